What follows belongs to an exercise in optimizing a design on an open flow for small area, a short achievable clock period and few clock cycles per item; a production flow would make more cautious choices.
RTL that was checked went through simulation tests only; none was proved equivalent to the original.
Order is by start time. A run may have started before the one above it ended, and the first run may already hold edits.
Not every run is shown, and edits may drop behaviour that the tests do not exercise.
No functional check of the RTL was part of runs 3 and 6 to 10.
Power figures rest on the tool's default switching activity, not on a simulated workload.

==> design/flow/design.v <==
`default_nettype none
package mcp_pkg;
    localparam int DATA_W     = 16;
    localparam int NUM_C      = 2;
    localparam int IADDR_W    = 8;
    localparam int IRAM_DEPTH = 256;
    localparam int DADDR_W    = 6;
    localparam int DRAM_DEPTH = 64;
    localparam int CONST_BASE = 0;    
    localparam int A_BASE     = 16;   
    localparam int B_BASE     = 20;
    localparam int C_BASE     = 24;
    typedef enum logic [DATA_W-1:0] {
        LDAC  = 16'd5,
        MVACR = 16'd29,
        MVACC = 16'd30,
        MVA   = 16'd31,
        MVB   = 16'd32,
        MVC   = 16'd33,
        INAC  = 16'd34,
        CLAC  = 16'd35,
        ADD   = 16'd36,
        SUB   = 16'd38,
        MUL   = 16'd40,
        JPNZ  = 16'd48,
        NOP   = 16'd50,
        ENDOP = 16'd51,
        MVACA = 16'd52,
        MVACB = 16'd53,
        MVACD = 16'd54,
        LDDAC = 16'd55,
        STDAC = 16'd59,
        MVCID = 16'd64,
        MVD   = 16'd65
    } opcode_e;
    typedef enum logic [2:0] {
        IDLE,
        FETCH,
        DECODE,
        OPERAND,
        MEM,
        EXEC,
        HALT
    } core_state_e;
    typedef struct packed {
        logic               we;
        logic [DADDR_W-1:0] addr;
        logic [DATA_W-1:0]  wdata;
    } dmem_req_t;
    typedef struct packed {
        logic [DATA_W-1:0] rdata;
    } dmem_rsp_t;
endpackage
`default_nettype wire
`timescale 1ns/1ps
`default_nettype none
import mcp_pkg::*;
module mcp_iram
(
    input  logic                             clk,
    input  logic [NUM_C-1:0][IADDR_W-1:0]    fetch_addr,
    output logic [NUM_C-1:0][DATA_W-1:0]     fetch_data
);
    logic [DATA_W-1:0] rom [IRAM_DEPTH];
    initial begin
        $readmemh("mcp_rom.hex", rom);
    end
    always_ff @(posedge clk) begin
        for (int i = 0; i < NUM_C; i++) begin
            fetch_data[i] <= rom[fetch_addr[i]];
        end
    end
endmodule
`default_nettype wire
`timescale 1ns/1ps
`default_nettype none
import mcp_pkg::*;
module mcp_core
(
    input  logic                clk,
    input  logic                rst,
    input  logic                cid,
    input  logic                run,
    output logic                halted,
    output logic [IADDR_W-1:0]  fetch_addr,
    input  logic [DATA_W-1:0]   fetch_data,
    output logic                dm_req,
    output logic                dm_req_we,
    output logic [DADDR_W-1:0]  dm_req_addr,
    output logic [DATA_W-1:0]   dm_req_wdata,
    input  logic                dm_ack,
    input  logic [DATA_W-1:0]   dm_rsp_rdata
);
    mcp_pkg::core_state_e        state;
    logic [IADDR_W-1:0] pc;
    mcp_pkg::opcode_e            ir;
    mcp_pkg::opcode_e            dec_op;
    logic [DATA_W-1:0]  opnd;
    logic [DATA_W-1:0]  ac;
    logic [DATA_W-1:0]  r;
    logic [DATA_W-1:0]  a;
    logic [DATA_W-1:0]  b;
    logic [DATA_W-1:0]  c;
    logic [DATA_W-1:0]  d;
    logic               has_opnd;
    logic               is_mem;
    assign dec_op   = mcp_pkg::opcode_e'(fetch_data);
    assign has_opnd = (dec_op == LDAC) || (dec_op == JPNZ);
    assign is_mem   = (dec_op == LDDAC) || (dec_op == STDAC);
    assign fetch_addr = pc;
    assign halted     = (state == HALT);
    assign dm_req            = (state == MEM);
    assign dm_req_we = (ir == STDAC);
    assign dm_req_addr = (ir == LDAC) ? opnd[DADDR_W-1:0] : d[DADDR_W-1:0];
    assign dm_req_wdata = ac;
    always_ff @(posedge clk) begin
        if (rst) begin
            state <= IDLE;
            pc    <= '0;
        end else begin
            case (state)
                IDLE: begin
                    if (run) begin
                        state <= FETCH;
                        pc    <= '0;   
                    end
                end
                FETCH: begin
                    pc    <= pc + 1'b1;   
                    state <= DECODE;
                end
                DECODE: begin
                    if (has_opnd) begin
                        pc    <= pc + 1'b1;   
                        state <= OPERAND;
                    end else if (is_mem) begin
                        state <= MEM;
                    end else begin
                        state <= EXEC;
                    end
                end
                OPERAND: begin
                    state <= (ir == LDAC) ? MEM : EXEC;
                end
                MEM: begin
                    if (dm_ack) begin
                        state <= EXEC;
                    end
                end
                EXEC: begin
                    if (ir == ENDOP) begin
                        state <= HALT;
                    end else begin
                        if (ir == JPNZ && ac != '0) begin
                            pc <= opnd[IADDR_W-1:0];
                        end
                        state <= FETCH;
                    end
                end
                HALT: begin
                    if (!run) begin
                        state <= IDLE;
                    end
                end
                default: state <= IDLE;
            endcase
        end
    end
    always_ff @(posedge clk) begin
        case (state)
            DECODE:  ir <= dec_op;
            OPERAND: opnd <= fetch_data;
            MEM: begin
                if (dm_ack && ir != STDAC) begin
                    ac <= dm_rsp_rdata;   
                end
            end
            EXEC: begin
                case (ir)
                    MVACR:   r <= ac;
                    MVACA:   a <= ac;
                    MVACB:   b <= ac;
                    MVACC:   c <= ac;
                    MVACD:   d <= ac;
                    MVA:     ac <= a;
                    MVB:     ac <= b;
                    MVC:     ac <= c;
                    MVD:     ac <= d;
                    MVCID:   ac <= DATA_W'(cid);
                    INAC:    ac <= ac + 1'b1;
                    CLAC:    ac <= '0;
                    ADD:     ac <= ac + r;
                    SUB:     ac <= ac - r;
                    MUL:     ac <= ac * r;   
                    default: ;
                endcase
            end
            default: ;
        endcase
    end
endmodule
`default_nettype wire
`timescale 1ns/1ps
`default_nettype none
import mcp_pkg::*;
module mcp_dmem_arb
(
    input  logic                     clk,
    input  logic                     rst,
    input  logic [NUM_C-1:0]         core_req,
    input  logic [NUM_C-1:0]                core_req_we,
    input  logic [NUM_C-1:0][DADDR_W-1:0]   core_req_addr,
    input  logic [NUM_C-1:0][DATA_W-1:0]    core_req_wdata,
    output logic [NUM_C-1:0]         core_ack,
    output logic [NUM_C-1:0][DATA_W-1:0]    core_rsp_rdata,
    input  logic                     host_we,
    input  logic [DADDR_W-1:0]       host_addr,
    input  logic [DATA_W-1:0]        host_wdata,
    output logic [DATA_W-1:0]        host_rdata
);
    logic [DATA_W-1:0] mem [DRAM_DEPTH];
    logic [NUM_C-1:0]  pend;
    logic [NUM_C-1:0]  gnt;
    logic              last_q;    
    logic              sel;
    logic              sel_we;
    logic [DADDR_W-1:0] sel_addr;
    logic [DATA_W-1:0] sel_wdata;
    assign pend = core_req & ~core_ack;
    always_comb begin
        gnt = '0;
        if (pend[0] && pend[1]) begin
            sel = ~last_q;   
        end else begin
            sel = pend[1];
        end
        if (|pend) begin
            gnt[sel] = 1'b1;
        end
    end
    assign sel_we    = core_req_we[sel];
    assign sel_addr  = core_req_addr[sel];
    assign sel_wdata = core_req_wdata[sel];
    always_ff @(posedge clk) begin
        if (rst) begin
            core_ack <= '0;
            last_q   <= 1'b1;   
        end else begin
            core_ack <= (core_ack & core_req) | gnt;
            if (|pend) begin
                last_q <= sel;
            end
        end
    end
    always_ff @(posedge clk) begin
        if (|pend) begin
            if (sel_we) begin
                mem[sel_addr] <= sel_wdata;
            end
            core_rsp_rdata[sel] <= mem[sel_addr];
        end else if (host_we && core_req == '0) begin
            mem[host_addr] <= host_wdata;
        end
        host_rdata <= mem[host_addr];
    end
endmodule
`default_nettype wire
`timescale 1ns/1ps
`default_nettype none
import mcp_pkg::*;
module mcp_top
(
    input  logic                clk,
    input  logic                rst,
    input  logic                start_req,
    output logic                start_ack,
    input  logic                host_we,
    input  logic [DADDR_W-1:0]  host_addr,
    input  logic [DATA_W-1:0]   host_wdata,
    output logic [DATA_W-1:0]   host_rdata
);
    logic                             run;
    logic [NUM_C-1:0]                 halted;
    logic [NUM_C-1:0][IADDR_W-1:0]    fetch_addr;
    logic [NUM_C-1:0][DATA_W-1:0]     fetch_data;
    logic [NUM_C-1:0]                 dm_req;
    logic [NUM_C-1:0]                 dm_ack;
    logic [NUM_C-1:0]                 dm_req_we;
    logic [NUM_C-1:0][DADDR_W-1:0]    dm_req_addr;
    logic [NUM_C-1:0][DATA_W-1:0]     dm_req_wdata;
    logic [NUM_C-1:0][DATA_W-1:0]     dm_rsp_rdata;
    assign run = start_req & ~start_ack;   
    always_ff @(posedge clk) begin
        if (rst) begin
            start_ack <= 1'b0;
        end else if (start_ack) begin
            start_ack <= start_req;
        end else begin
            start_ack <= start_req & (&halted);
        end
    end
    mcp_iram u_iram (
        .clk        (clk),
        .fetch_addr (fetch_addr),
        .fetch_data (fetch_data)
    );
    mcp_core u_core0 (
        .clk         (clk),
        .rst         (rst),
        .cid         (1'b0),
        .run         (run),
        .halted      (halted[0]),
        .fetch_addr  (fetch_addr[0]),
        .fetch_data  (fetch_data[0]),
        .dm_req      (dm_req[0]),
        .dm_req_we    (dm_req_we[0]),
        .dm_req_addr  (dm_req_addr[0]),
        .dm_req_wdata (dm_req_wdata[0]),
        .dm_ack       (dm_ack[0]),
        .dm_rsp_rdata (dm_rsp_rdata[0])
    );
    mcp_core u_core1 (
        .clk         (clk),
        .rst         (rst),
        .cid         (1'b1),
        .run         (run),
        .halted      (halted[1]),
        .fetch_addr  (fetch_addr[1]),
        .fetch_data  (fetch_data[1]),
        .dm_req      (dm_req[1]),
        .dm_req_we    (dm_req_we[1]),
        .dm_req_addr  (dm_req_addr[1]),
        .dm_req_wdata (dm_req_wdata[1]),
        .dm_ack       (dm_ack[1]),
        .dm_rsp_rdata (dm_rsp_rdata[1])
    );
    mcp_dmem_arb u_dmem_arb (
        .clk           (clk),
        .rst           (rst),
        .core_req      (dm_req),
        .core_req_we    (dm_req_we),
        .core_req_addr  (dm_req_addr),
        .core_req_wdata (dm_req_wdata),
        .core_ack       (dm_ack),
        .core_rsp_rdata (dm_rsp_rdata),
        .host_we       (host_we),
        .host_addr     (host_addr),
        .host_wdata    (host_wdata),
        .host_rdata    (host_rdata)
    );
endmodule
`default_nettype wire
==> design/flow/mcp_rom.hex <==
0005
0002
001d
0040
0028
001d
0005
0003
0024
0034
0005
0004
0035
0023
001e
001f
0036
0037
001d
0020
0036
0037
0028
001d
0021
0024
001e
001f
0022
0034
0005
0002
001d
0020
0024
0035
0005
0002
001d
0040
0028
001d
0005
0003
0024
001d
0005
0002
0024
001d
001f
0026
0030
000f
0005
0004
001d
0020
0026
0036
0005
0002
001d
0041
0026
0026
0036
0005
0002
001d
0040
0028
001d
0041
0024
001d
0005
0005
0024
0036
0021
003b
0005
0002
001d
001f
0026
0034
0020
0026
0036
0005
0001
001d
0041
0026
0035
0005
0004
001d
0020
0026
001d
0005
0002
0026
0030
000d
0033
0032
0032
0032
0032
0032
0032
0032
0032
0032
0032
0032
0032
0032
0032
0032
0032
0032
0032
0032
0032
0032
0032
0032
0032
0032
0032
0032
0032
0032
0032
0032
0032
0032
0032
0032
0032
0032
0032
0032
0032
0032
0032
0032
0032
0032
0032
0032
0032
0032
0032
0032
0032
0032
0032
0032
0032
0032
0032
0032
0032
0032
0032
0032
0032
0032
0032
0032
0032
0032
0032
0032
0032
0032
0032
0032
0032
0032
0032
0032
0032
0032
0032
0032
0032
0032
0032
0032
0032
0032
0032
0032
0032
0032
0032
0032
0032
0032
0032
0032
0032
0032
0032
0032
0032
0032
0032
0032
0032
0032
0032
0032
0032
0032
0032
0032
0032
0032
0032
0032
0032
0032
0032
0032
0032
0032
0032
0032
0032
0032
0032
0032
0032
0032
0032
0032
0032
0032
0032
0032
0032
0032
0032
0032
0032
0032
0032
0032
==> design/flow/run.sh <==
#!/bin/bash
# synth_recipe.tcl (not shown) runs the flow's synth.tcl, then flattens the netlist and writes it again
# the make line also repeats each setting of config.mk as NAME=value (left out here)
make -C /OpenROAD-flow-scripts/flow DESIGN_CONFIG=/design/flow/config.mk WORK_HOME=/design/flow/orfs CLKGATE_MAP_FILE= SYNTH_SCRIPT=/design/flow/synth_recipe.tcl finish
==> design/flow/config.mk <==
export PLATFORM = sky130hd
export DESIGN_NAME = mcp_top
export DESIGN_NICKNAME = mcp_top
export VERILOG_FILES = /design/flow/design.v
export SDC_FILE = /design/flow/constraint.sdc
export NUM_CORES = 4
export LEC_CHECK = 0
export CAP_MARGIN = 20
export CORE_MARGIN = 2
export CORE_UTILIZATION = 40
export PLACE_DENSITY = 0.6
export SLEW_MARGIN = 20
==> design/flow/constraint.sdc <==
create_clock -name core_clock -period 8.0 [get_ports {clk}]
set_input_delay 1.6000 -clock core_clock [delete_from_list [all_inputs] [get_ports {clk}]]
set_output_delay 1.6000 -clock core_clock [all_outputs]
set_load 0.01 [all_outputs]
==> results.cfg, run 1 <==
[timing]
max-slew-margin-rel = 0.2020
worst_pin_slew_ns = 1.196
finalHoldViolCount = 0
setup_viol_count_final = 0
rsz0062_at_grt = false
fmax_ghz = 0.1648
setup_slack_ns = 1.932
fin_skew_ns = 0.03414
period_share = 0.7586
slew_viol_final = 0
fin_crit_ns = 6.068
whs_ns = 0.5095
fin_setup_tns_ns = 0

[drt]
vias = 50300
ant_nets = 0
viasPerCell = 6.320
drc_errors = 0
finalWirelength_mm = 238.8
drt-initial-drc-count = 7565
routed_wire_length_per_instance_microns = 30.00
drt_pass1_iterations = 8

[setup_path]
crit_arrival_ns = 6.66
cpMaxStageDelayCell = edfxtp_1
end_kind = flip-flop
crit_type = flip-flop to flip-flop
critical_path.most_common_cell = fa_1
cpPeakStageDelay_ns = 0.77
r2r_slack_ns = 1.93
crit_chain = nand2_1, fa_1, fa_1, fa_1, fa_1, inv_1, fa_1, inv_1, fa_1, inv_1, ha_1, nand3_1, nand2_1, a41o_1, o41a_1, xnor2_1, a21oi_1, o32ai_1
crit_fanout = 17
startpoint_type = flip-flop
critPathRequiredTime_ns = 8.59
reg2reg_depth = 18

[hold_path]
hold_depth = 0
hold_class = flip-flop to flip-flop

[synth]
avgSynthCellArea_sq_um = 13.20
ys_async_sr_fraction = 0
synth_area_leaders = edfxtp_1 52%, mux4_2 13%, fa_1 4.4%
syn-instance-count = 5550
synth_seq_cells = 1332
synth_ff_type = edfxtp_1
synth_top_area_cell = edfxtp_1
synth_cell_type_count = 83
synth_enable_flop_cells = 1276
yosys_warnings = 4
ys_seq_area_frac = 0.5382
syn-cell-area_sq_um = 73280
synthDominantCellAreaShare = 0.5229

[finish]
post-route-util = 0.4467
register_area_sq_um = 39440
multi_input_area_sq_um = 32100
final_nets = 5804
syn_to_final_growth_pct = 11.25
drive_above_1_share = 0.1770
num-fill-cells = 16160

[floorplanning]
fp.dieH_microns = 432.0
rows = 157
die_x_microns = 432.0
core_sq_um = 182500
start_util = 0.4016
boundaryPins = 43
dieArea_sq_um = 186600

[global_route]
grt_max_degree = 137
grt_overflow = 0
grt_pass1_wl_mm = 343.1
grtUsageTotal = 0.2531
grt_pass1_vias = 48010
grt_antenna_before_repair = 10

[clock_network]
cts.sinks = 1332
cts.repair.resized = 0
ctsHoldBuffers = 0
cts-htree-levels = 4
cts_buffers = 139
clock_path_buffers = 3
cts_tree = done
clockRootBuffer = clkbuf_16
cts.clk_slew.worst_paths_ns = 0.06
clk_latency_ns = 0.80
cts_setup_buffers = 0

[place]
gp_congestion = 0.9228
dp_hpwl_mm = 151.5
io_buffer_count = 42
dp_slack_ns = 1.953

[status]
run_status = timing/DRC/antenna clean

[pwr]
vdd_drop_max_mv = 0.2335
p_leak_uw = 0.02782
p_per_area_nw_per_um2 = 228.2
power.total_uw = 18600

[run]
max_cap_violations = 0
## final cells by class
type,instances,share of cell area
flip-flops and latches,1332,0.4838
multi-input cells,3565,0.3937
clock buffers,178,0.04716
well taps,2385,0.03660
repair buffers,158,0.01773
inverters,262,0.01206
clock inverters,76,0.008856
diodes,3,0.00009209
## layout by cell type, fill, tap and decap left out, drive strengths merged, types with 64 or more instances in the layout
cell,instances
a21oi,145
a31oi,89
and2,133
and3,136
buf,121
clkbuf,178
edfxtp,1276
fa,162
ha,158
inv,264
mux2,126
mux2i,74
mux4,414
nand2,751
nand3,123
nor2,305
nor2b,94
nor3,76
o21ai,123
o221ai,64
xnor2,85
## critical path: cells and delay by family, from the launching register on
kind	cells	cell delay, ns
XOR/XNOR	1	0.24
buffers and inverters	3	0.15
AO/OA/AOI/OAI	4	0.96
adder cells (fa/ha/maj)	7	3.42
AND/OR/NAND/NOR	3	0.34
flip-flops	1	0.77
## path summary, 6_finish.rpt
check / start / to
setup / recovery: u_core0.r[1] / u_core0.ac[15]
hold / removal: u_iram.fetch_data[4] / u_core0.opnd[4]
setup reg to reg: u_core0.r[1] / u_core0.ac[15]
hold reg to reg: u_iram.fetch_data[4] / u_core0.opnd[4]
## registers in the layout, indices dropped and copies added, names as in the netlist, 7 cells and up, named ones only
signal	count
u_core1.ac	16
u_core0.ir	7
u_core0.opnd	7
u_core1.b	16
u_core1.a	16
u_core0.c	16
u_core1.pc	8
u_core0.b	16
u_core0.a	16
u_core0.ac	16
u_dmem_arb.mem	1024
u_iram.fetch_data	14
u_core1.r	16
u_core0.pc	8
u_core1.ir	7
u_core0.r	16
u_core0.d	16
u_core1.opnd	7
u_core1.c	16
u_core1.d	16
u_dmem_arb.host_rdata	16
## layer usage
layer | share of wire | up-vias | routed length (microns) | GRT usage
li1 | - | 20910 | - | -
met1 | 0.40 | 26000 | 94470 | 0.3506
met2 | 0.45 | 2934 | 107000 | 0.3811
met3 | 0.12 | 446 | 28230 | 0.07094
met4 | 0.038 | 8 | 9056 | 0.09034
met5 | 0.00021 | - | 51 | 0
## cell families after synthesis
kind of cell / Yosys count / synth area share
buf+inv: 653 / 0.03587
xor+xnor: 128 / 0.01530
fa+ha+maj: 320 / 0.07123
flops: 1332 / 0.5382
mux: 614 / 0.1571
simple gates: 1761 / 0.1121
compound gates: 742 / 0.07018
## stage by stage
stage / instance area (sq um) / instances
floorplan: 73280 / 5550
global placement: 76950 / 7702
detailed placement: 76950 / 7702
CTS: 81510 / 7956
global route: 81520 / 7957
finish: 81520 / 7959
## power breakdown
group / leakage (uW) / switching (uW) / internal (uW) / total [uW]
sequential: 0.0119 / 193 / 8190 / 8380
clock: 0.00223 / 2810 / 3820 / 6620
combinational: 0.0137 / 2420 / 1180 / 3600
total: 0.0278 / 5420 / 13200 / 18600
## synthesized netlist by cell type, drive strengths merged (24+ instances only)
cell type	count
o221ai	64
xor2	43
clkbuf	277
a211oi	50
mux4	414
o211ai	24
fa	162
o21ai	123
dfxtp	56
nand3	123
xnor2	85
mux2	126
ha	158
edfxtp	1276
a21oi	145
nor4	33
nand2	751
nor2	305
nor2b	94
a2111oi	45
and3	136
and2	133
buf	114
mux2i	74
a31oi	89
inv	260
nor3	76
Testbench counts, summed over its fixed seeds: cycles 55,616, runs 64.
==> run 2: changes to the inputs <==
==> design/flow/design.v (replaced) <==
`timescale 1ns/1ps
`default_nettype none
module mcp_top
(
    input  logic        clk,
    input  logic        rst,
    input  logic        start_req,
    output logic        start_ack,
    input  logic        host_we,
    input  logic [5:0]  host_addr,
    input  logic [15:0] host_wdata,
    output logic [15:0] host_rdata
);
    logic [15:0] mem [64];
    logic [15:0] a00, a01, a10, a11, b00, b01, b10, b11;
    logic [15:0] P [8];                     
    logic [7:0]  pv;                        
    logic        job_v;                     
    logic [2:0]  job_w;                     
    logic [15:0] mul_a [2];
    logic [15:0] mul_b [2];
    logic [15:0] mul_p [2];
    logic [2:0]  mul_d [2];                 
    logic [15:0] csum [4];                  
    assign a00 = mem[16];
    assign a01 = mem[17];
    assign a10 = mem[18];
    assign a11 = mem[19];
    assign b00 = mem[20];
    assign b01 = mem[21];
    assign b10 = mem[22];
    assign b11 = mem[23];
    always_comb begin
        case (job_w)
            3'b000: begin mul_a[0] = a00; mul_b[0] = b00; mul_a[1] = a00; mul_b[1] = b01; end
            3'b001: begin mul_a[0] = a01; mul_b[0] = b10; mul_a[1] = a01; mul_b[1] = b11; end
            3'b010: begin mul_a[0] = a10; mul_b[0] = b00; mul_a[1] = a10; mul_b[1] = b01; end
            3'b011: begin mul_a[0] = a11; mul_b[0] = b10; mul_a[1] = a11; mul_b[1] = b11; end
            3'b100: begin mul_a[0] = a00; mul_b[0] = b00; mul_a[1] = a10; mul_b[1] = b00; end
            3'b101: begin mul_a[0] = a00; mul_b[0] = b01; mul_a[1] = a10; mul_b[1] = b01; end
            3'b110: begin mul_a[0] = a01; mul_b[0] = b10; mul_a[1] = a11; mul_b[1] = b10; end
            default: begin mul_a[0] = a01; mul_b[0] = b11; mul_a[1] = a11; mul_b[1] = b11; end
        endcase
        for (int j = 0; j < 2; j++) begin
            if (job_w[2]) begin
                mul_d[j] = {j[0], job_w[1], job_w[0]};
            end else begin
                mul_d[j] = {job_w[1], job_w[0], j[0]};
            end
            mul_p[j] = mul_a[j] * mul_b[j];
        end
    end
    always_ff @(posedge clk) begin
        for (int i = 0; i < 8; i++) begin
            if (job_v && mul_d[0] == 3'(i)) begin
                P[i] <= mul_p[0];
            end else if (job_v && mul_d[1] == 3'(i)) begin
                P[i] <= mul_p[1];
            end
        end
    end
    logic [7:0] pv_next;
    logic [3:0] ref_need;                   
    logic       ref_v;
    logic [1:0] ref_w;
    logic       host_job;
    always_comb begin
        pv_next = pv;
        for (int i = 0; i < 8; i++) begin
            if (job_v && (mul_d[0] == 3'(i) || mul_d[1] == 3'(i))) pv_next[i] = 1'b1;
        end
        for (int i = 0; i < 4; i++) begin
            ref_need[i] = ~pv[2*i] | ~pv[2*i + 1];
            if (job_v && job_w == 3'(i)) ref_need[i] = 1'b0;
        end
        ref_v = 1'b0;
        ref_w = 2'd0;
        for (int i = 3; i >= 0; i--) begin
            if (ref_need[i]) begin
                ref_v = 1'b1;
                ref_w = 2'(i);
            end
        end
    end
    assign host_job = host_we && host_addr[5:3] == 3'b010;
    always_ff @(posedge clk) begin
        if (rst) begin
            job_v <= 1'b0;
            pv    <= '0;
        end else begin
            pv <= pv_next;
            if (host_job) begin
                job_v <= 1'b1;
                job_w <= host_addr[2:0];
            end else begin
                job_v <= start_req & ~start_ack & ref_v;
                job_w <= {1'b0, ref_w};
            end
        end
    end
    assign csum[0] = P[0] + P[2];
    assign csum[1] = P[1] + P[3];
    assign csum[2] = P[4] + P[6];
    assign csum[3] = P[5] + P[7];
    always_ff @(posedge clk) begin
        if (rst) begin
            start_ack <= 1'b0;
        end else begin
            start_ack <= start_req & (start_ack | (&pv_next));
        end
    end
    logic [63:0] rsel;
    logic [63:0] wsel;
    logic [15:0] rval [64];
    logic [15:0] rdata;
    always_comb begin
        for (int i = 0; i < 64; i++) begin
            rsel[i] = host_addr == 6'(i);
            wsel[i] = rsel[i] & host_we & ~rst;
            rval[i] = mem[i];
        end
        for (int i = 0; i < 4; i++) begin
            if (start_ack) rval[24 + i] = csum[i];
        end
        rdata = '0;
        for (int i = 0; i < 64; i++) begin
            rdata = rdata | (rval[i] & {16{rsel[i]}});
        end
    end
    always_ff @(posedge clk) begin
        for (int i = 0; i < 64; i++) begin
            if (i >= 24 && i < 28 && start_ack) begin
                mem[i] <= csum[i - 24];
            end else if (wsel[i]) begin
                mem[i] <= host_wdata;
            end
        end
        host_rdata <= rdata;
    end
endmodule
`default_nettype wire
removed: design/flow/mcp_rom.hex
==> run 2 against run 1 <==
Worst setup slack got worse by 1.4 ns; largest cell class unchanged; synthesized cell count decreased by 23%; sequential share of layout area increased by 5.9 points; sequential cell count decreased by 151; design area decreased by 20%; cell count decreased by 19%.
==> results.cfg, run 2 <==
[finish]
largest_reg_flops = 1024
multi_input_area_sq_um = 19970
final_nets = 4834
num-fill-cells = 12600
fin_area_sq_um = 64830
most-common-layout-cells = 1,155 x edfxtp_1, 476 x nand2_1, 441 x a22oi_1
post-route-util = 0.4635
final_common_cell = edfxtp_1
syn_to_final_growth_pct = 14.64
register_area_sq_um = 35210
drive_above_1_share = 0.1345
top_regs = mem x1024, P x128, host_rdata x16
top_register = mem

[status]
run_status = timing/DRC/antenna clean

[pwr]
p_per_area_nw_per_um2 = 324.5
p_sw_frac = 0.3467
p_switching_uw = 7294
power.internal_uw = 13740
power.total_uw = 21030
pwr-share-clk = 0.276
comb_power_share = 0.363
vdd_drop_max_mv = 0.5504
p_leak_uw = 0.02309
p_seq_frac = 0.361

[synth]
yosys_warnings = 9
synth_cell_type_count = 85
ys_async_sr_fraction = 0
synth_area_leaders = edfxtp_1 61%, a22oi_1 5.9%, fa_1 5.8%
syn-instance-count = 4273
ys_top_cells_by_count = 1,155 x edfxtp_1, 478 x nand2_1, 441 x a22oi_1
synth_enable_flop_cells = 1155
synth_seq_cells = 1181
yosysMostFrequentCell = edfxtp_1
synthDominantCellAreaShare = 0.6133
ys_seq_area_frac = 0.6225
synth_top_area_cell = edfxtp_1
avgSynthCellArea_sq_um = 13.23
syn-cell-area_sq_um = 56550
synth_ff_type = edfxtp_1

[timing]
fin_skew_ns = 0.07359
fmax_ghz = 0.1333
fin_crit_ns = 7.499
period_share = 0.9374
max-slew-margin-rel = 0.1607
setup_viol_count_final = 0
worst_pin_slew_ns = 1.252
rsz0062_at_grt = false
fin_setup_tns_ns = 0
finalHoldViolCount = 0
slew_viol_final = 0

[clock_network]
cts.sinks = 1181
cts_buffers = 115
clockRootBuffer = clkbuf_16
clock_path_buffers = 3
cts.clk_slew.worst_paths_ns = 0.07
clk_latency_ns = 0.77
cts_setup_buffers = 0
cts-htree-levels = 3
cts_tree = done

[place]
gp_congestion = 0.9797
io_buffer_count = 42
dpl_cell_area_sq_um = 60770
dp_hpwl_mm = 157.3

[hold_path]
hold_class = flip-flop to flip-flop

[setup_path]
startpoint_type = flip-flop
r2r_slack_ns = 0.50
end_kind = flip-flop
crit_type = flip-flop to flip-flop
crit_arrival_ns = 8.07
critPathRequiredTime_ns = 8.57
crit_fanout = 8

[global_route]
grt_pass1_vias = 38570
grt_antenna_before_repair = 9
grt_max_degree = 63
grtUsageTotal = 0.3103
grt_overflow = 0
grt_pass1_wl_mm = 311.7

[floorplanning]
core_sq_um = 139900
start_util = 0.4043
fp.dieH_microns = 380.0
boundaryPins = 43
rows = 137
die_x_microns = 380.0
dieArea_sq_um = 144400

[drt]
route.top_layer_used = met5
met2_wirelength_mm = 98.79
routed_wire_length_per_instance_microns = 35.32
drt-initial-drc-count = 6599
drt-met1-wl_mm = 83.73
drt_pass1_iterations = 6
vias = 40760
finalWirelength_mm = 228.5
dr_wl_met3_mm = 30.83
viasPerCell = 6.300
ant_nets = 0
drc_errors = 0

[run]
max_cap_violations = 0
==> run 2: cell count changes after synthesis, sizes merged, moves of 60 or more <==
cell    previous run  this run
edfxtp          1276      1155
mux2             126        22
clkbuf           277       153
and3             136        14
nand2            751       478
buf              114        47
nor2             305       245
nand3            123        29
a22oi             21       441
and2             133        42
mux4             414         1
a31oi             89        14
==> run 2: critical path: stages (launching register included) <==
cell      delay (ns)
edfxtp_1        0.54
nor2b_2         0.54
buf_4           0.28
mux2_2          0.34
o21ai_1         0.27
nor2_1          0.11
fa_1            0.55
inv_1           0.06
fa_1            0.54
inv_1           0.06
fa_1            0.50
fa_1            0.55
inv_1           0.05
fa_1            0.45
fa_1            0.42
xor2_1          0.17
xnor2_1         0.19
xnor2_1         0.15
xnor2_1         0.15
xnor2_1         0.11
xnor2_1         0.41
xnor3_1         0.63
o31ai_1         0.24
==> run 2: final timing paths <==
path | from | depth (start not counted) | endpoint
max | job_w[0] | 22 | P[0][15]
min | pv[4] | 2 | pv[4]
max reg2reg | job_w[0] | 22 | P[0][15]
min reg2reg | pv[4] | 2 | pv[4]
==> run 2: logic make-up after synthesis <==
family                   after synthesis  synth area share
AND/OR/NAND/NOR                     1120           0.09056
multiplexers                          92           0.01706
adder cells (fa/ha/maj)              322           0.09302
buffers and inverters                479           0.03454
AO/OA/AOI/OAI                        943            0.1200
XOR/XNOR                             136           0.02232
flip-flops                          1181            0.6225
==> run 2: routing by layer <==
metal,global-route usage,up-vias
met5,0,-
met4,0.1679,6
met3,0.1031,692
met1,0.4030,20460
li1,-,16460
met2,0.4592,3154
==> run 2: repair_timing <==
action                                  4_1_cts  5_1_grt
endpoints found under the setup margin        0        6
hold buffers                                  0        0
resized for setup                             0        4
==> run 2: layout make-up <==
| class | count | share of cell area |
|---|---|---|
| Antenna cell | 6 | 0.0002316 |
| Timing Repair Buffer | 296 | 0.03486 |
| Multi-Input combinational cell | 2613 | 0.3080 |
| Sequential cell | 1181 | 0.5431 |
| Clock buffer | 133 | 0.04543 |
| Tap cell | 1876 | 0.03621 |
| Inverter | 279 | 0.01615 |
| Clock inverter | 86 | 0.01604 |
==> run 2: per-stage QoR <==
step	hold slack [ns]	cells	worst slack [ns]
after floorplan	0.4514	4273	1.136
after global placement	0.4636	6245	0.5680
after detailed placement	0.4763	6245	0.5161
after CTS	0.4905	6464	0.4793
after global routing	0.5214	6465	0.01536
final	0.4874	6470	0.5007
==> run 2: power by group through the flow <==
stage / combinational [uW] / clock (uW) / sequential, uW
floorplan: 4550 / 0 / 7710
global placement: 7510 / 0 / 7720
finish: 7640 / 5800 / 7590
detailed placement: 7640 / 0 / 7720
global route: 8450 / 6050 / 7600
CTS: 7700 / 5810 / 7590
Testbench counts for the RTL of run 2, summed over its fixed seeds: cycles 832, runs 64.
==> run 3: changes to the inputs <==
==> design/flow/design.v (replaced) <==
`timescale 1ns/1ps
`default_nettype none
module mcp_top
(
    input  logic        clk,
    input  logic        rst,
    input  logic        start_req,
    output logic        start_ack,
    input  logic        host_we,
    input  logic [5:0]  host_addr,
    input  logic [15:0] host_wdata,
    output logic [15:0] host_rdata
);
    logic [15:0] mem [64];
    logic [15:0] a00, a01, a10, a11, b00, b01, b10, b11;
    logic [15:0] P [8];                     
    logic [15:0] csum [4];                  
    assign a00 = mem[16];
    assign a01 = mem[17];
    assign a10 = mem[18];
    assign a11 = mem[19];
    assign b00 = mem[20];
    assign b01 = mem[21];
    assign b10 = mem[22];
    assign b11 = mem[23];
    logic        job;
    logic [15:0] x [2];
    logic [2:0]  dst [2];
    assign job = host_we & ~rst & (host_addr[5:3] == 3'b010);
    always_comb begin
        if (host_addr[2]) begin
            x[0]   = host_addr[1] ? a01 : a00;
            x[1]   = host_addr[1] ? a11 : a10;
            dst[0] = {1'b0, host_addr[1:0]};
            dst[1] = {1'b1, host_addr[1:0]};
        end else begin
            x[0]   = host_addr[0] ? b10 : b00;
            x[1]   = host_addr[0] ? b11 : b01;
            dst[0] = {host_addr[1:0], 1'b0};
            dst[1] = {host_addr[1:0], 1'b1};
        end
    end
    logic [7:0]  bneg, bone, btwo;
    logic [15:0] bcor;                      
    always_comb begin
        for (int i = 0; i < 8; i++) begin
            logic lo;
            lo      = (i == 0) ? 1'b0 : host_wdata[2*i - 1];
            bneg[i] = host_wdata[2*i + 1];
            bone[i] = host_wdata[2*i] ^ lo;
            btwo[i] = (host_wdata[2*i + 1] & ~host_wdata[2*i] & ~lo)
                    | (~host_wdata[2*i + 1] & host_wdata[2*i] & lo);
        end
        bcor = '0;
        for (int i = 0; i < 8; i++) bcor[2*i] = bneg[i];
    end
    function automatic logic [15:0] maj3(input logic [15:0] a, input logic [15:0] b,
                                         input logic [15:0] c);
        logic [15:0] m;
        m = (a & b) | (a & c) | (b & c);
        maj3 = {m[14:0], 1'b0};
    endfunction
    logic [15:0] s1 [2][6];                 
    logic [15:0] s1_q [2][6];
    logic [2:0]  dst_q [2];
    logic        job_q;
    always_comb begin
        for (int j = 0; j < 2; j++) begin
            logic [15:0] row [9];
            for (int i = 0; i < 8; i++) begin
                logic [15:0] m;
                m = ({16{bone[i]}} & x[j]) | ({16{btwo[i]}} & {x[j][14:0], 1'b0});
                row[i] = (m ^ {16{bneg[i]}}) << (2*i);
            end
            row[8] = bcor;
            for (int g = 0; g < 3; g++) begin
                s1[j][2*g]     = row[3*g] ^ row[3*g + 1] ^ row[3*g + 2];
                s1[j][2*g + 1] = maj3(row[3*g], row[3*g + 1], row[3*g + 2]);
            end
        end
    end
    always_ff @(posedge clk) begin
        job_q <= job;
        for (int j = 0; j < 2; j++) begin
            dst_q[j] <= dst[j];
            for (int i = 0; i < 6; i++) s1_q[j][i] <= s1[j][i];
        end
    end
    logic [15:0] prod [2];
    always_comb begin
        for (int j = 0; j < 2; j++) begin
            logic [15:0] t0, t1, t2, t3, u0, u1, v0, v1;
            t0 = s1_q[j][0] ^ s1_q[j][1] ^ s1_q[j][2];
            t1 = maj3(s1_q[j][0], s1_q[j][1], s1_q[j][2]);
            t2 = s1_q[j][3] ^ s1_q[j][4] ^ s1_q[j][5];
            t3 = maj3(s1_q[j][3], s1_q[j][4], s1_q[j][5]);
            u0 = t0 ^ t1 ^ t2;
            u1 = maj3(t0, t1, t2);
            v0 = u0 ^ u1 ^ t3;
            v1 = maj3(u0, u1, t3);
            prod[j] = v0 + v1;
        end
    end
    always_ff @(posedge clk) begin
        for (int i = 0; i < 8; i++) begin
            if (job_q && dst_q[0] == 3'(i)) begin
                P[i] <= prod[0];
            end else if (job_q && dst_q[1] == 3'(i)) begin
                P[i] <= prod[1];
            end
        end
    end
    assign csum[0] = P[0] + P[2];
    assign csum[1] = P[1] + P[3];
    assign csum[2] = P[4] + P[6];
    assign csum[3] = P[5] + P[7];
    always_ff @(posedge clk) begin
        if (rst) begin
            start_ack <= 1'b0;
        end else begin
            start_ack <= start_req;
        end
    end
    logic [63:0] rsel;
    logic [63:0] wsel;
    logic [15:0] rval [64];
    logic [15:0] rdata;
    always_comb begin
        for (int i = 0; i < 64; i++) begin
            rsel[i] = host_addr == 6'(i);
            wsel[i] = rsel[i] & host_we & ~rst;
            rval[i] = mem[i];
        end
        for (int i = 0; i < 4; i++) begin
            if (start_ack) rval[24 + i] = csum[i];
        end
        rdata = '0;
        for (int i = 0; i < 64; i++) begin
            rdata = rdata | (rval[i] & {16{rsel[i]}});
        end
    end
    always_ff @(posedge clk) begin
        for (int i = 0; i < 64; i++) begin
            if (i >= 24 && i < 28 && start_ack) begin
                mem[i] <= csum[i - 24];
            end else if (wsel[i]) begin
                mem[i] <= host_wdata;
            end
        end
        host_rdata <= rdata;
    end
endmodule
`default_nettype wire
--- a/design/flow/config.mk
+++ b/design/flow/config.mk
@@ -5,8 +5,10 @@
 export SDC_FILE = /design/flow/constraint.sdc
 export NUM_CORES = 4
 export LEC_CHECK = 0
+export ABC_CLOCK_PERIOD_IN_PS = 3000
 export CAP_MARGIN = 20
 export CORE_MARGIN = 2
 export CORE_UTILIZATION = 40
 export PLACE_DENSITY = 0.6
+export SETUP_SLACK_MARGIN = 5
 export SLEW_MARGIN = 20
==> run 3 against run 2 <==
Maximum frequency is 100% higher; sequential cell count up 104; first-iteration DRC count up 29%; global-route usage grew 2.9 points; synthesized cell count is 4.3% higher; design area grew 19%; die area is 2.6% higher.
==> results.cfg, run 3 <==
[finish]
final_nets = 5278
drive_above_1_share = 0.3359
top_regs = mem x1024, P x128, s1_q x110
most-common-layout-cells = 1,152 x edfxtp_1, 426 x buf_4, 363 x a22oi_1
fin_cells = 7060
fin_area_sq_um = 76920
syn_to_final_growth_pct = 32.50
final_common_cell = edfxtp_1
top_register = mem
largest_reg_flops = 1024

[synth]
synth_seq_cells = 1285
ys_async_sr_fraction = 0
synth_cell_type_count = 79
avgSynthCellArea_sq_um = 13.02
yosys_warnings = 13
synth_top_area_cell = edfxtp_1
ys_top_cells_by_count = 1,152 x edfxtp_1, 476 x a22oi_1, 360 x nand2_1
ys_seq_area_frac = 0.6418
syn-cell-area_sq_um = 58050
synth_area_leaders = edfxtp_1 60%, a22oi_1 6.2%, dfxtp_1 4.6%
synth_enable_flop_cells = 1152
synthDominantCellAreaShare = 0.5959
yosysMostFrequentCell = edfxtp_1
synth_ff_type = edfxtp_1
syn-instance-count = 4458

[pwr]
power.total_uw = 23430
p_sw_frac = 0.3436
power.internal_uw = 15380
p_per_area_nw_per_um2 = 304.6
p_leak_uw = 0.02730
comb_power_share = 0.376
vdd_drop_max_mv = 0.5287
pwr-share-clk = 0.272
p_seq_frac = 0.352
p_switching_uw = 8051

[setup_path]
crit_arrival_ns = 4.18
crit_fanout = 8
crit_buf_inv = 3
end_kind = flip-flop
crit_family = adder cells
crit_type = flip-flop to flip-flop
critPathRequiredTime_ns = 8.51
crit_chain = fa_1, inv_2, fa_1, inv_2, ha_4, ha_4, nand3_4, o21ai_4, a41oi_4, a211o_4, buf_12, xor2_4, mux2i_1
startpoint_type = flip-flop
cpMaxStageDelayCell = fa_1
r2r_slack_ns = 4.33
cpPeakStageDelay_ns = 0.60

[place]
dp_hpwl_mm = 157.7
io_buffer_count = 42
dpl_cell_area_sq_um = 63110
gp_congestion = 1.022
numPlacedInstances = 6282
dp_slack_ns = 2.045

[status]
run_status = timing/DRC/antenna clean

[timing]
slew_viol_final = 0
fin_setup_tns_ns = 0
setup_viol_count_final = 0
period_share = 0.4591
worst_pin_slew_ns = 1.144
max-slew-margin-rel = 0.2377
fin_crit_ns = 3.673
fin_skew_ns = 0.04565
fmax_ghz = 0.2723
finalHoldViolCount = 0
rsz0062_at_grt = true
setup_slack_ns = 4.327

[global_route]
grt_antenna_before_repair = 17
top_usage_layer = met2
grt_util_met3 = 0.1481
grt_pass1_vias = 42010
grt_max_degree = 78
grt_overflow = 0
grt_pass1_wl_mm = 344.7
grtUsageTotal = 0.3392
met2_usage = 0.4827
grt_use_met1 = 0.4268

[floorplanning]
dieArea_sq_um = 148200
core_sq_um = 143800
die_x_microns = 385.0
boundaryPins = 43
rows = 139
fp.dieH_microns = 385.0
start_util = 0.4036

[clock_network]
cts_buffers = 137
ctsHoldBuffers = 0
cts.sinks = 1285
clock_path_buffers = 3
cts.clk_slew.worst_paths_ns = 0.06
cts_tree = done
cts-htree-levels = 4
clockRootBuffer = clkbuf_16
clk_latency_ns = 0.80

[drt]
drt_pass1_iterations = 10
drc_errors = 0
ant_nets = 0
routed_wire_length_per_instance_microns = 37.72
viasPerCell = 6.703
finalWirelength_mm = 266.3
drt-initial-drc-count = 8524
vias = 47320

[hold_path]
hold_class = flip-flop to flip-flop

[run]
max_cap_violations = 0
==> run 3: cell types whose count changed in the layout (fill, tap and decap cells not counted), moves of 78 or more <==
cell	delta
a22oi_1	-78
a22oi_2	+114
buf_12	+101
buf_4	+173
buf_6	+104
dfxtp_1	+85
fa_1	-108
inv_1	-186
nand2_1	-158
==> run 3: worst register-to-register path: stages (launching register included) <==
cell     delay, ns
dfxtp_2       0.32
fa_1          0.60
inv_2         0.06
fa_1          0.49
inv_2         0.05
ha_4          0.23
ha_4          0.28
nand3_4       0.07
o21ai_4       0.22
a41oi_4       0.15
a211o_4       0.39
buf_12        0.14
xor2_4        0.28
mux2i_1       0.13
==> run 3: per-layer routing <==
| metal | vias up | wire length, microns |
|---|---|---|
| met3 | 1058 | 42140 |
| met5 | - | 547 |
| met4 | 24 | 19430 |
| met2 | 4254 | 111500 |
| met1 | 23510 | 92700 |
| li1 | 18480 | - |
==> run 3: what timing repair did <==
action | in CTS | in global routing
setup endpoints to repair | 1247 | 432
gates resized for setup | 589 | 384
setup buffers | 306 | 172
gates cloned | 23 | 20
pin swaps | 219 | 262
==> run 3: area by class of cell <==
class	count	area (sq um)
Timing Repair Buffer	715	7855
Clock buffer	175	3705
Clock inverter	68	658.1
Antenna cell	13	32.53
Multi-Input combinational cell	2803	24610
Sequential cell	1285	37310
Inverter	98	367.9
Tap cell	1903	2381
Fill cell	11400	66910
==> run 3: cells by family (layout without fill, tap and decap cells) <==
| kind of cell | Yosys count | in the layout | share of synthesized area |
|---|---|---|---|
| buffers and inverters | 387 | 1056 | 0.02789 |
| AO/OA/AOI/OAI | 1219 | 1230 | 0.1423 |
| flip-flops | 1285 | 1285 | 0.6418 |
| multiplexers | 119 | 119 | 0.02177 |
| other | 0 | 13 | 0 |
| AND/OR/NAND/NOR | 1090 | 1096 | 0.08817 |
| XOR/XNOR | 146 | 146 | 0.02203 |
| adder cells (fa/ha/maj) | 212 | 212 | 0.05604 |
==> run 3: final timing paths <==
kind,start,to,depth (start not counted)
setup reg to reg,s1_q[0][6],P[4][13],13
hold / removal,mem[25][5],host_rdata[5],2
hold reg to reg,mem[25][5],host_rdata[5],2
setup / recovery,s1_q[0][6],P[4][13],13
==> run 3: metrics by stage <==
step                utilization  hold slack [ns]
floorplan                     -           0.4995
global placement         0.4383           0.5476
detailed placement       0.4388           0.5322
CTS                      0.5081           0.5282
global route             0.5346           0.5982
finish                   0.5348           0.5433
==> run 3: power by group through the flow <==
stage                     combinational [uW]  clock [uW]  sequential [uW]
after floorplan                         5100           0             8330
after global placement                  6690           0             8380
after detailed placement                6840           0             8380
after CTS                               7850        6340             8240
after global routing                    9510        6600             8250
final                                   8820        6370             8240
==> run 4: changes to the inputs <==
==> design/flow/design.v (replaced) <==
`timescale 1ns/1ps
`default_nettype none
module mcp_top
(
    input  logic        clk,
    input  logic        rst,
    input  logic        start_req,
    output logic        start_ack,
    input  logic        host_we,
    input  logic [5:0]  host_addr,
    input  logic [15:0] host_wdata,
    output logic [15:0] host_rdata
);
    logic [15:0] mem [64];
    function automatic logic [15:0] csa_s(input logic [15:0] a, input logic [15:0] b,
                                          input logic [15:0] c);
        csa_s = a ^ b ^ c;
    endfunction
    function automatic logic [15:0] csa_c(input logic [15:0] a, input logic [15:0] b,
                                          input logic [15:0] c);
        logic [15:0] m;
        m = (a & b) | (a & c) | (b & c);
        csa_c = {m[14:0], 1'b0};
    endfunction
    logic [15:0] A [4];                     
    logic [15:0] B [4];                     
    logic [15:0] P [8];                     
    logic [15:0] csum [4];                  
    always_comb begin
        for (int i = 0; i < 4; i++) begin
            A[i] = mem[16 + i];
            B[i] = mem[20 + i];
        end
    end
    logic        job;
    logic [15:0] x [2];
    assign job = host_we & ~rst & (host_addr[5:3] == 3'b010);
    always_comb begin
        for (int m = 0; m < 2; m++) begin
            if (host_addr[2]) begin
                x[m] = A[{host_addr[0] ^ m[0], host_addr[1]}];
            end else begin
                x[m] = B[{host_addr[0], host_addr[1] ^ m[0]}];
            end
        end
    end
    logic [7:0] bneg, bone, btwo;
    always_comb begin
        for (int i = 0; i < 8; i++) begin
            logic lo;
            lo      = (i == 0) ? 1'b0 : host_wdata[2*i - 1];
            bneg[i] = host_wdata[2*i + 1];
            bone[i] = host_wdata[2*i] ^ lo;
            btwo[i] = (host_wdata[2*i + 1] & ~host_wdata[2*i] & ~lo)
                    | (~host_wdata[2*i + 1] & host_wdata[2*i] & lo);
        end
    end
    logic [15:0] s1 [2][6];
    logic [15:0] s1_q [2][6];
    logic [2:0]  job_w_q;
    logic        job_q;
    always_comb begin
        for (int m = 0; m < 2; m++) begin
            logic [15:0] row [8];
            for (int i = 0; i < 7; i++) begin
                logic [15:0] mg;
                mg = ({16{bone[i]}} & x[m]) | ({16{btwo[i]}} & {x[m][14:0], 1'b0});
                row[i] = (mg ^ {16{bneg[i]}}) << (2*i);
                if (i > 0) row[i][2*i - 2] = bneg[i - 1];
            end
            begin
                logic [1:0] m7;
                m7 = ({2{bone[7]}} & x[m][1:0]) | ({2{btwo[7]}} & {x[m][0], 1'b0});
                row[7] = '0;
                row[7][14] = m7[0];
                row[7][15] = m7[1] ^ (bneg[7] & m7[0]);
                row[7][12] = bneg[6];
            end
            s1[m][0] = csa_s(row[0], row[1], row[2]);
            s1[m][1] = csa_c(row[0], row[1], row[2]);
            s1[m][2] = csa_s(row[3], row[4], row[5]);
            s1[m][3] = csa_c(row[3], row[4], row[5]);
            s1[m][4] = row[6];
            s1[m][5] = row[7];
        end
    end
    always_ff @(posedge clk) begin
        job_q   <= job;
        job_w_q <= host_addr[2:0];
        for (int m = 0; m < 2; m++) begin
            for (int i = 0; i < 6; i++) s1_q[m][i] <= s1[m][i];
        end
    end
    logic [15:0] prod [2];
    always_comb begin
        for (int m = 0; m < 2; m++) begin
            logic [15:0] t0, t1, t2, t3, u0, u1, v0, v1;
            t0 = csa_s(s1_q[m][0], s1_q[m][1], s1_q[m][2]);
            t1 = csa_c(s1_q[m][0], s1_q[m][1], s1_q[m][2]);
            t2 = csa_s(s1_q[m][3], s1_q[m][4], s1_q[m][5]);
            t3 = csa_c(s1_q[m][3], s1_q[m][4], s1_q[m][5]);
            u0 = csa_s(t0, t1, t2);
            u1 = csa_c(t0, t1, t2);
            v0 = csa_s(u0, u1, t3);
            v1 = csa_c(u0, u1, t3);
            prod[m] = v0 + v1;
        end
    end
    always_ff @(posedge clk) begin
        for (int r = 0; r < 2; r++) begin
            for (int k = 0; k < 2; k++) begin
                for (int c = 0; c < 2; c++) begin
                    if (job_q && (job_w_q[2] ? (job_w_q[1] == k[0] && job_w_q[0] == c[0])
                                             : (job_w_q[1] == r[0] && job_w_q[0] == k[0]))) begin
                        P[4*r + 2*k + c] <= prod[r ^ c];
                    end
                end
            end
        end
    end
    always_comb begin
        for (int r = 0; r < 2; r++) begin
            for (int c = 0; c < 2; c++) begin
                csum[2*r + c] = P[4*r + c] + P[4*r + 2 + c];
            end
        end
    end
    always_ff @(posedge clk) begin
        if (rst) begin
            start_ack <= 1'b0;
        end else begin
            start_ack <= start_req;
        end
    end
    logic [7:0]  lsel, hsel;
    logic [15:0] rval [64];
    logic [15:0] grp [8];
    logic [15:0] rdata;
    always_comb begin
        for (int i = 0; i < 8; i++) begin
            lsel[i] = host_addr[2:0] == 3'(i);
            hsel[i] = host_addr[5:3] == 3'(i);
        end
        for (int i = 0; i < 64; i++) rval[i] = mem[i];
        for (int i = 0; i < 4; i++) begin
            if (start_ack) rval[24 + i] = csum[i];
        end
        rdata = '0;
        for (int g = 0; g < 8; g++) begin
            grp[g] = '0;
            for (int l = 0; l < 8; l++) grp[g] = grp[g] | (rval[8*g + l] & {16{lsel[l]}});
            rdata = rdata | (grp[g] & {16{hsel[g]}});
        end
    end
    always_ff @(posedge clk) begin
        for (int i = 0; i < 64; i++) begin
            if (i >= 24 && i < 28 && start_ack) begin
                mem[i] <= csum[i - 24];
            end else if (host_we && !rst && lsel[i % 8] && hsel[i / 8]) begin
                mem[i] <= host_wdata;
            end
        end
        host_rdata <= rdata;
    end
endmodule
`default_nettype wire
--- a/design/flow/config.mk
+++ b/design/flow/config.mk
@@ -9,6 +9,8 @@
 export CAP_MARGIN = 20
 export CORE_MARGIN = 2
 export CORE_UTILIZATION = 40
+export CTS_BUF_LIST = sky130_fd_sc_hd__clkbuf_8
 export PLACE_DENSITY = 0.6
-export SETUP_SLACK_MARGIN = 5
+export SETUP_SLACK_MARGIN = 4.7
 export SLEW_MARGIN = 20
+export TNS_END_PERCENT = 20
==> run 4 against run 3 <==
Still clean; global-route usage fell by 8.0 points; non-clock buffer count fell by 465; synthesized cell count fell by 7.0%; combinational power decreased by 36%; sequential share of layout area up 6.4 points.
==> results.cfg, run 4 <==
[status]
run_status = timing/DRC/antenna clean

[synth]
yosysMostFrequentCell = edfxtp_1
synth_seq_cells = 1284
synth_cell_type_count = 90
synthDominantCellAreaShare = 0.5967
ys_seq_area_frac = 0.6423
ys_async_sr_fraction = 0
synth_top_area_cell = edfxtp_1
yosys_warnings = 14
synth_enable_flop_cells = 1152
synth_area_leaders = edfxtp_1 60%, dfxtp_1 4.6%, a22oi_1 3.4%
syn-cell-area_sq_um = 57970
avgSynthCellArea_sq_um = 13.99
ys_top_cells_by_count = 1,152 x edfxtp_1, 297 x nand2_1, 283 x nor2_1
syn-instance-count = 4145
synth_ff_type = edfxtp_1

[hold_path]
hold_depth = 0
hold_end = P[2][0]
hp-start = s1_q[0][0]
hold_class = flip-flop to flip-flop

[timing]
slew_viol_final = 0
fin_crit_ns = 3.507
worst_pin_slew_ns = 1.293
setup_slack_ns = 4.493
rsz0062_at_grt = true
fin_setup_tns_ns = 0
setup_viol_count_final = 0
max-slew-margin-rel = 0.1378
finalHoldViolCount = 0
period_share = 0.4384
fin_skew_ns = 0.06421
fmax_ghz = 0.2851

[drt]
routed_wire_length_per_instance_microns = 31.22
drt_pass1_iterations = 7
drt-met1-wl_mm = 78.35
route.top_layer_used = met5
dr_wl_met3_mm = 24.63
drt-initial-drc-count = 6134
finalWirelength_mm = 199.9
met2_wirelength_mm = 89.85
vias = 40060
ant_nets = 0
viasPerCell = 6.255
drc_errors = 0

[setup_path]
cpPeakStageDelay_ns = 0.59
r2r_slack_ns = 4.57
cpMaxStageDelayCell = nor2_4
critPathRequiredTime_ns = 8.56
regToRegEndpoint = P[4][15]
reg2reg_depth = 13
startpoint_type = primary input
crit_fanout = 33
end_kind = flip-flop
crit_arrival_ns = 4.07
r2r-start = s1_q[6][7]
crit_type = primary input to flip-flop
crit_chain = buf_16, buf_16, nor3_4, buf_6, nand2_4, nor2_4
critical_path.most_common_cell = buf_16

[place]
dpl_cell_area_sq_um = 60730
dp_slack_ns = 2.023
numPlacedInstances = 5879
dp_hpwl_mm = 113.6
gp_congestion = 0.8804
io_buffer_count = 42

[clock_network]
cts_tree = done
cts-htree-levels = 4
cts_buffers = 210
ctsHoldBuffers = 0
clk_latency_ns = 0.97
cts.clk_slew.worst_paths_ns = 0.06
cts.sinks = 1284
clock_path_buffers = 3
clockRootBuffer = clkbuf_8

[run]
max_cap_violations = 0

[finish]
syn_to_final_growth_pct = 17.12
fin_area_sq_um = 67890
top_regs = mem x1024, P x128, s1_q x111
top_register = mem
most-common-layout-cells = 1,152 x edfxtp_1, 284 x nand2_1, 264 x a22oi_1
drive_above_1_share = 0.2030
final_common_cell = edfxtp_1
fin_cells = 6404
final_nets = 4549
largest_reg_flops = 1024

[pwr]
comb_power_share = 0.289
p_leak_uw = 0.02313
power.total_uw = 19540
pwr-share-clk = 0.284
vdd_drop_max_mv = 0.5206
p_switching_uw = 6333
p_seq_frac = 0.427
p_sw_frac = 0.3241
power.internal_uw = 13210
p_per_area_nw_per_um2 = 287.8

[floorplanning]
rows = 139
boundaryPins = 43
die_x_microns = 384.7
core_sq_um = 143700
start_util = 0.4035
fp.dieH_microns = 384.7
dieArea_sq_um = 148000

[global_route]
grt_pass1_vias = 37680
grt_antenna_before_repair = 12
grtUsageTotal = 0.2590
grt_pass1_wl_mm = 276.1
grt_max_degree = 93
grt_overflow = 0
[run 4: changes by cell type after synthesis, sizes merged, moves of 25 or more]
cell    before  now
a22oi      477  265
a222oi       7   32
o22ai       97   60
nand2      360  298
a22o         7   44
inv         97   70
clkbuf     194  136
nand4       79   19
o211ai      14   39
mux4         0   65
nand3       58   27
o221ai       1   60
nor3       122   29
buf         95  162
[run 4: cell families (layout without fill, tap and decap cells)]
| kind of cell | after synthesis | in the layout | share of synthesized area |
|---|---|---|---|
| flops | 1284 | 1284 | 0.6423 |
| compound gates | 1202 | 1208 | 0.1482 |
| simple gates | 767 | 768 | 0.05759 |
| buf+inv | 372 | 717 | 0.03041 |
| fa+ha+maj | 208 | 208 | 0.05517 |
| mux | 183 | 183 | 0.04684 |
| xor+xnor | 129 | 129 | 0.01949 |
| other cells | 0 | 4 | 0 |
[run 4: through the flow]
stage / hold WS (ns) / util
2_1_floorplan: 0.4383 / -
3_3_place_gp: 0.5005 / 0.4226
3_5_place_dp: 0.5008 / 0.4228
4_1_cts: 0.5302 / 0.4637
5_1_grt: 0.5405 / 0.4726
6_report: 0.5290 / 0.4726
[run 4: how the worst max path moves through the flow]
stage                  startpoint            end  cells after the start
CTS                 host_rdata[2]  host_rdata[2]                      1
global route           s1_q[8][7]       P[6][14]                     13
detailed placement   host_addr[0]  host_rdata[6]                     11
finish               host_addr[2]    mem[41][10]                      6
floorplan            host_addr[0]     s1_q[6][4]                     13
global placement     host_addr[0]  host_rdata[6]                     11
[run 4: area by class of cell]
class / instances / area, sq um
fillers: 12540 / 75760
repair inverters: 1 / 8.758
well taps: 1903 / 2381
repair buffers: 250 / 3045
clock inverters: 159 / 824.5
clock buffers: 233 / 3207
multi-input cells: 2496 / 20830
flip-flops and latches: 1284 / 37270
inverters: 74 / 317.8
diodes: 4 / 10.01
[run 4: worst max-delay path, delay by kind of cell]
kind / cells / cell delay, ns
buffers and inverters: 3 / 0.87
and+or+nand+nor: 3 / 1.49
[run 4: power by group through the flow]
stage               Combinational (uW)  Clock [uW]  Sequential (uW)
floorplan                         2700           0             8400
finish                            5650        5550             8340
global route                      6040        5860             8350
global placement                  4310           0             8480
CTS                               4820        5580             8340
detailed placement                4370           0             8480
[run 4: repair_timing]
item / in CTS / in global routing
gates cloned: 20 / 14
resized for setup: 172 / 119
endpoints found under the setup margin: 1167 / 758
setup buffers: 52 / 41
pin swaps: 28 / 53
[run 4: metal layers]
metal / GRT usage / up-vias
li1: - / 16770
met1: 0.3549 / 20260
met2: 0.3961 / 2571
met3: 0.07622 / 449
met4: 0.08312 / 8
met5: 0 / -
Testbench counts for the RTL of run 4, summed over its fixed seeds: cycles 832, runs 64.
==> run 5: changes to the inputs <==
==> design/flow/flow/run.sh (new file) <==
#!/bin/bash
# The standard layout (standard.sh), with two ORFS settings changed:
#  - the input and output port buffers are buf_4 cells, not the delay-cell
#    buffer that buffer_ports picks on its own;
#  - ADDER_MAP_FILE is empty, so synthesis leaves adders as plain gates for
#    abc instead of mapping them to full/half adder cells.
# make's output goes to flow_make.log here; each tool's log is under orfs/logs.
set -euo pipefail
export BUFFER_PORTS_ARGS="-buffer_cell sky130_fd_sc_hd__buf_4"
bash standard.sh ADDER_MAP_FILE= finish > flow_make.log 2>&1
==> design/flow/standard.sh (new file) <==
#!/bin/bash
# synth_recipe.tcl (not shown) runs the flow's synth.tcl, then flattens the netlist and writes it again
# the make line also repeats each setting of config.mk as NAME=value (left out here)
make -C /OpenROAD-flow-scripts/flow DESIGN_CONFIG=/design/flow/config.mk WORK_HOME=/design/flow/orfs CLKGATE_MAP_FILE= SYNTH_SCRIPT=/design/flow/synth_recipe.tcl "${@:-finish}"
==> design/flow/config.mk (replaced) <==
export PLATFORM = sky130hd
export DESIGN_NAME = mcp_top
export DESIGN_NICKNAME = mcp_top
export VERILOG_FILES = /design/flow/design.v
export SDC_FILE = /design/flow/constraint.sdc
export NUM_CORES = 4
export LEC_CHECK = 0
export ABC_AREA = 1
export CAP_MARGIN = 20
export CORE_MARGIN = 2
export CORE_UTILIZATION = 55
export CTS_BUF_LIST = sky130_fd_sc_hd__clkbuf_8
export PLACE_DENSITY = 0.7
export SETUP_SLACK_MARGIN = 4.6
export SLEW_MARGIN = 20
export TNS_END_PERCENT = 5
removed: design/flow/run.sh
==> run 5 against run 4 <==
Design area shrank 3.5%; combinational power decreased by 36%; clock skew rose by 0.0059 ns; global-route usage increased by 6.7 points; via count is 12% higher; critical endpoint is now mem[39][6]; synthesized area grew 1.1%; register-to-register slack worse by 0.06 ns; highest routed layer unchanged; clock power shrank 3%; sequential cell count is the same; cell count grew 16%; non-clock buffer count shrank 137; still clean; hold slack got worse by 0.0012 ns.
==> results.cfg, run 5 <==
[synth]
syn-cell-area_sq_um = 58620
ys_seq_area_frac = 0.6352
synth_area_leaders = edfxtp_1 59%, nand2_1 11%, dfxtp_1 4.5%
synth_top_area_cell = edfxtp_1
ys_async_sr_fraction = 0
ys_top_cells_by_count = 1,737 x nand2_1, 1,152 x edfxtp_1, 539 x inv_1
synth_enable_flop_cells = 1152
yosysMostFrequentCell = nand2_1
synth_ff_type = edfxtp_1
yosys_warnings = 14
avgSynthCellArea_sq_um = 10.19
synthDominantCellAreaShare = 0.5901
synth_seq_cells = 1284
syn-instance-count = 5755
synth_cell_type_count = 58

[floorplanning]
die_x_microns = 330.5
rows = 119
fp.dieH_microns = 330.5
dieArea_sq_um = 109200
core_sq_um = 105600
start_util = 0.5553
boundaryPins = 43

[timing]
max-slew-margin-rel = 0.2082
period_share = 0.4571
fin_setup_tns_ns = 0
rsz0062_at_grt = true
setup_slack_ns = 4.344
fin_crit_ns = 3.656
fin_skew_ns = 0.07015
worst_pin_slew_ns = 1.186
whs_ns = 0.5278
setup_viol_count_final = 0
finalHoldViolCount = 0
slew_viol_final = 0
fmax_ghz = 0.2735

[global_route]
grt_antenna_before_repair = 11
grt_max_degree = 117
grt_pass1_wl_mm = 263.2
grt_overflow = 0
grtUsageTotal = 0.3261
grt_pass1_vias = 42020

[drt]
viasPerCell = 6.047
vias = 44960
drc_errors = 0
routed_wire_length_per_instance_microns = 24.21
drt-initial-drc-count = 5890
drt_pass1_iterations = 6
finalWirelength_mm = 180.0
ant_nets = 0

[clock_network]
clockRootBuffer = clkbuf_8
cts_buffers = 199
cts.sinks = 1284
cts-htree-levels = 4
cts.clk_slew.worst_paths_ns = 0.06
clk_latency_ns = 0.93
clock_path_buffers = 3
cts_tree = done
ctsHoldBuffers = 0

[setup_path]
crit_fanout = 41
crit_arrival_ns = 4.17
cpMaxStageDelayCell = nor2_4
cpPeakStageDelay_ns = 0.65
crit_type = primary input to flip-flop
end_kind = flip-flop
crit_chain = buf_12, clkinv_8, buf_4, nor2_4, buf_4, nand2_4, nor2_4
startpoint_type = primary input
r2r_slack_ns = 4.51
critPathRequiredTime_ns = 8.51

[pwr]
p_sw_frac = 0.3190
p_per_area_nw_per_um2 = 258.1
p_leak_uw = 0.02584
power.total_uw = 16920
pwr-share-clk = 0.317
comb_power_share = 0.215
p_switching_uw = 5395
vdd_drop_max_mv = 0.2007
p_seq_frac = 0.468
power.internal_uw = 11520

[finish]
syn_to_final_growth_pct = 11.79
final_nets = 5890
largest_reg_flops = 1024
top_regs = mem x1024, P x128, s1_q x111
final_common_cell = nand2_1
top_register = mem
most-common-layout-cells = 1,717 x nand2_1, 1,152 x edfxtp_1, 607 x inv_1
drive_above_1_share = 0.09208

[place]
dp_slack_ns = 1.993
gp_congestion = 0.9146
dp_hpwl_mm = 111.3
io_buffer_count = 42

[hold_path]
hold_class = flip-flop to flip-flop

[status]
run_status = timing/DRC/antenna clean

[run]
max_cap_violations = 0
run 5: cell count changes in the layout (fill, tap and decap cells not counted), sizes merged, moves of 75 or more:
cell,before,now
xnor2,102,27
ha,126,0
nor2,287,394
nand2,298,1741
nand3,27,268
a22oi,265,57
xor2,27,160
buf,208,110
inv,161,629
fa,80,0
run 5: through the flow:
step	instances	utilization	instance area, sq um
after global routing	7432	0.6207	65530
after CTS	7418	0.6185	65290
after floorplan	5755	-	59340
final	7434	0.6208	65530
after global placement	7033	0.5771	60920
after detailed placement	7033	0.5771	60920
run 5: layout make-up:
cell class,instances,area (sq um)
well taps,1391,1740
repair inverters,3,20.02
flip-flops and latches,1284,37240
multi-input cells,3704,19290
inverters,559,2168
fillers,8343,40030
clock inverters,156,880.8
clock buffers,219,3014
diodes,5,12.51
repair buffers,113,1172
run 5: path summary, 6_finish.rpt:
check / from / end / cells past startpoint
max: host_addr[2] / mem[39][6] / 7
max reg2reg: start_ack / host_rdata[2] / 9
min reg2reg: s1_q[0][0] / P[7][0] / 0
min: s1_q[0][0] / P[7][0] / 0
run 5: cells by family after synthesis:
kind of cell,count (synthesis),synth area share
xor gates and xnor gates,187,0.02794
buffers and inverters,767,0.05127
adders and majority gates,1,0.0001708
AOI/OAI and AO/OA,940,0.1071
DFF,1284,0.6352
and+or+nand+nor,2576,0.1783
run 5: power by group through the flow:
stage	Combinational (uW)	Sequential (uW)	Clock, uW
after floorplan	2440	8010	0
after global placement	3430	8050	0
after detailed placement	3520	8050	0
after CTS	3560	7910	5380
after global routing	4070	7930	5680
final	3630	7920	5370
run 5: critical path, delay by kind of cell:
family,cells,cell delay [ns]
buf+inv,4,1.16
simple gates,3,1.32
run 5: repair_timing:
action / in CTS / in global routing
pin swaps: 7 / 8
setup endpoints to repair: 1111 / 888
cloned: 3 / 2
gates resized for setup: 90 / 22
setup buffers: 7 / 9
run 5: routing by layer:
layer	vias to the layer above	track usage	part of all wire
met2	2744	0.5020	0.44
met5	-	0	0.00032
met3	452	0.07192	0.12
met4	8	0.1295	0.040
li1	20350	-	-
met1	21410	0.4534	0.39
==> run 6: changes to the inputs <==
--- a/design/flow/design.v
+++ b/design/flow/design.v
@@ -1,5 +1,25 @@
 `timescale 1ns/1ps
 `default_nettype none
+module mcp_dec
+(
+    input  logic [5:0]  addr,
+    input  logic        we,
+    output logic [63:0] rsel,
+    output logic [63:0] wen
+);
+    logic [7:0] lsel, hsel, hwe;
+    always_comb begin
+        for (int i = 0; i < 8; i++) begin
+            lsel[i] = addr[2:0] == 3'(i);
+            hsel[i] = addr[5:3] == 3'(i);
+            hwe[i]  = hsel[i] & we;
+        end
+        for (int i = 0; i < 64; i++) begin
+            rsel[i] = lsel[i % 8] & hsel[i / 8];
+            wen[i]  = lsel[i % 8] & hwe[i / 8];
+        end
+    end
+endmodule
 module mcp_top
 (
     input  logic        clk,
@@ -55,50 +75,47 @@
                     | (~host_wdata[2*i + 1] & host_wdata[2*i] & lo);
         end
     end
-    logic [15:0] s1 [2][6];
-    logic [15:0] s1_q [2][6];
+    logic [15:0] row [2][8];
+    logic [15:0] row_q [2][8];
     logic [2:0]  job_w_q;
     logic        job_q;
     always_comb begin
         for (int m = 0; m < 2; m++) begin
-            logic [15:0] row [8];
             for (int i = 0; i < 7; i++) begin
                 logic [15:0] mg;
                 mg = ({16{bone[i]}} & x[m]) | ({16{btwo[i]}} & {x[m][14:0], 1'b0});
-                row[i] = (mg ^ {16{bneg[i]}}) << (2*i);
-                if (i > 0) row[i][2*i - 2] = bneg[i - 1];
+                row[m][i] = (mg ^ {16{bneg[i]}}) << (2*i);
+                if (i > 0) row[m][i][2*i - 2] = bneg[i - 1];
             end
             begin
                 logic [1:0] m7;
                 m7 = ({2{bone[7]}} & x[m][1:0]) | ({2{btwo[7]}} & {x[m][0], 1'b0});
-                row[7] = '0;
-                row[7][14] = m7[0];
-                row[7][15] = m7[1] ^ (bneg[7] & m7[0]);
-                row[7][12] = bneg[6];
+                row[m][7] = '0;
+                row[m][7][14] = m7[0];
+                row[m][7][15] = m7[1] ^ (bneg[7] & m7[0]);
+                row[m][7][12] = bneg[6];
             end
-            s1[m][0] = csa_s(row[0], row[1], row[2]);
-            s1[m][1] = csa_c(row[0], row[1], row[2]);
-            s1[m][2] = csa_s(row[3], row[4], row[5]);
-            s1[m][3] = csa_c(row[3], row[4], row[5]);
-            s1[m][4] = row[6];
-            s1[m][5] = row[7];
         end
     end
     always_ff @(posedge clk) begin
         job_q   <= job;
         job_w_q <= host_addr[2:0];
         for (int m = 0; m < 2; m++) begin
-            for (int i = 0; i < 6; i++) s1_q[m][i] <= s1[m][i];
+            for (int i = 0; i < 8; i++) row_q[m][i] <= row[m][i];
         end
     end
     logic [15:0] prod [2];
     always_comb begin
         for (int m = 0; m < 2; m++) begin
-            logic [15:0] t0, t1, t2, t3, u0, u1, v0, v1;
-            t0 = csa_s(s1_q[m][0], s1_q[m][1], s1_q[m][2]);
-            t1 = csa_c(s1_q[m][0], s1_q[m][1], s1_q[m][2]);
-            t2 = csa_s(s1_q[m][3], s1_q[m][4], s1_q[m][5]);
-            t3 = csa_c(s1_q[m][3], s1_q[m][4], s1_q[m][5]);
+            logic [15:0] a0, a1, a2, a3, t0, t1, t2, t3, u0, u1, v0, v1;
+            a0 = csa_s(row_q[m][0], row_q[m][1], row_q[m][2]);
+            a1 = csa_c(row_q[m][0], row_q[m][1], row_q[m][2]);
+            a2 = csa_s(row_q[m][3], row_q[m][4], row_q[m][5]);
+            a3 = csa_c(row_q[m][3], row_q[m][4], row_q[m][5]);
+            t0 = csa_s(a0, a1, a2);
+            t1 = csa_c(a0, a1, a2);
+            t2 = csa_s(a3, row_q[m][6], row_q[m][7]);
+            t3 = csa_c(a3, row_q[m][6], row_q[m][7]);
             u0 = csa_s(t0, t1, t2);
             u1 = csa_c(t0, t1, t2);
             v0 = csa_s(u0, u1, t3);
@@ -125,38 +142,40 @@
             end
         end
     end
+    logic commit;
     always_ff @(posedge clk) begin
         if (rst) begin
             start_ack <= 1'b0;
+            commit    <= 1'b0;
         end else begin
             start_ack <= start_req;
+            commit    <= start_req & ~start_ack;
         end
     end
-    logic [7:0]  lsel, hsel;
-    logic [15:0] rval [64];
-    logic [15:0] grp [8];
-    logic [15:0] rdata;
+    logic [63:0]   rsel, wen;
+    logic [1023:0] rval;
+    logic [15:0]   rdata;
+    mcp_dec u_dec (
+        .addr (host_addr),
+        .we   (host_we & ~rst),
+        .rsel (rsel),
+        .wen  (wen)
+    );
     always_comb begin
-        for (int i = 0; i < 8; i++) begin
-            lsel[i] = host_addr[2:0] == 3'(i);
-            hsel[i] = host_addr[5:3] == 3'(i);
+        for (int i = 0; i < 64; i++) rval[16*i +: 16] = mem[i];
+        for (int i = 0; i < 4; i++) begin
+            if (commit) rval[16*(24 + i) +: 16] = csum[i];
         end
-        for (int i = 0; i < 64; i++) rval[i] = mem[i];
-        for (int i = 0; i < 4; i++) begin
-            if (start_ack) rval[24 + i] = csum[i];
-        end
+    end
+    always_comb begin
         rdata = '0;
-        for (int g = 0; g < 8; g++) begin
-            grp[g] = '0;
-            for (int l = 0; l < 8; l++) grp[g] = grp[g] | (rval[8*g + l] & {16{lsel[l]}});
-            rdata = rdata | (grp[g] & {16{hsel[g]}});
-        end
+        for (int i = 0; i < 64; i++) rdata = rdata | (rval[16*i +: 16] & {16{rsel[i]}});
     end
     always_ff @(posedge clk) begin
         for (int i = 0; i < 64; i++) begin
-            if (i >= 24 && i < 28 && start_ack) begin
+            if (i >= 24 && i < 28 && commit) begin
                 mem[i] <= csum[i - 24];
-            end else if (host_we && !rst && lsel[i % 8] && hsel[i / 8]) begin
+            end else if (wen[i]) begin
                 mem[i] <= host_wdata;
             end
         end
--- a/design/flow/config.mk
+++ b/design/flow/config.mk
@@ -8,9 +8,11 @@
 export ABC_AREA = 1
 export CAP_MARGIN = 20
 export CORE_MARGIN = 2
-export CORE_UTILIZATION = 55
+export CORE_UTILIZATION = 50
 export CTS_BUF_LIST = sky130_fd_sc_hd__clkbuf_8
-export PLACE_DENSITY = 0.7
-export SETUP_SLACK_MARGIN = 4.6
+export PLACE_DENSITY = 0.65
+export SETUP_SLACK_MARGIN = 4.7
 export SLEW_MARGIN = 20
+export SYNTH_HIERARCHICAL = 1
+export SYNTH_MINIMUM_KEEP_SIZE = 0
 export TNS_END_PERCENT = 5
==> run 6 against run 5 <==
Still clean; maximum frequency rose by 2.9%; wire length increased by 4.2%; clock power fell by 1%; global-route usage shrank 2.2 points; clock skew is 0.019 ns lower; non-clock buffer count increased by 187; synthesized cell count fell by 0.31%; critical endpoint is now row_q[9][8]; largest power group unchanged.
==> results.cfg, run 6 <==
[status]
run_status = timing/DRC/antenna clean

[setup_path]
end_kind = flip-flop
critPathRequiredTime_ns = 8.74
crit_chain = clkbuf_16, nand2_1, buf_4, clkinvlp_4, buf_4, a221oi_1, o211ai_1, nand2_4, o22ai_1, xor2_1
reg2reg_depth = 8
regToRegEndpoint = host_rdata[6]
cpPeakStageDelay_ns = 0.41
crit_fanout = 23
cpMaxStageDelayCell = clkinvlp_4
critPathCapture = row_q[9][8]
critical_path.startpoint = host_addr[0]
r2r-start = commit
crit_arrival_ns = 4.29
critical_path.most_common_cell = buf_4
crit_type = primary input to flip-flop
r2r_slack_ns = 4.57
startpoint_type = primary input

[global_route]
grt_pass1_vias = 41790
grt_max_degree = 74
grt_pass1_wl_mm = 271.2
grtUsageTotal = 0.3039
grt_overflow = 0
grt_antenna_before_repair = 5

[timing]
fin_setup_tns_ns = 0
whs_ns = 0.4310
slew_viol_final = 0
worst_pin_slew_ns = 1.149
rsz0062_at_grt = true
period_share = 0.4440
finalHoldViolCount = 0
fin_crit_ns = 3.552
fmax_ghz = 0.2815
max-slew-margin-rel = 0.2341
fin_skew_ns = 0.05072
setup_viol_count_final = 0

[clock_network]
ctsHoldBuffers = 0
cts_buffers = 210
clockRootBuffer = clkbuf_8
cts_tree = done
cts-htree-levels = 4
cts.sinks = 1325
clk_latency_ns = 0.94
clock_path_buffers = 3
cts.clk_slew.worst_paths_ns = 0.06

[floorplanning]
die_x_microns = 349.1
core_sq_um = 118100
rows = 126
boundaryPins = 43
fp.dieH_microns = 349.1
start_util = 0.5042
dieArea_sq_um = 121900

[synth]
ys_top_cells_by_count = 1,628 x nand2_1, 1,152 x edfxtp_1, 435 x inv_1
ys_seq_area_frac = 0.6392
synth_seq_cells = 1325
avgSynthCellArea_sq_um = 10.38
syn-cell-area_sq_um = 59540
synth_ff_type = edfxtp_1
synth_enable_flop_cells = 1152
synthDominantCellAreaShare = 0.5810
yosysMostFrequentCell = nand2_1
ys_async_sr_fraction = 0
synth_cell_type_count = 65
synth_area_leaders = edfxtp_1 58%, nand2_1 10%, dfxtp_1 5.8%
syn-instance-count = 5737
synth_top_area_cell = edfxtp_1
yosys_warnings = 17

[run]
max_cap_violations = 0

[finish]
largest_reg_flops = 1024
syn_to_final_growth_pct = 13.76
top_register = mem
num-fill-cells = 9874
register_area_sq_um = 38060
drive_above_1_share = 0.1420
top_regs = mem x1024, row_q x151, P x128
final_nets = 6057
most-common-layout-cells = 1,615 x nand2_1, 1,152 x edfxtp_1, 501 x inv_1
multi_input_area_sq_um = 19540
final_common_cell = nand2_1

[pwr]
power.internal_uw = 11780
vdd_drop_max_mv = 0.2274
comb_power_share = 0.241
pwr-share-clk = 0.299
p_per_area_nw_per_um2 = 261.7
power.total_uw = 17720
p_sw_frac = 0.3352
p_leak_uw = 0.02694
p_seq_frac = 0.460
p_switching_uw = 5942

[drt]
viasPerCell = 5.820
ant_nets = 0
vias = 45060
drc_errors = 0
drt_pass1_iterations = 8
drt-initial-drc-count = 5725
routed_wire_length_per_instance_microns = 24.21
finalWirelength_mm = 187.4

[place]
gp_congestion = 0.9625
io_buffer_count = 42
dp_hpwl_mm = 125.3

[hold_path]
hold_class = flip-flop to flip-flop
==> run 6: cell count changes after synthesis, sizes merged, moves of 46 or more <==
cell / delta
buf: -81
nand3: +131
clkbuf: +94
nand2: -46
inv: -77
a22oi: -57
==> run 6: worst min-delay path by stage <==
stage / cells past startpoint / endpoint / slack [ns] / startpoint
5_1_grt: 1 / commit / 0.44 / start_ack
6_report: 1 / commit / 0.43 / start_ack
3_3_place_gp: 1 / commit / 0.42 / start_ack
3_5_place_dp: 1 / commit / 0.43 / start_ack
4_1_cts: 1 / commit / 0.43 / start_ack
2_1_floorplan: 2 / host_rdata[0] / 0.44 / mem[7][0]
==> run 6: final cells by class <==
class                      count  area share
antenna                        3   0.0001108
clock buffer                 216     0.04389
clock inverter               168     0.01221
inverter                     478     0.02760
multi-input combinational   3713      0.2884
sequential                  1325      0.5619
tap                         1536     0.02837
timing repair buffer         300     0.03729
timing repair inverter         3   0.0002401
==> run 6: timing repair <==
action	CTS	global route
endpoints found under the setup margin	131	161
gates cloned	4	1
setup buffers	64	25
gates resized for setup	168	27
pin swaps	38	17
==> run 6: per-module statistics from Yosys, one instance, submodules excluded <==
| module | cells inside | cell area, sq um | copies in the design |
|---|---|---|---|
| mcp_top | 5556 | 58720 | 1 |
| mcp_dec | 181 | 823.3 | 1 |
==> run 6: cells by family after synthesis <==
kind of cell | Yosys count | synth area share
AND/OR/NAND/NOR | 2736 | 0.1995
buffers and inverters | 699 | 0.04539
XOR/XNOR | 201 | 0.03005
AO/OA/AOI/OAI | 776 | 0.08588
flip-flops | 1325 | 0.6392
==> run 6: worst max-delay path, delay by kind of cell <==
kind,cells,cell delay (ns)
compound gates,3,0.83
xor+xnor,1,0.20
buf+inv,4,1.23
simple gates,2,0.40
==> run 6: routing by layer <==
layer,global-route usage,vias to the layer above,share of wire
met3,0.06887,420,0.11
met4,0.1239,2,0.042
met1,0.4194,21470,0.40
li1,-,20660,-
met5,0,-,0.000069
met2,0.4656,2500,0.45
==> run 6: power by group through the flow <==
| stage | logic (uW) | clock network [uW] | registers [uW] |
|---|---|---|---|
| floorplan | 2740 | 0 | 8250 |
| global placement | 4120 | 0 | 8290 |
| detailed placement | 4210 | 0 | 8290 |
| CTS | 4280 | 5350 | 8150 |
| global route | 4670 | 5660 | 8170 |
| finish | 4270 | 5300 | 8150 |
==> run 6: stage by stage <==
step	util	area, sq um	setup WS (ns)	cells
global route	0.5736	67730	4.458	7740
global placement	0.5268	62210	1.992	7260
finish	0.5736	67740	4.448	7742
CTS	0.5707	67390	4.659	7713
detailed placement	0.5270	62230	2.070	7261
floorplan	-	59540	4.279	5737
==> run 7: changes to the inputs <==
--- a/design/flow/design.v
+++ b/design/flow/design.v
@@ -19,6 +19,14 @@
             wen[i]  = lsel[i % 8] & hwe[i / 8];
         end
     end
+endmodule
+module mcp_add16
+(
+    input  logic [15:0] a,
+    input  logic [15:0] b,
+    output logic [15:0] y
+);
+    assign y = a + b;
 endmodule
 module mcp_top
 (
@@ -75,52 +83,58 @@
                     | (~host_wdata[2*i + 1] & host_wdata[2*i] & lo);
         end
     end
-    logic [15:0] row [2][8];
-    logic [15:0] row_q [2][8];
+    logic [15:0] s1 [2][6];
+    logic [15:0] s1_q [2][6];
     logic [2:0]  job_w_q;
     logic        job_q;
     always_comb begin
         for (int m = 0; m < 2; m++) begin
+            logic [15:0] row [8];
             for (int i = 0; i < 7; i++) begin
                 logic [15:0] mg;
                 mg = ({16{bone[i]}} & x[m]) | ({16{btwo[i]}} & {x[m][14:0], 1'b0});
-                row[m][i] = (mg ^ {16{bneg[i]}}) << (2*i);
-                if (i > 0) row[m][i][2*i - 2] = bneg[i - 1];
+                row[i] = (mg ^ {16{bneg[i]}}) << (2*i);
+                if (i > 0) row[i][2*i - 2] = bneg[i - 1];
             end
             begin
                 logic [1:0] m7;
                 m7 = ({2{bone[7]}} & x[m][1:0]) | ({2{btwo[7]}} & {x[m][0], 1'b0});
-                row[m][7] = '0;
-                row[m][7][14] = m7[0];
-                row[m][7][15] = m7[1] ^ (bneg[7] & m7[0]);
-                row[m][7][12] = bneg[6];
+                row[7] = '0;
+                row[7][14] = m7[0];
+                row[7][15] = m7[1] ^ (bneg[7] & m7[0]);
+                row[7][12] = bneg[6];
             end
+            s1[m][0] = csa_s(row[0], row[1], row[2]);
+            s1[m][1] = csa_c(row[0], row[1], row[2]);
+            s1[m][2] = csa_s(row[3], row[4], row[5]);
+            s1[m][3] = csa_c(row[3], row[4], row[5]);
+            s1[m][4] = row[6];
+            s1[m][5] = row[7];
         end
     end
     always_ff @(posedge clk) begin
         job_q   <= job;
         job_w_q <= host_addr[2:0];
         for (int m = 0; m < 2; m++) begin
-            for (int i = 0; i < 8; i++) row_q[m][i] <= row[m][i];
+            for (int i = 0; i < 6; i++) s1_q[m][i] <= s1[m][i];
         end
     end
     logic [15:0] prod [2];
+    logic [15:0] v0 [2];
+    logic [15:0] v1 [2];
+    mcp_add16 u_add0 (.a(v0[0]), .b(v1[0]), .y(prod[0]));
+    mcp_add16 u_add1 (.a(v0[1]), .b(v1[1]), .y(prod[1]));
     always_comb begin
         for (int m = 0; m < 2; m++) begin
-            logic [15:0] a0, a1, a2, a3, t0, t1, t2, t3, u0, u1, v0, v1;
-            a0 = csa_s(row_q[m][0], row_q[m][1], row_q[m][2]);
-            a1 = csa_c(row_q[m][0], row_q[m][1], row_q[m][2]);
-            a2 = csa_s(row_q[m][3], row_q[m][4], row_q[m][5]);
-            a3 = csa_c(row_q[m][3], row_q[m][4], row_q[m][5]);
-            t0 = csa_s(a0, a1, a2);
-            t1 = csa_c(a0, a1, a2);
-            t2 = csa_s(a3, row_q[m][6], row_q[m][7]);
-            t3 = csa_c(a3, row_q[m][6], row_q[m][7]);
+            logic [15:0] t0, t1, t2, t3, u0, u1;
+            t0 = csa_s(s1_q[m][0], s1_q[m][1], s1_q[m][2]);
+            t1 = csa_c(s1_q[m][0], s1_q[m][1], s1_q[m][2]);
+            t2 = csa_s(s1_q[m][3], s1_q[m][4], s1_q[m][5]);
+            t3 = csa_c(s1_q[m][3], s1_q[m][4], s1_q[m][5]);
             u0 = csa_s(t0, t1, t2);
             u1 = csa_c(t0, t1, t2);
-            v0 = csa_s(u0, u1, t3);
-            v1 = csa_c(u0, u1, t3);
-            prod[m] = v0 + v1;
+            v0[m] = csa_s(u0, u1, t3);
+            v1[m] = csa_c(u0, u1, t3);
         end
     end
     always_ff @(posedge clk) begin
==> design/flow/run.sh (new file) <==
#!/bin/bash
# synth_recipe.tcl (not shown) runs the flow's synth.tcl, then flattens the netlist and writes it again
# the make line also repeats each setting of config.mk as NAME=value (left out here)
make -C /OpenROAD-flow-scripts/flow DESIGN_CONFIG=/design/flow/config.mk WORK_HOME=/design/flow/orfs CLKGATE_MAP_FILE= SYNTH_SCRIPT=/design/flow/synth_recipe.tcl finish
removed: design/flow/flow/run.sh
removed: design/flow/standard.sh
==> run 7 against run 6 <==
Still clean on timing, DRC and antenna; sequential cell count shrank 40; cell count shrank 2.6%; non-clock buffer count shrank 57; clock skew grew 0.033 ns; critical path type unchanged; largest power group unchanged.
==> results.cfg, run 7 <==
[synth]
synth_cell_type_count = 64
synth_seq_cells = 1285
ys_seq_area_frac = 0.6262
synth_enable_flop_cells = 1152
synthDominantCellAreaShare = 0.5815
synth_ff_type = edfxtp_1
yosys_warnings = 33
ys_async_sr_fraction = 0
avgSynthCellArea_sq_um = 10.66
yosysMostFrequentCell = nand2_1
synth_top_area_cell = edfxtp_1
syn-cell-area_sq_um = 59490
syn-instance-count = 5582
synth_area_leaders = edfxtp_1 58%, nand2_1 12%, dfxtp_1 4.5%
ys_top_cells_by_count = 1,933 x nand2_1, 1,152 x edfxtp_1, 395 x inv_1

[timing]
setup_viol_count_final = 0
slew_viol_final = 0
fin_crit_ns = 3.843
fin_setup_tns_ns = 0
period_share = 0.4803
rsz0062_at_grt = true
worst_pin_slew_ns = 1.180
fin_skew_ns = 0.08418
fmax_ghz = 0.2602
max-slew-margin-rel = 0.2112
finalHoldViolCount = 0

[drt]
drt_pass1_iterations = 6
drt-met1-wl_mm = 81.63
drt-initial-drc-count = 7845
drc_errors = 0
vias = 45960
routed_wire_length_per_instance_microns = 30.80
route.top_layer_used = met5
dr_wl_met3_mm = 33.71
ant_nets = 0
met2_wirelength_mm = 97.31
finalWirelength_mm = 232.2
viasPerCell = 6.095

[run]
max_cap_violations = 0

[setup_path]
regToRegEndpoint = P[2][15]
cpMaxStageDelayCell = nor2_2
r2r-start = s1_q[3][14]
cpPeakStageDelay_ns = 1.00
crit_arrival_ns = 4.46
r2r_slack_ns = 4.43
crit_chain = clkdlybuf4s50_1, inv_1, nor2_1, buf_4, nand4_2, nor2_2, buf_4
critPathRequiredTime_ns = 8.62
worstSetupPathDepth = 7
end_kind = flip-flop
critical_path.startpoint = host_we
crit_buf_inv = 4
critical_path.most_common_cell = buf_4
startpoint_type = primary input
crit_family = simple AND/OR/NAND/NOR gates
reg2reg_depth = 12
crit_type = primary input to flip-flop
crit_fanout = 10
critPathCapture = mem[13][8]

[finish]
drive_above_1_share = 0.1273
top_regs = mem x1024, P x128, s1_q x111
most-common-layout-cells = 1,925 x nand2_1, 1,152 x edfxtp_1, 460 x inv_1
final_nets = 6071
largest_reg_flops = 1024
final_common_cell = nand2_1
top_register = mem
syn_to_final_growth_pct = 13.08
post-route-util = 0.5697

[hold_path]
hold_class = flip-flop to flip-flop

[clock_network]
cts.sinks = 1285
clk_latency_ns = 0.99
cts.clk_slew.worst_paths_ns = 0.06
cts-htree-levels = 4
cts_buffers = 208
clock_path_buffers = 3
clockRootBuffer = clkbuf_8
cts_tree = done

[floorplanning]
rows = 126
die_x_microns = 348.9
fp.dieH_microns = 348.9
boundaryPins = 43
core_sq_um = 118100
dieArea_sq_um = 121800
start_util = 0.5038

[pwr]
p_leak_uw = 0.02647
vdd_drop_max_mv = 0.4629
p_per_area_nw_per_um2 = 304.5
power.total_uw = 20490

[global_route]
grt_overflow = 0
grtUsageTotal = 0.3795
grt_max_degree = 66
grt_antenna_before_repair = 11
grt_pass1_wl_mm = 320.6
grt_pass1_vias = 43040

[place]
io_buffer_count = 42
gp_congestion = 1.038
dp_hpwl_mm = 156.9

[status]
run_status = timing/DRC/antenna clean
[run 7: final cells by class]
type                            count  area [sq um]
Antenna cell                        2         5.005
Inverter                          421          1648
Clock inverter                    157         890.9
Fill cell                        9974         50810
Timing Repair Buffer              243          2013
Clock buffer                      226          3110
Multi-Input combinational cell   3670         20420
Tap cell                         1536          1922
Sequential cell                  1285         37260
[run 7: repair_timing]
action                                  4_1_cts  5_1_grt
hold buffers                                  0        0
pin swaps                                    17        5
setup buffers                                31        9
endpoints found under the setup margin      759      532
resized for setup                           156       13
cloned                                        3        0
[run 7: modules after synthesis (local to each module, per instance)]
module     copies in the design  cells inside  area (sq um)
mcp_top                       1          5049         56810
mcp_add16                     2           176         930.9
mcp_dec                       1           181         823.3
[run 7: through the flow]
| step | instances | hold slack [ns] | worst slack, ns | area [sq um] |
|---|---|---|---|---|
| floorplan | 5593 | 0.4617 | 4.279 | 59530 |
| global placement | 7110 | 0.3999 | 1.368 | 62200 |
| detailed placement | 7112 | 0.4017 | 2.104 | 62270 |
| CTS | 7529 | 0.4098 | 4.280 | 67140 |
| global route | 7540 | 0.4333 | 4.215 | 67270 |
| finish | 7540 | 0.3926 | 4.157 | 67270 |
[run 7: cells by family after synthesis]
kind of cell,Yosys count,share of synthesized area
simple gates,2828,0.1998
flops,1285,0.6262
buf+inv,641,0.04490
compound gates,473,0.05285
fa+ha+maj,216,0.05578
xor+xnor,138,0.02032
other cells,1,0.00006303
[run 7: power by group]
part / internal, uW / switching [uW] / leakage (uW)
Sequential: 8300 / 127 / 0.0115
Combinational: 1830 / 4700 / 0.0127
Clock: 2780 / 2750 / 0.00230
[run 7: worst register-to-register path, stage by stage, from the launching register on]
cell and delay (ns):
dfxtp_1 0.32, fa_1 0.53, inv_1 0.06, fa_1 0.54, inv_1 0.05, fa_1 0.45, ha_1 0.40, a21oi_1 0.24
nand2_1 0.09, a21oi_1 0.16, nand2_1 0.07, nand2_1 0.06, nand2_1 0.25
[run 7: worst min-delay path by stage]
stage / from / endpoint / cells after the start / slack (ns)
after global routing: start_ack / commit / 1 / 0.43
after global placement: start_ack / commit / 1 / 0.40
after floorplan: start_ack / commit / 1 / 0.46
final: start_ack / commit / 1 / 0.39
after CTS: start_ack / commit / 1 / 0.41
after detailed placement: start_ack / commit / 1 / 0.40
[run 7: per-layer routing]
layer | vias up | global-route usage
li1 | 19620 | -
met1 | 21840 | 0.4853
met2 | 3632 | 0.5464
met3 | 852 | 0.1246
met4 | 10 | 0.2635
met5 | - | 0
==> run 8: changes to the inputs <==
--- a/design/flow/config.mk
+++ b/design/flow/config.mk
@@ -9,7 +9,9 @@
 export CAP_MARGIN = 20
 export CORE_MARGIN = 2
 export CORE_UTILIZATION = 50
-export CTS_BUF_LIST = sky130_fd_sc_hd__clkbuf_8
+export CTS_BUF_LIST = sky130_fd_sc_hd__clkbuf_16
+export CTS_CLUSTER_DIAMETER = 80
+export CTS_CLUSTER_SIZE = 20
 export PLACE_DENSITY = 0.65
 export SETUP_SLACK_MARGIN = 4.7
 export SLEW_MARGIN = 20
==> run 8 against run 7 <==
Still clean; synthesized area is the same; sequential power about the same; core utilization is 0.59 points lower; design area decreased by 1.0%; hold slack improved by 0.020 ns; die area unchanged; worst setup slack worse by 0.090 ns; sequential cell count is the same; synthesized cell count unchanged; non-clock buffer count rose by 55; critical path type unchanged; largest power group unchanged.
==> results.cfg, run 8 <==
[floorplanning]
dieArea_sq_um = 121800
core_sq_um = 118100
fp.dieH_microns = 348.9
boundaryPins = 43
die_x_microns = 348.9
start_util = 0.5038
rows = 126

[finish]
largest_reg_flops = 1024
post-route-util = 0.5638
fin_cells = 7344
num-fill-cells = 9931
final_common_cell = nand2_1
fin_area_sq_um = 66580
most-common-layout-cells = 1,919 x nand2_1, 1,152 x edfxtp_1, 415 x inv_1
top_regs = mem x1024, P x128, s1_q x111
top_register = mem
drive_above_1_share = 0.1146
final_nets = 5998
syn_to_final_growth_pct = 11.91

[pwr]
pwr-share-clk = 0.223
vdd_drop_max_mv = 0.4613
p_per_area_nw_per_um2 = 289.5
p_seq_frac = 0.437
comb_power_share = 0.340
p_switching_uw = 7171
p_leak_uw = 0.02582
p_sw_frac = 0.3721
power.internal_uw = 12100

[setup_path]
cpPeakStageDelay_ns = 0.88
crit_chain = clkdlybuf4s50_1, inv_1, nor2_1, buf_4, nand4_2, nor2_2, buf_4
crit_family = simple AND/OR/NAND/NOR gates
crit_type = primary input to flip-flop
cpMaxStageDelayCell = nor2_2
r2r_slack_ns = 4.41
crit_fanout = 10
crit_arrival_ns = 4.34
critPathRequiredTime_ns = 8.41
critical_path.most_common_cell = buf_4
startpoint_type = primary input
end_kind = flip-flop
crit_buf_inv = 4

[run]
max_cap_violations = 0

[synth]
synthDominantCellAreaShare = 0.5815
synth_top_area_cell = edfxtp_1
ys_seq_area_frac = 0.6262
synth_ff_type = edfxtp_1
ys_async_sr_fraction = 0
syn-instance-count = 5582
synth_enable_flop_cells = 1152
ys_top_cells_by_count = 1,933 x nand2_1, 1,152 x edfxtp_1, 395 x inv_1
synth_area_leaders = edfxtp_1 58%, nand2_1 12%, dfxtp_1 4.5%
avgSynthCellArea_sq_um = 10.66
synth_seq_cells = 1285
synth_cell_type_count = 64
yosys_warnings = 33
syn-cell-area_sq_um = 59490
yosysMostFrequentCell = nand2_1

[timing]
finalHoldViolCount = 0
fmax_ghz = 0.2543
fin_skew_ns = 0.05387
period_share = 0.4916
rsz0062_at_grt = true
worst_pin_slew_ns = 1.270
slew_viol_final = 0
whs_ns = 0.4122
fin_setup_tns_ns = 0
setup_viol_count_final = 0
max-slew-margin-rel = 0.1479
fin_crit_ns = 3.933

[place]
gp_congestion = 1.038
dp_hpwl_mm = 156.9
io_buffer_count = 42
dpl_cell_area_sq_um = 62270
numPlacedInstances = 7112

[global_route]
grt_pass1_vias = 42310
grt_max_degree = 66
grt_pass1_wl_mm = 320.6
grtUsageTotal = 0.3792
grt_overflow = 0
grt_antenna_before_repair = 14

[clock_network]
cts.sinks = 1285
cts_tree = done
cts_buffers = 78
clock_path_buffers = 3
clk_latency_ns = 0.73
clockRootBuffer = clkbuf_16
cts-htree-levels = 3
cts.clk_slew.worst_paths_ns = 0.08

[drt]
routed_wire_length_per_instance_microns = 31.65
drt_pass1_iterations = 6
drt-initial-drc-count = 7913
viasPerCell = 6.212
ant_nets = 0
vias = 45620
finalWirelength_mm = 232.4
drc_errors = 0

[hold_path]
hold_class = flip-flop to flip-flop

[status]
run_status = timing/DRC/antenna clean
[run 8: cell count changes in the layout (fill, tap and decap cells not counted), moves of 7 or more]
| cell | delta |
|---|---|
| clkbuf_16 | +80 |
| clkbuf_8 | -226 |
| clkinv_1 | -44 |
| buf_12 | +10 |
| buf_4 | +24 |
| clkinv_2 | -21 |
| buf_6 | +20 |
| inv_1 | -45 |
| nor2_4 | +7 |
[run 8: worst paths after layout]
check,from,to,depth (start not counted)
worst max-delay path,host_we,mem[13][13],7
worst min-delay path,start_ack,commit,1
worst max register to register,s1_q[3][14],P[0][15],12
worst min register to register,start_ack,commit,1
[run 8: what timing repair did]
action                     4_1_cts  5_1_grt
hold buffers                     0        0
setup buffers                   85        9
pin swaps                       42        2
setup endpoints to repair     1070      747
gates cloned                     6        0
gates resized for setup        249        3
[run 8: worst register-to-register path: cells and delay by family (launching register included)]
kind	cells	cell delay, ns
and+or+nand+nor	4	0.48
adders and majority gates	4	1.93
buffers and inverters	2	0.11
DFF	1	0.33
AOI/OAI and AO/OA	2	0.40
[run 8: Yosys stat by module (local to each module, per instance)]
module     cells inside  flip-flops and latches  copies in the design  area (sq um)
mcp_add16           176                       0                     2         930.9
mcp_top            5049                    1285                     1         56810
mcp_dec             181                       0                     1         823.3
[run 8: layout make-up]
| type | instances | area, sq um | share of cell area |
|---|---|---|---|
| repair buffers | 298 | 2679 | 0.04024 |
| diodes | 4 | 10.01 | 0.0001503 |
| clock buffers | 80 | 2002 | 0.03007 |
| clock inverters | 48 | 432.9 | 0.006503 |
| flip-flops and latches | 1285 | 37260 | 0.5596 |
| multi-input cells | 3672 | 20600 | 0.3094 |
| well taps | 1536 | 1922 | 0.02887 |
| inverters | 421 | 1678 | 0.02520 |
[run 8: power groups by stage]
| stage | combinational, uW | sequential [uW] | clock [uW] |
|---|---|---|---|
| finish | 6550 | 8410 | 4300 |
| global route | 7220 | 8440 | 4520 |
| CTS | 6640 | 8420 | 4300 |
| detailed placement | 6530 | 8570 | 0 |
| global placement | 6390 | 8560 | 0 |
| floorplan | 3890 | 8520 | 0 |
[run 8: per-layer routing]
metal	global-route usage	wire length (microns)
met1	0.4866	81150
met2	0.5494	97440
met3	0.1197	33720
met4	0.2599	20050
met5	0	61
[run 8: kinds of logic (layout without fill, tap and decap cells)]
| group | count (synthesis) | after routing | synth area share |
|---|---|---|---|
| AO/OA/AOI/OAI | 473 | 473 | 0.05285 |
| XOR/XNOR | 138 | 138 | 0.02032 |
| adder cells (fa/ha/maj) | 216 | 216 | 0.05578 |
| buffers and inverters | 641 | 847 | 0.04490 |
| flip-flops | 1285 | 1285 | 0.6262 |
| other | 1 | 16 | 0.00006303 |
| AND/OR/NAND/NOR | 2828 | 2833 | 0.1998 |
[run 8: stage by stage]
step | worst slack, ns | power (uW)
after floorplan | 4.279 | 12410
after global placement | 1.368 | 14960
after detailed placement | 2.104 | 15100
after CTS | 4.075 | 19360
after global routing | 4.161 | 20180
final | 4.067 | 19270
==> run 9: changes to the inputs <==
--- a/design/flow/design.v
+++ b/design/flow/design.v
@@ -27,6 +27,38 @@
     output logic [15:0] y
 );
     assign y = a + b;
+endmodule
+module mcp_xsel
+(
+    input  logic [2:0]   wa,                
+    input  logic [127:0] ab,                
+    output logic [15:0]  x0,
+    output logic [15:0]  x1
+);
+    logic [7:0]  d;
+    logic [15:0] A [4];
+    logic [15:0] B [4];
+    always_comb begin
+        for (int i = 0; i < 4; i++) begin
+            A[i] = ab[16*i +: 16];
+            B[i] = ab[64 + 16*i +: 16];
+        end
+        for (int k = 0; k < 8; k++) d[k] = wa == 3'(k);
+        x0 = '0;
+        x1 = '0;
+        for (int k = 0; k < 8; k++) begin
+            logic [15:0] c0, c1;
+            if (k < 4) begin
+                c0 = B[2*(k % 2) + (k / 2) % 2];
+                c1 = B[2*(k % 2) + 1 - (k / 2) % 2];
+            end else begin
+                c0 = A[2*(k % 2) + (k / 2) % 2];
+                c1 = A[2*(1 - k % 2) + (k / 2) % 2];
+            end
+            x0 = x0 | (c0 & {16{d[k]}});
+            x1 = x1 | (c1 & {16{d[k]}});
+        end
+    end
 endmodule
 module mcp_top
 (
@@ -63,15 +95,19 @@
     logic        job;
     logic [15:0] x [2];
     assign job = host_we & ~rst & (host_addr[5:3] == 3'b010);
-    always_comb begin
-        for (int m = 0; m < 2; m++) begin
-            if (host_addr[2]) begin
-                x[m] = A[{host_addr[0] ^ m[0], host_addr[1]}];
-            end else begin
-                x[m] = B[{host_addr[0], host_addr[1] ^ m[0]}];
-            end
-        end
-    end
+    logic [127:0] ab;
+    always_comb begin
+        for (int i = 0; i < 4; i++) begin
+            ab[16*i +: 16]      = A[i];
+            ab[64 + 16*i +: 16] = B[i];
+        end
+    end
+    mcp_xsel u_xsel (
+        .wa (host_addr[2:0]),
+        .ab (ab),
+        .x0 (x[0]),
+        .x1 (x[1])
+    );
     logic [7:0] bneg, bone, btwo;
     always_comb begin
         for (int i = 0; i < 8; i++) begin
--- a/design/flow/config.mk
+++ b/design/flow/config.mk
@@ -9,9 +9,7 @@
 export CAP_MARGIN = 20
 export CORE_MARGIN = 2
 export CORE_UTILIZATION = 50
-export CTS_BUF_LIST = sky130_fd_sc_hd__clkbuf_16
-export CTS_CLUSTER_DIAMETER = 80
-export CTS_CLUSTER_SIZE = 20
+export CTS_BUF_LIST = sky130_fd_sc_hd__clkbuf_8
 export PLACE_DENSITY = 0.65
 export SETUP_SLACK_MARGIN = 4.7
 export SLEW_MARGIN = 20
==> run 9 against run 8 <==
Highest routed layer unchanged; sequential power is 2% higher; wire length shrank 2.8%; critical path depth up 6; largest power group unchanged; clock skew down 0.0036 ns; core utilization up 0.26 points; die area decreased by 0.28%; largest cell class unchanged; power increased by 11%; design area increased by 0.33%; synthesized area fell by 0.29%; synthesized cell count is 3.9% lower; worst setup slack gained 0.14 ns.
==> results.cfg, run 9 <==
[synth]
syn-cell-area_sq_um = 59320
ys_seq_area_frac = 0.6280
yosysMostFrequentCell = nand2_1
syn-instance-count = 5364
synth_seq_cells = 1285
synth_enable_flop_cells = 1152
synthDominantCellAreaShare = 0.5832
synth_cell_type_count = 56
synth_area_leaders = edfxtp_1 58%, nand2_1 10%, dfxtp_1 4.5%
ys_top_cells_by_count = 1,621 x nand2_1, 1,152 x edfxtp_1, 354 x nor2_1
synth_top_area_cell = edfxtp_1
ys_async_sr_fraction = 0
synth_ff_type = edfxtp_1
yosys_warnings = 35
avgSynthCellArea_sq_um = 11.06

[timing]
fin_crit_ns = 3.788
fin_setup_tns_ns = 0
worst_pin_slew_ns = 1.199
setup_viol_count_final = 0
period_share = 0.4735
max-slew-margin-rel = 0.1987
whs_ns = 0.4321
slew_viol_final = 0
fin_skew_ns = 0.05024
finalHoldViolCount = 0
rsz0062_at_grt = true
fmax_ghz = 0.2640

[clock_network]
cts_buffers = 203
clk_latency_ns = 0.98
cts_tree = done
clockRootBuffer = clkbuf_8
clock_path_buffers = 3
cts.clk_slew.worst_paths_ns = 0.06
cts.sinks = 1285
cts-htree-levels = 4

[setup_path]
critical_path.most_common_cell = nor2_1
reg2reg_depth = 10
r2r_slack_ns = 4.42
cpMaxStageDelayCell = a221oi_1
startpoint_type = primary input
regToRegEndpoint = P[0][14]
cpPeakStageDelay_ns = 0.43
critPathRequiredTime_ns = 8.84
crit_type = primary input to flip-flop
end_kind = flip-flop
r2r-start = s1_q[0][13]
critPathCapture = host_rdata[6]
crit_chain = clkdlybuf4s15_2, inv_4, nand3_2, nor2_1, buf_4, nand2_1, nand2_1, a221oi_1, nand3_1, nor2_1, nand3_1, nor2_1, nand3b_1
crit_arrival_ns = 4.63
critical_path.startpoint = host_addr[5]
crit_fanout = 15

[drt]
viasPerCell = 6.263
drc_errors = 0
routed_wire_length_per_instance_microns = 31.08
ant_nets = 0
vias = 45500
drt-initial-drc-count = 7560
drt_pass1_iterations = 6
finalWirelength_mm = 225.8

[hold_path]
hold_class = flip-flop to flip-flop
hp-start = start_ack

[pwr]
vdd_drop_max_mv = 0.7627
p_per_area_nw_per_um2 = 320.1
p_leak_uw = 0.02579
power.total_uw = 21380

[finish]
final_nets = 5794
syn_to_final_growth_pct = 12.61
final_common_cell = nand2_1
post-route-util = 0.5665
top_register = mem
top_regs = mem x1024, P x128, s1_q x111
largest_reg_flops = 1024
drive_above_1_share = 0.1252
num-fill-cells = 9978
most-common-layout-cells = 1,612 x nand2_1, 1,152 x edfxtp_1, 352 x nand4_1

[floorplanning]
rows = 126
fp.dieH_microns = 348.4
dieArea_sq_um = 121400
start_util = 0.5030
die_x_microns = 348.4
boundaryPins = 43
core_sq_um = 117900

[place]
gp_congestion = 1.085
io_buffer_count = 42
dp_hpwl_mm = 148.8

[global_route]
grt_overflow = 0
grt_antenna_before_repair = 14
grt_max_degree = 84
grtUsageTotal = 0.3684
grt_pass1_vias = 41630
grt_pass1_wl_mm = 312.1

[status]
run_status = timing/DRC/antenna clean

[run]
max_cap_violations = 0
-- run 9: changes by cell type after synthesis, sizes merged, moves of 21 or more --
| cell | change |
|---|---|
| nand2 | -327 |
| a221oi | +23 |
| nand4 | +171 |
| buf | +99 |
| o21ai | -65 |
| inv | -147 |
| nor3 | -21 |
| o22ai | +61 |
| clkbuf | -41 |
| nor2 | +26 |
| xor2 | +50 |
-- run 9: power by group --
part	leakage [uW]	switching (uW)	internal [uW]
Clock	0.00221	2730	2640
Sequential	0.0115	141	8420
Combinational	0.0121	5400	2060
-- run 9: timing repair --
item,4_1_cts,5_1_grt
gates cloned,4,0
pin swaps,16,10
gates resized for setup,103,49
endpoints found under the setup margin,894,1094
hold buffers,0,0
setup buffers,24,8
-- run 9: logic make-up after synthesis --
logic type / Yosys count / synth area share
compound gates: 444 / 0.04877
xor+xnor: 195 / 0.02879
fa+ha+maj: 216 / 0.05594
buf+inv: 557 / 0.04375
flops: 1285 / 0.6280
other cells: 1 / 0.00006322
simple gates: 2666 / 0.1947
-- run 9: final cells by class --
| type | count | area (sq um) | area share |
|---|---|---|---|
| Tap cell | 1536 | 1922 | 0.02877 |
| Sequential cell | 1285 | 37260 | 0.5578 |
| Clock inverter | 158 | 839.6 | 0.01257 |
| Inverter | 279 | 1131 | 0.01693 |
| Antenna cell | 8 | 20.02 | 0.0002997 |
| Clock buffer | 216 | 2973 | 0.04450 |
| Multi-Input combinational cell | 3534 | 20260 | 0.3033 |
| Timing Repair Buffer | 249 | 2392 | 0.03581 |
-- run 9: worst min path at each step --
stage	end	slack, ns	depth (start not counted)
after floorplan	host_rdata[12]	0.45	2
final	commit	0.43	1
after global placement	commit	0.41	1
after CTS	commit	0.44	1
after global routing	commit	0.45	1
after detailed placement	commit	0.43	1
-- run 9: per-module statistics from Yosys, one instance, submodules excluded --
module     flip-flops and latches  times used
mcp_top                      1285           1
mcp_xsel                        0           1
mcp_add16                       0           2
mcp_dec                         0           1
-- run 9: critical path: cells and delay by family --
family / cells / cell delay [ns]
AND/OR/NAND/NOR: 9 / 1.78
buffers and inverters: 3 / 0.78
AO/OA/AOI/OAI: 1 / 0.43
-- run 9: metal layers --
layer	GRT usage	vias up	part of all wire
met5	0.01441	-	0.0014
met2	0.5250	3538	0.42
li1	-	19240	-
met4	0.1958	16	0.061
met3	0.1347	686	0.15
met1	0.4904	22030	0.36
-- run 9: through the flow --
step | worst slack [ns] | instances | instance area [sq um]
after floorplan | 4.279 | 5375 | 59360
after global placement | 2.211 | 6840 | 61620
after detailed placement | 2.250 | 6847 | 61800
after CTS | 4.109 | 7249 | 66440
after global routing | 4.296 | 7259 | 66780
final | 4.212 | 7265 | 66800
==> run 10: changes to the inputs <==
--- a/design/flow/design.v
+++ b/design/flow/design.v
@@ -19,14 +19,6 @@
             wen[i]  = lsel[i % 8] & hwe[i / 8];
         end
     end
-endmodule
-module mcp_add16
-(
-    input  logic [15:0] a,
-    input  logic [15:0] b,
-    output logic [15:0] y
-);
-    assign y = a + b;
 endmodule
 module mcp_xsel
 (
@@ -119,58 +111,52 @@
                     | (~host_wdata[2*i + 1] & host_wdata[2*i] & lo);
         end
     end
-    logic [15:0] s1 [2][6];
-    logic [15:0] s1_q [2][6];
+    logic [15:0] row [2][8];
+    logic [15:0] row_q [2][8];
     logic [2:0]  job_w_q;
     logic        job_q;
     always_comb begin
         for (int m = 0; m < 2; m++) begin
-            logic [15:0] row [8];
             for (int i = 0; i < 7; i++) begin
                 logic [15:0] mg;
                 mg = ({16{bone[i]}} & x[m]) | ({16{btwo[i]}} & {x[m][14:0], 1'b0});
-                row[i] = (mg ^ {16{bneg[i]}}) << (2*i);
-                if (i > 0) row[i][2*i - 2] = bneg[i - 1];
+                row[m][i] = (mg ^ {16{bneg[i]}}) << (2*i);
+                if (i > 0) row[m][i][2*i - 2] = bneg[i - 1];
             end
             begin
                 logic [1:0] m7;
                 m7 = ({2{bone[7]}} & x[m][1:0]) | ({2{btwo[7]}} & {x[m][0], 1'b0});
-                row[7] = '0;
-                row[7][14] = m7[0];
-                row[7][15] = m7[1] ^ (bneg[7] & m7[0]);
-                row[7][12] = bneg[6];
-            end
-            s1[m][0] = csa_s(row[0], row[1], row[2]);
-            s1[m][1] = csa_c(row[0], row[1], row[2]);
-            s1[m][2] = csa_s(row[3], row[4], row[5]);
-            s1[m][3] = csa_c(row[3], row[4], row[5]);
-            s1[m][4] = row[6];
-            s1[m][5] = row[7];
+                row[m][7] = '0;
+                row[m][7][14] = m7[0];
+                row[m][7][15] = m7[1] ^ (bneg[7] & m7[0]);
+                row[m][7][12] = bneg[6];
+            end
         end
     end
     always_ff @(posedge clk) begin
         job_q   <= job;
         job_w_q <= host_addr[2:0];
         for (int m = 0; m < 2; m++) begin
-            for (int i = 0; i < 6; i++) s1_q[m][i] <= s1[m][i];
+            for (int i = 0; i < 8; i++) row_q[m][i] <= row[m][i];
         end
     end
     logic [15:0] prod [2];
-    logic [15:0] v0 [2];
-    logic [15:0] v1 [2];
-    mcp_add16 u_add0 (.a(v0[0]), .b(v1[0]), .y(prod[0]));
-    mcp_add16 u_add1 (.a(v0[1]), .b(v1[1]), .y(prod[1]));
     always_comb begin
         for (int m = 0; m < 2; m++) begin
-            logic [15:0] t0, t1, t2, t3, u0, u1;
-            t0 = csa_s(s1_q[m][0], s1_q[m][1], s1_q[m][2]);
-            t1 = csa_c(s1_q[m][0], s1_q[m][1], s1_q[m][2]);
-            t2 = csa_s(s1_q[m][3], s1_q[m][4], s1_q[m][5]);
-            t3 = csa_c(s1_q[m][3], s1_q[m][4], s1_q[m][5]);
+            logic [15:0] a0, a1, a2, a3, t0, t1, t2, t3, u0, u1, v0, v1;
+            a0 = csa_s(row_q[m][0], row_q[m][1], row_q[m][2]);
+            a1 = csa_c(row_q[m][0], row_q[m][1], row_q[m][2]);
+            a2 = csa_s(row_q[m][3], row_q[m][4], row_q[m][5]);
+            a3 = csa_c(row_q[m][3], row_q[m][4], row_q[m][5]);
+            t0 = csa_s(a0, a1, a2);
+            t1 = csa_c(a0, a1, a2);
+            t2 = csa_s(a3, row_q[m][6], row_q[m][7]);
+            t3 = csa_c(a3, row_q[m][6], row_q[m][7]);
             u0 = csa_s(t0, t1, t2);
             u1 = csa_c(t0, t1, t2);
-            v0[m] = csa_s(u0, u1, t3);
-            v1[m] = csa_c(u0, u1, t3);
+            v0 = csa_s(u0, u1, t3);
+            v1 = csa_c(u0, u1, t3);
+            prod[m] = v0 + v1;
         end
     end
     always_ff @(posedge clk) begin
==> design/flow/flow/run.sh (new file) <==
#!/bin/bash
# The standard layout (standard.sh), with two ORFS settings changed:
#  - the input and output port buffers are buf_4 cells, not the delay-cell
#    buffer that buffer_ports picks on its own;
#  - ADDER_MAP_FILE is empty, so synthesis leaves adders as plain gates for
#    abc instead of mapping them to full/half adder cells.
# make's output goes to flow_make.log here; each tool's log is under orfs/logs.
set -euo pipefail
export BUFFER_PORTS_ARGS="-buffer_cell sky130_fd_sc_hd__buf_4"
bash standard.sh ADDER_MAP_FILE= finish > flow_make.log 2>&1
==> design/flow/standard.sh (new file) <==
#!/bin/bash
# synth_recipe.tcl (not shown) runs the flow's synth.tcl, then flattens the netlist and writes it again
# the make line also repeats each setting of config.mk as NAME=value (left out here)
make -C /OpenROAD-flow-scripts/flow DESIGN_CONFIG=/design/flow/config.mk WORK_HOME=/design/flow/orfs CLKGATE_MAP_FILE= SYNTH_SCRIPT=/design/flow/synth_recipe.tcl "${@:-finish}"
==> design/flow/config.mk (replaced) <==
export PLATFORM = sky130hd
export DESIGN_NAME = mcp_top
export DESIGN_NICKNAME = mcp_top
export VERILOG_FILES = /design/flow/design.v
export SDC_FILE = /design/flow/constraint.sdc
export NUM_CORES = 4
export LEC_CHECK = 0
export ABC_AREA = 1
export CAP_MARGIN = 20
export CORE_MARGIN = 2
export CORE_UTILIZATION = 45
export CTS_BUF_LIST = sky130_fd_sc_hd__clkbuf_16
export CTS_CLUSTER_DIAMETER = 80
export CTS_CLUSTER_SIZE = 20
export PLACE_DENSITY = 0.6
export SETUP_SLACK_MARGIN = 4.8
export SLEW_MARGIN = 20
export SYNTH_HIERARCHICAL = 1
export SYNTH_MINIMUM_KEEP_SIZE = 0
export TNS_END_PERCENT = 20
removed: design/flow/run.sh
==> run 10 against run 9 <==
Power shrank 24%; combinational power shrank 46%; first-iteration DRC count shrank 22%; hold slack lost 0.0090 ns; still clean; sequential power shrank 5.3%; maximum frequency shrank 0.24%; worst setup slack lost 0.0092 ns; largest cell class unchanged; critical path type unchanged; clock skew shrank 0.0020 ns.
==> results.cfg, run 10 <==
[drt]
finalWirelength_mm = 190.6
vias = 45720
drc_errors = 0
viasPerCell = 5.774
ant_nets = 0
routed_wire_length_per_instance_microns = 24.07
drt-initial-drc-count = 5888
drt_pass1_iterations = 6

[synth]
synth_top_area_cell = edfxtp_1
synth_seq_cells = 1325
synth_cell_type_count = 57
yosysMostFrequentCell = nand2_1
syn-instance-count = 5964
avgSynthCellArea_sq_um = 10.15
ys_async_sr_fraction = 0
ys_top_cells_by_count = 1,747 x nand2_1, 1,152 x edfxtp_1, 431 x nor2_1
synthDominantCellAreaShare = 0.5712
yosys_warnings = 28
synth_enable_flop_cells = 1152
synth_ff_type = edfxtp_1
syn-cell-area_sq_um = 60560
ys_seq_area_frac = 0.6284
synth_area_leaders = edfxtp_1 57%, nand2_1 11%, dfxtp_1 5.7%

[finish]
diodes = 0
fin_cells = 7917
post-route-util = 0.5111
top_regs = mem x1024, row_q x151, P x128
final_nets = 6138
drive_above_1_share = 0.1213
syn_to_final_growth_pct = 12.63
final_common_cell = nand2_1
register_area_sq_um = 38060
most-common-layout-cells = 1,736 x nand2_1, 1,152 x edfxtp_1, 412 x inv_1
top_register = mem
multi_input_area_sq_um = 20660
num-fill-cells = 11770
largest_reg_flops = 1024

[pwr]
p_per_area_nw_per_um2 = 238.6
power.total_uw = 16270
vdd_drop_max_mv = 0.1852
p_leak_uw = 0.02706

[timing]
finalHoldViolCount = 0
max-slew-margin-rel = 0.2542
slew_viol_final = 0
setup_slack_ns = 4.203
rsz0062_at_grt = true
period_share = 0.4747
fin_setup_tns_ns = 0
fin_skew_ns = 0.04826
worst_pin_slew_ns = 1.119
setup_viol_count_final = 0
fin_crit_ns = 3.797
fmax_ghz = 0.2633

[setup_path]
critPathRequiredTime_ns = 8.59
cpPeakStageDelay_ns = 0.36
critical_path.most_common_cell = nand4_1
cpMaxStageDelayCell = nor4_2
crit_arrival_ns = 4.39
end_kind = flip-flop
crit_family = simple AND/OR/NAND/NOR gates
startpoint_type = primary input
crit_chain = buf_16, clkinvlp_4, buf_12, nand3_4, buf_6, nor2_4, buf_6, buf_12, nand2_4, nand4_1, a21oi_2, nand4_1, nor4_2, buf_4, nand4_1, nor4_4, nand4_1
crit_buf_inv = 7
crit_type = primary input to flip-flop
crit_fanout = 5

[place]
gp_congestion = 0.8936
io_buffer_count = 42
numPlacedInstances = 7656
dp_slack_ns = 2.004
dp_hpwl_mm = 123.9

[global_route]
grt_max_degree = 91
grtUsageTotal = 0.2715
grt_overflow = 0
grt_antenna_before_repair = 8
grt_pass1_vias = 41370
grt_pass1_wl_mm = 276.1

[clock_network]
cts.clk_slew.worst_paths_ns = 0.08
cts.sinks = 1325
clock_path_buffers = 3
cts_buffers = 78
clk_latency_ns = 0.73
cts-htree-levels = 3
ctsHoldBuffers = 0
cts_tree = done
clockRootBuffer = clkbuf_16

[floorplanning]
rows = 134
boundaryPins = 43
start_util = 0.4538
core_sq_um = 133500
dieArea_sq_um = 137500
die_x_microns = 370.8
fp.dieH_microns = 370.8

[status]
run_status = timing/DRC/antenna clean

[run]
max_cap_violations = 0

[hold_path]
hold_class = flip-flop to flip-flop
## run 10: logic make-up (layout without fill, tap and decap cells)
family / after synthesis / in the layout / synth area share
AND/OR/NAND/NOR: 3111 / 3115 / 0.2253
flip-flops: 1325 / 1325 / 0.6284
buffers and inverters: 707 / 887 / 0.05027
AO/OA/AOI/OAI: 617 / 618 / 0.06647
XOR/XNOR: 204 / 204 / 0.02950
## run 10: area by class of cell
type,count,share of cell area
Sequential cell,1325,0.5580
Clock buffer,78,0.02862
Clock inverter,39,0.004733
Inverter,425,0.02511
Timing Repair Buffer,345,0.04828
Tap cell,1768,0.03243
Multi-Input combinational cell,3937,0.3029
## run 10: path summary, 6_finish.rpt
| check | startpoint | slack, ns | depth (start not counted) | endpoint |
|---|---|---|---|---|
| hold reg to reg | start_ack | 0.42 | 1 | commit |
| setup reg to reg | commit | 4.43 | 8 | host_rdata[10] |
| setup / recovery | host_addr[0] | 4.20 | 17 | host_rdata[6] |
| hold / removal | start_ack | 0.42 | 1 | commit |
## run 10: report_power, final
part	leakage, uW	internal, uW	switching [uW]	total (uW)
combinational	0.0140	1190	2810	3990
clock	0.00120	1840	2330	4170
sequential	0.0118	7990	114	8110
total	0.0271	11000	5250	16300
## run 10: what timing repair did
item | in CTS | in global routing
cloned | 6 | 7
pin swaps | 51 | 43
gates resized for setup | 160 | 82
setup buffers | 70 | 61
endpoints found under the setup margin | 243 | 218
## run 10: routing by layer
metal | track usage | part of all wire
met1 | 0.3991 | 0.43
met2 | 0.4163 | 0.45
met3 | 0.04187 | 0.093
met4 | 0.07871 | 0.030
met5 | 0 | 0.00019
## run 10: stage by stage
stage | hold slack [ns] | area (sq um)
floorplan | 0.4476 | 60920
global placement | 0.4070 | 63160
detailed placement | 0.4184 | 63180
CTS | 0.4305 | 67160
finish | 0.4231 | 68210
global route | 0.4523 | 68210
## run 10: modules after synthesis, one instance, submodules excluded
module	flip-flops and latches	cells inside	cell area (sq um)	copies in the design
mcp_dec	0	181	823.3	1
mcp_top	1325	5225	56750	1
mcp_xsel	0	558	2987	1
==> run 11: changes to the inputs <==
==> design/flow/design.v: back to that of run 4 <==
==> design/flow/run.sh (new file) <==
#!/bin/bash
# synth_recipe.tcl (not shown) runs the flow's synth.tcl, then flattens the netlist and writes it again
# the make line also repeats each setting of config.mk as NAME=value (left out here)
make -C /OpenROAD-flow-scripts/flow DESIGN_CONFIG=/design/flow/config.mk WORK_HOME=/design/flow/orfs CLKGATE_MAP_FILE= SYNTH_SCRIPT=/design/flow/synth_recipe.tcl finish
==> design/flow/config.mk (replaced) <==
export PLATFORM = sky130hd
export DESIGN_NAME = mcp_top
export DESIGN_NICKNAME = mcp_top
export VERILOG_FILES = /design/flow/design.v
export SDC_FILE = /design/flow/constraint.sdc
export NUM_CORES = 4
export LEC_CHECK = 0
export ABC_AREA = 1
export CAP_MARGIN = 20
export CORE_MARGIN = 2
export CORE_UTILIZATION = 55
export CTS_BUF_LIST = sky130_fd_sc_hd__clkbuf_8
export PLACE_DENSITY = 0.7
export SETUP_SLACK_MARGIN = 4.6
export SLEW_MARGIN = 20
export TNS_END_PERCENT = 5
removed: design/flow/flow/run.sh
removed: design/flow/standard.sh
==> run 11 against run 10 <==
Still clean; maximum frequency is 4.8% higher; global-route usage grew 4.2 points; first-iteration DRC count increased by 1.9%; combinational power increased by 63%; core utilization up 12 points; synthesized cell count is 17% lower; die area decreased by 23%; non-clock buffer count fell by 165; count of clock-buffer cells in the layout up 140; via count decreased by 11%; synthesized area fell by 5.9%; critical endpoint is now mem[23][10].
==> results.cfg, run 11 <==
[place]
io_buffer_count = 42
dp_hpwl_mm = 104.3
gp_congestion = 0.9397

[finish]
num-fill-cells = 7890
multi_input_area_sq_um = 18780
syn_to_final_growth_pct = 13.50
register_area_sq_um = 37240
largest_reg_flops = 1024
final_nets = 5340
most-common-layout-cells = 1,343 x nand2_1, 1,152 x edfxtp_1, 357 x inv_1
top_register = mem
post-route-util = 0.6274
top_regs = mem x1024, P x128, s1_q x111
drive_above_1_share = 0.1194
final_common_cell = nand2_1

[synth]
synthDominantCellAreaShare = 0.6073
ys_seq_area_frac = 0.6537
synth_enable_flop_cells = 1152
avgSynthCellArea_sq_um = 11.55
ys_top_cells_by_count = 1,373 x nand2_1, 1,152 x edfxtp_1, 296 x inv_1
yosysMostFrequentCell = nand2_1
synth_top_area_cell = edfxtp_1
yosys_warnings = 14
ys_async_sr_fraction = 0
syn-instance-count = 4930
synth_area_leaders = edfxtp_1 61%, nand2_1 9.0%, dfxtp_1 4.6%
synth_ff_type = edfxtp_1
synth_cell_type_count = 52
synth_seq_cells = 1284
syn-cell-area_sq_um = 56960

[global_route]
grtUsageTotal = 0.3139
grt_pass1_vias = 38190
grt_max_degree = 114
grt_pass1_wl_mm = 246.6
grt_antenna_before_repair = 5
grt_overflow = 0

[status]
run_status = timing/DRC/antenna clean

[pwr]
p_leak_uw = 0.02408
p_per_area_nw_per_um2 = 314.2
vdd_drop_max_mv = 0.6653

[floorplanning]
fp.dieH_microns = 325.8
rows = 118
dieArea_sq_um = 106200
die_x_microns = 325.8
core_sq_um = 103100
start_util = 0.5527
boundaryPins = 43

[timing]
period_share = 0.4528
fin_setup_tns_ns = 0
finalHoldViolCount = 0
slew_viol_final = 0
setup_viol_count_final = 0
rsz0062_at_grt = true
worst_pin_slew_ns = 1.308
max-slew-margin-rel = 0.1144
fin_skew_ns = 0.04518
fmax_ghz = 0.2761
fin_crit_ns = 3.622

[setup_path]
crit_arrival_ns = 4.13
critPathRequiredTime_ns = 8.51
startpoint_type = primary input
crit_fanout = 16
crit_type = primary input to flip-flop
end_kind = flip-flop
r2r_slack_ns = 4.50

[drt]
vias = 40720
drt_pass1_iterations = 8
routed_wire_length_per_instance_microns = 25.61
drc_errors = 0
drt-initial-drc-count = 5999
ant_nets = 0
finalWirelength_mm = 170.2
viasPerCell = 6.126

[clock_network]
clk_latency_ns = 0.90
cts-htree-levels = 4
cts_buffers = 199
clockRootBuffer = clkbuf_8
cts.clk_slew.worst_paths_ns = 0.06
cts.sinks = 1284
cts_tree = done
clock_path_buffers = 3

[hold_path]
hold_class = flip-flop to flip-flop

[run]
max_cap_violations = 0
==> run 11: timing repair <==
item,4_1_cts,5_1_grt
setup endpoints to repair,1175,1004
gates resized for setup,76,72
hold buffers,0,0
gates cloned,5,6
setup buffers,25,34
pin swaps,17,24
==> run 11: through the flow <==
stage | area [sq um] | power, uW | worst slack, ns | instances | hold WS, ns
2_1_floorplan | 57650 | 11990 | 4.488 | 4930 | 0.4383
3_3_place_gp | 59470 | 13990 | 2.263 | 6217 | 0.4519
3_5_place_dp | 59490 | 14110 | 2.453 | 6217 | 0.4691
4_1_cts | 63930 | 19370 | 4.380 | 6606 | 0.4804
5_1_grt | 64650 | 21190 | 4.373 | 6647 | 0.4947
6_report | 64650 | 20310 | 4.378 | 6647 | 0.4758
==> run 11: worst max-delay path, stage by stage <==
cell and delay, ns:
clkdlybuf4s50_1 0.46, inv_1 0.06, nor2_4 0.60, nand2_2 0.61, nor2_4 0.75
==> run 11: cell type report <==
type                       instances  area share
sequential                      1284      0.5760
multi-input combinational       3131      0.2905
clock buffer                     218     0.04641
timing repair buffer             180     0.02903
tap                             1380     0.02671
inverter                         307     0.01866
clock inverter                   141     0.01204
timing repair inverter             5   0.0005806
antenna                            1  0.00003871
==> run 11: layer usage <==
metal / part of all wire / track usage / vias to the layer above
met1: 0.39 / 0.4528 / 19700
met5: 0 / 0 / -
li1: - / - / 17910
met2: 0.45 / 0.4771 / 2697
met4: 0.038 / 0.1192 / 0
met3: 0.12 / 0.05907 / 406
==> run 11: power by group <==
part / switching, uW / total [uW] / internal, uW
registers: 135 / 8580 / 8440
clock network: 2590 / 5240 / 2640
logic: 4250 / 6500 / 2250
==> run 11: path summary, 6_finish.rpt <==
check / cells past startpoint / end / from
max reg2reg: 10 / P[1][11] / s1_q[6][10]
min reg2reg: 0 / P[2][0] / s1_q[0][0]
max: 5 / mem[23][10] / host_we
min: 0 / P[2][0] / s1_q[0][0]
==> run 11: kinds of logic after synthesis <==
family | Yosys count | share of synthesized area
and+or+nand+nor | 2023 | 0.1480
DFF | 1284 | 0.6537
AOI/OAI and AO/OA | 728 | 0.07991
buffers and inverters | 517 | 0.03611
adders and majority gates | 206 | 0.05579
xor gates and xnor gates | 172 | 0.02645
Testbench counts for the RTL of run 11, summed over its fixed seeds: cycles 832, runs 64.
==> run 12: changes to the inputs <==
--- a/design/flow/config.mk
+++ b/design/flow/config.mk
@@ -11,6 +11,6 @@
 export CORE_UTILIZATION = 55
 export CTS_BUF_LIST = sky130_fd_sc_hd__clkbuf_8
 export PLACE_DENSITY = 0.7
-export SETUP_SLACK_MARGIN = 4.6
+export SETUP_SLACK_MARGIN = 4.5
 export SLEW_MARGIN = 20
-export TNS_END_PERCENT = 5
+export TNS_END_PERCENT = 40
==> run 12 against run 11 <==
Die area is the same; critical path type unchanged; still clean on timing, DRC and antenna; critical endpoint is now host_rdata[13]; largest cell class unchanged; cell count grew 0.15%; power shrank 3.1%; non-clock buffer count grew 14; sequential power is essentially flat; via count grew 1.1%.
==> results.cfg, run 12 <==
[global_route]
grt_antenna_before_repair = 10
grt_pass1_vias = 38450
grt_pass1_wl_mm = 249.5
grt_overflow = 0
met2_usage = 0.4847
top_usage_layer = met2
grtUsageTotal = 0.3192
grt_max_degree = 74
grt_util_met3 = 0.07118
grt_use_met1 = 0.4493

[clock_network]
cts-htree-levels = 4
clk_latency_ns = 0.92
cts_buffers = 197
ctsHoldBuffers = 0
cts.sinks = 1284
clock_path_buffers = 3
cts.clk_slew.worst_paths_ns = 0.06
cts_tree = done
clockRootBuffer = clkbuf_8

[pwr]
p_leak_uw = 0.02418
power.total_uw = 19680
p_per_area_nw_per_um2 = 303.3
vdd_drop_max_mv = 0.5473

[setup_path]
cpPeakStageDelay_ns = 0.82
startpoint_type = primary input
cpMaxStageDelayCell = o21ai_0
crit_fanout = 29
r2r_slack_ns = 4.57
crit_arrival_ns = 4.47
crit_type = primary input to flip-flop
critPathRequiredTime_ns = 8.78
regToRegEndpoint = P[1][15]
crit_chain = buf_4, inv_2, nand2_8, buf_12, nor2_4, clkbuf_16, nand2_1, o2111ai_1, o21ai_0, nand3_1, nor2_1, nand2_1
worstSetupPathDepth = 12
crit_buf_inv = 4
reg2reg_depth = 10
crit_family = compound AO/OA/AOI/OAI gates
r2r-start = s1_q[6][13]
critical_path.most_common_cell = nand2_1
end_kind = flip-flop

[timing]
fmax_ghz = 0.2715
rsz0062_at_grt = true
setup_viol_count_final = 0
period_share = 0.4605
max-slew-margin-rel = 0.2283
fin_setup_tns_ns = 0
finalHoldViolCount = 0
fin_crit_ns = 3.684
slew_viol_final = 0
worst_pin_slew_ns = 1.155
fin_skew_ns = 0.08037

[synth]
ys_top_cells_by_count = 1,373 x nand2_1, 1,152 x edfxtp_1, 296 x inv_1
synth_seq_cells = 1284
synth_ff_type = edfxtp_1
ys_async_sr_fraction = 0
ys_seq_area_frac = 0.6537
synthDominantCellAreaShare = 0.6073
yosysMostFrequentCell = nand2_1
synth_cell_type_count = 52
syn-cell-area_sq_um = 56960
avgSynthCellArea_sq_um = 11.55
synth_top_area_cell = edfxtp_1
synth_enable_flop_cells = 1152
yosys_warnings = 14
syn-instance-count = 4930
synth_area_leaders = edfxtp_1 61%, nand2_1 9.0%, dfxtp_1 4.6%

[drt]
finalWirelength_mm = 173.6
routed_wire_length_per_instance_microns = 26.09
viasPerCell = 6.183
ant_nets = 0
drt-initial-drc-count = 6400
vias = 41160
drt_pass1_iterations = 6
drc_errors = 0

[place]
dp_hpwl_mm = 105.9
io_buffer_count = 42
dpl_cell_area_sq_um = 59340
gp_congestion = 0.9064

[finish]
most-common-layout-cells = 1,348 x nand2_1, 1,152 x edfxtp_1, 362 x inv_1
largest_reg_flops = 1024
num-fill-cells = 7836
syn_to_final_growth_pct = 13.90
fin_area_sq_um = 64880
drive_above_1_share = 0.1168
final_nets = 5351
final_common_cell = nand2_1
top_register = mem
top_regs = mem x1024, P x128, s1_q x111

[status]
run_status = timing/DRC/antenna clean

[floorplanning]
rows = 118
core_sq_um = 103100
start_util = 0.5527
die_x_microns = 325.8
dieArea_sq_um = 106200
fp.dieH_microns = 325.8
boundaryPins = 43

[hold_path]
hold_depth = 0
hp-start = s1_q[0][0]
hold_end = P[2][0]
hold_class = flip-flop to flip-flop

[run]
max_cap_violations = 0
run 12: cell count changes in the layout (fill, tap and decap cells not counted), sizes merged, moves of 2 or more:
cell           delta
buf              +16
clkbuf           -14
clkinv            +7
clkinvlp          -5
dlymetal6s2s      +5
inv               +5
clkdlybuf4s50     -4
bufbuf            -2
diode             +2
run 12: where the power goes:
group          internal, uW  switching (uW)
clock network          2550            2610
logic                  1970            3960
registers              8440             149
total                 13000            6720
run 12: how the worst max path moves through the flow:
| stage | end | slack, ns | startpoint |
|---|---|---|---|
| 2_1_floorplan | mem[18][0] | 4.28 | host_addr[4] |
| 4_1_cts | start_ack | 4.16 | start_ack |
| 6_report | host_rdata[13] | 4.32 | host_addr[1] |
| 5_1_grt | P[1][15] | 4.38 | s1_q[9][12] |
| 3_5_place_dp | host_rdata[5] | 2.16 | host_addr[0] |
| 3_3_place_gp | host_rdata[9] | 2.31 | host_addr[0] |
run 12: layer usage:
metal / vias to the layer above / wire length (microns)
li1: 17930 / -
met1: 19900 / 65810
met2: 2855 / 77350
met3: 471 / 22940
met4: 6 / 7489
met5: - / 64
run 12: cell type report:
cell class	instances	area, sq um	area share
multi-input cells	3131	18670	0.2878
clock buffers	204	2808	0.04328
inverters	307	1199	0.01848
repair buffers	194	2310	0.03560
diodes	3	7.507	0.0001157
flip-flops and latches	1284	37250	0.5741
repair inverters	4	30.03	0.0004629
well taps	1380	1727	0.02661
clock inverters	150	880.8	0.01358
run 12: logic make-up after synthesis:
kind of cell,after synthesis,synth area share
xor gates and xnor gates,172,0.02645
AOI/OAI and AO/OA,728,0.07991
buffers and inverters,517,0.03611
and+or+nand+nor,2023,0.1480
adders and majority gates,206,0.05579
DFF,1284,0.6537
run 12: repair_timing:
action	4_1_cts	5_1_grt
setup endpoints to repair	1057	792
pin swaps	30	18
gates resized for setup	93	83
cloned	3	5
setup buffers	53	26
run 12: through the flow:
stage	instances	util	hold WS, ns	setup slack, ns
after floorplan	4930	-	0.4383	4.283
after global placement	6211	0.5757	0.4852	2.313
after detailed placement	6212	0.5758	0.5059	2.164
after CTS	6622	0.6223	0.5255	4.159
after global routing	6655	0.6295	0.5334	4.381
final	6657	0.6295	0.5289	4.316
==> run 13: changes to the inputs <==
==> design/flow/flow/run.sh (new file) <==
#!/bin/bash
# The standard layout (standard.sh, unchanged synthesis), except that the
# input and output port buffers are buf_4 cells instead of the delay-cell
# buffer that buffer_ports picks on its own.
# make's output goes to flow_make.log here; each tool's log is under orfs/logs.
set -euo pipefail
export BUFFER_PORTS_ARGS="-buffer_cell sky130_fd_sc_hd__buf_4"
bash standard.sh finish > flow_make.log 2>&1
==> design/flow/standard.sh (new file) <==
#!/bin/bash
# synth_recipe.tcl (not shown) runs the flow's synth.tcl, then flattens the netlist and writes it again
# the make line also repeats each setting of config.mk as NAME=value (left out here)
make -C /OpenROAD-flow-scripts/flow DESIGN_CONFIG=/design/flow/config.mk WORK_HOME=/design/flow/orfs CLKGATE_MAP_FILE= SYNTH_SCRIPT=/design/flow/synth_recipe.tcl "${@:-finish}"
--- a/design/flow/config.mk
+++ b/design/flow/config.mk
@@ -11,6 +11,6 @@
 export CORE_UTILIZATION = 55
 export CTS_BUF_LIST = sky130_fd_sc_hd__clkbuf_8
 export PLACE_DENSITY = 0.7
-export SETUP_SLACK_MARGIN = 4.5
+export SETUP_SLACK_MARGIN = 4.6
 export SLEW_MARGIN = 20
-export TNS_END_PERCENT = 40
+export TNS_END_PERCENT = 5
removed: design/flow/run.sh
==> run 13 against run 12 <==
Wire length down 2.1%; register-to-register slack worse by 0.04 ns; power up 7.2%; hold slack worse by 0.036 ns; synthesized cell count unchanged; design area about the same; sequential cell count unchanged; highest routed layer unchanged; count of clock-buffer cells in the layout up 21; still clean; global-route usage down 0.48 points; combinational power up 16%; core utilization about the same; critical endpoint is now host_rdata[5]; synthesized area unchanged; largest cell class unchanged.
==> results.cfg, run 13 <==
[synth]
synth.area.mux_share = 0
yosysMostFrequentCell = nand2_1
yosys_warnings = 14
syn-cell-area_sq_um = 56960
synth_ff_type = edfxtp_1
synth_seq_cells = 1284
synth_top_area_cell = edfxtp_1
avgSynthCellArea_sq_um = 11.55
ys_top_cells_by_count = 1,373 x nand2_1, 1,152 x edfxtp_1, 296 x inv_1
synthDominantCellAreaShare = 0.6073
synth-simple-area-share = 0.1480
synth_comb_area_leader = simple AND/OR/NAND/NOR gates
ys_seq_area_frac = 0.6537
synth-adder-area-share = 0.05579
synth_area_leaders = edfxtp_1 61%, nand2_1 9.0%, dfxtp_1 4.6%
ys_async_sr_fraction = 0
synthXorXnorAreaFrac = 0.02645
syn-instance-count = 4930
synth_cell_type_count = 52
synth_enable_flop_cells = 1152
synth-compound-area-share = 0.07991

[finish]
drive_above_1_share = 0.1251
num-fill-cells = 7844
top_regs = mem x1024, P x128, s1_q x111
top_register = mem
most-common-layout-cells = 1,343 x nand2_1, 1,152 x edfxtp_1, 351 x inv_1
syn_to_final_growth_pct = 13.84
final_common_cell = nand2_1
largest_reg_flops = 1024
final_nets = 5325

[timing]
setup_viol_count_final = 0
worst_pin_slew_ns = 1.147
fin_setup_tns_ns = 0
max-slew-margin-rel = 0.2338
finalHoldViolCount = 0
fin_skew_ns = 0.05109
period_share = 0.4464
fmax_ghz = 0.2800
rsz0062_at_grt = true
slew_viol_final = 0
fin_crit_ns = 3.571

[floorplanning]
start_util = 0.5527
fp.dieH_microns = 325.8
die_x_microns = 325.8
boundaryPins = 43
core_sq_um = 103100
dieArea_sq_um = 106200
rows = 118

[setup_path]
cpMaxStageDelayCell = buf_4
worstSetupPathDepth = 13
end_kind = flip-flop
crit_chain = buf_4, nand2_2, buf_8, inv_2, nand2_2, inv_6, buf_4, nand2_1, nand4_1, o21ai_0, nand4_1, nor2_1, nand2_1
crit_type = primary input to flip-flop
critPathRequiredTime_ns = 8.78
reg2reg_depth = 9
startpoint_type = primary input
crit_fanout = 49
crit_arrival_ns = 4.36
cpPeakStageDelay_ns = 0.36
crit_family = simple AND/OR/NAND/NOR gates
crit_buf_inv = 5

[global_route]
grt_antenna_before_repair = 4
grt_pass1_vias = 38250
grt_max_degree = 101
grt_pass1_wl_mm = 246.6
grtUsageTotal = 0.3144
grt_overflow = 0

[place]
io_buffer_count = 42
dp_hpwl_mm = 104.0
gp_congestion = 0.9257

[pwr]
power.internal_uw = 13830
p_sw_frac = 0.3445
comb_power_share = 0.326
vdd_drop_max_mv = 0.6482
pwr-share-clk = 0.268
power.total_uw = 21100
p_seq_frac = 0.407
p_switching_uw = 7268
p_leak_uw = 0.02418
p_per_area_nw_per_um2 = 325.3

[clock_network]
cts.clk_slew.worst_paths_ns = 0.06
cts_buffers = 201
clockRootBuffer = clkbuf_8
clk_latency_ns = 0.91
cts.sinks = 1284
clock_path_buffers = 3
cts-htree-levels = 4
cts_tree = done

[drt]
drc_errors = 0
finalWirelength_mm = 170.0
ant_nets = 0
viasPerCell = 6.104
drt_pass1_iterations = 6
vias = 40570
drt-initial-drc-count = 5592
routed_wire_length_per_instance_microns = 25.58

[hold_path]
hold_depth = 0
hold_class = flip-flop to flip-flop

[status]
run_status = timing/DRC/antenna clean

[run]
max_cap_violations = 0
run 13: what timing repair did:
action / in CTS / in global routing
gates resized for setup: 47 / 90
setup buffers: 9 / 49
pin swaps: 9 / 41
cloned: 2 / 3
hold buffers: 0 / 0
endpoints found under the setup margin: 864 / 900
run 13: per-stage QoR:
stage	cell area, sq um	util	setup WS (ns)	instances	hold WS (ns)
finish	64850	0.6292	4.429	6647	0.4932
global route	64850	0.6292	4.426	6647	0.5024
detailed placement	59350	0.5759	3.099	6207	0.4782
CTS	63790	0.6190	4.296	6594	0.4966
global placement	59340	0.5758	3.109	6207	0.4700
floorplan	57650	-	4.488	4930	0.4383
run 13: path summary, 6_finish.rpt:
| path | from | endpoint | slack (ns) |
|---|---|---|---|
| setup reg to reg | s1_q[7][14] | P[3][15] | 4.53 |
| hold / removal | s1_q[6][0] | P[3][0] | 0.49 |
| setup / recovery | host_addr[0] | host_rdata[5] | 4.43 |
| hold reg to reg | s1_q[6][0] | P[3][0] | 0.49 |
run 13: cell families after synthesis:
| family | after synthesis |
|---|---|
| and+or+nand+nor | 2023 |
| DFF | 1284 |
| AOI/OAI and AO/OA | 728 |
| buffers and inverters | 517 |
| adders and majority gates | 206 |
| xor gates and xnor gates | 172 |
run 13: per-layer routing:
layer | global-route usage | wire length, microns
met1 | 0.4520 | 67210
met5 | 0 | 35
met2 | 0.4741 | 75560
met4 | 0.1210 | 6713
met3 | 0.06528 | 20490
run 13: final cells by class:
| class | instances | area [sq um] | area share |
|---|---|---|---|
| Antenna cell | 1 | 2.502 | 0.00003859 |
| Clock buffer | 225 | 3097 | 0.04776 |
| Clock inverter | 151 | 1030 | 0.01588 |
| Inverter | 307 | 1205 | 0.01858 |
| Multi-Input combinational cell | 3130 | 18780 | 0.2897 |
| Sequential cell | 1284 | 37240 | 0.5743 |
| Tap cell | 1380 | 1727 | 0.02663 |
| Timing Repair Buffer | 165 | 1733 | 0.02672 |
| Timing Repair inverter | 4 | 30.03 | 0.0004631 |
run 13: power groups by stage:
stage | clock network, uW | logic, uW | registers, uW
floorplan | 0 | 3330 | 8670
global placement | 0 | 5280 | 8720
detailed placement | 0 | 5440 | 8720
CTS | 5670 | 5560 | 8580
global route | 5960 | 7390 | 8600
finish | 5650 | 6870 | 8580
==> run 14: changes to the inputs <==
==> design/flow/run.sh (new file) <==
#!/bin/bash
# synth_recipe.tcl (not shown) runs the flow's synth.tcl, then flattens the netlist and writes it again
# the make line also repeats each setting of config.mk as NAME=value (left out here)
make -C /OpenROAD-flow-scripts/flow DESIGN_CONFIG=/design/flow/config.mk WORK_HOME=/design/flow/orfs CLKGATE_MAP_FILE= SYNTH_SCRIPT=/design/flow/synth_recipe.tcl finish
--- a/design/flow/config.mk
+++ b/design/flow/config.mk
@@ -6,11 +6,11 @@
 export NUM_CORES = 4
 export LEC_CHECK = 0
 export ABC_AREA = 1
-export CAP_MARGIN = 20
+export CAP_MARGIN = 10
 export CORE_MARGIN = 2
 export CORE_UTILIZATION = 55
 export CTS_BUF_LIST = sky130_fd_sc_hd__clkbuf_8
 export PLACE_DENSITY = 0.7
 export SETUP_SLACK_MARGIN = 4.6
-export SLEW_MARGIN = 20
+export SLEW_MARGIN = 10
 export TNS_END_PERCENT = 5
removed: design/flow/flow/run.sh
removed: design/flow/standard.sh
==> run 14 against run 13 <==
Sequential cell count is the same; non-clock buffer count grew 6; combinational power shrank 8.4%; still clean on timing, DRC and antenna; via count shrank 0.13%; count of clock-buffer cells in the layout shrank 3; worst setup slack lost 0.076 ns; power shrank 4.8%; register-to-register slack gained 0.03 ns; wire length is essentially flat; largest power group unchanged; critical path type unchanged; design area shrank 0.42%; sequential share of layout area grew 0.25 points.
==> results.cfg, run 14 <==
[global_route]
grtUsageTotal = 0.3174
grt_pass1_wl_mm = 249.0
grt_max_degree = 114
grt_antenna_before_repair = 7
grt_pass1_vias = 38220
grt_overflow = 0

[setup_path]
crit_fanout = 58
end_kind = flip-flop
crit_arrival_ns = 4.40
crit_type = primary input to flip-flop
critPathRequiredTime_ns = 8.75
startpoint_type = primary input

[pwr]
comb_power_share = 0.313
vdd_drop_max_mv = 0.6441
p_switching_uw = 6883
p_per_area_nw_per_um2 = 311.0
p_sw_frac = 0.3428
p_leak_uw = 0.02404
p_seq_frac = 0.427
pwr-share-clk = 0.260
power.internal_uw = 13200

[timing]
period_share = 0.4559
fin_setup_tns_ns = 0
finalHoldViolCount = 0
fmax_ghz = 0.2742
worst_pin_slew_ns = 1.267
max-slew-margin-rel = 0.1421
fin_crit_ns = 3.647
slew_viol_final = 0
rsz0062_at_grt = true
whs_ns = 0.4901
setup_viol_count_final = 0
fin_skew_ns = 0.04689

[floorplanning]
rows = 118
boundaryPins = 43
core_sq_um = 103100
die_x_microns = 325.8
fp.dieH_microns = 325.8
start_util = 0.5527
dieArea_sq_um = 106200

[finish]
final_nets = 5330
top_regs = mem x1024, P x128, s1_q x111
drive_above_1_share = 0.1146
most-common-layout-cells = 1,348 x nand2_1, 1,152 x edfxtp_1, 354 x inv_1
final_common_cell = nand2_1
top_register = mem
largest_reg_flops = 1024
syn_to_final_growth_pct = 13.36

[clock_network]
clk_latency_ns = 0.90
clock_path_buffers = 3
cts-htree-levels = 4
cts.clk_slew.worst_paths_ns = 0.06
cts.sinks = 1284
clockRootBuffer = clkbuf_8
cts_buffers = 198
cts_tree = done
ctsHoldBuffers = 0

[synth]
synth_area_leaders = edfxtp_1 61%, nand2_1 9.0%, dfxtp_1 4.6%
yosysMostFrequentCell = nand2_1
synth_enable_flop_cells = 1152
synth_seq_cells = 1284
ys_top_cells_by_count = 1,373 x nand2_1, 1,152 x edfxtp_1, 296 x inv_1
synth_cell_type_count = 52
ys_seq_area_frac = 0.6537
synthDominantCellAreaShare = 0.6073
synth_top_area_cell = edfxtp_1
synth_ff_type = edfxtp_1
avgSynthCellArea_sq_um = 11.55
ys_async_sr_fraction = 0
syn-instance-count = 4930
yosys_warnings = 14
syn-cell-area_sq_um = 56960

[drt]
drt-initial-drc-count = 5699
ant_nets = 0
drt_pass1_iterations = 8
vias = 40520
drc_errors = 0
routed_wire_length_per_instance_microns = 25.60
viasPerCell = 6.106
finalWirelength_mm = 169.9

[hold_path]
hold_class = flip-flop to flip-flop

[place]
dp_hpwl_mm = 104.2
io_buffer_count = 42
gp_congestion = 0.9397

[status]
run_status = timing/DRC/antenna clean

[run]
max_cap_violations = 0
## run 14: power groups by stage
stage,clock (uW),combinational (uW),sequential (uW)
after floorplan,0,3330,8670
after global placement,0,5270,8720
after detailed placement,0,5390,8720
after CTS,5230,5480,8580
after global routing,5520,6830,8590
final,5210,6290,8580
## run 14: per-stage QoR
| stage | instance area [sq um] | instances | worst slack [ns] | total power, uW | util |
|---|---|---|---|---|---|
| 2_1_floorplan | 57650 | 4930 | 4.488 | 11990 | - |
| 3_3_place_gp | 59470 | 6217 | 2.263 | 13990 | 0.5771 |
| 3_5_place_dp | 59470 | 6217 | 2.246 | 14110 | 0.5771 |
| 4_1_cts | 64120 | 6614 | 4.342 | 19290 | 0.6222 |
| 5_1_grt | 64570 | 6636 | 4.365 | 20940 | 0.6266 |
| 6_report | 64570 | 6636 | 4.353 | 20080 | 0.6266 |
## run 14: per-layer routing
| metal | vias up | part of all wire | track usage |
|---|---|---|---|
| li1 | 17880 | - | - |
| met1 | 19530 | 0.39 | 0.4506 |
| met2 | 2682 | 0.45 | 0.4759 |
| met3 | 414 | 0.12 | 0.07259 |
| met4 | 8 | 0.043 | 0.1311 |
| met5 | - | 0.00038 | 0 |
## run 14: path summary, 6_finish.rpt
| path | start | endpoint | slack (ns) | cells after the start |
|---|---|---|---|---|
| worst max-delay path | host_wdata[1] | s1_q[6][10] | 4.35 | 7 |
| worst min register to register | s1_q[0][0] | P[5][0] | 0.49 | 0 |
| worst max register to register | s1_q[9][14] | P[3][15] | 4.56 | 8 |
| worst min-delay path | s1_q[0][0] | P[5][0] | 0.49 | 0 |
## run 14: logic make-up (layout without fill, tap and decap cells)
| logic type | after synthesis | in the layout | synth area share |
|---|---|---|---|
| fa+ha+maj | 206 | 206 | 0.05579 |
| compound gates | 728 | 728 | 0.07991 |
| xor+xnor | 172 | 172 | 0.02645 |
| other cells | 0 | 1 | 0 |
| flops | 1284 | 1284 | 0.6537 |
| simple gates | 2023 | 2026 | 0.1480 |
| buf+inv | 517 | 839 | 0.03611 |
## run 14: area by class of cell
cell class / instances / area [sq um]
Tap cell: 1380 / 1727
Sequential cell: 1284 / 37240
Fill cell: 7805 / 38480
Clock buffer: 222 / 3055
Inverter: 307 / 1209
Timing Repair Buffer: 171 / 1884
Antenna cell: 1 / 2.502
Clock inverter: 135 / 689.4
Multi-Input combinational cell: 3132 / 18740
Timing Repair inverter: 4 / 30.03
## run 14: worst max-delay path, stage by stage
cell	delay, ns
buf_6	0.37
inv_1	0.28
nor2_2	0.43
clkinvlp_4	0.52
o22ai_1	0.32
xor2_1	0.33
fa_1	0.47
## run 14: what timing repair did
action	in CTS	in global routing
setup buffers	31	20
pin swaps	22	14
resized for setup	93	45
cloned	9	1
endpoints found under the setup margin	1188	930
==> run 15: changes to the inputs <==
--- a/design/flow/config.mk
+++ b/design/flow/config.mk
@@ -13,4 +13,4 @@
 export PLACE_DENSITY = 0.7
 export SETUP_SLACK_MARGIN = 4.6
 export SLEW_MARGIN = 10
-export TNS_END_PERCENT = 5
+export TNS_END_PERCENT = 0
==> run 15 against run 14 <==
Still clean on timing, DRC and antenna; clock power up 6.9%; sequential share of layout area up 0.16 points; clock skew up 0.017 ns; cell count about the same; sequential power about the same; global-route usage up 0.60 points; critical endpoint is now host_rdata[11]; largest cell class unchanged.
==> results.cfg, run 15 <==
[timing]
fmax_ghz = 0.2664
fin_crit_ns = 3.754
setup_viol_count_final = 0
finalHoldViolCount = 0
whs_ns = 0.5260
fin_skew_ns = 0.06402
max-slew-margin-rel = 0.2204
worst_pin_slew_ns = 1.169
slew_viol_final = 0
period_share = 0.4692
rsz0062_at_grt = true
fin_setup_tns_ns = 0

[finish]
top_register = mem
fin_area_sq_um = 64400
final_nets = 5318
final_common_cell = nand2_1
most-common-layout-cells = 1,349 x nand2_1, 1,152 x edfxtp_1, 359 x inv_1
drive_above_1_share = 0.1093
syn_to_final_growth_pct = 13.06
top_regs = mem x1024, P x128, s1_q x111
largest_reg_flops = 1024
fin_cells = 6635

[synth]
syn-cell-area_sq_um = 56960
yosys_warnings = 14
synthDominantCellAreaShare = 0.6073
synth_ff_type = edfxtp_1
avgSynthCellArea_sq_um = 11.55
ys_seq_area_frac = 0.6537
synth_seq_cells = 1284
synth_top_area_cell = edfxtp_1
synth_enable_flop_cells = 1152
ys_async_sr_fraction = 0
yosysMostFrequentCell = nand2_1
synth_cell_type_count = 52
ys_top_cells_by_count = 1,373 x nand2_1, 1,152 x edfxtp_1, 296 x inv_1
synth_area_leaders = edfxtp_1 61%, nand2_1 9.0%, dfxtp_1 4.6%
syn-instance-count = 4930

[place]
gp_congestion = 0.9453
io_buffer_count = 42
numPlacedInstances = 6221
dpl_cell_area_sq_um = 59490
dp_hpwl_mm = 109.0

[pwr]
p_leak_uw = 0.02402
p_per_area_nw_per_um2 = 312.4
vdd_drop_max_mv = 0.6133

[setup_path]
crit_buf_inv = 3
crit_arrival_ns = 4.53
regToRegEndpoint = P[1][11]
reg2reg_depth = 10
crit_chain = clkdlybuf4s15_2, nor2_4, nand2_4, inv_6, buf_4, nand2_1, o2111ai_1, o21ai_0, nand3_1, nor2_1, nand2_1
end_kind = flip-flop
critPathRequiredTime_ns = 8.78
r2r_slack_ns = 4.48
critical_path.most_common_cell = nand2_1
startpoint_type = primary input
crit_type = primary input to flip-flop
crit_fanout = 54
crit_family = buffers and inverters
cpMaxStageDelayCell = o21ai_0
r2r-start = s1_q[6][10]
critical_path.startpoint = host_addr[1]
cpPeakStageDelay_ns = 0.70

[global_route]
grt_antenna_before_repair = 12
grt_max_degree = 73
grtUsageTotal = 0.3235
grt_overflow = 0
grt_pass1_vias = 38580
grt_pass1_wl_mm = 252.6

[clock_network]
clock_path_buffers = 3
clk_latency_ns = 0.93
cts.clk_slew.worst_paths_ns = 0.07
cts.sinks = 1284
cts_buffers = 199
clockRootBuffer = clkbuf_8
cts-htree-levels = 4
cts_tree = done

[run]
max_cap_violations = 0

[hold_path]
hp-start = s1_q[6][0]
hold_end = P[3][0]
hold_class = flip-flop to flip-flop
hold_depth = 0

[status]
run_status = timing/DRC/antenna clean

[drt]
viasPerCell = 6.135
ant_nets = 0
drc_errors = 0
drt_pass1_iterations = 6
routed_wire_length_per_instance_microns = 26.00
vias = 40710
drt-initial-drc-count = 6049
finalWirelength_mm = 172.5

[floorplanning]
dieArea_sq_um = 106200
die_x_microns = 325.8
core_sq_um = 103100
start_util = 0.5527
fp.dieH_microns = 325.8
boundaryPins = 43
rows = 118
[run 15: cell counts after synthesis]
No cell type changed its count.
[run 15: kinds of logic (layout without fill, tap and decap cells)]
kind of cell / count (synthesis) / in the layout / share of synthesized area
other cells: 0 / 3 / 0
fa+ha+maj: 206 / 206 / 0.05579
simple gates: 2023 / 2027 / 0.1480
xor+xnor: 172 / 172 / 0.02645
flops: 1284 / 1284 / 0.6537
compound gates: 728 / 728 / 0.07991
buf+inv: 517 / 835 / 0.03611
[run 15: metrics by stage]
step / utilization / power [uW] / setup WS, ns
after floorplan: - / 11990 / 4.488
after global placement: 0.5773 / 14080 / 2.305
after detailed placement: 0.5773 / 14210 / 2.294
after CTS: 0.6233 / 19790 / 4.324
after global routing: 0.6249 / 21010 / 4.249
final: 0.6249 / 20120 / 4.246
[run 15: timing repair]
item / CTS / global route
setup buffers: 29 / 6
pin swaps: 22 / 6
gates resized for setup: 60 / 27
endpoints found under the setup margin: 1197 / 1178
hold buffers: 0 / 0
gates cloned: 8 / 1
[run 15: worst max-delay path by stage]
stage                           endpoint  slack (ns)  cells past startpoint
final                     host_rdata[11]        4.25                     11
after global routing         s1_q[2][14]        4.25                     12
after CTS                      start_ack        4.32                      2
after detailed placement   host_rdata[3]        2.29                     13
after global placement        mem[27][2]        2.31                      8
after floorplan               mem[18][0]        4.49                      5
[run 15: routing by layer]
layer	wire length, microns	GRT usage	vias up
li1	-	-	17860
met1	65820	0.4510	19600
met2	75630	0.4796	2765
met3	22490	0.08142	475
met4	8521	0.1522	8
met5	54	0	-
[run 15: area by class of cell]
type,count,area [sq um]
tap,1380,1727
clock buffer,211,2904
sequential,1284,37240
timing repair buffer,159,1582
inverter,307,1190
multi-input combinational,3133,18600
antenna,3,7.507
timing repair inverter,2,15.01
fill,7993,38650
clock inverter,156,1134
[run 15: power by group]
group / leakage [uW] / internal [uW] / total [uW] / switching (uW)
Clock: 0.00228 / 2940 / 5570 / 2630
Sequential: 0.0115 / 8440 / 8590 / 147
Combinational: 0.0102 / 1880 / 5960 / 4070
==> run 16: changes to the inputs <==
==> design/flow/config.mk (replaced) <==
export PLATFORM = sky130hd
export DESIGN_NAME = mcp_top
export DESIGN_NICKNAME = mcp_top
export VERILOG_FILES = /design/flow/design.v
export SDC_FILE = /design/flow/constraint.sdc
export NUM_CORES = 4
export LEC_CHECK = 0
export ABC_AREA = 1
export CAP_MARGIN = 20
export CORE_MARGIN = 2
export CORE_UTILIZATION = 47
export CTS_BUF_LIST = sky130_fd_sc_hd__clkbuf_8
export PLACE_DENSITY = 0.65
export SETUP_SLACK_MARGIN = 4.7
export SLEW_MARGIN = 20
export TNS_END_PERCENT = 20
==> run 16 against run 15 <==
Worst setup slack improved by 0.15 ns; still clean on timing, DRC and antenna; synthesized cell count unchanged; clock power decreased by 3%; critical endpoint is now mem[20][6]; hold slack improved by 0.023 ns; critical path depth decreased by 5; combinational power increased by 26%; die area increased by 17%; maximum frequency increased by 4.2%; clock skew about the same; largest cell class unchanged; sequential cell count unchanged; register-to-register slack improved by 0.15 ns.
==> results.cfg, run 16 <==
[run]
max_cap_violations = 0

[clock_network]
cts-htree-levels = 4
cts_tree = done
clock_path_buffers = 3
ctsHoldBuffers = 0
clockRootBuffer = clkbuf_8
cts.sinks = 1284
cts_buffers = 205
clk_latency_ns = 0.94
cts.clk_slew.worst_paths_ns = 0.06

[timing]
fin_crit_ns = 3.602
fin_skew_ns = 0.06444
setup_viol_count_final = 0
fin_setup_tns_ns = 0
setup_slack_ns = 4.398
fmax_ghz = 0.2777
max-slew-margin-rel = 0.2454
rsz0062_at_grt = true
period_share = 0.4502
slew_viol_final = 0
worst_pin_slew_ns = 1.131
finalHoldViolCount = 0

[synth]
synth_top_area_cell = edfxtp_1
yosysMostFrequentCell = nand2_1
synthDominantCellAreaShare = 0.6073
syn-instance-count = 4930
synth_cell_type_count = 52
synth_seq_cells = 1284
synth_ff_type = edfxtp_1
ys_seq_area_frac = 0.6537
synth_area_leaders = edfxtp_1 61%, nand2_1 9.0%, dfxtp_1 4.6%
avgSynthCellArea_sq_um = 11.55
synth_enable_flop_cells = 1152
ys_top_cells_by_count = 1,373 x nand2_1, 1,152 x edfxtp_1, 296 x inv_1
yosys_warnings = 14
syn-cell-area_sq_um = 56960
ys_async_sr_fraction = 0

[global_route]
top_usage_layer = met2
grt_max_degree = 97
grt_util_met3 = 0.06106
grt_pass1_vias = 38170
grtUsageTotal = 0.2784
grt_overflow = 0
grt_use_met1 = 0.4003
met2_usage = 0.4184
grt_pass1_wl_mm = 255.5
grt_antenna_before_repair = 8

[finish]
top_regs = mem x1024, P x128, s1_q x111
most-common-layout-cells = 1,339 x nand2_1, 1,152 x edfxtp_1, 344 x inv_1
register_area_sq_um = 37250
fin_cells = 6906
drive_above_1_share = 0.1319
post-route-util = 0.5464
final_nets = 5350
fin_area_sq_um = 65630
num-fill-cells = 10060
top_register = mem
multi_input_area_sq_um = 19130
largest_reg_flops = 1024
final_common_cell = nand2_1
syn_to_final_growth_pct = 15.22

[status]
run_status = timing/DRC/antenna clean

[drt]
finalWirelength_mm = 176.0
drt-initial-drc-count = 5324
routed_wire_length_per_instance_microns = 25.48
ant_nets = 0
drt_pass1_iterations = 7
viasPerCell = 5.896
vias = 40720
drc_errors = 0

[setup_path]
crit_arrival_ns = 4.15
critical_path.most_common_cell = inv_1
critPathRequiredTime_ns = 8.55
startpoint_type = primary input
r2r_slack_ns = 4.63
crit_type = primary input to flip-flop
cpPeakStageDelay_ns = 0.78
end_kind = flip-flop
crit_chain = clkdlybuf4s50_1, inv_1, nor3_2, buf_4, inv_1, nor2_4
cpMaxStageDelayCell = clkdlybuf4s50_1
crit_fanout = 18

[pwr]
p_switching_uw = 7588
p_sw_frac = 0.3532
vdd_drop_max_mv = 0.7499
power.internal_uw = 13890
pwr-share-clk = 0.252
p_seq_frac = 0.400
comb_power_share = 0.349
p_per_area_nw_per_um2 = 327.3
p_leak_uw = 0.02427

[floorplanning]
die_x_microns = 352.1
start_util = 0.4742
boundaryPins = 43
fp.dieH_microns = 352.1
core_sq_um = 120100
rows = 127
dieArea_sq_um = 124000

[place]
gp_congestion = 0.9101
dpl_cell_area_sq_um = 59870
dp_hpwl_mm = 109.5
io_buffer_count = 42
dp_slack_ns = 2.055
numPlacedInstances = 6447

[hold_path]
hold_class = flip-flop to flip-flop
## run 16: area by class of cell
class | count | area share
antenna | 3 | 0.0001144
clock buffer | 219 | 0.04592
clock inverter | 161 | 0.01357
inverter | 307 | 0.01899
multi-input combinational | 3129 | 0.2914
sequential | 1284 | 0.5676
tap | 1612 | 0.03073
timing repair buffer | 188 | 0.03134
timing repair inverter | 3 | 0.0003431
## run 16: stage by stage
stage               power [uW]  hold slack [ns]
detailed placement       14270           0.5179
floorplan                12000           0.4383
global route             22460           0.5787
CTS                      19760           0.5580
global placement         14120           0.5010
finish                   21480           0.5487
## run 16: routing by layer
| layer | vias to the layer above | share of wire |
|---|---|---|
| met4 | 6 | 0.035 |
| li1 | 17970 | - |
| met5 | - | 0.00030 |
| met1 | 19930 | 0.41 |
| met2 | 2464 | 0.44 |
| met3 | 355 | 0.11 |
## run 16: cells by family after synthesis
logic type	Yosys count	synth area share
and+or+nand+nor	2023	0.1480
DFF	1284	0.6537
AOI/OAI and AO/OA	728	0.07991
buffers and inverters	517	0.03611
adders and majority gates	206	0.05579
xor gates and xnor gates	172	0.02645
## run 16: repair_timing
action / CTS / global route
gates resized for setup: 113 / 89
pin swaps: 21 / 44
cloned: 6 / 0
setup endpoints to repair: 1205 / 784
setup buffers: 43 / 27
## run 16: critical path: cells and delay by family
| kind | cells | cell delay (ns) |
|---|---|---|
| buf+inv | 4 | 1.70 |
| simple gates | 2 | 0.80 |
## run 16: power groups by stage
stage                     Sequential [uW]  Combinational [uW]  Clock (uW)
final                                8590                7490        5400
after CTS                            8590                5730        5450
after global routing                 8610                8130        5720
after global placement               8720                5400           0
after detailed placement             8730                5540           0
after floorplan                      8670                3340           0
## run 16: path summary, 6_finish.rpt
path                 from         end  cells after the start
max reg2reg   s1_q[8][11]    P[4][15]                     12
min reg2reg    s1_q[0][0]     P[5][0]                      0
min            s1_q[0][0]     P[5][0]                      0
max          host_addr[4]  mem[20][6]                      6
==> run 17: changes to the inputs <==
--- a/design/flow/config.mk
+++ b/design/flow/config.mk
@@ -8,9 +8,9 @@
 export ABC_AREA = 1
 export CAP_MARGIN = 20
 export CORE_MARGIN = 2
-export CORE_UTILIZATION = 47
+export CORE_UTILIZATION = 40
 export CTS_BUF_LIST = sky130_fd_sc_hd__clkbuf_8
-export PLACE_DENSITY = 0.65
+export PLACE_DENSITY = 0.6
 export SETUP_SLACK_MARGIN = 4.7
 export SLEW_MARGIN = 20
 export TNS_END_PERCENT = 20
==> run 17 against run 16 <==
First-iteration DRC count down 5.3%; count of clock-buffer cells in the layout down 7; synthesized cell count unchanged; power up 2.8%; die area up 17%; sequential share of layout area down 0.54 points; clock power up 3%; clock skew down 0.0041 ns; cell count up 4.3%; core utilization down 7.8 points; highest routed layer unchanged.
==> results.cfg, run 17 <==
[status]
run_status = timing/DRC/antenna clean

[synth]
synthDominantCellAreaShare = 0.6073
ys_seq_area_frac = 0.6537
syn-cell-area_sq_um = 56960
synth_ff_type = edfxtp_1
synth_enable_flop_cells = 1152
synth_cell_type_count = 52
yosys_warnings = 14
synth_area_leaders = edfxtp_1 61%, nand2_1 9.0%, dfxtp_1 4.6%
synth_seq_cells = 1284
syn-instance-count = 4930
ys_async_sr_fraction = 0
avgSynthCellArea_sq_um = 11.55
ys_top_cells_by_count = 1,373 x nand2_1, 1,152 x edfxtp_1, 296 x inv_1
synth_top_area_cell = edfxtp_1
yosysMostFrequentCell = nand2_1

[timing]
finalHoldViolCount = 0
setup_slack_ns = 4.459
fin_setup_tns_ns = 0
whs_ns = 0.5002
rsz0062_at_grt = true
fin_crit_ns = 3.541
fmax_ghz = 0.2824
setup_viol_count_final = 0
max-slew-margin-rel = 0.2637
slew_viol_final = 0
period_share = 0.4426
worst_pin_slew_ns = 1.103
fin_skew_ns = 0.06031

[setup_path]
critPathRequiredTime_ns = 6.40
crit_arrival_ns = 1.94
startpoint_type = flip-flop
r2r_slack_ns = 4.66
cpPeakStageDelay_ns = 0.56
reg2reg_depth = 12
crit_family = buffers and inverters
end_kind = output pin
r2r-start = s1_q[0][11]
regToRegEndpoint = P[7][14]
cpMaxStageDelayCell = clkdlybuf4s50_1
crit_buf_inv = 1
crit_chain = clkdlybuf4s50_1
crit_type = flip-flop to output pin
crit_fanout = 1

[floorplanning]
fp.dieH_microns = 381.4
dieArea_sq_um = 145400
start_util = 0.4028
rows = 138
die_x_microns = 381.4
boundaryPins = 43
core_sq_um = 141400

[run]
max_cap_violations = 0

[hold_path]
hold_depth = 0
hold_class = flip-flop to flip-flop
hp-start = s1_q[0][0]
hold_end = P[0][0]

[pwr]
p_leak_uw = 0.02445
vdd_drop_max_mv = 0.7254
p_per_area_nw_per_um2 = 333.3

[clock_network]
cts_buffers = 204
clockRootBuffer = clkbuf_8
cts_tree = done
clock_path_buffers = 3
cts.clk_slew.worst_paths_ns = 0.07
clk_latency_ns = 0.98
cts-htree-levels = 4
cts.sinks = 1284

[drt]
viasPerCell = 5.637
vias = 40600
drt_pass1_iterations = 7
routed_wire_length_per_instance_microns = 25.03
drt-initial-drc-count = 5041
finalWirelength_mm = 180.3
drc_errors = 0
ant_nets = 0

[global_route]
grt_pass1_vias = 38290
grt_max_degree = 110
grt_pass1_wl_mm = 261.4
grt_overflow = 0
grt_antenna_before_repair = 6
grtUsageTotal = 0.2429

[finish]
final_common_cell = nand2_1
final_nets = 5369
most-common-layout-cells = 1,340 x nand2_1, 1,152 x edfxtp_1, 350 x inv_1
largest_reg_flops = 1024
fin_cells = 7203
top_regs = mem x1024, P x128, s1_q x111
drive_above_1_share = 0.1345
num-fill-cells = 12530
syn_to_final_growth_pct = 16.33
top_register = mem

[place]
numPlacedInstances = 6716
dp_slack_ns = 2.020
gp_congestion = 0.8862
dp_hpwl_mm = 111.8
io_buffer_count = 42
-- run 17: cell counts after synthesis --
Identical to the previous run, type by type.
-- run 17: metrics by stage --
| stage | utilization | area [sq um] | total power [uW] |
|---|---|---|---|
| final | 0.4686 | 66260 | 22090 |
| after global routing | 0.4686 | 66260 | 22980 |
| after CTS | 0.4634 | 65520 | 20090 |
| after detailed placement | 0.4255 | 60180 | 14340 |
| after global placement | 0.4255 | 60170 | 14250 |
| after floorplan | - | 57840 | 12000 |
-- run 17: where the power goes --
part / internal [uW] / switching, uW / leakage (uW)
Combinational: 2990 / 4940 / 0.0106
Clock: 2840 / 2740 / 0.00230
Sequential: 8440 / 139 / 0.0115
-- run 17: layout make-up --
cell class                 count  area (sq um)  area share
inverter                     307          1209     0.01824
clock inverter               167          1095     0.01652
clock buffer                 212          2918     0.04403
tap                         1890          2365     0.03569
timing repair inverter         3         22.52   0.0003399
sequential                  1284         37250      0.5622
multi-input combinational   3130         19120      0.2886
antenna                        3         7.507   0.0001133
timing repair buffer         207          2273     0.03431
-- run 17: worst max path at each step --
stage | startpoint | slack, ns | cells past startpoint | to
after floorplan | host_addr[0] | 4.54 | 12 | s1_q[2][10]
after global placement | host_addr[1] | 2.05 | 12 | host_rdata[0]
after detailed placement | host_addr[1] | 2.02 | 12 | host_rdata[0]
after CTS | host_rdata[11] | 4.41 | 1 | host_rdata[11]
after global routing | host_rdata[7] | 4.43 | 1 | host_rdata[7]
final | host_rdata[7] | 4.46 | 1 | host_rdata[7]
-- run 17: kinds of logic after synthesis --
kind of cell | share of synthesized area
AO/OA/AOI/OAI | 0.07991
flip-flops | 0.6537
XOR/XNOR | 0.02645
buffers and inverters | 0.03611
AND/OR/NAND/NOR | 0.1480
adder cells (fa/ha/maj) | 0.05579
-- run 17: metal layers --
layer  vias to the layer above  track usage  share of wire
li1                      17980            -              -
met1                     20070       0.3459           0.42
met2                      2212       0.3734           0.45
met3                       338      0.04761           0.10
met4                         2      0.07927          0.031
met5                         -            0        0.00011
-- run 17: repair_timing --
item | 4_1_cts | 5_1_grt
setup endpoints to repair | 1205 | 790
hold buffers | 0 | 0
hold endpoints to repair | 0 | 0
gates cloned | 4 | 0
setup buffers | 74 | 27
gates resized for setup | 106 | 91
pin swaps | 39 | 46
==> run 18: changes to the inputs <==
--- a/design/flow/config.mk
+++ b/design/flow/config.mk
@@ -11,6 +11,6 @@
 export CORE_UTILIZATION = 40
 export CTS_BUF_LIST = sky130_fd_sc_hd__clkbuf_8
 export PLACE_DENSITY = 0.6
-export SETUP_SLACK_MARGIN = 4.7
+export SETUP_SLACK_MARGIN = 4.85
 export SLEW_MARGIN = 20
-export TNS_END_PERCENT = 20
+export TNS_END_PERCENT = 30
==> run 18 against run 17 <==
Still clean; worst setup slack improved by 0.19 ns; core utilization grew 0.62 points; sequential share of layout area decreased by 0.74 points; cell count grew 0.39%; first-iteration DRC count down 1.1%; register-to-register slack is essentially flat; die area is the same; sequential cell count unchanged; maximum frequency grew 5.7%; design area up 1.3%; critical path type unchanged.
==> results.cfg, run 18 <==
[status]
run_status = timing/DRC/antenna clean

[floorplanning]
dieArea_sq_um = 145400
core_sq_um = 141400
start_util = 0.4028
die_x_microns = 381.4
fp.dieH_microns = 381.4
boundaryPins = 43
rows = 138

[synth]
synth_top_area_cell = edfxtp_1
yosysMostFrequentCell = nand2_1
synthDominantCellAreaShare = 0.6073
yosys_warnings = 14
syn-cell-area_sq_um = 56960
synth_enable_flop_cells = 1152
ys_seq_area_frac = 0.6537
synth_cell_type_count = 52
syn-instance-count = 4930
avgSynthCellArea_sq_um = 11.55
ys_async_sr_fraction = 0
synth_seq_cells = 1284
synth_area_leaders = edfxtp_1 61%, nand2_1 9.0%, dfxtp_1 4.6%
ys_top_cells_by_count = 1,373 x nand2_1, 1,152 x edfxtp_1, 296 x inv_1
synth_ff_type = edfxtp_1

[global_route]
grt_max_degree = 99
grt_pass1_vias = 38380
grtUsageTotal = 0.2449
grt_overflow = 0
grt_pass1_wl_mm = 262.5
grt_antenna_before_repair = 7

[pwr]
p_per_area_nw_per_um2 = 334.4
vdd_drop_max_mv = 0.8061
p_leak_uw = 0.02471

[setup_path]
cpMaxStageDelayCell = dfxtp_1
crit_buf_inv = 1
cpPeakStageDelay_ns = 0.45
startpoint_type = flip-flop
end_kind = output pin
crit_arrival_ns = 1.75
crit_fanout = 2
crit_chain = dlygate4sd2_1
crit_family = flip-flops
critPathRequiredTime_ns = 6.40
crit_type = flip-flop to output pin

[clock_network]
cts_buffers = 200
cts.sinks = 1284
cts_tree = done
ctsHoldBuffers = 0
clock_path_buffers = 3
cts.clk_slew.worst_paths_ns = 0.07
clockRootBuffer = clkbuf_8
cts-htree-levels = 4
clk_latency_ns = 0.94

[finish]
top_register = mem
drive_above_1_share = 0.1503
fin_cells = 7231
final_nets = 5399
top_regs = mem x1024, P x128, s1_q x111
post-route-util = 0.4748
final_common_cell = nand2_1
most-common-layout-cells = 1,332 x nand2_1, 1,152 x edfxtp_1, 332 x inv_1
largest_reg_flops = 1024
syn_to_final_growth_pct = 17.87

[drt]
drt_pass1_iterations = 6
drt-initial-drc-count = 4986
vias = 40650
routed_wire_length_per_instance_microns = 25.09
ant_nets = 0
finalWirelength_mm = 181.4
drc_errors = 0
viasPerCell = 5.621

[timing]
finalHoldViolCount = 0
max-slew-margin-rel = 0.2638
fmax_ghz = 0.2987
fin_skew_ns = 0.04802
fin_setup_tns_ns = 0
setup_viol_count_final = 0
whs_ns = 0.4884
period_share = 0.4185
fin_crit_ns = 3.348
rsz0062_at_grt = true
worst_pin_slew_ns = 1.090
slew_viol_final = 0

[place]
io_buffer_count = 42
dp_hpwl_mm = 109.3
numPlacedInstances = 6717
gp_congestion = 0.8952

[hold_path]
hold_class = flip-flop to flip-flop

[run]
max_cap_violations = 0
run 18: cell counts after synthesis:
No cell type changed its count.
run 18: timing repair:
action                                  in CTS  in global routing
gates resized for setup                    183                129
setup buffers                               77                 48
pin swaps                                   44                 70
endpoints found under the setup margin    1209                984
cloned                                      12                  1
run 18: per-stage QoR:
stage | area [sq um] | power, uW | worst slack (ns)
after floorplan | 57930 | 12010 | 4.541
after global placement | 60180 | 14180 | 2.136
after detailed placement | 60210 | 14280 | 2.108
after CTS | 65860 | 20060 | 4.525
after global routing | 67130 | 23410 | 4.538
final | 67140 | 22450 | 4.652
run 18: cell families after synthesis:
| logic type | synth area share |
|---|---|
| xor+xnor | 0.02645 |
| compound gates | 0.07991 |
| simple gates | 0.1480 |
| fa+ha+maj | 0.05579 |
| buf+inv | 0.03611 |
| flops | 0.6537 |
run 18: path summary, 6_finish.rpt:
check / to / from / cells after the start / slack (ns)
min: P[0][0] / s1_q[0][0] / 0 / 0.49
min reg2reg: P[0][0] / s1_q[0][0] / 0 / 0.49
max reg2reg: P[4][15] / s1_q[6][11] / 13 / 4.67
max: host_rdata[2] / host_rdata[2] / 1 / 4.65
run 18: final cells by class:
class / count / area (sq um)
Antenna cell: 5 / 12.51
Inverter: 307 / 1252
Sequential cell: 1284 / 37250
Timing Repair Buffer: 237 / 2861
Multi-Input combinational cell: 3133 / 19460
Timing Repair inverter: 4 / 30.03
Clock buffer: 218 / 3000
Fill cell: 12410 / 74270
Tap cell: 1890 / 2365
Clock inverter: 153 / 909.6
run 18: power breakdown:
group / internal (uW) / total [uW] / switching (uW)
Clock: 2780 / 5450 / 2660
Combinational: 3320 / 8430 / 5110
Sequential: 8440 / 8570 / 134
Total: 14500 / 22500 / 7910
run 18: metal layers:
metal | GRT usage | share of wire | vias up
met2 | 0.3833 | 0.46 | 2188
met4 | 0.08542 | 0.033 | 6
met5 | 0 | 0.00026 | -
li1 | - | - | 18060
met3 | 0.04836 | 0.10 | 386
met1 | 0.3402 | 0.41 | 20000
==> run 19: changes to the inputs <==
--- a/design/flow/config.mk
+++ b/design/flow/config.mk
@@ -11,6 +11,6 @@
 export CORE_UTILIZATION = 40
 export CTS_BUF_LIST = sky130_fd_sc_hd__clkbuf_8
 export PLACE_DENSITY = 0.6
-export SETUP_SLACK_MARGIN = 4.85
+export SETUP_SLACK_MARGIN = 5.0
 export SLEW_MARGIN = 20
-export TNS_END_PERCENT = 30
+export TNS_END_PERCENT = 50
==> run 19 against run 18 <==
Maximum frequency is 0.70% lower; largest cell class unchanged; register-to-register slack worse by 0.04 ns; critical path depth up 11; clock power up 1%; cell count increased by 1.7%; synthesized area stayed put; critical path type is now flip-flop to flip-flop; combinational power up 2%; design area rose by 4.2%.
==> results.cfg, run 19 <==
[timing]
setup_viol_count_final = 0
fin_crit_ns = 3.372
fin_skew_ns = 0.05659
rsz0062_at_grt = true
fin_setup_tns_ns = 0
whs_ns = 0.4903
fmax_ghz = 0.2966
setup_slack_ns = 4.628
finalHoldViolCount = 0
worst_pin_slew_ns = 1.084
max-slew-margin-rel = 0.2773
slew_viol_final = 0
period_share = 0.4215

[drt]
drt_pass1_iterations = 6
ant_nets = 0
viasPerCell = 5.692
drc_errors = 0
routed_wire_length_per_instance_microns = 26.12
vias = 41860
drt-initial-drc-count = 5631
finalWirelength_mm = 192.0

[synth]
synth_area_leaders = edfxtp_1 61%, nand2_1 9.0%, dfxtp_1 4.6%
synth_top_area_cell = edfxtp_1
syn-instance-count = 4930
synth_ff_type = edfxtp_1
ys_async_sr_fraction = 0
avgSynthCellArea_sq_um = 11.55
ys_seq_area_frac = 0.6537
syn-cell-area_sq_um = 56960
synth_cell_type_count = 52
synth_enable_flop_cells = 1152
ys_top_cells_by_count = 1,373 x nand2_1, 1,152 x edfxtp_1, 296 x inv_1
synth_seq_cells = 1284
yosysMostFrequentCell = nand2_1
synthDominantCellAreaShare = 0.6073
yosys_warnings = 14

[global_route]
grt_pass1_vias = 39330
grtUsageTotal = 0.2530
grt_overflow = 0
grt_pass1_wl_mm = 270.4
grt_antenna_before_repair = 12
grt_max_degree = 102

[run]
max_cap_violations = 0

[floorplanning]
dieArea_sq_um = 145400
boundaryPins = 43
core_sq_um = 141400
rows = 138
die_x_microns = 381.4
fp.dieH_microns = 381.4
start_util = 0.4028

[finish]
final_common_cell = nand2_1
drive_above_1_share = 0.1940
most-common-layout-cells = 1,331 x nand2_1, 1,152 x edfxtp_1, 337 x inv_1
final_nets = 5529
top_register = mem
top_regs = mem x1024, P x128, s1_q x111
largest_reg_flops = 1024
fin_area_sq_um = 69940
syn_to_final_growth_pct = 22.78

[setup_path]
startpoint_type = flip-flop
regToRegEndpoint = P[1][15]
reg2reg_depth = 12
r2r_slack_ns = 4.63
critPathRequiredTime_ns = 8.58
crit_arrival_ns = 3.95
end_kind = flip-flop
r2r-start = s1_q[6][11]
crit_fanout = 4
crit_type = flip-flop to flip-flop
critical_path.startpoint = s1_q[6][11]

[pwr]
p_per_area_nw_per_um2 = 324.8
comb_power_share = 0.379
p_seq_frac = 0.378
pwr-share-clk = 0.243
power.internal_uw = 14740
p_switching_uw = 7974
vdd_drop_max_mv = 0.9989
p_leak_uw = 0.02579
p_sw_frac = 0.3510

[clock_network]
cts-htree-levels = 4
clk_latency_ns = 0.95
cts.sinks = 1284
clockRootBuffer = clkbuf_8
cts_buffers = 200
cts_tree = done
cts.clk_slew.worst_paths_ns = 0.07
clock_path_buffers = 3

[hold_path]
hold_class = flip-flop to flip-flop
hold_end = P[4][0]
hp-start = s1_q[6][0]
hold_depth = 0

[place]
dp_hpwl_mm = 111.3
dp_slack_ns = 2.125
gp_congestion = 0.8830
dpl_cell_area_sq_um = 60300
io_buffer_count = 42

[status]
run_status = timing/DRC/antenna clean
-- run 19: cell counts after synthesis --
Identical to the previous run, type by type.
-- run 19: worst max path at each step --
stage | depth (start not counted) | slack, ns | to
after floorplan | 12 | 4.54 | s1_q[2][10]
after global placement | 12 | 2.03 | host_rdata[8]
after detailed placement | 12 | 2.13 | host_rdata[3]
after CTS | 12 | 4.68 | P[2][14]
after global routing | 12 | 4.51 | P[2][14]
final | 12 | 4.63 | P[1][15]
-- run 19: layer usage --
metal / global-route usage / wire (microns) / vias up
met3: 0.05394 / 20300 / 444
met1: 0.3524 / 77430 / 20580
met4: 0.08923 / 6832 / 12
li1: - / - / 18310
met2: 0.3915 / 87420 / 2512
met5: 0 / 69 / -
-- run 19: layout make-up --
class / instances / area [sq um]
timing repair inverter: 4 / 30.03
multi-input combinational: 3141 / 20540
timing repair buffer: 359 / 4464
sequential: 1284 / 37290
clock inverter: 148 / 982.2
fill: 12140 / 71480
clock buffer: 216 / 2973
inverter: 307 / 1284
tap: 1890 / 2365
antenna: 4 / 10.01
-- run 19: cell families (layout without fill, tap and decap cells) --
family,after synthesis,after routing,share of synthesized area
compound gates,728,728,0.07991
xor+xnor,172,172,0.02645
fa+ha+maj,206,206,0.05579
buf+inv,517,1034,0.03611
flops,1284,1284,0.6537
other cells,0,4,0
simple gates,2023,2035,0.1480
-- run 19: per-stage QoR --
step / total power [uW] / std cells / utilization
6_report: 22720 / 7353 / 0.4946
5_1_grt: 23630 / 7351 / 0.4945
4_1_cts: 20710 / 7250 / 0.4770
3_5_place_dp: 14180 / 6720 / 0.4264
3_3_place_gp: 14090 / 6719 / 0.4262
2_1_floorplan: 12010 / 4930 / -
-- run 19: power by group through the flow --
stage | Combinational [uW] | Sequential, uW | Clock, uW
after detailed placement | 5450 | 8720 | 0
after CTS | 6550 | 8580 | 5580
after global placement | 5370 | 8720 | 0
after global routing | 9160 | 8600 | 5860
after floorplan | 3350 | 8670 | 0
final | 8610 | 8580 | 5520
-- run 19: timing repair --
item / 4_1_cts / 5_1_grt
endpoints found under the setup margin: 1217 / 740
hold buffers: 0 / 0
setup buffers: 150 / 83
cloned: 16 / 16
gates resized for setup: 270 / 357
pin swaps: 89 / 107
hold endpoints to repair: 0 / 0
-- run 19: critical path: stages (launching register included) --
cell      delay [ns]
dfxtp_2         0.34
fa_1            0.53
inv_1           0.05
fa_1            0.49
fa_1            0.52
inv_2           0.06
ha_4            0.29
inv_4           0.05
nor3_4          0.18
nand2_1         0.11
o211ai_1        0.11
a31oi_1         0.08
xor2_1          0.22
==> run 20: changes to the inputs <==
--- a/design/flow/config.mk
+++ b/design/flow/config.mk
@@ -11,6 +11,6 @@
 export CORE_UTILIZATION = 40
 export CTS_BUF_LIST = sky130_fd_sc_hd__clkbuf_8
 export PLACE_DENSITY = 0.6
-export SETUP_SLACK_MARGIN = 5.0
+export SETUP_SLACK_MARGIN = 4.95
 export SLEW_MARGIN = 20
-export TNS_END_PERCENT = 50
+export TNS_END_PERCENT = 30
==> run 20 against run 19 <==
Largest power group unchanged; global-route usage fell by 0.31 points; count of clock-buffer cells in the layout rose by 5; largest cell class unchanged; highest routed layer unchanged; combinational power rose by 5.0%.
==> results.cfg, run 20 <==
[synth]
synth_cell_type_count = 52
synth_seq_cells = 1284
synth_enable_flop_cells = 1152
ys_seq_area_frac = 0.6537
ys_async_sr_fraction = 0
yosysMostFrequentCell = nand2_1
synth_area_leaders = edfxtp_1 61%, nand2_1 9.0%, dfxtp_1 4.6%
syn-cell-area_sq_um = 56960
ys_top_cells_by_count = 1,373 x nand2_1, 1,152 x edfxtp_1, 296 x inv_1
synth_ff_type = edfxtp_1
yosys_warnings = 14
syn-instance-count = 4930
avgSynthCellArea_sq_um = 11.55
synthDominantCellAreaShare = 0.6073
synth_top_area_cell = edfxtp_1

[clock_network]
clock_path_buffers = 3
cts.sinks = 1284
cts_buffers = 200
clk_latency_ns = 0.97
clockRootBuffer = clkbuf_8
cts_tree = done
cts.clk_slew.worst_paths_ns = 0.07
ctsHoldBuffers = 0
cts-htree-levels = 4

[hold_path]
hold_class = flip-flop to flip-flop
hold_depth = 0

[timing]
max-slew-margin-rel = 0.2174
worst_pin_slew_ns = 1.169
rsz0062_at_grt = true
fin_crit_ns = 3.384
fin_skew_ns = 0.05770
slew_viol_final = 0
finalHoldViolCount = 0
fin_setup_tns_ns = 0
fmax_ghz = 0.2955
setup_viol_count_final = 0
whs_ns = 0.5380
period_share = 0.4230

[place]
gp_congestion = 0.8637
dpl_cell_area_sq_um = 60260
io_buffer_count = 42
dp_hpwl_mm = 110.8

[drt]
ant_nets = 0
drc_errors = 0
viasPerCell = 5.658
vias = 41200
drt-initial-drc-count = 5235
finalWirelength_mm = 188.5
drt_pass1_iterations = 6
routed_wire_length_per_instance_microns = 25.88

[finish]
drive_above_1_share = 0.1633
most-common-layout-cells = 1,332 x nand2_1, 1,152 x edfxtp_1, 334 x inv_1
top_regs = mem x1024, P x128, s1_q x111
final_common_cell = nand2_1
fin_area_sq_um = 68280
largest_reg_flops = 1024
final_nets = 5467
top_register = mem
syn_to_final_growth_pct = 19.86

[status]
run_status = timing/DRC/antenna clean

[pwr]
p_per_area_nw_per_um2 = 336.9
p_leak_uw = 0.02514
vdd_drop_max_mv = 0.8718

[floorplanning]
dieArea_sq_um = 145400
core_sq_um = 141400
fp.dieH_microns = 381.4
rows = 138
start_util = 0.4028
boundaryPins = 43
die_x_microns = 381.4

[global_route]
grt_overflow = 0
grt_max_degree = 75
grt_pass1_vias = 39210
grtUsageTotal = 0.2499
grt_antenna_before_repair = 5
grt_pass1_wl_mm = 267.0

[setup_path]
reg2reg_depth = 13
r2r_slack_ns = 4.62
critPathCapture = P[4][15]
startpoint_type = flip-flop
end_kind = flip-flop
critical_path.startpoint = s1_q[6][11]
regToRegEndpoint = P[4][15]
crit_fanout = 4
crit_arrival_ns = 4.08
critPathRequiredTime_ns = 8.70
r2r-start = s1_q[6][11]
crit_type = flip-flop to flip-flop

[run]
max_cap_violations = 0
==> run 20: changes by cell type in the layout (fill, tap and decap cells not counted), sizes merged, moves of 3 or more <==
cell and change:
buf -73, dlygate4sd2 +12, bufinv -4, clkinv -3, nor2 +3
==> run 20: metal layers <==
layer	track usage	part of all wire
met5	0	0.00013
met3	0.05053	0.098
met2	0.3941	0.46
met1	0.3451	0.41
met4	0.08359	0.033
==> run 20: how the worst min path moves through the flow <==
stage | from | to | slack (ns)
after global placement | s1_q[0][0] | P[7][0] | 0.51
after detailed placement | s1_q[0][0] | P[7][0] | 0.52
after floorplan | s1_q[0][0] | P[0][0] | 0.44
after CTS | s1_q[6][0] | P[3][0] | 0.52
final | s1_q[0][0] | P[7][0] | 0.54
after global routing | s1_q[6][0] | P[3][0] | 0.54
==> run 20: critical path, stage by stage (launching register included) <==
cell and delay [ns]:
dfxtp_2 0.33, fa_1 0.56, inv_2 0.05, fa_1 0.48, fa_1 0.38, inv_1 0.12
ha_4 0.18, clkinvlp_4 0.12, o21bai_1 0.19, inv_1 0.12, o211ai_1 0.20, a31oi_1 0.09
xor2_2 0.17, buf_6 0.15
==> run 20: final cells by class <==
type	instances	area, sq um
antenna	3	7.507
clock buffer	221	3042
clock inverter	135	799.5
fill	12410	73140
inverter	307	1304
multi-input combinational	3142	19860
sequential	1284	37270
tap	1890	2365
timing repair buffer	291	3547
timing repair inverter	9	83.83
==> run 20: cells by family (layout without fill, tap and decap cells) <==
family	after synthesis	after routing	synth area share
AOI/OAI and AO/OA	728	728	0.07991
xor gates and xnor gates	172	172	0.02645
adders and majority gates	206	206	0.05579
buffers and inverters	517	963	0.03611
DFF	1284	1284	0.6537
other	0	3	0
and+or+nand+nor	2023	2036	0.1480
==> run 20: per-stage QoR <==
step           worst slack [ns]  total power (uW)  instances    util
2_1_floorplan             4.541             12010       4930       -
3_3_place_gp              1.811             14280       6716  0.4259
3_5_place_dp              1.763             14330       6716  0.4261
4_1_cts                   4.639             20590       7230  0.4724
5_1_grt                   4.554             23930       7280  0.4828
6_report                  4.616             23000       7282  0.4828
==> run 20: repair_timing <==
action / CTS / global route
setup endpoints to repair: 1213 / 941
cloned: 20 / 11
setup buffers: 138 / 38
gates resized for setup: 219 / 202
pin swaps: 69 / 70
==> run 20: power breakdown <==
| group | total, uW | internal, uW | leakage (uW) | switching, uW |
|---|---|---|---|---|
| registers | 8580 | 8440 | 0.0115 | 135 |
| logic | 9040 | 3590 | 0.0114 | 5450 |
| clock network | 5390 | 2740 | 0.00219 | 2650 |
==> run 21: changes to the inputs <==
--- a/design/flow/config.mk
+++ b/design/flow/config.mk
@@ -11,6 +11,6 @@
 export CORE_UTILIZATION = 40
 export CTS_BUF_LIST = sky130_fd_sc_hd__clkbuf_8
 export PLACE_DENSITY = 0.6
-export SETUP_SLACK_MARGIN = 4.95
+export SETUP_SLACK_MARGIN = 4.85
 export SLEW_MARGIN = 20
-export TNS_END_PERCENT = 30
+export TNS_END_PERCENT = 15
==> run 21 against run 20 <==
Synthesized cell count stayed put; critical path depth down 2; wire length decreased by 4.7%; cell count shrank 0.87%; still clean on timing, DRC and antenna; critical path type is now primary input to flip-flop; global-route usage shrank 0.72 points; worst setup slack got worse by 0.13 ns; first-iteration DRC count shrank 2.4%; register-to-register slack got worse by 0.09 ns; sequential share of layout area grew 1.5 points; critical endpoint is now host_rdata[10]; power down 2.1%; highest routed layer unchanged; synthesized area stayed put.
==> results.cfg, run 21 <==
[finish]
final_nets = 5385
most-common-layout-cells = 1,333 x nand2_1, 1,152 x edfxtp_1, 340 x inv_1
syn_to_final_growth_pct = 16.59
top_register = mem
final_common_cell = nand2_1
post-route-util = 0.4696
drive_above_1_share = 0.1433
largest_reg_flops = 1024
top_regs = mem x1024, P x128, s1_q x111

[timing]
setup_viol_count_final = 0
finalHoldViolCount = 0
slew_viol_final = 0
period_share = 0.4392
worst_pin_slew_ns = 1.104
max-slew-margin-rel = 0.2632
fin_crit_ns = 3.513
rsz0062_at_grt = true
fin_skew_ns = 0.07906
fmax_ghz = 0.2846
fin_setup_tns_ns = 0

[floorplanning]
rows = 138
dieArea_sq_um = 145400
boundaryPins = 43
core_sq_um = 141400
die_x_microns = 381.4
fp.dieH_microns = 381.4
start_util = 0.4028

[clock_network]
clock_path_buffers = 3
clockRootBuffer = clkbuf_8
ctsHoldBuffers = 0
cts-htree-levels = 4
cts.sinks = 1284
cts.clk_slew.worst_paths_ns = 0.06
cts_tree = done
clk_latency_ns = 0.96
cts_buffers = 202

[setup_path]
critPathRequiredTime_ns = 8.80
crit_chain = buf_2, buf_12, nor2_4, buf_4, buf_12, nand2_1, nand4_1, o21ai_0, nand4_1, a211oi_2, nand2_1
cpMaxStageDelayCell = o21ai_0
r2r-start = s1_q[1][11]
regToRegEndpoint = P[0][15]
end_kind = flip-flop
crit_buf_inv = 4
crit_family = buffers and inverters
crit_arrival_ns = 4.32
startpoint_type = primary input
crit_fanout = 52
crit_type = primary input to flip-flop
critical_path.startpoint = host_addr[2]
cpPeakStageDelay_ns = 0.40
worstSetupPathDepth = 11
critPathCapture = host_rdata[10]
reg2reg_depth = 13
r2r_slack_ns = 4.53

[synth]
synth_top_area_cell = edfxtp_1
syn-instance-count = 4930
yosysMostFrequentCell = nand2_1
yosys_warnings = 14
syn-cell-area_sq_um = 56960
synthDominantCellAreaShare = 0.6073
ys_seq_area_frac = 0.6537
synth_ff_type = edfxtp_1
synth_cell_type_count = 52
synth_area_leaders = edfxtp_1 61%, nand2_1 9.0%, dfxtp_1 4.6%
synth_enable_flop_cells = 1152
ys_top_cells_by_count = 1,373 x nand2_1, 1,152 x edfxtp_1, 296 x inv_1
synth_seq_cells = 1284
avgSynthCellArea_sq_um = 11.55
ys_async_sr_fraction = 0

[global_route]
grtUsageTotal = 0.2427
grt_max_degree = 114
grt_pass1_vias = 38180
grt_pass1_wl_mm = 260.2
grt_antenna_before_repair = 18
grt_overflow = 0

[drt]
viasPerCell = 5.607
drc_errors = 0
vias = 40480
drt_pass1_iterations = 6
drt-initial-drc-count = 5111
ant_nets = 0
routed_wire_length_per_instance_microns = 24.88
finalWirelength_mm = 179.6

[run]
max_cap_violations = 0

[hold_path]
hold_class = flip-flop to flip-flop

[pwr]
vdd_drop_max_mv = 0.7509
p_leak_uw = 0.02446
p_per_area_nw_per_um2 = 339.2

[place]
dp_hpwl_mm = 110.9
gp_congestion = 0.8761
io_buffer_count = 42

[status]
run_status = timing/DRC/antenna clean
[run 21: worst min path at each step]
stage | from | endpoint | slack [ns] | cells after the start
final | s1_q[0][0] | P[5][0] | 0.51 | 0
after global routing | s1_q[0][0] | P[0][0] | 0.53 | 0
after CTS | s1_q[0][0] | P[7][0] | 0.51 | 0
after detailed placement | s1_q[0][0] | P[5][0] | 0.49 | 0
after global placement | s1_q[0][0] | P[7][0] | 0.48 | 0
after floorplan | s1_q[0][0] | P[0][0] | 0.44 | 0
[run 21: area by class of cell]
class / count / area [sq um]
timing repair inverter: 4 / 30.03
fill: 12650 / 75000
clock inverter: 160 / 912.1
clock buffer: 216 / 2973
timing repair buffer: 224 / 2344
inverter: 307 / 1242
multi-input combinational: 3130 / 19280
antenna: 4 / 10.01
sequential: 1284 / 37250
tap: 1890 / 2365
[run 21: stage by stage]
step	instance area (sq um)	worst slack (ns)	total power [uW]	hold slack [ns]	cells
CTS	65470	4.486	20310	0.5074	7182
global placement	60280	2.302	14330	0.4822	6728
global route	66410	4.403	23430	0.5309	7217
detailed placement	60300	2.243	14370	0.4934	6729
floorplan	57890	4.541	12010	0.4383	4930
finish	66410	4.487	22530	0.5113	7219
[run 21: cell families after synthesis]
kind of cell	after synthesis	share of synthesized area
buffers and inverters	517	0.03611
AND/OR/NAND/NOR	2023	0.1480
AO/OA/AOI/OAI	728	0.07991
XOR/XNOR	172	0.02645
flip-flops	1284	0.6537
adder cells (fa/ha/maj)	206	0.05579
[run 21: worst register-to-register path: stages, from the launching register on]
cell	delay (ns)
dfxtp_2	0.32
fa_1	0.54
inv_2	0.04
fa_1	0.48
fa_1	0.55
inv_2	0.06
ha_4	0.29
nand2_4	0.06
nor3_4	0.19
o21ai_1	0.09
nand3_1	0.11
a31oi_2	0.06
xor2_1	0.18
buf_4	0.18
[run 21: repair_timing]
action | in CTS | in global routing
setup endpoints to repair | 1209 | 845
setup buffers | 71 | 33
pin swaps | 30 | 51
cloned | 6 | 0
gates resized for setup | 157 | 116
[run 21: power by group]
part | switching [uW] | internal [uW] | total [uW] | leakage, uW
Combinational | 5230 | 3310 | 8540 | 0.0107
Sequential | 141 | 8440 | 8580 | 0.0115
Clock | 2720 | 2690 | 5400 | 0.00224
Total | 8080 | 14400 | 22500 | 0.0245
[run 21: routing by layer]
layer	global-route usage	up-vias	part of all wire
li1	-	18010	-
met1	0.3484	19960	0.42
met2	0.3724	2137	0.45
met3	0.04642	358	0.099
met4	0.07546	10	0.032
met5	0	-	0.00032
==> run 22: changes to the inputs <==
--- a/design/flow/config.mk
+++ b/design/flow/config.mk
@@ -11,6 +11,6 @@
 export CORE_UTILIZATION = 40
 export CTS_BUF_LIST = sky130_fd_sc_hd__clkbuf_8
 export PLACE_DENSITY = 0.6
-export SETUP_SLACK_MARGIN = 4.85
+export SETUP_SLACK_MARGIN = 4.8
 export SLEW_MARGIN = 20
-export TNS_END_PERCENT = 15
+export TNS_END_PERCENT = 30
==> run 22 against run 21 <==
Synthesized area is the same; synthesized cell count is the same; hold slack gained 0.017 ns; largest power group unchanged.
==> results.cfg, run 22 <==
[synth]
syn-cell-area_sq_um = 56960
synthDominantCellAreaShare = 0.6073
synth_enable_flop_cells = 1152
ys_top_cells_by_count = 1,373 x nand2_1, 1,152 x edfxtp_1, 296 x inv_1
synth_area_leaders = edfxtp_1 61%, nand2_1 9.0%, dfxtp_1 4.6%
yosys_warnings = 14
synth_cell_type_count = 52
synth_ff_type = edfxtp_1
synth_seq_cells = 1284
synth_top_area_cell = edfxtp_1
ys_seq_area_frac = 0.6537
ys_async_sr_fraction = 0
avgSynthCellArea_sq_um = 11.55
yosysMostFrequentCell = nand2_1
syn-instance-count = 4930

[timing]
fmax_ghz = 0.2860
fin_crit_ns = 3.497
finalHoldViolCount = 0
worst_pin_slew_ns = 1.244
fin_setup_tns_ns = 0
setup_viol_count_final = 0
rsz0062_at_grt = true
slew_viol_final = 0
whs_ns = 0.5285
period_share = 0.4371
max-slew-margin-rel = 0.1706
fin_skew_ns = 0.05581

[global_route]
grt_max_degree = 74
grt_overflow = 0
grt_antenna_before_repair = 14
grtUsageTotal = 0.2454
grt_pass1_wl_mm = 262.5
grt_pass1_vias = 38440

[run]
max_cap_violations = 0

[setup_path]
r2r-start = s1_q[9][14]
crit_chain = clkdlybuf4s50_1, inv_1, nor2_4, nand2_2, nor2_4
critical_path.startpoint = host_we
crit_buf_inv = 2
crit_arrival_ns = 4.03
end_kind = flip-flop
critical_path.most_common_cell = nor2_4
crit_fanout = 16
crit_type = primary input to flip-flop
cpPeakStageDelay_ns = 0.66
critPathRequiredTime_ns = 8.54
cpMaxStageDelayCell = nor2_4
crit_family = simple AND/OR/NAND/NOR gates
startpoint_type = primary input

[finish]
final_nets = 5388
multi_input_area_sq_um = 19180
top_regs = mem x1024, P x128, s1_q x111
drive_above_1_share = 0.1426
top_register = mem
syn_to_final_growth_pct = 16.94
largest_reg_flops = 1024
post-route-util = 0.4710
num-fill-cells = 12560
register_area_sq_um = 37270
final_common_cell = nand2_1
most-common-layout-cells = 1,334 x nand2_1, 1,152 x edfxtp_1, 346 x inv_1
fin_area_sq_um = 66610

[floorplanning]
fp.dieH_microns = 381.4
rows = 138
start_util = 0.4028
core_sq_um = 141400
dieArea_sq_um = 145400
die_x_microns = 381.4
boundaryPins = 43

[hold_path]
hold_class = flip-flop to flip-flop
hp-start = s1_q[0][0]

[clock_network]
cts_tree = done
cts.sinks = 1284
cts.clk_slew.worst_paths_ns = 0.07
clockRootBuffer = clkbuf_8
clock_path_buffers = 3
cts_buffers = 202
cts-htree-levels = 4
clk_latency_ns = 0.95

[pwr]
p_leak_uw = 0.02458
p_per_area_nw_per_um2 = 332.9
vdd_drop_max_mv = 0.6344
power.total_uw = 22170

[drt]
drc_errors = 0
finalWirelength_mm = 181.8
drt_pass1_iterations = 6
ant_nets = 0
vias = 40550
drt-initial-drc-count = 5254
viasPerCell = 5.618
routed_wire_length_per_instance_microns = 25.19

[place]
gp_congestion = 0.8898
dp_hpwl_mm = 113.7
dpl_cell_area_sq_um = 60310
io_buffer_count = 42

[status]
run_status = timing/DRC/antenna clean
run 22: cell counts after synthesis:
No cell type changed its count.
run 22: metrics by stage:
stage | cells | worst slack (ns)
after global routing | 7215 | 4.492
final | 7218 | 4.503
after floorplan | 4930 | 4.540
after CTS | 7174 | 4.494
after global placement | 6730 | 1.920
after detailed placement | 6731 | 1.856
run 22: final timing paths:
path,cells after the start,slack (ns),to
setup / recovery,5,4.50,mem[7][5]
hold / removal,0,0.53,P[0][0]
setup reg to reg,10,4.66,P[1][15]
hold reg to reg,0,0.53,P[0][0]
run 22: cell families after synthesis:
family          count (synthesis)  share of synthesized area
buf+inv                       517                    0.03611
compound gates                728                    0.07991
xor+xnor                      172                    0.02645
flops                        1284                     0.6537
simple gates                 2023                     0.1480
fa+ha+maj                     206                    0.05579
run 22: repair_timing:
action | 4_1_cts | 5_1_grt
pin swaps | 39 | 60
hold endpoints to repair | 0 | 0
gates cloned | 5 | 0
hold buffers | 0 | 0
setup endpoints to repair | 1205 | 982
setup buffers | 68 | 38
gates resized for setup | 148 | 109
run 22: layout make-up:
type / instances / share of cell area
antenna: 6 / 0.0002254
clock buffer: 231 / 0.04773
clock inverter: 139 / 0.01080
inverter: 307 / 0.01888
multi-input combinational: 3129 / 0.2879
sequential: 1284 / 0.5595
tap: 1890 / 0.03550
timing repair buffer: 228 / 0.03900
timing repair inverter: 4 / 0.0004508
run 22: worst reg2reg max path: stages (launching register included):
cell	delay (ns)
dfxtp_1	0.33
fa_1	0.58
fa_1	0.47
fa_2	0.67
ha_4	0.25
nand2_2	0.10
nor3_4	0.05
nand2_1	0.07
o211ai_1	0.10
a31oi_2	0.20
xor2_2	0.31
run 22: layer usage:
layer / track usage / vias to the layer above / routed length (microns)
met3: 0.04894 / 302 / 17700
met2: 0.3846 / 2163 / 83690
li1: - / 18020 / -
met4: 0.08022 / 10 / 5460
met5: 0 / - / 75
met1: 0.3425 / 20060 / 74880
run 22: power by group:
group,total [uW],switching (uW),internal (uW)
combinational,8190,4960,3230
sequential,8600,152,8440
clock,5390,2680,2710
total,22200,7780,14400

## afterwards: timing with drivers on the ports
The results above use ideal ports. As a check the final layouts listed here were re-extracted and re-timed, cells and wires unchanged. Step 1 sets driving cells, clkbuf_16 on the clock port and buf_2 on the other inputs (assumed; they add their load-dependent delay and slew). Step 2 also shifts input and output timing later by t, the mid clock arrival at the registers, as if the neighbouring blocks saw the same clock. Three values: ideal ports, drivers, drivers and shift; two values: the first two.
run | t (ns) | setup WS [ns] | worst hold slack (ns) | worst data-port slew with drivers (ns)
run 1 | 0.852 | 1.932 / 1.932 / 1.932 | 0.509 / 0.509 / 0.509 | 0.15
run 2 | 0.815 | 0.501 / 0.501 / 0.501 | 0.487 / 0.487 / 0.487 | 0.12
run 3 | 0.877 | 4.327 / 4.327 / 3.483 | 0.543 / 0.543 / 0.543 | 0.26
run 4 | 1.015 | 4.493 / 4.275 / 3.260 | 0.529 / 0.529 / 0.529 | 0.41
run 5 | 0.960 | 4.344 / 4.289 / 3.329 | 0.528 / 0.528 / 0.528 | 0.12
run 6 | 0.986 | 4.448 / 4.367 / 3.381 | 0.431 / 0.431 / 0.431 | 0.21
run 7 | 1.024 | 4.157 / 4.205 / 3.181 | 0.393 / 0.393 / 0.393 | 0.11
run 8 | 0.787 | 4.067 / 4.121 / 3.334 | 0.412 / 0.412 / 0.412 | 0.13
run 9 | 1.014 | 4.212 / 3.959 / 2.946 | 0.432 / 0.432 / 0.432 | 0.38
run 10 | 0.789 | 4.203 / 4.053 / 3.264 | 0.423 / 0.423 / 0.423 | 0.27
run 11 | 0.950 | 4.378 / 4.366 / 3.416 | 0.476 / 0.476 / 0.476 | 0.09
run 12 | 0.951 | 4.316 / 4.273 / 3.322 | 0.529 / 0.529 / 0.529 | 0.12
run 13 | 0.948 | 4.429 / 4.467 / 3.520 | 0.493 / 0.493 / 0.493 | 0.06
run 14 | 0.951 | 4.353 / 4.384 / 3.433 | 0.490 / 0.490 / 0.490 | 0.09
run 15 | 0.956 | 4.246 / 4.204 / 3.248 | 0.526 / 0.526 / 0.526 | 0.10
run 16 | 0.982 | 4.398 / 4.363 / 3.381 | 0.549 / 0.549 / 0.549 | 0.14
run 17 | 1.025 | 4.459 / 4.380 / 3.439 | 0.500 / 0.500 / 0.500 | 0.22
run 18 | 0.990 | 4.652 / 4.575 / 3.619 | 0.488 / 0.488 / 0.488 | 0.21
run 19 | 0.996 | 4.628 / 4.628 / 3.817 | 0.490 / 0.490 / 0.490 | 0.17
run 20 | 1.016 | 4.616 / 4.616 / 3.822 | 0.538 / 0.538 / 0.538 | 0.18
run 21 | 1.007 | 4.487 / 4.465 / 3.488 | 0.511 / 0.511 / 0.511 | 0.16
run 22 | 0.996 | 4.503 / 4.514 / 3.518 | 0.529 / 0.529 / 0.529 | 0.13
After both steps setup and hold are still met in every run listed. For run 9, which loses most, drivers alone change the setup slack by -0.253 ns; drivers and shift together by -1.266 ns.
